Background: an optimization exercise with open tools, aiming at small area. Do not read the settings as production practice.
Where RTL was checked, it was by simulation tests only, not by an equivalence proof against the original.
The runs stand in the order in which they began. Some may have run side by side, so a run need not build on the results above it, and the first need not be the original design.
The series may have gaps, and a smaller design here may also do less where the tests do not look.
Function not checked in runs 1 to 4 and 8 to 11: the RTL went through the layout flow alone.
No activity file was given, so power comes from the tool's default toggle rates. The flow treats the clock pin as an ideal source, which a real chip does not have.

[flow/design.v]
package afi_phy_pkg;
	typedef logic [3-1:0] shift_t;
	typedef struct packed
	{
		logic [15-1:0] addr;
		logic [3-1:0] ba;
		logic [1-1:0] cs_n;
		logic [1-1:0] cke;
		logic [1-1:0] odt;
		logic ras_n;
		logic cas_n;
		logic we_n;
		logic rst_n;
	} afi_cmd_t;
	typedef struct packed
	{
		logic [32-1:0] wdata;
		logic [4-1:0] dm;
		logic valid;
	} afi_wr_t;
	typedef struct packed
	{
		afi_cmd_t cmd;
		logic [32-1:0] dq;
		logic [4-1:0] dm;
		logic dqs_en;
		logic oct_en;
		logic dq_oe;
	} mem_bus_t;
	localparam int AFI_CMD_W = 15 + 3 + 3 * 1 + 4;
	localparam int AFI_WR_W = 32 + 4 + 1;
	localparam int MEM_BUS_W = AFI_CMD_W + 32 + 4 + 3;
	localparam afi_cmd_t AFI_NOP = {
		15'(0),  
		3'(0),  
		{1{1'b1}},  
		1'(0),  
		1'(0),  
		1'b1,  
		1'b1,  
		1'b1,  
		1'b0  
	};
endpackage
module afi_delay_line
#(
	parameter int W = 1,
	parameter int DEPTH = 8
)
(
	input logic pll_afi_clk,
	input logic reset,
	input logic [3-1:0] tap,
	input logic [W-1:0] d,
	output logic [W-1:0] q
);
	logic [W-1:0] stage [DEPTH-1];
	logic [3-1:0] sel;
	assign sel = tap - 3'(1);
	always_ff @(posedge pll_afi_clk)
	begin
		if (reset)
		begin
			for (int i = 0; i < DEPTH - 1; i++)
				stage[i] <= '0;
			q <= '0;
		end
		else
		begin
			stage[0] <= d;
			for (int i = 1; i < DEPTH - 1; i++)
				stage[i] <= stage[i-1];
			q <= (tap == '0) ? d : stage[sel];
		end
	end
endmodule
module addr_cmd_path
(
	input logic pll_afi_clk,
	input logic reset,
	input afi_phy_pkg::afi_cmd_t afi_cmd,
	input afi_phy_pkg::shift_t ac_shift,
	input logic mem_stable,
	output afi_phy_pkg::afi_cmd_t cmd
);
	afi_phy_pkg::afi_cmd_t cmd_dly;
	afi_delay_line #(
		.W(afi_phy_pkg::AFI_CMD_W),
		.DEPTH(8)
	) u_cmd_dly (
		.pll_afi_clk(pll_afi_clk),
		.reset(reset),
		.tap(ac_shift),
		.d(afi_cmd),
		.q(cmd_dly)
	);
	always_comb
	begin
		if (mem_stable)
			cmd = cmd_dly;
		else
			cmd = afi_phy_pkg::AFI_NOP;
	end
endmodule
module write_path
(
	input logic pll_afi_clk,
	input logic reset,
	input afi_phy_pkg::afi_wr_t afi_wr,
	input afi_phy_pkg::shift_t wlat,
	output afi_phy_pkg::afi_wr_t wr,
	output logic dqs_en,
	output logic oct_en
);
	afi_phy_pkg::afi_wr_t wr_dly;
	logic oct_post;
	afi_delay_line #(
		.W(afi_phy_pkg::AFI_WR_W),
		.DEPTH(8)
	) u_wr_dly (
		.pll_afi_clk(pll_afi_clk),
		.reset(reset),
		.tap(wlat),
		.d(afi_wr),
		.q(wr_dly)
	);
	always_ff @(posedge pll_afi_clk)
	begin
		if (reset)
		begin
			wr <= '0;
			oct_post <= 1'b0;
		end
		else
		begin
			wr <= wr_dly;
			oct_post <= wr.valid;
		end
	end
	assign dqs_en = wr_dly.valid | wr.valid;
	assign oct_en = dqs_en | oct_post;
endmodule
module phy_regs
(
	input logic pll_afi_clk,
	input logic reset,
	input logic [8-1:0] paddr,
	input logic psel,
	input logic penable,
	input logic pwrite,
	input logic [32-1:0] pwdata,
	output logic [32-1:0] prdata,
	output logic pready,
	output logic pslverr,
	output afi_phy_pkg::shift_t ac_shift,
	output afi_phy_pkg::shift_t wlat,
	output logic mem_stable,
	output logic mem_clk_disable,
	output logic [8-1:0] calib_skip_steps
);
	logic addr_hit;
	logic access;
	assign pready = 1'b1;
	assign access = psel & penable;
	always_comb
	begin
		prdata = '0;
		addr_hit = 1'b1;
		case (paddr)
			8'('h0):
				prdata[1:0] = {mem_clk_disable, mem_stable};
			8'('h4):
			begin
				prdata[3-1:0] = ac_shift;
				prdata[4 +: 3] = wlat;
			end
			8'('h8):
				prdata[8-1:0] = calib_skip_steps;
			default:
				addr_hit = 1'b0;
		endcase
	end
	assign pslverr = access & ~addr_hit;
	always_ff @(posedge pll_afi_clk)
	begin
		if (reset)
		begin
			mem_stable <= 1'b0;
			mem_clk_disable <= 1'b0;
			ac_shift <= '0;
			wlat <= '0;
			calib_skip_steps <= '1;
		end
		else if (access && pwrite)
		begin
			case (paddr)
				8'('h0):
				begin
					mem_stable <= pwdata[0];
					mem_clk_disable <= pwdata[1];
				end
				8'('h4):
				begin
					ac_shift <= pwdata[3-1:0];
					wlat <= pwdata[4 +: 3];
				end
				8'('h8):
					calib_skip_steps <= pwdata[8-1:0];
				default:
					;
			endcase
		end
	end
endmodule
module mem_out_stage
(
	input logic pll_afi_clk,
	input logic reset,
	input afi_phy_pkg::afi_cmd_t cmd,
	input afi_phy_pkg::afi_wr_t wr,
	input logic dqs_en,
	input logic oct_en,
	input logic mem_clk_disable,
	output afi_phy_pkg::mem_bus_t mem,
	output logic mem_ck_en
);
	always_ff @(posedge pll_afi_clk)
	begin
		if (reset)
		begin
			mem.cmd <= afi_phy_pkg::AFI_NOP;
			mem.dq <= '0;
			mem.dm <= '0;
			mem.dqs_en <= 1'b0;
			mem.oct_en <= 1'b0;
			mem.dq_oe <= 1'b0;
			mem_ck_en <= 1'b1;
		end
		else
		begin
			mem.cmd <= cmd;
			mem.dq <= wr.wdata;
			mem.dm <= wr.dm;
			mem.dqs_en <= dqs_en;
			mem.oct_en <= oct_en;
			mem.dq_oe <= dqs_en;
			mem_ck_en <= ~mem_clk_disable;
		end
	end
endmodule
module afi_phy_top
(
	input logic pll_afi_clk,
	input logic reset,
	input logic [afi_phy_pkg::AFI_CMD_W-1:0] afi_cmd,
	input logic [afi_phy_pkg::AFI_WR_W-1:0] afi_wr,
	input logic [8-1:0] paddr,
	input logic psel,
	input logic penable,
	input logic pwrite,
	input logic [32-1:0] pwdata,
	output logic [32-1:0] prdata,
	output logic pready,
	output logic pslverr,
	output logic [afi_phy_pkg::MEM_BUS_W-1:0] mem,
	output logic mem_ck_en,
	output logic [8-1:0] calib_skip_steps
);
	afi_phy_pkg::shift_t ac_shift;
	afi_phy_pkg::shift_t wlat;
	logic mem_stable;
	logic mem_clk_disable;
	afi_phy_pkg::afi_cmd_t ac_cmd;
	afi_phy_pkg::afi_wr_t wr_slot;
	logic dqs_en;
	logic oct_en;
	phy_regs u_regs (
		.pll_afi_clk(pll_afi_clk),
		.reset(reset),
		.paddr(paddr),
		.psel(psel),
		.penable(penable),
		.pwrite(pwrite),
		.pwdata(pwdata),
		.prdata(prdata),
		.pready(pready),
		.pslverr(pslverr),
		.ac_shift(ac_shift),
		.wlat(wlat),
		.mem_stable(mem_stable),
		.mem_clk_disable(mem_clk_disable),
		.calib_skip_steps(calib_skip_steps)
	);
	addr_cmd_path u_ac (
		.pll_afi_clk(pll_afi_clk),
		.reset(reset),
		.afi_cmd(afi_cmd),
		.ac_shift(ac_shift),
		.mem_stable(mem_stable),
		.cmd(ac_cmd)
	);
	write_path u_wr (
		.pll_afi_clk(pll_afi_clk),
		.reset(reset),
		.afi_wr(afi_wr),
		.wlat(wlat),
		.wr(wr_slot),
		.dqs_en(dqs_en),
		.oct_en(oct_en)
	);
	mem_out_stage u_out (
		.pll_afi_clk(pll_afi_clk),
		.reset(reset),
		.cmd(ac_cmd),
		.wr(wr_slot),
		.dqs_en(dqs_en),
		.oct_en(oct_en),
		.mem_clk_disable(mem_clk_disable),
		.mem(mem),
		.mem_ck_en(mem_ck_en)
	);
endmodule
[flow/run.sh]
#!/bin/bash
# synth_recipe.tcl (not shown) runs the flow's synth.tcl, then flattens the netlist and writes it again
# the make line also repeats each setting of config.mk as NAME=value (left out here)
make -C /OpenROAD-flow-scripts/flow DESIGN_CONFIG=/design/flow/config.mk WORK_HOME=/design/flow/orfs CLKGATE_MAP_FILE= SYNTH_SCRIPT=/design/flow/synth_recipe.tcl finish
[flow/config.mk]
export PLATFORM = sky130hd
export DESIGN_NAME = afi_phy_top
export DESIGN_NICKNAME = afi_phy_top
export VERILOG_FILES = /design/flow/design.v
export SDC_FILE = /design/flow/constraint.sdc
export NUM_CORES = 4
export LEC_CHECK = 0
export CAP_MARGIN = 20
export CORE_MARGIN = 2
export CORE_UTILIZATION = 40
export SLEW_MARGIN = 20
[flow/constraint.sdc]
create_clock -name core_clock -period 5.0 [get_ports {pll_afi_clk}]
set_input_delay 1.0000 -clock core_clock [delete_from_list [all_inputs] [get_ports {pll_afi_clk}]]
set_output_delay 1.0000 -clock core_clock [all_outputs]
set_load 0.01 [all_outputs]
==> results of run 1 <==
layout make-up:
cell class	instances	area share (%)
Sequential cell	614	49.0
Multi-Input combinational cell	1179	31.4
Clock buffer	101	8.00
Timing Repair Buffer	186	7.45
Tap cell	680	3.39
Clock inverter	12	0.484
Inverter	13	0.194
Antenna cell	2	0.0199
worst max-delay path, cell delays in order:
cell             delay [ns]
clkdlybuf4s50_1        0.56
nor2b_1                0.44
a22oi_1                0.17
nor2_1                 0.13
clkdlybuf4s50_1        0.55
metal layers:
| layer | vias up | global-route usage [%] | wire length [um] | share of wire, % |
|---|---|---|---|---|
| li1 | 6610 | - | - | - |
| met1 | 6413 | 21.3 | 20800 | 48 |
| met2 | 237 | 26.2 | 20000 | 46 |
| met3 | 66 | 3.39 | 1790 | 4.1 |
| met4 | 0 | 4.94 | 944 | 2.2 |
| met5 | - | 0 | 0 | 0 |
registers in the layout, indices dropped and copies added, names as in the netlist, 3 cells and up:
| register | count |
|---|---|
| u_regs.calib_skip_steps | 8 |
| u_regs.wlat | 3 |
| u_ac.u_cmd_dly.stage | 175 |
| u_out.mem | 63 |
| u_wr.wr | 37 |
| u_wr.u_wr_dly.stage | 259 |
| u_wr.u_wr_dly.q | 37 |
| u_regs.ac_shift | 3 |
| u_ac.u_cmd_dly.q | 25 |
synthesized netlist by cell type (all sizes together) (15+ instances only):
cell    instances  area (um^2)
nand3          16         80.1
a211o          30          263
mux4           17          383
and3           18          113
a211oi         56          420
dfxtp         614        12300
mux2i         115         1150
nor2          150          568
nor2b         509         3190
o22ai          16          100
and2           22          138
buf            70          494
o211ai         15          113
mux2           15          169
nand2b         23          144
o21ai          15         75.1
nor3           16         80.1
clkbuf         91          342
nand2          37          139
per-stage QoR:
step                total power, uW  cell area [um^2]  setup WS [ns]
floorplan                      5370             21100           2.21
global placement               5500             22900           1.17
detailed placement             5510             22900           1.15
CTS                           10300             25100           1.14
global route                  10500             25100          0.990
finish                        10100             25100           1.15
logic make-up (layout without fill, tap and decap cells):
logic type	after synthesis	in the layout	synth area share [%]
buffers and inverters	174	312	4.22
other	2	27	0.0358
flip-flops	614	614	58.6
AO/OA/AOI/OAI	191	191	6.79
multiplexers	147	147	8.12
AND/OR/NAND/NOR	816	816	22.2
cell usage in the layout (no fill, tap or decap), drive strengths merged, types with 10 or more instances in the layout:
cell type / instances
dfxtp: 614
nor2b: 509
clkdlybuf4s50: 163
nor2: 150
mux2i: 115
clkbuf: 101
a211oi: 56
nand2: 37
a211o: 30
conb: 25
nand2b: 23
buf: 23
and2: 22
and3: 18
mux4: 17
nand3: 16
nor3: 16
o22ai: 16
o211ai: 15
mux2: 15
o21ai: 15
a21oi: 13
inv: 13
a221oi: 13
nor3b: 13
clkinv: 10
worst paths after layout:
path	depth (start not counted)	endpoint	from	slack, ns
setup / recovery	5	prdata[4]	paddr[2]	1.15
hold / removal	1	u_out.mem[41]	u_ac.u_cmd_dly.q[2]	0.41
setup reg to reg	5	u_wr.u_wr_dly.q[8]	u_regs.wlat[1]	2.16
hold reg to reg	1	u_out.mem[41]	u_ac.u_cmd_dly.q[2]	0.41
where the power goes:
| group | internal [uW] | switching, uW | leakage (uW) |
|---|---|---|---|
| Sequential | 5020 | 45.7 | 0.00501 |
| Clock | 2860 | 1870 | 0.00105 |
| Combinational | 171 | 165 | 0.00354 |
| Total | 8050 | 2080 | 0.00961 |
==> out/qor.txt, run 1 <==
Clock Sinks: 614
total CTS buffers: 66
share of cells above drive strength 1: 7.36%
Final Core Density: 48.6%
Mapped Cells: 1944
critical path class: in2out
# IOs: 214
Port Buffers: 164
status: timing/DRC/antenna clean
Yosys reg bits: 614
Post-synth ARST share: 0%
sequential area share after synthesis: 58.6%
P&R area growth vs syn: 19.7%
Initial DRC Count: 591
Die Y-Extent: 233 um
Placed Cells incl. Taps: 2671
total area of sequential cells: 12300 um^2
overflow left after global routing: 0
WL final: 43500 um
maxcap violations: 0
WHS: 0.410 ns
Final HPWL DP: 26000 um
CP max FO: 7
final hold vios: 0
pwr dens: 404 nW/um^2
area of the multi-input gates: 7890 um^2
crit share post-route: 76.9%
Reg clk slew, reported paths: 0.06 ns
most common flop cell mapped by yosys: dfxtp_1
HP Class: reg2reg
synthesized area: 21000 um^2
routed vias: 13300
Mapped Avg Cell Area: 10.8 um^2
DRC: 0
clock period minus final worst setup slack: 3.85 ns
H-tree depth: 3
setup TNS: 0 ns
arrival time at the worst endpoint: 2.85 ns
crit path capture type: primary output
Final Wtd Congestion: 0.785
Worst setup SP type: input pin
Peak VDD IR: 0.241 mV
CTS Root Cell: clkbuf_16
vias in the first global route: 13200
die area: 54300 um^2
gr usage total: 16.1%
cell leakage power: 0.00961 uW
Floorplan Core Area: 51600 um^2
fin. max-slew vios: 0
number of nets with antenna violations after routing: 0
post-synthesis cell type count: 48
Initial Util: 40.6%
wire length per cell: 15.6 um
WP data required: 4.00 ns
CTS resizes: 0
Setup Skew: 0.0253 ns
Clock Latency Late Sink: 0.58 ns
Post-CTS Hold Buffers: 0
Post-synth EDFFs: 0
postcts setup bufs: 0
first-pass GRT wire length: 69800 um
final setup fails: 0
Total Nets Final: 2167
1st-pass router iterations: 6
fillers: 4679
Slew HR: 23.7%
vias per cell: 4.78
fmax: 0.260 GHz
RSZ-0062 raised after global routing: false
largest net degree at the start of global routing: 160
Die Wd: 233 um
Site Rows: 83
clock buffer depth: 3
initial antenna violation count: 0
final std cells w/o fill: 2787
Worst Max-Slew Pin Slew: 1.14 ns
CTS tree: built
yosys warns: 8
==> run 2: changes to the inputs <==
--- a/flow/design.v
+++ b/flow/design.v
@@ -49,29 +49,40 @@
 )
 (
 	input logic pll_afi_clk,
-	input logic reset,
-	input logic [3-1:0] tap,
+	input logic [DEPTH-1:0] sel,
 	input logic [W-1:0] d,
 	output logic [W-1:0] q
 );
 	logic [W-1:0] stage [DEPTH-1];
-	logic [3-1:0] sel;
-	assign sel = tap - 3'(1);
+	logic [W-1:0] nxt;
+	always_comb
+	begin
+		nxt = {W{sel[0]}} & d;
+		for (int k = 1; k < DEPTH; k++)
+			nxt = nxt | ({W{sel[k]}} & stage[k-1]);
+	end
 	always_ff @(posedge pll_afi_clk)
 	begin
-		if (reset)
-		begin
-			for (int i = 0; i < DEPTH - 1; i++)
-				stage[i] <= '0;
-			q <= '0;
-		end
-		else
-		begin
-			stage[0] <= d;
-			for (int i = 1; i < DEPTH - 1; i++)
-				stage[i] <= stage[i-1];
-			q <= (tap == '0) ? d : stage[sel];
-		end
+		stage[0] <= d;
+		for (int i = 1; i < DEPTH - 1; i++)
+			stage[i] <= stage[i-1];
+		q <= nxt;
+	end
+endmodule
+module afi_tap_sel
+#(
+	parameter int DEPTH = 8
+)
+(
+	input logic reset,
+	input logic [3-1:0] tap,
+	input logic [3-1:0] age,
+	output logic [DEPTH-1:0] sel
+);
+	always_comb
+	begin
+		for (int k = 0; k < DEPTH; k++)
+			sel[k] = ~reset && (tap == 3'(k)) && (age >= 3'(k));
 	end
 endmodule
 module addr_cmd_path
@@ -80,27 +91,27 @@
 	input logic reset,
 	input afi_phy_pkg::afi_cmd_t afi_cmd,
 	input afi_phy_pkg::shift_t ac_shift,
-	input logic mem_stable,
+	input afi_phy_pkg::shift_t age,
 	output afi_phy_pkg::afi_cmd_t cmd
 );
-	afi_phy_pkg::afi_cmd_t cmd_dly;
+	logic [8-1:0] sel;
+	afi_tap_sel #(
+		.DEPTH(8)
+	) u_sel (
+		.reset(reset),
+		.tap(ac_shift),
+		.age(age),
+		.sel(sel)
+	);
 	afi_delay_line #(
 		.W(afi_phy_pkg::AFI_CMD_W),
 		.DEPTH(8)
 	) u_cmd_dly (
 		.pll_afi_clk(pll_afi_clk),
-		.reset(reset),
-		.tap(ac_shift),
+		.sel(sel),
 		.d(afi_cmd),
-		.q(cmd_dly)
+		.q(cmd)
 	);
-	always_comb
-	begin
-		if (mem_stable)
-			cmd = cmd_dly;
-		else
-			cmd = afi_phy_pkg::AFI_NOP;
-	end
 endmodule
 module write_path
 (
@@ -108,36 +119,47 @@
 	input logic reset,
 	input afi_phy_pkg::afi_wr_t afi_wr,
 	input afi_phy_pkg::shift_t wlat,
-	output afi_phy_pkg::afi_wr_t wr,
+	input afi_phy_pkg::shift_t age,
+	output logic [32+4-1:0] wr_data,
 	output logic dqs_en,
 	output logic oct_en
 );
+	logic [8-1:0] sel;
 	afi_phy_pkg::afi_wr_t wr_dly;
+	logic wr_valid;
 	logic oct_post;
+	afi_tap_sel #(
+		.DEPTH(8)
+	) u_sel (
+		.reset(reset),
+		.tap(wlat),
+		.age(age),
+		.sel(sel)
+	);
 	afi_delay_line #(
 		.W(afi_phy_pkg::AFI_WR_W),
 		.DEPTH(8)
 	) u_wr_dly (
 		.pll_afi_clk(pll_afi_clk),
-		.reset(reset),
-		.tap(wlat),
+		.sel(sel),
 		.d(afi_wr),
 		.q(wr_dly)
 	);
 	always_ff @(posedge pll_afi_clk)
 	begin
+		wr_data <= {wr_dly.wdata, wr_dly.dm};
 		if (reset)
 		begin
-			wr <= '0;
+			wr_valid <= 1'b0;
 			oct_post <= 1'b0;
 		end
 		else
 		begin
-			wr <= wr_dly;
-			oct_post <= wr.valid;
+			wr_valid <= wr_dly.valid;
+			oct_post <= wr_valid;
 		end
 	end
-	assign dqs_en = wr_dly.valid | wr.valid;
+	assign dqs_en = wr_dly.valid | wr_valid;
 	assign oct_en = dqs_en | oct_post;
 endmodule
 module phy_regs
@@ -217,36 +239,41 @@
 	input logic pll_afi_clk,
 	input logic reset,
 	input afi_phy_pkg::afi_cmd_t cmd,
-	input afi_phy_pkg::afi_wr_t wr,
+	input logic mem_stable,
+	input logic [32+4-1:0] wr_data,
 	input logic dqs_en,
 	input logic oct_en,
 	input logic mem_clk_disable,
 	output afi_phy_pkg::mem_bus_t mem,
 	output logic mem_ck_en
 );
+	logic dq_en;
+	always_ff @(posedge pll_afi_clk)
+	begin
+		if (reset || !mem_stable)
+			mem.cmd <= afi_phy_pkg::AFI_NOP;
+		else
+			mem.cmd <= cmd;
+	end
+	always_ff @(posedge pll_afi_clk)
+		{mem.dq, mem.dm} <= wr_data;
 	always_ff @(posedge pll_afi_clk)
 	begin
 		if (reset)
 		begin
-			mem.cmd <= afi_phy_pkg::AFI_NOP;
-			mem.dq <= '0;
-			mem.dm <= '0;
-			mem.dqs_en <= 1'b0;
+			dq_en <= 1'b0;
 			mem.oct_en <= 1'b0;
-			mem.dq_oe <= 1'b0;
 			mem_ck_en <= 1'b1;
 		end
 		else
 		begin
-			mem.cmd <= cmd;
-			mem.dq <= wr.wdata;
-			mem.dm <= wr.dm;
-			mem.dqs_en <= dqs_en;
+			dq_en <= dqs_en;
 			mem.oct_en <= oct_en;
-			mem.dq_oe <= dqs_en;
 			mem_ck_en <= ~mem_clk_disable;
 		end
 	end
+	assign mem.dqs_en = dq_en;
+	assign mem.dq_oe = dq_en;
 endmodule
 module afi_phy_top
 (
@@ -271,7 +298,8 @@
 	logic mem_stable;
 	logic mem_clk_disable;
 	afi_phy_pkg::afi_cmd_t ac_cmd;
-	afi_phy_pkg::afi_wr_t wr_slot;
+	afi_phy_pkg::shift_t age;
+	logic [32+4-1:0] wr_data;
 	logic dqs_en;
 	logic oct_en;
 	phy_regs u_regs (
@@ -291,12 +319,19 @@
 		.mem_clk_disable(mem_clk_disable),
 		.calib_skip_steps(calib_skip_steps)
 	);
+	always_ff @(posedge pll_afi_clk)
+	begin
+		if (reset)
+			age <= '0;
+		else if (age != '1)
+			age <= age + 3'(1);
+	end
 	addr_cmd_path u_ac (
 		.pll_afi_clk(pll_afi_clk),
 		.reset(reset),
 		.afi_cmd(afi_cmd),
 		.ac_shift(ac_shift),
-		.mem_stable(mem_stable),
+		.age(age),
 		.cmd(ac_cmd)
 	);
 	write_path u_wr (
@@ -304,7 +339,8 @@
 		.reset(reset),
 		.afi_wr(afi_wr),
 		.wlat(wlat),
-		.wr(wr_slot),
+		.age(age),
+		.wr_data(wr_data),
 		.dqs_en(dqs_en),
 		.oct_en(oct_en)
 	);
@@ -312,7 +348,8 @@
 		.pll_afi_clk(pll_afi_clk),
 		.reset(reset),
 		.cmd(ac_cmd),
-		.wr(wr_slot),
+		.mem_stable(mem_stable),
+		.wr_data(wr_data),
 		.dqs_en(dqs_en),
 		.oct_en(oct_en),
 		.mem_clk_disable(mem_clk_disable),
--- a/flow/config.mk
+++ b/flow/config.mk
@@ -5,7 +5,9 @@
 export SDC_FILE = /design/flow/constraint.sdc
 export NUM_CORES = 4
 export LEC_CHECK = 0
+export ABC_AREA = 1
 export CAP_MARGIN = 20
 export CORE_MARGIN = 2
 export CORE_UTILIZATION = 40
+export CTS_BUF_LIST = sky130_fd_sc_hd__clkbuf_4 sky130_fd_sc_hd__clkbuf_8
 export SLEW_MARGIN = 20
==> out/qor.txt, run 2 <==
status: timing/DRC/antenna clean
DRC: 0
setup TNS: 0 ns
arrival time at the worst endpoint: 3.06 ns
cell leakage power: 0.0102 uW
Worst Max-Slew Pin Slew: 1.06 ns
Initial DRC Count: 708
Final Wtd Congestion: 0.762
CTS resizes: 0
Die Y-Extent: 217 um
Largest register FFs: 259
ANT cells: 0
CTS tree: built
most common flop cell mapped by yosys: dfxtp_1
HP Class: reg2reg
Final Core Density: 49.6%
most frequent cell after synthesis: dfxtp_1
# IOs: 214
critical path class: in2out
Placed Cells incl. Taps: 2572
yosys warns: 11
Yosys top cell by area: dfxtp_1
r2r setup slk: 2.41 ns
gr usage total: 17.9%
worst path buffer plus inverter count: 2
Mapped Cells: 1879
maxcap violations: 0
final std cells w/o fill: 2748
Slew HR: 29.7%
Total Nets Final: 2184
Post-synth top cells: 617 x dfxtp_1, 398 x nand3_1, 360 x nand2_1, 229 x nor2_1, 106 x inv_1
RSZ-0062 raised after global routing: false
clock network power share: 45.7%
routed vias: 12600
post-synthesis cell type count: 27
crit path capture type: primary output
biggest regs: u_wr.u_wr_dly.stage x259, u_ac.u_cmd_dly.stage x175, u_out.mem x62
CTS Root Cell: clkbuf_8
largest net degree at the start of global routing: 63
Crit path largest cell delay: 0.57 ns
clock buffer depth: 3
H-tree depth: 3
largest reg by FF count: u_wr.u_wr_dly.stage
post-synth top area share: 68.0%
total CTS buffers: 98
pwr dens: 464 nW/um^2
Port Buffers: 164
Final HPWL DP: 23000 um
fin area: 22400 um^2
logic gate share of total power: 3.5%
CP top delay family: simple AND/OR/NAND/NOR gates
vias in the first global route: 12800
share of cells above drive strength 1: 10.4%
WP data required: 4.00 ns
Post-synth EDFFs: 0
NetSw: 2270 uW
Initial Util: 40.3%
cell area after placement: 20100 um^2
number of nets with antenna violations after routing: 0
Die Wd: 217 um
1st-pass router iterations: 7
crit share post-route: 81.3%
P&R area growth vs syn: 23.1%
Site Rows: 78
Mapped Avg Cell Area: 9.67 um^2
sequential area share after synthesis: 68.0%
Reg clk slew, reported paths: 0.06 ns
synthesized area: 18200 um^2
initial antenna violation count: 0
wire length per cell: 15.1 um
final setup fails: 0
Clock Sinks: 617
Post-CTS Hold Buffers: 0
fmax: 0.246 GHz
overflow left after global routing: 0
die area: 47100 um^2
Setup Skew: 0.0353 ns
final hold vios: 0
Peak VDD IR: 0.321 mV
vias per cell: 4.57
synth top area cells: dfxtp_1 68%, nand3_1 11%, nand2_1 7.4%
WL final: 41500 um
clock period minus final worst setup slack: 4.06 ns
Clock Latency Late Sink: 0.69 ns
fin. max-slew vios: 0
switch share: 21.9%
Slowest-stage cell, CP: nor2_2
postcts setup bufs: 0
internal power: 8090 uW
most common cell after layout, fill and taps aside: dfxtp_1
Yosys reg bits: 617
commonest cells after routing, fill and taps aside: 617 x dfxtp_1, 396 x nand3_1, 358 x nand2_1
Post-synth ARST share: 0%
CP Cell Sequence: clkdlybuf4s50_1 -> nor2_1 -> nand3_1 -> nor2_2 -> nand2_1 -> nand3_1 -> clkdlybuf4s50_1
Floorplan Core Area: 45100 um^2
CP max FO: 18
first-pass GRT wire length: 66700 um
register share of total power: 50.9%
Worst setup SP type: input pin
## run 2: kinds of logic (layout without fill, tap and decap cells)
family                   Yosys count  in the layout  synth area share (%)
AO/OA/AOI/OAI                     20             20                 0.551
adder cells (fa/ha/maj)            5              5                 0.344
buffers and inverters            216            462                  6.01
flip-flops                       617            617                  68.0
AND/OR/NAND/NOR                 1019           1019                  25.1
other                              2             25                0.0413
## run 2: power groups by stage
stage                     Combinational, uW  Sequential [uW]  Clock, uW
after detailed placement                360             5370          0
final                                   359             5270       4730
after global routing                    390             5290       5080
after floorplan                         181             5350          0
after CTS                               362             5270       4850
after global placement                  359             5360          0
## run 2: final timing paths
path / from / endpoint / cells past startpoint
max: paddr[1] / prdata[0] / 7
min reg2reg: u_wr.wr_data[27] / u_out.mem[30] / 0
min: u_wr.wr_data[27] / u_out.mem[30] / 0
max reg2reg: age[1] / u_wr.u_wr_dly.q[29] / 9
## run 2: cell type report
class	count	area (um^2)
fillers	4207	22700
flip-flops and latches	617	12400
multi-input cells	1069	4840
clock buffers	159	2040
repair buffers	175	1720
well taps	600	751
inverters	111	422
clock inverters	17	228
## run 2: per-layer routing
layer,GRT usage (%),wire length (um)
met1,21.9,18300
met2,30.1,19700
met3,4.28,2300
met4,8.04,1290
met5,0,0
## run 2: stage by stage
| stage | setup WS [ns] | total power [uW] | hold WS (ns) |
|---|---|---|---|
| 6_report | 0.935 | 10400 | 0.314 |
| 5_1_grt | 0.728 | 10800 | 0.326 |
| 4_1_cts | 0.918 | 10500 | 0.311 |
| 3_5_place_dp | 0.919 | 5730 | 0.312 |
| 3_3_place_gp | 0.999 | 5720 | 0.310 |
| 2_1_floorplan | 2.04 | 5530 | 0.310 |
==> run 3: changes to the inputs <==
==> flow/config.mk (replaced) <==
export PLATFORM = sky130hd
export DESIGN_NAME = afi_phy_top
export DESIGN_NICKNAME = afi_phy_top
export VERILOG_FILES = /design/flow/design.v
export SDC_FILE = /design/flow/constraint.sdc
export NUM_CORES = 4
export LEC_CHECK = 0
export CAP_MARGIN = 20
export CORE_MARGIN = 2
export CORE_UTILIZATION = 40
export SLEW_MARGIN = 20
==> out/qor.txt, run 3 <==
HP Start: u_wr.u_wr_dly.q[5]
largest reg by FF count: u_wr.u_wr_dly.stage
CP Cell Sequence: clkdlybuf4s50_1 -> nor4_1 -> and2_1 -> and3_1 -> clkdlybuf4s50_1
clock buffer depth: 3
WL final: 37600 um
1st-pass router iterations: 6
Hold Path Depth: 0
adder-cell share of the synthesized area: 0.368%
r2r setup slk: 2.27 ns
most common flop cell mapped by yosys: dfxtp_1
Final HPWL DP: 20200 um
yosys warns: 11
RSZ-0062 raised after global routing: false
number of nets with antenna violations after routing: 0
Worst Hold Endpoint: u_wr.wr_data[4]
status: timing/DRC/antenna clean
clock period minus final worst setup slack: 3.95 ns
Site Rows: 75
RR Startpoint: age[1]
Die Wd: 210 um
FF-to-FF path depth: 8
Yosys reg bits: 617
most frequent cell after synthesis: dfxtp_1
CP top delay family: simple AND/OR/NAND/NOR gates
post-synthesis cell type count: 46
CP Depth: 5
total area of sequential cells: 12400 um^2
synthesized area: 17000 um^2
Crit path largest cell delay: 0.56 ns
Die Y-Extent: 210 um
largest net degree at the start of global routing: 82
Slowest-stage cell, CP: nor4_1
crit path capture type: primary output
Initial Util: 40.5%
H-tree depth: 2
largest family of logic cells by synthesized area: compound AO/OA/AOI/OAI gates
routed vias: 10000
Floorplan Core Area: 41900 um^2
fin. max-slew vios: 0
total CTS buffers: 58
most frequent CP cell: clkdlybuf4s50_1
worst path buffer plus inverter count: 2
wire length per cell: 18.6 um
commonest cells after routing, fill and taps aside: 615 x dfxtp_1, 164 x clkdlybuf4s50_1, 128 x a22oi_1
first-pass GRT wire length: 58600 um
Worst setup SP type: input pin
WP data required: 4.00 ns
maxcap violations: 0
overflow left after global routing: 0
sequential area share after synthesis: 72.7%
fraction of the mapped netlist area in simple logic gates: 8.08%
Total Nets Final: 1547
Slew HR: 24.7%
WHS: 0.322 ns
gr usage total: 17.0%
setup TNS: 0 ns
share of cells above drive strength 1: 10.7%
fillers: 3711
Peak VDD IR: 0.285 mV
final hold vios: 0
Post-synth EDFFs: 0
Clock Sinks: 617
final setup fails: 0
mux contribution to synthesized area: 1.07%
biggest regs: u_wr.u_wr_dly.stage x259, u_ac.u_cmd_dly.stage x175, u_out.mem x62
vias per cell: 4.97
initial antenna violation count: 5
Compound-Gate Fraction of Synth Area: 14.2%
most common cell after layout, fill and taps aside: dfxtp_1
Post-synth ARST share: 0%
vias in the first global route: 10300
Post-synth top cells: 617 x dfxtp_1, 128 x a22oi_1, 66 x nand3_1, 43 x nand2b_1
Mapped Cells: 1274
Mapped Avg Cell Area: 13.3 um^2
Placed Cells incl. Taps: 1914
cell leakage power: 0.00815 uW
DRC: 0
HP Class: reg2reg
Clock Latency Late Sink: 0.61 ns
R2R Path End: u_wr.u_wr_dly.q[21]
Port Buffers: 164
CTS tree: built
area of the multi-input gates: 4200 um^2
fin area: 20900 um^2
Reg clk slew, reported paths: 0.07 ns
post-synth top area share: 72.7%
die area: 44100 um^2
crit share post-route: 79.1%
post-synthesis xor/xnor area fraction: 0.0516%
CTS Root Cell: clkbuf_16
cell area after placement: 19000 um^2
Largest register FFs: 259
Worst Max-Slew Pin Slew: 1.13 ns
CP max FO: 4
Setup Skew: 0.0216 ns
critical path class: in2out
CTS resizes: 0
final std cells w/o fill: 2018
fmax: 0.253 GHz
# IOs: 214
postcts setup bufs: 0
arrival time at the worst endpoint: 2.95 ns
P&R area growth vs syn: 23.2%
Yosys top cell by area: dfxtp_1
Final Wtd Congestion: 0.740
Initial DRC Count: 536
pwr dens: 474 nW/um^2
synth top area cells: dfxtp_1 73%, a22oi_1 5.7%, a221oi_2 2.7%
Post-CTS Hold Buffers: 0
## run 3: cell count changes in the layout (fill, tap and decap cells not counted), sizes merged, moves of 24 or more
cell / change
clkbuf: -76
inv: -109
nand2b: +43
a22oi: +128
o211ai: +37
and3: +29
nor2: -223
nand3: -334
nand2: -351
a21oi: +27
a211oi: +24
a221oi: +37
## run 3: cell type report
class / count / area share (%)
well taps: 539 / 3.22
multi-input cells: 572 / 20.1
diodes: 1 / 0.0120
flip-flops and latches: 617 / 59.1
clock inverters: 20 / 1.06
repair buffers: 182 / 8.50
inverters: 4 / 0.0718
clock buffers: 83 / 7.97
## run 3: worst max-delay path by stage
stage          startpoint        end  slack, ns
6_report         paddr[5]  prdata[7]       1.05
5_1_grt          paddr[4]  prdata[0]       0.86
4_1_cts          paddr[5]  prdata[0]       1.06
3_3_place_gp     paddr[5]  prdata[0]       1.05
2_1_floorplan    paddr[5]  prdata[3]       2.09
3_5_place_dp     paddr[5]  prdata[0]       1.06
## run 3: cells by family (layout without fill, tap and decap cells)
logic type,after synthesis,in the layout
xor gates and xnor gates,1,1
adders and majority gates,5,5
AOI/OAI and AO/OA,295,295
buffers and inverters,108,289
other,2,26
DFF,617,617
muxes,18,18
and+or+nand+nor,228,228
## run 3: where the power goes
group,switching [uW],total (uW),internal [uW]
logic,176,334,158
registers,107,5270,5170
clock network,1790,4310,2520
## run 3: per-stage QoR
stage               total power [uW]  util, %  setup WS (ns)
floorplan                       5520        -           2.09
global placement                5710     45.3           1.05
global route                   10300     49.8          0.861
detailed placement              5720     45.3           1.06
finish                          9910     49.9           1.05
CTS                            10000     49.8           1.06
## run 3: metal layers
metal | global-route usage [%] | wire (um) | vias to the layer above
met1 | 21.7 | 16900 | 4885
met2 | 28.6 | 18000 | 219
met5 | 0 | 49 | -
met4 | 4.38 | 616 | 8
li1 | - | - | 4867
met3 | 4.53 | 2020 | 58
==> run 4: changes to the inputs <==
--- a/flow/config.mk
+++ b/flow/config.mk
@@ -7,5 +7,7 @@
 export LEC_CHECK = 0
 export CAP_MARGIN = 20
 export CORE_MARGIN = 2
-export CORE_UTILIZATION = 40
+export CORE_UTILIZATION = 70
+export CTS_CLUSTER_DIAMETER = 100
+export CTS_CLUSTER_SIZE = 30
 export SLEW_MARGIN = 20
==> out/qor.txt, run 4 <==
largest net degree at the start of global routing: 44
clock period minus final worst setup slack: 4.00 ns
RSZ-0062 raised after global routing: false
synth top area cells: dfxtp_1 73%, a22oi_1 5.7%, a221oi_2 2.7%
Clock Sinks: 617
biggest regs: u_wr.u_wr_dly.stage x259, u_ac.u_cmd_dly.stage x175, u_out.mem x62
H-tree depth: 1
final setup fails: 0
CTS Root Cell: clkbuf_16
RR Startpoint: age[1]
CTS tree: built
critical path class: in2out
total CTS buffers: 24
# IOs: 214
commonest cells after routing, fill and taps aside: 615 x dfxtp_1, 164 x clkdlybuf4s50_1, 128 x a22oi_1
setup TNS: 0 ns
CP max FO: 6
post-synthesis cell type count: 46
vias in the first global route: 10100
Hold Path Depth: 0
synthesized area: 17000 um^2
internal power: 6210 uW
logic gate share of total power: 4.3%
clock buffer depth: 3
Die Y-Extent: 160 um
DRC: 0
final hold vios: 0
largest reg by FF count: u_wr.u_wr_dly.stage
r2r setup slk: 2.21 ns
HP Start: u_wr.wr_data[14]
cell area after placement: 18800 um^2
Total Nets Final: 1517
die area: 25500 um^2
Clock Latency Late Sink: 0.57 ns
R2R Path End: u_wr.u_wr_dly.q[17]
Mapped Cells: 1274
Post-synth EDFFs: 0
total power: 7860 uW
most common cell after layout, fill and taps aside: dfxtp_1
CP Cell Sequence: clkdlybuf4s50_1 -> nor4_1 -> nand2_1 -> nor2_1 -> clkdlybuf4s50_1
most frequent CP cell: clkdlybuf4s50_1
ANT cells: 0
routed vias: 10100
share of cells above drive strength 1: 7.05%
register share of total power: 67.1%
vias per cell: 5.86
Floorplan Core Area: 23600 um^2
Yosys top cell by area: dfxtp_1
overflow left after global routing: 0
fin area: 19400 um^2
Worst setup SP type: input pin
Mapped Avg Cell Area: 13.3 um^2
Site Rows: 56
wire length per cell: 20.1 um
Final HPWL DP: 21000 um
most common flop cell mapped by yosys: dfxtp_1
arrival time at the worst endpoint: 3.00 ns
switch share: 21.0%
Slew HR: 30.0%
sequential area share after synthesis: 72.7%
pwr dens: 405 nW/um^2
Worst Hold Endpoint: u_out.mem[17]
Final Wtd Congestion: 0.796
Post-synth top cells: 617 x dfxtp_1, 128 x a22oi_1, 66 x nand3_1, 43 x nand2b_1
Port Buffers: 164
WP data required: 4.00 ns
crit path capture type: primary output
1st-pass router iterations: 8
fmax: 0.250 GHz
FF-to-FF path depth: 6
Initial DRC Count: 670
most frequent cell after synthesis: dfxtp_1
post-synth top area share: 72.7%
postcts setup bufs: 0
number of nets with antenna violations after routing: 0
initial antenna violation count: 0
cell leakage power: 0.00757 uW
Post-synth ARST share: 0%
fin. max-slew vios: 0
Post-CTS Hold Buffers: 0
first-pass GRT wire length: 54200 um
Setup Skew: 0.0170 ns
Worst Max-Slew Pin Slew: 1.05 ns
Crit path largest cell delay: 0.58 ns
Reg clk slew, reported paths: 0.10 ns
WHS: 0.319 ns
WL final: 34700 um
P&R area growth vs syn: 14.5%
Largest register FFs: 259
CTS resizes: 0
Slowest-stage cell, CP: nor4_1
Die Wd: 160 um
Peak VDD IR: 0.410 mV
Initial Util: 71.9%
clock network power share: 28.6%
Yosys reg bits: 617
maxcap violations: 0
NetSw: 1650 uW
yosys warns: 11
HP Class: reg2reg
gr usage total: 26.4%
crit share post-route: 80.1%
status: timing/DRC/antenna clean
==> run 4: changes by cell type in the layout (fill, tap and decap cells not counted), moves of 4 or more <==
cell / previous run / this run
clkbuf_16: 59 / 24
clkbuf_1: 14 / 0
clkbuf_8: 10 / 0
clkinv_2: 9 / 0
bufinv_16: 4 / 0
clkinvlp_4: 4 / 0
==> run 4: worst max path at each step <==
stage                        start         to  cells after the start
after floorplan           paddr[5]  prdata[3]                      3
after global placement    paddr[5]  prdata[1]                      5
after detailed placement  paddr[5]  prdata[1]                      5
after CTS                 paddr[4]  prdata[1]                      5
after global routing      paddr[5]  prdata[1]                      5
final                     paddr[4]  prdata[1]                      5
==> run 4: area by class of cell <==
cell class              count  area (um^2)
repair buffers            186         1850
clock buffers              24          601
inverters                   4         15.0
multi-input cells         572         4190
well taps                 319          399
fillers                  1390         4180
flip-flops and latches    617        12400
clock inverters             2         32.5
==> run 4: power groups by stage <==
| stage | clock, uW | combinational [uW] | sequential [uW] |
|---|---|---|---|
| finish | 2250 | 338 | 5280 |
| floorplan | 0 | 172 | 5350 |
| global route | 2440 | 360 | 5310 |
| CTS | 2270 | 340 | 5280 |
| global placement | 0 | 315 | 5370 |
| detailed placement | 0 | 337 | 5390 |
==> run 4: through the flow <==
step	setup slack [ns]	util (%)	cells
floorplan	2.09	-	1297
global placement	1.00	79.4	1696
detailed placement	0.957	79.6	1698
CTS	0.956	82.3	1724
global route	0.847	82.3	1724
finish	0.995	82.3	1724
==> run 4: metal layers <==
metal,track usage [%],up-vias,wire [um]
met5,0,-,0
li1,-,4765,-
met4,7.27,0,853
met2,45.0,330,17000
met3,3.84,58,2060
met1,35.6,4952,14900
==> run 4: logic make-up (layout without fill, tap and decap cells) <==
| family | after synthesis | after routing | synth area share, % |
|---|---|---|---|
| flops | 617 | 617 | 72.7 |
| compound gates | 295 | 295 | 14.2 |
| simple gates | 228 | 228 | 8.08 |
| buf+inv | 108 | 216 | 3.46 |
| mux | 18 | 18 | 1.07 |
| fa+ha+maj | 5 | 5 | 0.368 |
| other cells | 2 | 25 | 0.0442 |
| xor+xnor | 1 | 1 | 0.0516 |
==> run 4: critical path: cells and delay by family <==
kind | cells | cell delay (ns)
and+or+nand+nor | 3 | 1.04
buffers and inverters | 2 | 0.96
==> run 5: changes to the inputs <==
--- a/flow/design.v
+++ b/flow/design.v
@@ -55,11 +55,22 @@
 );
 	logic [W-1:0] stage [DEPTH-1];
 	logic [W-1:0] nxt;
-	always_comb
-	begin
-		nxt = {W{sel[0]}} & d;
-		for (int k = 1; k < DEPTH; k++)
-			nxt = nxt | ({W{sel[k]}} & stage[k-1]);
+	for (genvar b = 0; b < W; b++)
+	begin : g_bit
+		logic [DEPTH-1:0] taps;
+		always_comb
+		begin
+			taps[0] = d[b];
+			for (int k = 1; k < DEPTH; k++)
+				taps[k] = stage[k-1][b];
+		end
+		afi_sel_bit #(
+			.N(DEPTH)
+		) u_sel (
+			.sel(sel),
+			.taps(taps),
+			.y(nxt[b])
+		);
 	end
 	always_ff @(posedge pll_afi_clk)
 	begin
@@ -85,6 +96,28 @@
 			sel[k] = ~reset && (tap == 3'(k)) && (age >= 3'(k));
 	end
 endmodule
+module afi_sel_bit
+#(
+	parameter int N = 8
+)
+(
+	input logic [N-1:0] sel,
+	input logic [N-1:0] taps,
+	output logic y
+);
+	logic n0, n1;
+	afi_aoi222 u_a0 (.a(sel[2:0]), .b(taps[2:0]), .y(n0));
+	afi_aoi222 u_a1 (.a(sel[5:3]), .b(taps[5:3]), .y(n1));
+	assign y = ~(n0 & n1) | (sel[6] & taps[6]) | (sel[7] & taps[7]);
+endmodule
+module afi_aoi222
+(
+	input logic [2:0] a,
+	input logic [2:0] b,
+	output logic y
+);
+	assign y = ~|(a & b);
+endmodule
 module addr_cmd_path
 (
 	input logic pll_afi_clk,
--- a/flow/config.mk
+++ b/flow/config.mk
@@ -7,7 +7,9 @@
 export LEC_CHECK = 0
 export CAP_MARGIN = 20
 export CORE_MARGIN = 2
-export CORE_UTILIZATION = 70
-export CTS_CLUSTER_DIAMETER = 100
-export CTS_CLUSTER_SIZE = 30
+export CORE_UTILIZATION = 60
+export CTS_CLUSTER_DIAMETER = 80
+export CTS_CLUSTER_SIZE = 25
 export SLEW_MARGIN = 20
+export SYNTH_HIERARCHICAL = 1
+export SYNTH_MINIMUM_KEEP_SIZE = 0
==> out/qor.txt, run 5 <==
Yosys top cell by area: dfxtp_1
crit path capture type: primary output
Floorplan Core Area: 25800 um^2
postcts setup bufs: 0
synthesized area: 15700 um^2
number of nets with antenna violations after routing: 0
Mapped Avg Cell Area: 14.9 um^2
total area of sequential cells: 12400 um^2
RSZ-0062 raised after global routing: false
NetSw: 1570 uW
HP Class: reg2reg
fmax: 0.252 GHz
ANT cells: 0
CTS resizes: 0
setup TNS: 0 ns
CP Cell Sequence: clkdlybuf4s50_1 -> nor2b_1 -> and4_2 -> clkdlybuf4s50_1
Reg clk slew, reported paths: 0.09 ns
cell leakage power: 0.00737 uW
final setup fails: 0
final hold vios: 0
Site Rows: 59
initial antenna violation count: 0
vias per cell: 5.75
CP Depth: 4
overflow left after global routing: 0
Worst setup SP type: input pin
Final Wtd Congestion: 0.725
WL final: 30000 um
Post-synth EDFFs: 0
Port Buffers: 164
Die Y-Extent: 166 um
WP data required: 4.00 ns
# IOs: 214
CTS tree: built
total power: 7980 uW
area of the multi-input gates: 3260 um^2
synth top area cells: dfxtp_1 79%, a222oi_1 7.9%, a22oi_1 3.2%
Hold Path Depth: 0
total CTS buffers: 28
P&R area growth vs syn: 18.7%
Total Nets Final: 1364
gr usage total: 21.4%
Post-CTS Hold Buffers: 0
most common flop cell mapped by yosys: dfxtp_1
biggest regs: u_wr.u_wr_dly.stage x259, u_ac.u_cmd_dly.stage x175, u_out.mem x62
FF-to-FF path depth: 5
most common cell after layout, fill and taps aside: dfxtp_1
Mapped Cells: 1054
first-pass GRT wire length: 48400 um
clock buffer depth: 3
Crit path largest cell delay: 0.56 ns
Final HPWL DP: 17400 um
maxcap violations: 0
status: timing/DRC/antenna clean
Initial DRC Count: 1101
post-synthesis cell type count: 34
most frequent cell after synthesis: dfxtp_1
largest reg by FF count: u_wr.u_wr_dly.stage
die area: 27500 um^2
sequential area share after synthesis: 78.7%
Slowest-stage cell, CP: clkdlybuf4s50_1
CTS Root Cell: clkbuf_16
vias in the first global route: 8971
routed vias: 9143
CP top delay family: buffers and inverters
commonest cells after routing, fill and taps aside: 617 x dfxtp_1, 163 x clkdlybuf4s50_1, 124 x a222oi_1
Worst Max-Slew Pin Slew: 0.895 ns
switch share: 19.7%
register share of total power: 66.0%
post-synth top area share: 78.7%
H-tree depth: 1
logic gate share of total power: 2.8%
Yosys reg bits: 617
Slew HR: 40.0%
critical path class: in2out
share of cells above drive strength 1: 5.73%
fillers: 1794
Placed Cells incl. Taps: 1560
Post-synth ARST share: 0%
wire length per cell: 18.8 um
Setup Skew: 0.0173 ns
final std cells w/o fill: 1591
Die Wd: 166 um
Initial Util: 60.7%
Peak VDD IR: 0.318 mV
clock period minus final worst setup slack: 3.96 ns
Clock Latency Late Sink: 0.57 ns
arrival time at the worst endpoint: 2.96 ns
DRC: 0
fin. max-slew vios: 0
CP max FO: 9
worst path buffer plus inverter count: 2
most frequent CP cell: clkdlybuf4s50_1
pwr dens: 428 nW/um^2
internal power: 6400 uW
yosys warns: 17
Post-synth top cells: 617 x dfxtp_1, 124 x a222oi_1, 66 x a22oi_1, 64 x nand3_1, 35 x nor2_1
crit share post-route: 79.3%
largest net degree at the start of global routing: 45
1st-pass router iterations: 10
clock network power share: 31.2%
Clock Sinks: 617
Largest register FFs: 259
## run 5: per-module statistics from Yosys (local to each module, per instance), a selection
module | area [um^2] | times used | cells inside
afi_aoi222 | 10.0 | 124 | 1
afi_phy_top | 125 | 1 | 11
mem_out_stage | 1570 | 1 | 98
phy_regs | 1060 | 1 | 123
write_path | 786 | 1 | 42
## run 5: metrics by stage
| stage | instance area, um^2 | hold WS, ns | util [%] | worst slack [ns] |
|---|---|---|---|---|
| CTS | 18600 | 0.332 | 72.1 | 1.04 |
| global placement | 17800 | 0.310 | 68.9 | 1.06 |
| finish | 18600 | 0.331 | 72.1 | 1.04 |
| floorplan | 15800 | 0.310 | - | 0.664 |
| detailed placement | 17800 | 0.312 | 69.1 | 1.04 |
| global route | 18600 | 0.336 | 72.1 | 0.885 |
## run 5: path summary, 6_finish.rpt
| kind | from | endpoint | slack [ns] |
|---|---|---|---|
| worst min-delay path | u_wr.u_wr_dly.q[4] | u_wr.wr_data[3] | 0.33 |
| worst min register to register | u_wr.u_wr_dly.q[4] | u_wr.wr_data[3] | 0.33 |
| worst max-delay path | paddr[3] | prdata[7] | 1.04 |
| worst max register to register | u_regs.ac_shift[2] | u_ac.u_cmd_dly.q[6] | 2.83 |
## run 5: worst reg2reg max path, cell delays in order (launching register included)
cell	delay [ns]
dfxtp_1	0.59
nand3b_1	0.20
nor3_2	0.71
buf_4	0.39
a222oi_1	0.11
nand3_1	0.10
## run 5: kinds of logic after synthesis
| group | count (synthesis) | share of synthesized area (%) |
|---|---|---|
| mux | 20 | 1.28 |
| fa+ha+maj | 2 | 0.159 |
| other cells | 2 | 0.0479 |
| flops | 617 | 78.7 |
| buf+inv | 36 | 1.67 |
| compound gates | 195 | 11.3 |
| xor+xnor | 1 | 0.0558 |
| simple gates | 181 | 6.80 |
## run 5: final cells by class
| type | count | area share [%] |
|---|---|---|
| Sequential cell | 617 | 66.3 |
| Timing Repair Buffer | 184 | 9.73 |
| Clock inverter | 3 | 0.410 |
| Clock buffer | 28 | 3.76 |
| Tap cell | 335 | 2.25 |
| Multi-Input combinational cell | 424 | 17.5 |
## run 5: power by group through the flow
stage / combinational (uW) / clock [uW] / sequential (uW)
floorplan: 99.6 / 0 / 5350
global placement: 225 / 0 / 5360
detailed placement: 226 / 0 / 5380
CTS: 228 / 2550 / 5260
global route: 244 / 2750 / 5290
finish: 227 / 2490 / 5260
## run 5: routing by layer
layer,track usage [%],up-vias,part of all wire [%]
li1,-,4345,-
met1,31.6,4442,47
met2,34.4,325,46
met3,3.23,31,6.5
met4,3.59,0,0.98
met5,0,-,0
==> run 6: changes to the inputs <==
--- a/flow/config.mk
+++ b/flow/config.mk
@@ -7,9 +7,9 @@
 export LEC_CHECK = 0
 export CAP_MARGIN = 20
 export CORE_MARGIN = 2
-export CORE_UTILIZATION = 60
-export CTS_CLUSTER_DIAMETER = 80
-export CTS_CLUSTER_SIZE = 25
+export CORE_UTILIZATION = 70
+export CTS_CLUSTER_DIAMETER = 100
+export CTS_CLUSTER_SIZE = 30
 export SLEW_MARGIN = 20
 export SYNTH_HIERARCHICAL = 1
 export SYNTH_MINIMUM_KEEP_SIZE = 0
==> out/qor.txt, run 6 <==
Peak VDD IR: 0.450 mV
Worst setup SP type: input pin
Worst Max-Slew Pin Slew: 1.10 ns
Mapped Cells: 1054
most common flop cell mapped by yosys: dfxtp_1
Placed Cells incl. Taps: 1501
cell leakage power: 0.00728 uW
CTS resizes: 0
CP max FO: 9
WHS: 0.333 ns
crit share post-route: 80.1%
CTS Root Cell: clkbuf_16
fin. max-slew vios: 0
share of cells above drive strength 1: 5.05%
pwr dens: 422 nW/um^2
CP Cell Sequence: clkdlybuf4s50_1 -> nor2b_1 -> and4_2 -> clkdlybuf4s50_1
Post-CTS Hold Buffers: 0
Post-synth top cells: 617 x dfxtp_1, 124 x a222oi_1, 66 x a22oi_1, 64 x nand3_1, 35 x nor2_1
most frequent CP cell: clkdlybuf4s50_1
Die Wd: 154 um
vias in the first global route: 9360
Yosys top cell by area: dfxtp_1
largest net degree at the start of global routing: 44
most common cell after layout, fill and taps aside: dfxtp_1
sequential area share after synthesis: 78.7%
overflow left after global routing: 0
HP Start: u_wr.u_wr_dly.q[33]
final setup fails: 0
cell area after placement: 17700 um^2
Setup Skew: 0.0175 ns
area of the multi-input gates: 3260 um^2
Port Buffers: 164
routed vias: 9407
Total Nets Final: 1356
Worst setup startpoint: paddr[3]
Reg clk slew, reported paths: 0.10 ns
fillers: 1204
Final Core Density: 83.9%
commonest cells after routing, fill and taps aside: 617 x dfxtp_1, 163 x clkdlybuf4s50_1, 124 x a222oi_1
gr usage total: 25.7%
CTS tree: built
setup TNS: 0 ns
GRT busiest layer: met2
final hold vios: 0
critical path class: in2out
Initial DRC Count: 1132
DRC: 0
biggest regs: u_wr.u_wr_dly.stage x259, u_ac.u_cmd_dly.stage x175, u_out.mem x62
most frequent cell after synthesis: dfxtp_1
Die Y-Extent: 154 um
WL final: 31100 um
die area: 23600 um^2
status: timing/DRC/antenna clean
crit path capture type: primary output
clock period minus final worst setup slack: 4.00 ns
postcts setup bufs: 0
P&R area growth vs syn: 17.0%
clock buffer depth: 3
Initial Util: 71.7%
largest reg by FF count: u_wr.u_wr_dly.stage
Floorplan Core Area: 21900 um^2
yosys warns: 17
Yosys reg bits: 617
Final HPWL DP: 18200 um
number of nets with antenna violations after routing: 0
Post-synth EDFFs: 0
HP Class: reg2reg
Slew HR: 26.7%
met3 Track Usage GR: 3.95%
fin area: 18400 um^2
H-tree depth: 1
Post-synth ARST share: 0%
RR Startpoint: u_regs.wlat[2]
Final Wtd Congestion: 0.754
final std cells w/o fill: 1528
Crit path largest cell delay: 0.58 ns
Clock Latency Late Sink: 0.56 ns
ANT cells: 0
wire length per cell: 20.3 um
RSZ-0062 raised after global routing: false
total area of sequential cells: 12400 um^2
fmax: 0.250 GHz
GRT met2 Usage: 43.6%
synth top area cells: dfxtp_1 79%, a222oi_1 7.9%, a22oi_1 3.2%
initial antenna violation count: 1
Largest register FFs: 259
met1 Usage GRT: 35.1%
Mapped Avg Cell Area: 14.9 um^2
arrival time at the worst endpoint: 3.00 ns
synthesized area: 15700 um^2
total CTS buffers: 24
1st-pass router iterations: 9
Clock Sinks: 617
WP data required: 4.00 ns
maxcap violations: 0
first-pass GRT wire length: 49300 um
vias per cell: 6.16
Slowest-stage cell, CP: nor2b_1
Site Rows: 54
# IOs: 214
post-synth top area share: 78.7%
post-synthesis cell type count: 34
## run 6: cell counts after synthesis
Identical to the previous run, type by type.
## run 6: final timing paths
check / to / slack [ns] / cells past startpoint
worst max-delay path: prdata[3] / 1.0 / 4
worst min-delay path: u_wr.wr_data[32] / 0.33 / 0
worst max register to register: u_wr.u_wr_dly.q[25] / 2.66 / 4
worst min register to register: u_wr.wr_data[32] / 0.33 / 0
## run 6: power breakdown
| part | leakage, uW | switching [uW] | total (uW) | internal, uW |
|---|---|---|---|---|
| Combinational | 0.00179 | 99.1 | 232 | 133 |
| Clock | 0.000311 | 1350 | 2240 | 882 |
| Sequential | 0.00518 | 110 | 5270 | 5160 |
| Total | 0.00728 | 1560 | 7740 | 6180 |
## run 6: modules after synthesis (local to each module, per instance), excerpt
module | copies in the design | area [um^2] | cells
write_path | 1 | 786 | 42
afi_phy_top | 1 | 125 | 11
afi_aoi222 | 124 | 10.0 | 1
phy_regs | 1 | 1060 | 123
mem_out_stage | 1 | 1570 | 98
## run 6: stage by stage
stage / total power [uW] / setup WS [ns]
3_3_place_gp: 5580 / 1.06
2_1_floorplan: 5450 / 0.664
4_1_cts: 7770 / 0.979
6_report: 7740 / 0.997
5_1_grt: 7990 / 0.887
3_5_place_dp: 5610 / 0.982
## run 6: cells by family after synthesis
family | count (synthesis) | synth area share [%]
mux | 20 | 1.28
buf+inv | 36 | 1.67
compound gates | 195 | 11.3
fa+ha+maj | 2 | 0.159
other cells | 2 | 0.0479
xor+xnor | 1 | 0.0558
flops | 617 | 78.7
simple gates | 181 | 6.80
## run 6: worst max-delay path, delay by kind of cell
family,cells,cell delay (ns)
buffers and inverters,2,1.11
and+or+nand+nor,2,0.89
## run 6: layout make-up
cell class	instances	share of cell area, %
Timing Repair Buffer	180	9.57
Clock inverter	2	0.177
Clock buffer	25	3.29
Sequential cell	617	67.3
Multi-Input combinational cell	424	17.8
Tap cell	280	1.91
## run 6: metal layers
| layer | routed length (um) | up-vias |
|---|---|---|
| met5 | 0 | - |
| met4 | 589 | 0 |
| met3 | 2210 | 51 |
| met2 | 15100 | 352 |
| met1 | 13200 | 4680 |
| li1 | - | 4324 |
==> run 7: changes to the inputs <==
==> flow/flow/run.sh (new file) <==
#!/bin/bash
# Standard ORFS layout, with the port buffers made of the smallest buffer
# cell instead of the one buffer_ports picks by default.
set -euo pipefail
bash standard.sh "BUFFER_PORTS_ARGS=-buffer_cell sky130_fd_sc_hd__buf_1" finish > standard_make.log 2>&1
==> flow/standard.sh (new file) <==
#!/bin/bash
# synth_recipe.tcl (not shown) runs the flow's synth.tcl, then flattens the netlist and writes it again
# the make line also repeats each setting of config.mk as NAME=value (left out here)
make -C /OpenROAD-flow-scripts/flow DESIGN_CONFIG=/design/flow/config.mk WORK_HOME=/design/flow/orfs CLKGATE_MAP_FILE= SYNTH_SCRIPT=/design/flow/synth_recipe.tcl "${@:-finish}"
removed: flow/run.sh
==> out/qor.txt, run 7 <==
crit path capture type: primary output
vias per cell: 5.95
sequential area share after synthesis: 78.7%
clock network power share: 29.0%
first-pass GRT wire length: 45800 um
synthesized area: 15700 um^2
Site Rows: 54
Yosys top cell by area: dfxtp_1
NetSw: 1540 uW
clock buffer depth: 3
setup TNS: 0 ns
final hold vios: 0
status: timing/DRC/antenna clean
switch share: 20.1%
Setup Skew: 0.0240 ns
cell leakage power: 0.00684 uW
DRC: 0
synth top area cells: dfxtp_1 79%, a222oi_1 7.9%, a22oi_1 3.2%
Die Y-Extent: 154 um
Port Buffers: 164
fin. max-slew vios: 0
yosys warns: 17
vias in the first global route: 8707
internal power: 6110 uW
RR Startpoint: u_regs.wlat[2]
overflow left after global routing: 0
Post-synth ARST share: 0%
Yosys reg bits: 617
die area: 23600 um^2
Total Nets Final: 1355
initial antenna violation count: 3
# IOs: 214
RSZ-0062 raised after global routing: false
number of nets with antenna violations after routing: 0
routed vias: 9089
Largest register FFs: 259
Die Wd: 154 um
total power: 7650 uW
1st-pass router iterations: 8
pwr dens: 441 nW/um^2
biggest regs: u_wr.u_wr_dly.stage x259, u_ac.u_cmd_dly.stage x175, u_out.mem x62
arrival time at the worst endpoint: 2.23 ns
share of cells above drive strength 1: 4.98%
WL final: 28900 um
Peak VDD IR: 0.500 mV
HP Class: reg2reg
CTS resizes: 0
Reg clk slew, reported paths: 0.11 ns
Final Wtd Congestion: 0.713
CP max FO: 9
fmax: 0.310 GHz
Slew HR: 28.6%
Worst setup SP type: input pin
post-synth top area share: 78.7%
final setup fails: 0
largest net degree at the start of global routing: 48
H-tree depth: 1
postcts setup bufs: 0
P&R area growth vs syn: 10.4%
most common flop cell mapped by yosys: dfxtp_1
Mapped Cells: 1054
commonest cells after routing, fill and taps aside: 617 x dfxtp_1, 163 x buf_1, 124 x a222oi_1
post-synthesis cell type count: 34
crit share post-route: 64.6%
most frequent cell after synthesis: dfxtp_1
Post-synth top cells: 617 x dfxtp_1, 124 x a222oi_1, 66 x a22oi_1, 64 x nand3_1, 35 x nor2_1
r2r setup slk: 2.67 ns
CTS tree: built
Clock Sinks: 617
Worst setup startpoint: paddr[3]
Post-synth EDFFs: 0
Mapped Avg Cell Area: 14.9 um^2
critical path class: in2out
clock period minus final worst setup slack: 3.23 ns
largest reg by FF count: u_wr.u_wr_dly.stage
CTS Root Cell: clkbuf_16
Initial Util: 71.7%
WP data required: 4.00 ns
gr usage total: 23.9%
Floorplan Core Area: 21900 um^2
Worst Max-Slew Pin Slew: 1.07 ns
most common cell after layout, fill and taps aside: dfxtp_1
register share of total power: 68.9%
Final HPWL DP: 16900 um
maxcap violations: 0
fillers: 1329
total CTS buffers: 24
logic gate share of total power: 2.1%
Post-CTS Hold Buffers: 0
Clock Latency Late Sink: 0.56 ns
HP Start: u_wr.u_wr_dly.q[29]
Initial DRC Count: 1140
wire length per cell: 18.9 um
==> run 7: cell counts after synthesis <==
No cell type changed its count.
==> run 7: per-module statistics from Yosys (local to each module, per instance), excerpt <==
module	area, um^2	flops+latches
afi_aoi222	10.0	0
afi_phy_top	125	3
mem_out_stage	1570	64
phy_regs	1060	16
write_path	786	38
==> run 7: critical path, cell delays in order <==
cell     delay (ns)
buf_1          0.19
nor2b_1        0.59
and4_2         0.30
buf_1          0.15
==> run 7: cell type report <==
| type | count | area (um^2) | share of cell area (%) |
|---|---|---|---|
| diodes | 2 | 5.00 | 0.0289 |
| clock inverters | 2 | 32.5 | 0.188 |
| flip-flops and latches | 617 | 12400 | 71.3 |
| well taps | 280 | 350 | 2.02 |
| clock buffers | 24 | 601 | 3.47 |
| repair buffers | 179 | 729 | 4.21 |
| multi-input cells | 424 | 3260 | 18.8 |
==> run 7: final timing paths <==
check                             end  depth (start not counted)
setup / recovery            prdata[3]                          4
hold / removal       u_wr.wr_data[28]                          0
setup reg to reg  u_wr.u_wr_dly.q[20]                          4
hold reg to reg      u_wr.wr_data[28]                          0
==> run 7: power groups by stage <==
| stage | logic (uW) | registers [uW] | clock network (uW) |
|---|---|---|---|
| 2_1_floorplan | 99.6 | 5350 | 0 |
| 3_3_place_gp | 158 | 5360 | 0 |
| 3_5_place_dp | 160 | 5380 | 0 |
| 4_1_cts | 162 | 5270 | 2250 |
| 5_1_grt | 178 | 5300 | 2420 |
| 6_report | 161 | 5270 | 2220 |
==> run 7: logic make-up (layout without fill, tap and decap cells) <==
family / Yosys count / in the layout / synth area share, %
and+or+nand+nor: 181 / 181 / 6.80
buffers and inverters: 36 / 205 / 1.67
other: 2 / 27 / 0.0479
AOI/OAI and AO/OA: 195 / 195 / 11.3
adders and majority gates: 2 / 2 / 0.159
xor gates and xnor gates: 1 / 1 / 0.0558
DFF: 617 / 617 / 78.7
muxes: 20 / 20 / 1.28
==> run 7: routing by layer <==
layer  part of all wire [%]  GRT usage, %  wire length [um]
met4                    1.3          5.29               388
met2                     47          39.4             13700
met1                     43          34.1             12500
met3                    7.7          3.61              2220
met5                  0.090             0                26
==> run 7: through the flow <==
stage	hold WS, ns	std cells	util (%)	setup WS (ns)	area [um^2]
global placement	0.310	1500	76.3	1.73	16700
detailed placement	0.312	1500	76.3	1.72	16700
finish	0.332	1528	79.2	1.77	17300
global route	0.334	1526	79.1	1.62	17300
floorplan	0.310	1077	-	0.664	15800
CTS	0.332	1526	79.1	1.77	17300
==> run 8: changes to the inputs <==
--- a/flow/design.v
+++ b/flow/design.v
@@ -272,7 +272,7 @@
 	input logic pll_afi_clk,
 	input logic reset,
 	input afi_phy_pkg::afi_cmd_t cmd,
-	input logic mem_stable,
+	input logic cmd_hold,
 	input logic [32+4-1:0] wr_data,
 	input logic dqs_en,
 	input logic oct_en,
@@ -282,12 +282,7 @@
 );
 	logic dq_en;
 	always_ff @(posedge pll_afi_clk)
-	begin
-		if (reset || !mem_stable)
-			mem.cmd <= afi_phy_pkg::AFI_NOP;
-		else
-			mem.cmd <= cmd;
-	end
+		mem.cmd <= cmd_hold ? afi_phy_pkg::AFI_NOP : cmd;
 	always_ff @(posedge pll_afi_clk)
 		{mem.dq, mem.dm} <= wr_data;
 	always_ff @(posedge pll_afi_clk)
@@ -331,6 +326,7 @@
 	logic mem_stable;
 	logic mem_clk_disable;
 	afi_phy_pkg::afi_cmd_t ac_cmd;
+	logic cmd_hold;
 	afi_phy_pkg::shift_t age;
 	logic [32+4-1:0] wr_data;
 	logic dqs_en;
@@ -359,6 +355,7 @@
 		else if (age != '1)
 			age <= age + 3'(1);
 	end
+	assign cmd_hold = reset | ~mem_stable;
 	addr_cmd_path u_ac (
 		.pll_afi_clk(pll_afi_clk),
 		.reset(reset),
@@ -381,7 +378,7 @@
 		.pll_afi_clk(pll_afi_clk),
 		.reset(reset),
 		.cmd(ac_cmd),
-		.mem_stable(mem_stable),
+		.cmd_hold(cmd_hold),
 		.wr_data(wr_data),
 		.dqs_en(dqs_en),
 		.oct_en(oct_en),
==> out/qor.txt, run 8 <==
status: timing/DRC/antenna clean
Die Wd: 153 um
Post-synth ARST share: 0%
RSZ-0062 raised after global routing: false
RR Startpoint: u_regs.wlat[2]
first-pass GRT wire length: 45900 um
fin. max-slew vios: 0
Setup Skew: 0.0166 ns
postcts setup bufs: 0
largest net degree at the start of global routing: 43
clock period minus final worst setup slack: 3.29 ns
commonest cells after routing, fill and taps aside: 617 x dfxtp_1, 163 x buf_1, 124 x a222oi_1
setup TNS: 0 ns
most frequent cell after synthesis: dfxtp_1
pwr dens: 442 nW/um^2
share of cells above drive strength 1: 5.05%
Mapped Cells: 1053
Largest register FFs: 259
Final HPWL DP: 17200 um
Worst setup SP type: input pin
Yosys top cell by area: dfxtp_1
Initial DRC Count: 948
cell leakage power: 0.00672 uW
crit path capture type: primary output
post-synthesis cell type count: 33
switch share: 20.1%
Post-synth top cells: 617 x dfxtp_1, 124 x a222oi_1, 66 x a22oi_1, 64 x nand3_1, 35 x nor2_1
total CTS buffers: 24
vias in the first global route: 8989
P&R area growth vs syn: 10.6%
CTS resizes: 0
internal power: 6110 uW
final setup fails: 0
1st-pass router iterations: 9
Peak VDD IR: 0.498 mV
CP max FO: 9
Final Wtd Congestion: 0.750
NetSw: 1530 uW
CTS tree: built
Total Nets Final: 1356
met1 Usage GRT: 30.5%
Die Y-Extent: 153 um
most common flop cell mapped by yosys: dfxtp_1
routed vias: 9025
Reg clk slew, reported paths: 0.10 ns
Mapped Avg Cell Area: 14.8 um^2
Port Buffers: 164
initial antenna violation count: 1
logic gate share of total power: 2.1%
Initial Util: 71.4%
synthesized area: 15600 um^2
wire length per cell: 19.1 um
yosys warns: 17
H-tree depth: 1
maxcap violations: 0
largest reg by FF count: u_wr.u_wr_dly.stage
die area: 23500 um^2
WL final: 29200 um
Placed Cells incl. Taps: 1501
HP Class: reg2reg
fillers: 1344
most common cell after layout, fill and taps aside: dfxtp_1
HP Start: u_wr.wr_data[7]
sequential area share after synthesis: 79.0%
post-synth top area share: 79.0%
Floorplan Core Area: 21900 um^2
final hold vios: 0
critical path class: in2out
Worst Max-Slew Pin Slew: 1.04 ns
CTS Root Cell: clkbuf_16
arrival time at the worst endpoint: 2.29 ns
overflow left after global routing: 0
GRT busiest layer: met2
vias per cell: 5.91
fmax: 0.304 GHz
Post-synth EDFFs: 0
Post-CTS Hold Buffers: 0
Clock Sinks: 617
gr usage total: 23.9%
clock buffer depth: 3
DRC: 0
Site Rows: 54
number of nets with antenna violations after routing: 0
clock network power share: 28.9%
Worst setup startpoint: paddr[3]
area of the multi-input gates: 3220 um^2
met3 Track Usage GR: 3.83%
WP data required: 4.00 ns
crit share post-route: 65.8%
GRT met2 Usage: 42.5%
r2r setup slk: 2.73 ns
total area of sequential cells: 12400 um^2
Clock Latency Late Sink: 0.56 ns
Yosys reg bits: 617
Slew HR: 30.5%
synth top area cells: dfxtp_1 79%, a222oi_1 7.9%, a22oi_1 3.2%
final std cells w/o fill: 1528
register share of total power: 68.9%
biggest regs: u_wr.u_wr_dly.stage x259, u_ac.u_cmd_dly.stage x175, u_out.mem x62
# IOs: 214
-- run 8: logic make-up (layout without fill, tap and decap cells) --
group	Yosys count	in the layout	share of synthesized area, %
buffers and inverters	34	205	1.59
AO/OA/AOI/OAI	195	195	11.3
other	2	26	0.0481
AND/OR/NAND/NOR	182	182	6.49
multiplexers	20	20	1.28
flip-flops	617	617	79.0
XOR/XNOR	1	1	0.0561
adder cells (fa/ha/maj)	2	2	0.160
-- run 8: path summary, 6_finish.rpt --
| path | endpoint | cells after the start |
|---|---|---|
| worst max-delay path | prdata[3] | 4 |
| worst min-delay path | u_out.mem[10] | 0 |
| worst max register to register | u_wr.u_wr_dly.q[8] | 4 |
| worst min register to register | u_out.mem[10] | 0 |
-- run 8: final cells by class --
cell class                 instances  area share (%)
clock inverter                     2           0.188
sequential                       617            71.5
tap                              280            2.03
clock buffer                      24            3.47
timing repair buffer             179            4.22
antenna                            1          0.0145
multi-input combinational        425            18.6
-- run 8: power groups by stage --
stage               Clock [uW]  Combinational, uW  Sequential (uW)
floorplan                    0               97.4             5350
global placement             0                155             5360
detailed placement           0                159             5380
CTS                       2250                161             5270
global route              2410                179             5300
finish                    2210                162             5270
-- run 8: worst max-delay path, cell delays in order --
cell     delay [ns]
buf_1          0.19
nor2b_1        0.64
and4_2         0.31
buf_1          0.15
-- run 8: layer usage --
layer  vias to the layer above  part of all wire [%]  routed length [um]
met5                         -                     0                   0
met4                         0                   2.0                 585
met3                        37                   6.1                1770
met2                       266                    51               14800
met1                      4418                    41               12000
li1                       4304                     -                   -
-- run 8: stage by stage --
step           setup WS, ns  power [uW]  area, um^2  utilization, %  hold slack [ns]
6_report               1.71        7640       17300            79.0            0.325
5_1_grt                1.54        7890       17300            78.9            0.328
4_1_cts                1.73        7690       17300            78.9            0.328
3_5_place_dp           1.73        5540       16600            76.0            0.312
3_3_place_gp           1.78        5520       16600            76.0            0.310
2_1_floorplan         0.664        5450       15700               -            0.310
-- run 8: Yosys stat by module, one instance, submodules excluded, excerpt --
module / copies in the design / cell area (um^2) / flip-flops and latches / cells
afi_aoi222: 124 / 10.0 / 0 / 1
afi_phy_top: 1 / 131 / 3 / 12
mem_out_stage: 1 / 1490 / 64 / 96
phy_regs: 1 / 1060 / 16 / 123
write_path: 1 / 786 / 38 / 42
==> run 9: changes to the inputs <==
==> flow/flow/run.sh (replaced) <==
#!/bin/bash
# Standard ORFS layout, with the port buffers made of the smallest buffer
# cell instead of the one buffer_ports picks by default.
set -euo pipefail
bash standard.sh "BUFFER_PORTS_ARGS=-buffer_cell sky130_fd_sc_hd__buf_1" "RECOVER_POWER=100" finish > standard_make.log 2>&1
==> out/qor.txt, run 9 <==
Mapped Avg Cell Area: 14.8 um^2
Final Wtd Congestion: 0.750
Setup Skew: 0.0160 ns
crit path capture type: register
sequential area share after synthesis: 79.0%
cell leakage power: 0.00671 uW
adder-cell share of the synthesized area: 0.160%
routed vias: 9001
yosys warns: 17
Violated Checks: max-capacitance violations, max-slew violations
Slew HR: -8.82%
Yosys reg bits: 617
Floorplan Core Area: 21900 um^2
RR Startpoint: u_regs.ac_shift[2]
mux contribution to synthesized area: 1.28%
Final HPWL DP: 17200 um
fmax: 0.255 GHz
Post-synth top cells: 617 x dfxtp_1, 124 x a222oi_1, 66 x a22oi_1, 64 x nand3_1, 35 x nor2_1
status: finished with violations
synthesized area: 15600 um^2
most common cell after layout, fill and taps aside: dfxtp_1
Peak VDD IR: 0.499 mV
clock buffer depth: 3
wire length per cell: 19.1 um
RSZ-0062 raised after global routing: false
Worst Max-Slew Pin Slew: 1.63 ns
Die Wd: 153 um
Die Y-Extent: 153 um
FF-to-FF path depth: 5
commonest cells after routing, fill and taps aside: 617 x dfxtp_1, 163 x buf_1, 124 x a222oi_1
Hold Path Depth: 0
Total Nets Final: 1356
Reg clk slew, reported paths: 0.10 ns
most frequent cell after synthesis: dfxtp_1
CTS Root Cell: clkbuf_16
critical path class: in2reg
pwr dens: 443 nW/um^2
largest reg by FF count: u_wr.u_wr_dly.stage
fin. max-slew vios: 43
arrival time at the worst endpoint: 4.35 ns
HP Class: reg2reg
largest family of logic cells by synthesized area: compound AO/OA/AOI/OAI gates
final hold vios: 0
Port Buffers: 164
P&R area growth vs syn: 10.4%
Compound-Gate Fraction of Synth Area: 11.3%
Clock Latency Late Sink: 0.55 ns
post-synthesis cell type count: 33
Clock Sinks: 617
fillers: 1348
first-pass GRT wire length: 45900 um
CP max FO: 42
gr usage total: 23.9%
share of cells above drive strength 1: 4.49%
Initial Util: 71.4%
overflow left after global routing: 0
final setup fails: 0
Worst setup startpoint: reset
Yosys top cell by area: dfxtp_1
die area: 23500 um^2
initial antenna violation count: 1
DRC: 0
most common flop cell mapped by yosys: dfxtp_1
largest net degree at the start of global routing: 43
H-tree depth: 1
Largest register FFs: 259
WP data required: 5.42 ns
number of nets with antenna violations after routing: 0
biggest regs: u_wr.u_wr_dly.stage x259, u_ac.u_cmd_dly.stage x175, u_out.mem x62
Mapped Cells: 1053
setup TNS: 0 ns
Post-synth EDFFs: 0
HP Start: u_wr.wr_data[7]
# IOs: 214
CTS tree: built
clock period minus final worst setup slack: 3.93 ns
total CTS buffers: 24
1st-pass router iterations: 8
vias per cell: 5.89
Initial DRC Count: 982
maxcap violations: 1
post-synth top area share: 79.0%
Site Rows: 54
WL final: 29200 um
postcts setup bufs: 0
post-synthesis xor/xnor area fraction: 0.0560%
WHS: 0.326 ns
CTS resizes: 0
Post-synth ARST share: 0%
Post-CTS Hold Buffers: 0
Worst setup SP type: input pin
vias in the first global route: 8989
crit share post-route: 78.6%
synth top area cells: dfxtp_1 79%, a222oi_1 7.9%, a22oi_1 3.2%
fraction of the mapped netlist area in simple logic gates: 6.49%
==> run 9: power breakdown <==
part	leakage [uW]	internal, uW	switching, uW
clock	0.000310	879	1340
sequential	0.00518	5160	108
combinational	0.00122	68.8	91.3
total	0.00671	6110	1540
==> run 9: critical path, stage by stage <==
cell	delay, ns
clkbuf_1	0.48
clkbuf_1	1.25
nor4_1	0.18
clkbuf_2	0.63
a222oi_1	0.62
nand3_1	0.15
==> run 9: through the flow <==
stage          cells  power, uW  util, %  instance area [um^2]  setup slack, ns
6_report        1528       7640     78.8                 17200             1.07
5_1_grt         1527       7880     78.8                 17200            0.822
4_1_cts         1527       7690     78.9                 17300             1.73
3_5_place_dp    1501       5540     76.0                 16600             1.73
3_3_place_gp    1501       5520     76.0                 16600             1.78
2_1_floorplan   1076       5450        -                 15700            0.664
==> run 9: cell families (layout without fill, tap and decap cells) <==
family	Yosys count	in the layout
AND/OR/NAND/NOR	182	182
flip-flops	617	617
XOR/XNOR	1	1
adder cells (fa/ha/maj)	2	2
buffers and inverters	34	205
multiplexers	20	20
AO/OA/AOI/OAI	195	195
other	2	26
==> run 9: worst paths after layout <==
path | end | slack, ns
worst min-delay path | u_out.mem[10] | 0.33
worst max register to register | u_ac.u_cmd_dly.q[3] | 2.38
worst max-delay path | u_wr.u_wr_dly.q[18] | 1.07
worst min register to register | u_out.mem[10] | 0.33
==> run 9: Yosys stat by module, one instance, submodules excluded, excerpt <==
module	cell area [um^2]	copies in the design
afi_aoi222	10.0	124
mem_out_stage	1490	1
afi_phy_top	131	1
write_path	786	1
phy_regs	1060	1
==> run 9: routing by layer <==
| layer | global-route usage, % | share of wire, % |
|---|---|---|
| met4 | 6.90 | 2.1 |
| met3 | 3.83 | 6.1 |
| met2 | 42.5 | 50 |
| met5 | 0 | 0 |
| met1 | 30.5 | 42 |
==> run 9: layout make-up <==
cell class,instances,area [um^2],share of cell area [%]
Timing Repair Buffer,179,718,4.16
Antenna cell,1,2.50,0.0145
Clock buffer,24,601,3.48
Sequential cell,617,12400,71.6
Multi-Input combinational cell,425,3190,18.5
Tap cell,280,350,2.03
Clock inverter,2,32.5,0.189
==> run 10: changes to the inputs <==
==> flow/flow/run.sh (replaced) <==
#!/bin/bash
# Standard ORFS layout, with the port buffers made of the smallest buffer
# cell instead of the one buffer_ports picks by default.
set -euo pipefail
bash standard.sh "BUFFER_PORTS_ARGS=-buffer_cell sky130_fd_sc_hd__buf_1" finish > standard_make.log 2>&1
==> flow/config.mk (replaced) <==
export PLATFORM = sky130hd
export DESIGN_NAME = afi_phy_top
export DESIGN_NICKNAME = afi_phy_top
export VERILOG_FILES = /design/flow/design.v
export SDC_FILE = /design/flow/constraint.sdc
export NUM_CORES = 4
export LEC_CHECK = 0
export CAP_MARGIN = 0
export CORE_MARGIN = 2
export CORE_UTILIZATION = 70
export CTS_CLUSTER_DIAMETER = 80
export CTS_CLUSTER_SIZE = 35
export SLEW_MARGIN = 0
export SYNTH_HIERARCHICAL = 1
export SYNTH_MINIMUM_KEEP_SIZE = 0
==> out/qor.txt, run 10 <==
1st-pass router iterations: 9
FF-to-FF path depth: 5
final std cells w/o fill: 1526
R2R Path End: u_ac.u_cmd_dly.q[18]
share of cells above drive strength 1: 4.82%
H-tree depth: 1
status: timing/DRC/antenna clean
maxcap violations: 0
first-pass GRT wire length: 45500 um
number of nets with antenna violations after routing: 0
HP Start: u_wr.u_wr_dly.q[22]
initial antenna violation count: 1
Post-synth top cells: 617 x dfxtp_1, 124 x a222oi_1, 66 x a22oi_1, 64 x nand3_1, 35 x nor2_1
CTS resizes: 0
clock buffer depth: 3
pwr dens: 440 nW/um^2
final hold vios: 0
crit path capture type: primary output
overflow left after global routing: 0
# IOs: 214
Largest register FFs: 259
vias per cell: 5.89
r2r setup slk: 2.71 ns
CTS Root Cell: clkbuf_16
Clock Latency Late Sink: 0.55 ns
Port Buffers: 164
fin. max-slew vios: 0
Mapped Cells: 1053
Peak VDD IR: 0.374 mV
Initial DRC Count: 821
Clock Sinks: 617
CP max FO: 9
RSZ-0062 raised after global routing: false
CTS tree: built
crit share post-route: 66.1%
Mapped Avg Cell Area: 14.8 um^2
die area: 23500 um^2
Setup Skew: 0.0112 ns
post-synthesis cell type count: 33
synthesized area: 15600 um^2
Reg clk slew, reported paths: 0.12 ns
HP Class: reg2reg
Initial Util: 71.4%
routed vias: 8991
largest net degree at the start of global routing: 43
critical path class: in2out
Placed Cells incl. Taps: 1501
Post-synth EDFFs: 0
postcts setup bufs: 0
commonest cells after routing, fill and taps aside: 617 x dfxtp_1, 163 x buf_1, 124 x a222oi_1
WL final: 28700 um
Worst setup SP type: input pin
Hold Path Depth: 0
Post-CTS Hold Buffers: 0
sequential area share after synthesis: 79.0%
synth top area cells: dfxtp_1 79%, a222oi_1 7.9%, a22oi_1 3.2%
Worst Hold Endpoint: u_wr.wr_data[21]
Worst Max-Slew Pin Slew: 1.08 ns
setup TNS: 0 ns
Site Rows: 54
Final HPWL DP: 17200 um
Final Wtd Congestion: 0.750
biggest regs: u_wr.u_wr_dly.stage x259, u_ac.u_cmd_dly.stage x175, u_out.mem x62
Die Y-Extent: 153 um
arrival time at the worst endpoint: 2.30 ns
Total Nets Final: 1353
final setup fails: 0
yosys warns: 17
RR Startpoint: age[1]
Floorplan Core Area: 21900 um^2
wire length per cell: 18.8 um
total CTS buffers: 21
Yosys top cell by area: dfxtp_1
vias in the first global route: 8931
most frequent cell after synthesis: dfxtp_1
DRC: 0
post-synth top area share: 79.0%
Slew HR: 27.8%
P&R area growth vs syn: 10.2%
Die Wd: 153 um
WP data required: 4.00 ns
Yosys reg bits: 617
gr usage total: 23.5%
largest reg by FF count: u_wr.u_wr_dly.stage
most common flop cell mapped by yosys: dfxtp_1
Post-synth ARST share: 0%
fmax: 0.303 GHz
most common cell after layout, fill and taps aside: dfxtp_1
clock period minus final worst setup slack: 3.30 ns
cell leakage power: 0.00669 uW
[run 10: cell counts after synthesis]
Identical to the previous run, type by type.
[run 10: Yosys stat by module, one instance, submodules excluded, excerpt]
module / cells / flops+latches / area, um^2 / times used
afi_aoi222: 1 / 0 / 10.0 / 124
afi_phy_top: 12 / 3 / 131 / 1
mem_out_stage: 96 / 64 / 1490 / 1
phy_regs: 123 / 16 / 1060 / 1
write_path: 42 / 38 / 786 / 1
[run 10: through the flow]
step / area [um^2] / hold slack (ns) / total power, uW / setup WS [ns] / utilization, %
after floorplan: 15700 / 0.310 / 5450 / 0.664 / -
after global placement: 16600 / 0.310 / 5520 / 1.78 / 76.0
after detailed placement: 16600 / 0.312 / 5540 / 1.73 / 76.0
after CTS: 17200 / 0.337 / 7610 / 1.73 / 78.6
after global routing: 17200 / 0.342 / 7800 / 1.54 / 78.6
final: 17200 / 0.335 / 7570 / 1.70 / 78.6
[run 10: final cells by class]
type	instances	area, um^2
Multi-Input combinational cell	425	3210
Timing Repair Buffer	179	729
Sequential cell	617	12400
Tap cell	280	350
Antenna cell	1	2.50
Clock inverter	3	50.0
Clock buffer	21	526
Fill cell	1352	4670
[run 10: critical path: stages]
cell	delay [ns]
buf_1	0.19
nor2b_1	0.65
and4_2	0.31
buf_1	0.15
[run 10: cells by family (layout without fill, tap and decap cells)]
family | Yosys count | after routing | share of synthesized area [%]
AND/OR/NAND/NOR | 182 | 182 | 6.49
AO/OA/AOI/OAI | 195 | 195 | 11.3
multiplexers | 20 | 20 | 1.28
other | 2 | 26 | 0.0481
buffers and inverters | 34 | 203 | 1.59
flip-flops | 617 | 617 | 79.0
XOR/XNOR | 1 | 1 | 0.0561
adder cells (fa/ha/maj) | 2 | 2 | 0.160
[run 10: how the worst max path moves through the flow]
stage / startpoint / end / slack [ns] / depth (start not counted)
floorplan: reset / u_wr.u_wr_dly.q[0] / 0.66 / 3
global placement: paddr[3] / prdata[7] / 1.78 / 4
detailed placement: paddr[3] / prdata[3] / 1.73 / 4
CTS: paddr[3] / prdata[3] / 1.73 / 4
global route: paddr[3] / prdata[5] / 1.54 / 5
finish: paddr[3] / prdata[3] / 1.70 / 4
[run 10: power breakdown]
part	leakage (uW)	switching (uW)	internal, uW
Clock	0.000284	1310	830
Combinational	0.00124	90.2	69.6
Sequential	0.00518	107	5160
[run 10: layer usage]
layer,wire (um),vias up,track usage (%)
li1,-,4291,-
met1,12000,4410,30.5
met3,1700,37,3.91
met4,533,0,5.37
met5,0,-,0
met2,14500,253,41.7
==> run 11: changes to the inputs <==
==> flow/flow/run.sh (replaced) <==
#!/bin/bash
# Standard ORFS layout, with the port buffers made of the smallest buffer
# cell instead of the one buffer_ports picks by default.
set -euo pipefail
bash standard.sh "BUFFER_PORTS_ARGS=-buffer_cell sky130_fd_sc_hd__buf_1" "CTS_ARGS=-sink_clustering_enable -repair_clock_nets -sink_clustering_size 35 -sink_clustering_max_diameter 80 -dont_use_dummy_load" finish > standard_make.log 2>&1
==> out/qor.txt, run 11 <==
status: timing/DRC/antenna clean
Setup Skew: 0.0465 ns
Floorplan Core Area: 21900 um^2
Post-CTS Hold Buffers: 0
Yosys top cell by area: dfxtp_1
DRC: 0
most frequent cell after synthesis: dfxtp_1
Yosys reg bits: 617
commonest cells after routing, fill and taps aside: 617 x dfxtp_1, 163 x buf_1, 124 x a222oi_1
Mapped Avg Cell Area: 14.8 um^2
CP top delay family: simple AND/OR/NAND/NOR gates
Placed Cells incl. Taps: 1501
synthesized area: 15600 um^2
overflow left after global routing: 0
CTS resizes: 0
Site Rows: 54
setup TNS: 0 ns
CTS tree: built
Worst Max-Slew Pin Slew: 1.09 ns
vias per cell: 5.90
cell area after placement: 16600 um^2
synth top area cells: dfxtp_1 79%, a222oi_1 7.9%, a22oi_1 3.2%
Slowest-stage cell, CP: nor2b_1
biggest regs: u_wr.u_wr_dly.stage x259, u_ac.u_cmd_dly.stage x175, u_out.mem x62
wire length per cell: 18.9 um
pwr dens: 436 nW/um^2
cell leakage power: 0.00667 uW
initial antenna violation count: 1
routed vias: 8982
clock period minus final worst setup slack: 3.31 ns
largest reg by FF count: u_wr.u_wr_dly.stage
postcts setup bufs: 0
CP Cell Sequence: buf_1 -> nor2b_1 -> and4_2 -> buf_1
H-tree depth: 1
Clock Sinks: 617
critical path class: in2out
fin. max-slew vios: 0
fin area: 17200 um^2
WP data required: 4.00 ns
sequential area share after synthesis: 79.0%
Mapped Cells: 1053
Peak VDD IR: 0.376 mV
CP max FO: 9
Post-synth EDFFs: 0
final std cells w/o fill: 1523
most common flop cell mapped by yosys: dfxtp_1
# IOs: 214
Worst setup SP type: input pin
Final Wtd Congestion: 0.750
arrival time at the worst endpoint: 2.31 ns
largest net degree at the start of global routing: 43
WHS: 0.335 ns
vias in the first global route: 8938
Die Wd: 153 um
crit path capture type: primary output
1st-pass router iterations: 6
die area: 23500 um^2
Total Nets Final: 1353
final setup fails: 0
maxcap violations: 0
Post-synth ARST share: 0%
Port Buffers: 164
Clock Latency Late Sink: 0.55 ns
total CTS buffers: 21
most frequent CP cell: buf_1
Slew HR: 26.8%
first-pass GRT wire length: 45500 um
yosys warns: 17
number of nets with antenna violations after routing: 0
most common cell after layout, fill and taps aside: dfxtp_1
fmax: 0.302 GHz
Initial Util: 71.4%
share of cells above drive strength 1: 4.59%
final hold vios: 0
post-synth top area share: 79.0%
Die Y-Extent: 153 um
HP Class: reg2reg
WL final: 28800 um
Reg clk slew, reported paths: 0.11 ns
P&R area growth vs syn: 9.86%
post-synthesis cell type count: 33
RSZ-0062 raised after global routing: false
Crit path largest cell delay: 0.66 ns
clock buffer depth: 3
worst path buffer plus inverter count: 2
CTS Root Cell: clkbuf_16
Post-synth top cells: 617 x dfxtp_1, 124 x a222oi_1, 66 x a22oi_1, 64 x nand3_1, 35 x nor2_1
Final HPWL DP: 17200 um
gr usage total: 23.5%
Initial DRC Count: 947
crit share post-route: 66.2%
Largest register FFs: 259
-- run 11: cell counts after synthesis --
Identical to the previous run, type by type.
-- run 11: area by class of cell --
class / count / area (um^2)
flip-flops and latches: 617 / 12400
fillers: 1365 / 4720
multi-input cells: 425 / 3210
repair buffers: 179 / 729
clock buffers: 21 / 526
well taps: 280 / 350
diodes: 1 / 2.50
-- run 11: cell families after synthesis --
group / after synthesis / synth area share, %
compound gates: 195 / 11.3
xor+xnor: 1 / 0.0561
fa+ha+maj: 2 / 0.160
buf+inv: 34 / 1.59
flops: 617 / 79.0
mux: 20 / 1.28
other cells: 2 / 0.0481
simple gates: 182 / 6.49
-- run 11: Yosys stat by module (local to each module, per instance), excerpt --
module         copies in the design  flops+latches  cells inside
mem_out_stage                     1             64            96
phy_regs                          1             16           123
write_path                        1             38            42
afi_phy_top                       1              3            12
afi_aoi222                      124              0             1
-- run 11: per-stage QoR --
stage	total power, uW	util, %	worst slack (ns)
2_1_floorplan	5450	-	0.664
3_3_place_gp	5520	76.0	1.78
3_5_place_dp	5540	76.0	1.73
4_1_cts	7520	78.4	1.73
5_1_grt	7710	78.4	1.54
6_report	7480	78.4	1.69
-- run 11: power breakdown --
part           leakage (uW)  internal [uW]  switching [uW]
logic               0.00124           69.6            90.5
registers           0.00518           5160             107
clock network      0.000259            766            1290
-- run 11: worst paths after layout --
kind / from / to / slack [ns] / depth (start not counted)
worst min-delay path: u_wr.wr_data[20] / u_out.mem[23] / 0.33 / 0
worst min register to register: u_wr.wr_data[20] / u_out.mem[23] / 0.33 / 0
worst max register to register: age[1] / u_ac.u_cmd_dly.q[6] / 2.66 / 5
worst max-delay path: paddr[3] / prdata[3] / 1.69 / 4
-- run 11: routing by layer --
layer,global-route usage [%],vias up,share of wire [%]
li1,-,4288,-
met1,30.5,4380,42
met2,41.8,275,50
met3,3.94,39,6.5
met4,5.29,0,1.9
met5,0,-,0
-- run 11: worst register-to-register path: stages (launching register included) --
cell and delay [ns]:
dfxtp_1 0.57, nor2_1 0.11, nor4_2 0.90, buf_4 0.41, a222oi_1 0.16, nand3_1 0.13
==> run 12: changes to the inputs <==
--- a/flow/design.v
+++ b/flow/design.v
@@ -236,37 +236,66 @@
 		endcase
 	end
 	assign pslverr = access & ~addr_hit;
+	logic wr;
+	logic we_ctrl, we_lat, we_calib;
+	logic [1:0] ctrl_d;
+	logic [2:0] ac_shift_d, wlat_d;
+	logic [8-1:0] calib_d;
+	assign wr = access & pwrite;
+	assign we_ctrl = wr && (paddr == 8'('h0));
+	assign we_lat = wr && (paddr == 8'('h4));
+	assign we_calib = wr && (paddr == 8'('h8));
+	phy_reg_next #(.W(2), .RST(2'b00)) u_ctrl_d (
+		.reset(reset), .we(we_ctrl), .wdata(pwdata[1:0]),
+		.q({mem_clk_disable, mem_stable}), .d(ctrl_d));
+	phy_reg_next #(.W(3), .RST('0)) u_ac_d (
+		.reset(reset), .we(we_lat), .wdata(pwdata[3-1:0]),
+		.q(ac_shift), .d(ac_shift_d));
+	phy_reg_next #(.W(3), .RST('0)) u_wlat_d (
+		.reset(reset), .we(we_lat), .wdata(pwdata[4 +: 3]),
+		.q(wlat), .d(wlat_d));
+	phy_reg_next #(.W(8), .RST('1)) u_calib_d (
+		.reset(reset), .we(we_calib), .wdata(pwdata[8-1:0]),
+		.q(calib_skip_steps), .d(calib_d));
 	always_ff @(posedge pll_afi_clk)
 	begin
-		if (reset)
-		begin
-			mem_stable <= 1'b0;
-			mem_clk_disable <= 1'b0;
-			ac_shift <= '0;
-			wlat <= '0;
-			calib_skip_steps <= '1;
-		end
-		else if (access && pwrite)
-		begin
-			case (paddr)
-				8'('h0):
-				begin
-					mem_stable <= pwdata[0];
-					mem_clk_disable <= pwdata[1];
-				end
-				8'('h4):
-				begin
-					ac_shift <= pwdata[3-1:0];
-					wlat <= pwdata[4 +: 3];
-				end
-				8'('h8):
-					calib_skip_steps <= pwdata[8-1:0];
-				default:
-					;
-			endcase
-		end
+		{mem_clk_disable, mem_stable} <= ctrl_d;
+		ac_shift <= ac_shift_d;
+		wlat <= wlat_d;
+		calib_skip_steps <= calib_d;
 	end
 endmodule
+module phy_reg_next
+#(
+	parameter int W = 1,
+	parameter logic [W-1:0] RST = '0
+)
+(
+	input logic reset,
+	input logic we,
+	input logic [W-1:0] wdata,
+	input logic [W-1:0] q,
+	output logic [W-1:0] d
+);
+	for (genvar i = 0; i < W; i++)
+	begin : g_bit
+		phy_reg_bit_next #(.RST(RST[i])) u_bit (
+			.reset(reset), .we(we), .wdata(wdata[i]), .q(q[i]), .d(d[i]));
+	end
+endmodule
+module phy_reg_bit_next
+#(
+	parameter bit RST = 1'b0
+)
+(
+	input logic reset,
+	input logic we,
+	input logic wdata,
+	input logic q,
+	output logic d
+);
+	assign d = reset ? RST : (we ? wdata : q);
+endmodule
 module mem_out_stage
 (
 	input logic pll_afi_clk,
@@ -352,8 +381,12 @@
 	begin
 		if (reset)
 			age <= '0;
-		else if (age != '1)
-			age <= age + 3'(1);
+		else
+		begin
+			age[0] <= ~age[0] | (age[1] & age[2]);
+			age[1] <= (age[1] ^ age[0]) | (age[1] & age[2]);
+			age[2] <= age[2] | (age[1] & age[0]);
+		end
 	end
 	assign cmd_hold = reset | ~mem_stable;
 	addr_cmd_path u_ac (
==> out/qor.txt, run 12 <==
status: timing/DRC/antenna clean
Total Nets Final: 1341
Crit path largest cell delay: 0.53 ns
initial antenna violation count: 2
Initial Util: 71.1%
most common cell after layout, fill and taps aside: dfxtp_1
Slew HR: 30.5%
r2r setup slk: 2.74 ns
routed vias: 8819
Floorplan Core Area: 21800 um^2
Setup Skew: 0.0303 ns
largest reg by FF count: u_wr.u_wr_dly.stage
maxcap violations: 0
most frequent CP cell: buf_1
FF-to-FF path depth: 4
WL final: 28000 um
gr usage total: 23.1%
DRC: 0
most frequent cell after synthesis: dfxtp_1
Yosys reg bits: 617
Clock Sinks: 617
pwr dens: 439 nW/um^2
Worst setup startpoint: paddr[3]
vias in the first global route: 8638
largest net degree at the start of global routing: 38
Worst setup SP type: input pin
wire length per cell: 18.5 um
CTS Root Cell: clkbuf_16
Final HPWL DP: 16500 um
fillers: 1351
post-synth top area share: 79.8%
crit share post-route: 62.4%
Reg clk slew, reported paths: 0.11 ns
clock buffer depth: 3
Final Wtd Congestion: 0.793
Clock Latency Late Sink: 0.54 ns
Post-CTS Hold Buffers: 0
CTS resizes: 0
R2R Path End: u_wr.u_wr_dly.q[21]
CTS tree: built
WHS: 0.302 ns
Worst Max-Slew Pin Slew: 1.04 ns
fin. max-slew vios: 0
final hold vios: 0
sequential area share after synthesis: 79.8%
post-synthesis cell type count: 28
synth top area cells: dfxtp_1 80%, a222oi_1 8.0%, a22oi_1 3.2%
Post-synth ARST share: 0%
biggest regs: u_wr.u_wr_dly.stage x259, u_ac.u_cmd_dly.stage x175, u_out.mem x62
RSZ-0062 raised after global routing: false
share of cells above drive strength 1: 4.39%
Die Y-Extent: 153 um
H-tree depth: 1
vias per cell: 5.83
fmax: 0.320 GHz
cell leakage power: 0.00655 uW
1st-pass router iterations: 7
Initial DRC Count: 938
Post-synth top cells: 617 x dfxtp_1, 124 x a222oi_1, 66 x a22oi_1, 65 x nand3_1, 32 x nor2b_1
most common flop cell mapped by yosys: dfxtp_1
CP Cell Sequence: buf_1 -> nor2b_1 -> a22oi_1 -> nor2_1 -> buf_1
CP max FO: 9
final std cells w/o fill: 1513
arrival time at the worst endpoint: 2.12 ns
Slowest-stage cell, CP: nor2b_1
die area: 23300 um^2
clock period minus final worst setup slack: 3.12 ns
# IOs: 214
Yosys top cell by area: dfxtp_1
Site Rows: 54
Mapped Cells: 1037
overflow left after global routing: 0
synthesized area: 15500 um^2
Die Wd: 153 um
setup TNS: 0 ns
yosys warns: 17
crit path capture type: primary output
worst setup path end: prdata[5]
P&R area growth vs syn: 10.2%
Peak VDD IR: 0.380 mV
Port Buffers: 164
Placed Cells incl. Taps: 1490
final setup fails: 0
Post-synth EDFFs: 0
HP Class: reg2reg
total CTS buffers: 21
RR Startpoint: u_regs.wlat[2]
first-pass GRT wire length: 44200 um
WP data required: 4.00 ns
postcts setup bufs: 0
Mapped Avg Cell Area: 14.9 um^2
number of nets with antenna violations after routing: 0
commonest cells after routing, fill and taps aside: 617 x dfxtp_1, 164 x buf_1, 124 x a222oi_1
critical path class: in2out
Largest register FFs: 259
==> run 12: cell types whose count changed after synthesis, moves of 3 or more <==
| cell | delta |
|---|---|
| clkbuf_1 | -3 |
| nor2_1 | -9 |
| a211o_1 | +8 |
| nor2b_1 | +7 |
| and3_1 | +5 |
| mux2i_1 | -10 |
| a21oi_1 | +4 |
| nand2b_1 | -14 |
==> run 12: worst max-delay path, delay by kind of cell <==
| kind | cells | cell delay (ns) |
|---|---|---|
| simple gates | 2 | 0.66 |
| buf+inv | 2 | 0.32 |
| compound gates | 1 | 0.14 |
==> run 12: cell type report <==
cell class	instances	area, um^2	share of cell area [%]
Sequential cell	617	12400	72.5
Timing Repair Buffer	180	736	4.32
Clock buffer	21	526	3.08
Multi-Input combinational cell	413	3080	18.1
Antenna cell	2	5.00	0.0294
Tap cell	280	350	2.06
==> run 12: layer usage <==
metal	routed length, um	track usage (%)
met1	12300	31.0
met4	546	5.11
met5	0	0
met2	13700	40.3
met3	1360	3.53
==> run 12: report_power, final <==
part           total (uW)  switching, uW  internal (uW)
clock network        2060           1290            766
logic                 150           85.2           65.2
registers            5270            106           5160
total                7480           1480           5990
==> run 12: Yosys stat by module (local to each module, per instance), a selection <==
| module | flip-flops and latches | cells inside | copies in the design | cell area [um^2] |
|---|---|---|---|---|
| phy_regs | 16 | 76 | 1 | 704 |
| mem_out_stage | 64 | 96 | 1 | 1490 |
| afi_aoi222 | 0 | 1 | 124 | 10.0 |
| afi_phy_top | 3 | 11 | 1 | 108 |
| write_path | 38 | 42 | 1 | 786 |
==> run 12: per-stage QoR <==
step / util, % / power [uW] / cell area [um^2] / setup slack, ns
floorplan: - / 5440 / 15600 / 0.664
global placement: 75.9 / 5510 / 16500 / 1.95
detailed placement: 75.9 / 5530 / 16500 / 1.92
CTS: 78.3 / 7510 / 17000 / 1.92
global route: 78.3 / 7710 / 17000 / 1.74
finish: 78.4 / 7480 / 17000 / 1.88
==> run 12: kinds of logic (layout without fill, tap and decap cells) <==
kind of cell	Yosys count	after routing	share of synthesized area, %
flops	617	617	79.8
compound gates	205	205	11.9
simple gates	172	172	6.02
buf+inv	30	201	1.46
mux	10	10	0.647
other cells	2	27	0.0485
fa+ha+maj	1	1	0.0808
==> run 12: worst min path at each step <==
stage / from / to / slack [ns] / depth (start not counted)
2_1_floorplan: u_wr.wr_data[7] / u_out.mem[10] / 0.31 / 0
3_3_place_gp: u_wr.wr_data[22] / u_out.mem[25] / 0.31 / 0
3_5_place_dp: u_wr.u_wr_dly.q[16] / u_wr.wr_data[15] / 0.31 / 0
4_1_cts: u_wr.u_wr_dly.q[8] / u_wr.wr_data[7] / 0.30 / 0
5_1_grt: u_wr.u_wr_dly.q[8] / u_wr.wr_data[7] / 0.31 / 0
6_report: u_wr.u_wr_dly.q[8] / u_wr.wr_data[7] / 0.30 / 0
==> run 13: changes to the inputs <==
==> flow/flow/run.sh (replaced) <==
#!/bin/bash
# Standard ORFS layout, with the port buffers made of the smallest buffer
# cell instead of the one buffer_ports picks by default.
set -euo pipefail
bash standard.sh "BUFFER_PORTS_ARGS=-buffer_cell sky130_fd_sc_hd__buf_1" "CTS_ARGS=-sink_clustering_enable -repair_clock_nets -sink_clustering_size 37 -sink_clustering_max_diameter 70 -dont_use_dummy_load" finish > standard_make.log 2>&1
==> out/qor.txt, run 13 <==
register share of total power: 70.5%
Slew HR: 31.0%
Port Buffers: 164
setup TNS: 0 ns
Post-Place Setup Slack: 1.92 ns
status: timing/DRC/antenna clean
Largest register FFs: 259
crit path capture type: primary output
Site Rows: 54
routed vias: 8901
pwr dens: 438 nW/um^2
Worst Max-Slew Pin Slew: 1.03 ns
Final Core Density: 78.4%
final hold vios: 0
logic gate share of total power: 2.0%
HP Start: u_wr.u_wr_dly.q[32]
total CTS buffers: 21
NetSw: 1480 uW
Yosys top cell by area: dfxtp_1
final std cells w/o fill: 1514
Post-CTS Hold Buffers: 0
WL final: 27800 um
total area of sequential cells: 12400 um^2
Die Y-Extent: 153 um
R2R Path End: u_wr.u_wr_dly.q[21]
yosys warns: 17
fin. max-slew vios: 0
sequential area share after synthesis: 79.8%
DRC: 0
P&R area growth vs syn: 10.2%
initial antenna violation count: 3
wire length per cell: 18.4 um
post-synthesis cell type count: 28
area of the multi-input gates: 3080 um^2
Reg clk slew, reported paths: 0.12 ns
Initial DRC Count: 1034
number of nets with antenna violations after routing: 0
Initial Util: 71.1%
Yosys reg bits: 617
Setup Skew: 0.0322 ns
vias in the first global route: 8773
fillers: 1365
H-tree depth: 1
crit share post-route: 62.5%
Floorplan Core Area: 21800 um^2
Final Wtd Congestion: 0.793
CTS Root Cell: clkbuf_16
cell area after placement: 16500 um^2
fmax: 0.320 GHz
RR Startpoint: age[1]
share of cells above drive strength 1: 4.39%
cell leakage power: 0.00655 uW
clock period minus final worst setup slack: 3.13 ns
vias per cell: 5.88
clock network power share: 27.5%
RSZ-0062 raised after global routing: false
WP data required: 4.00 ns
final worst slack: 1.87 ns
largest reg by FF count: u_wr.u_wr_dly.stage
Clock Sinks: 617
most common flop cell mapped by yosys: dfxtp_1
clock buffer depth: 3
post-synth top area share: 79.8%
first-pass GRT wire length: 44200 um
Die Wd: 153 um
Mapped Cells: 1037
maxcap violations: 0
switch share: 19.8%
r2r setup slk: 2.76 ns
synth top area cells: dfxtp_1 80%, a222oi_1 8.0%, a22oi_1 3.2%
most common cell after layout, fill and taps aside: dfxtp_1
commonest cells after routing, fill and taps aside: 617 x dfxtp_1, 164 x buf_1, 124 x a222oi_1
biggest regs: u_wr.u_wr_dly.stage x259, u_ac.u_cmd_dly.stage x175, u_out.mem x62
Worst Hold Endpoint: u_wr.wr_data[31]
HP Class: reg2reg
Mapped Avg Cell Area: 14.9 um^2
FF-to-FF path depth: 4
# IOs: 214
Peak VDD IR: 0.360 mV
internal power: 5990 uW
fin area: 17000 um^2
largest net degree at the start of global routing: 38
1st-pass router iterations: 8
overflow left after global routing: 0
CP max FO: 9
gr usage total: 23.1%
arrival time at the worst endpoint: 2.13 ns
Placed Cells incl. Taps: 1490
final setup fails: 0
most frequent cell after synthesis: dfxtp_1
postcts setup bufs: 0
Hold Path Depth: 0
Post-synth ARST share: 0%
Post-synth top cells: 617 x dfxtp_1, 124 x a222oi_1, 66 x a22oi_1, 65 x nand3_1, 32 x nor2b_1
critical path class: in2out
Total Nets Final: 1341
die area: 23300 um^2
synthesized area: 15500 um^2
Clock Latency Late Sink: 0.55 ns
Worst setup SP type: input pin
CTS resizes: 0
Final HPWL DP: 16500 um
Post-synth EDFFs: 0
CTS tree: built
[run 13: power groups by stage]
stage | clock network, uW | registers [uW] | logic [uW]
after floorplan | 0 | 5350 | 88.1
after CTS | 2100 | 5270 | 151
final | 2050 | 5270 | 151
after global routing | 2250 | 5300 | 166
after detailed placement | 0 | 5380 | 149
after global placement | 0 | 5360 | 145
[run 13: through the flow]
step	power, uW	hold slack (ns)
2_1_floorplan	5440	0.310
3_3_place_gp	5510	0.310
3_5_place_dp	5530	0.312
4_1_cts	7520	0.305
5_1_grt	7710	0.323
6_report	7470	0.304
[run 13: cell type report]
class,count,share of cell area [%]
flip-flops and latches,617,72.4
multi-input cells,413,18.1
repair buffers,180,4.32
clock buffers,21,3.08
well taps,280,2.05
diodes,3,0.0440
[run 13: how the worst max path moves through the flow]
stage / from / end / slack, ns / cells after the start
2_1_floorplan: reset / u_wr.u_wr_dly.q[0] / 0.66 / 3
3_3_place_gp: paddr[3] / prdata[0] / 1.95 / 5
3_5_place_dp: paddr[3] / prdata[0] / 1.92 / 5
4_1_cts: paddr[3] / prdata[0] / 1.92 / 5
5_1_grt: paddr[3] / prdata[2] / 1.74 / 5
6_report: paddr[3] / prdata[0] / 1.87 / 5
[run 13: critical path, stage by stage]
cell and delay, ns:
buf_1 0.16, nor2b_1 0.53, nand2_1 0.11, a21oi_1 0.16, buf_1 0.17
[run 13: metal layers]
| metal | vias to the layer above | wire length [um] | track usage [%] |
|---|---|---|---|
| li1 | 4258 | - | - |
| met1 | 4344 | 11900 | 30.6 |
| met2 | 265 | 13600 | 39.9 |
| met3 | 34 | 1810 | 3.87 |
| met4 | 0 | 518 | 5.86 |
| met5 | - | 0 | 0 |
[run 13: modules after synthesis, one instance, submodules excluded, excerpt]
module	area, um^2	flip-flops and latches
afi_aoi222	10.0	0
afi_phy_top	108	3
mem_out_stage	1490	64
phy_regs	704	16
write_path	786	38
[run 13: cells by family after synthesis]
logic type | after synthesis | share of synthesized area [%]
buffers and inverters | 30 | 1.46
AOI/OAI and AO/OA | 205 | 11.9
muxes | 10 | 0.647
adders and majority gates | 1 | 0.0808
and+or+nand+nor | 172 | 6.02
DFF | 617 | 79.8
other | 2 | 0.0485
==> run 14: changes to the inputs <==
==> flow/flow/run.sh (replaced) <==
#!/bin/bash
# Standard ORFS layout, with the port buffers made of the smallest buffer
# cell instead of the one buffer_ports picks by default.
set -euo pipefail
bash standard.sh "BUFFER_PORTS_ARGS=-buffer_cell sky130_fd_sc_hd__buf_1" "CTS_ARGS=-sink_clustering_enable -repair_clock_nets -sink_clustering_size 35 -sink_clustering_max_diameter 80 -dont_use_dummy_load -root_buf sky130_fd_sc_hd__clkbuf_8 -tree_buf sky130_fd_sc_hd__clkbuf_8" finish > standard_make.log 2>&1
==> out/qor.txt, run 14 <==
status: timing/DRC/antenna clean
Floorplan Core Area: 21800 um^2
CP Cell Sequence: buf_1 -> nor2b_1 -> a22oi_1 -> nor2_1 -> buf_1
Mapped Avg Cell Area: 14.9 um^2
most frequent CP cell: buf_1
Initial Util: 71.1%
fin. max-slew vios: 0
overflow left after global routing: 0
post-synthesis cell type count: 28
Post-synth top cells: 617 x dfxtp_1, 124 x a222oi_1, 66 x a22oi_1, 65 x nand3_1, 32 x nor2b_1
Initial DRC Count: 945
total CTS buffers: 21
arrival time at the worst endpoint: 2.12 ns
post-synth top area share: 79.8%
clock buffer depth: 3
most common cell after layout, fill and taps aside: dfxtp_1
Worst Max-Slew Pin Slew: 1.04 ns
final hold vios: 0
r2r setup slk: 2.78 ns
crit share post-route: 62.4%
most frequent cell after synthesis: dfxtp_1
routed vias: 8884
vias per cell: 5.87
maxcap violations: 0
die area: 23300 um^2
cell area after placement: 16500 um^2
first-pass GRT wire length: 44200 um
Post-CTS Hold Buffers: 0
postcts setup bufs: 0
Site Rows: 54
biggest regs: u_wr.u_wr_dly.stage x259, u_ac.u_cmd_dly.stage x175, u_out.mem x62
fmax: 0.321 GHz
commonest cells after routing, fill and taps aside: 617 x dfxtp_1, 164 x buf_1, 124 x a222oi_1
setup TNS: 0 ns
critical path class: in2out
share of cells above drive strength 1: 4.39%
Die Wd: 153 um
Yosys reg bits: 617
Final HPWL DP: 16500 um
final setup fails: 0
crit path capture type: primary output
total area of sequential cells: 12400 um^2
Clock Latency Late Sink: 0.63 ns
pwr dens: 435 nW/um^2
number of nets with antenna violations after routing: 0
Mapped Cells: 1037
gr usage total: 23.1%
Post-synth EDFFs: 0
vias in the first global route: 8647
fin area: 17000 um^2
Setup Skew: 0.0580 ns
fillers: 1361
# IOs: 214
Die Y-Extent: 153 um
Port Buffers: 164
CTS resizes: 0
CP top delay family: simple AND/OR/NAND/NOR gates
synth top area cells: dfxtp_1 80%, a222oi_1 8.0%, a22oi_1 3.2%
Slew HR: 30.2%
Clock Sinks: 617
Peak VDD IR: 0.380 mV
Total Nets Final: 1341
worst path buffer plus inverter count: 2
most common flop cell mapped by yosys: dfxtp_1
Crit path largest cell delay: 0.53 ns
H-tree depth: 1
largest reg by FF count: u_wr.u_wr_dly.stage
Slowest-stage cell, CP: nor2b_1
sequential area share after synthesis: 79.8%
wire length per cell: 18.4 um
clock period minus final worst setup slack: 3.12 ns
Largest register FFs: 259
synthesized area: 15500 um^2
yosys warns: 17
Worst setup SP type: input pin
WP data required: 4.00 ns
CP max FO: 9
WL final: 27900 um
cell leakage power: 0.00654 uW
Yosys top cell by area: dfxtp_1
area of the multi-input gates: 3080 um^2
CTS tree: built
HP Class: reg2reg
DRC: 0
RSZ-0062 raised after global routing: false
Final Wtd Congestion: 0.793
Reg clk slew, reported paths: 0.11 ns
largest net degree at the start of global routing: 38
1st-pass router iterations: 8
Post-synth ARST share: 0%
P&R area growth vs syn: 9.94%
CTS Root Cell: clkbuf_8
initial antenna violation count: 2
-- run 14: cell counts after synthesis --
No cell type changed its count.
-- run 14: final timing paths --
| check | start | cells past startpoint | endpoint |
|---|---|---|---|
| max | paddr[3] | 5 | prdata[5] |
| min | u_wr.u_wr_dly.q[8] | 0 | u_wr.wr_data[7] |
| max reg2reg | u_regs.wlat[2] | 4 | u_wr.u_wr_dly.q[21] |
| min reg2reg | u_wr.u_wr_dly.q[8] | 0 | u_wr.wr_data[7] |
-- run 14: metal layers --
layer  GRT usage, %  vias to the layer above  wire length [um]
met2           40.3                      237             13600
li1               -                     4253                 -
met3           3.70                       37              1460
met5              0                        -                 0
met4           5.25                        0               550
met1           30.8                     4357             12200
-- run 14: logic make-up after synthesis --
group	Yosys count	share of synthesized area, %
other	2	0.0485
AO/OA/AOI/OAI	205	11.9
multiplexers	10	0.647
buffers and inverters	30	1.46
adder cells (fa/ha/maj)	1	0.0808
flip-flops	617	79.8
AND/OR/NAND/NOR	172	6.02
-- run 14: through the flow --
step	cells	utilization (%)	total power [uW]	hold slack, ns	setup slack [ns]
2_1_floorplan	1060	-	5440	0.310	0.664
3_3_place_gp	1490	75.9	5510	0.310	1.95
3_5_place_dp	1490	75.9	5530	0.312	1.92
4_1_cts	1511	78.2	7450	0.299	1.92
5_1_grt	1511	78.2	7640	0.310	1.74
6_report	1513	78.2	7410	0.299	1.88
-- run 14: worst register-to-register path, delay by kind of cell, from the launching register on --
kind             cells  cell delay, ns
flip-flops           1            0.61
AO/OA/AOI/OAI        1            0.26
AND/OR/NAND/NOR      3            1.31
-- run 14: cell type report --
class / instances / area share [%]
repair buffers: 180 / 4.32
clock buffers: 21 / 2.89
diodes: 2 / 0.0294
multi-input cells: 413 / 18.1
flip-flops and latches: 617 / 72.6
well taps: 280 / 2.06
-- run 14: power by group --
group | switching [uW] | internal (uW) | total, uW
clock network | 1280 | 705 | 1990
logic | 85.5 | 65.2 | 151
registers | 106 | 5160 | 5270
-- run 14: Yosys stat by module (local to each module, per instance), excerpt --
module / flip-flops and latches / copies in the design / cells / area (um^2)
write_path: 38 / 1 / 42 / 786
afi_phy_top: 3 / 1 / 11 / 108
phy_regs: 16 / 1 / 76 / 704
mem_out_stage: 64 / 1 / 96 / 1490
afi_aoi222: 0 / 124 / 1 / 10.0
==> run 15: changes to the inputs <==
==> flow/flow/run.sh (replaced) <==
#!/bin/bash
# Standard ORFS layout, with the port buffers made of the smallest buffer
# cell instead of the one buffer_ports picks by default.
set -euo pipefail
bash standard.sh "BUFFER_PORTS_ARGS=-buffer_cell sky130_fd_sc_hd__buf_1" "CTS_ARGS=-sink_clustering_enable -repair_clock_nets -sink_clustering_size 35 -sink_clustering_max_diameter 80 -dont_use_dummy_load -root_buf sky130_fd_sc_hd__clkbuf_4 -tree_buf sky130_fd_sc_hd__clkbuf_4" finish > standard_make.log 2>&1
==> out/qor.txt, run 15 <==
status: timing/DRC/antenna clean
# IOs: 214
number of nets with antenna violations after routing: 0
Post-CTS Hold Buffers: 0
post-synth top area share: 79.8%
largest net degree at the start of global routing: 38
biggest regs: u_wr.u_wr_dly.stage x259, u_ac.u_cmd_dly.stage x175, u_out.mem x62
fin. max-slew vios: 0
CP Cell Sequence: buf_1 -> nor2b_1 -> a22oi_1 -> nor2_1 -> buf_1
yosys warns: 17
arrival time at the worst endpoint: 2.12 ns
Site Rows: 54
total area of sequential cells: 12400 um^2
most common cell after layout, fill and taps aside: dfxtp_1
CTS resizes: 0
Post-synth EDFFs: 0
most frequent CP cell: buf_1
Port Buffers: 164
H-tree depth: 1
synth top area cells: dfxtp_1 80%, a222oi_1 8.0%, a22oi_1 3.2%
largest reg by FF count: u_wr.u_wr_dly.stage
first-pass GRT wire length: 44200 um
DRC: 0
commonest cells after routing, fill and taps aside: 617 x dfxtp_1, 164 x buf_1, 124 x a222oi_1
sequential area share after synthesis: 79.8%
Slowest-stage cell, CP: nor2b_1
setup TNS: 0 ns
pwr dens: 434 nW/um^2
final setup fails: 0
Clock Latency Late Sink: 0.79 ns
CP Depth: 5
initial antenna violation count: 3
WHS: 0.299 ns
crit share post-route: 62.4%
most frequent cell after synthesis: dfxtp_1
Post-synth top cells: 617 x dfxtp_1, 124 x a222oi_1, 66 x a22oi_1, 65 x nand3_1, 32 x nor2b_1
Post-synth ARST share: 0%
CP max FO: 9
Mapped Avg Cell Area: 14.9 um^2
die area: 23300 um^2
Die Y-Extent: 153 um
clock period minus final worst setup slack: 3.12 ns
maxcap violations: 0
most common flop cell mapped by yosys: dfxtp_1
Crit path largest cell delay: 0.53 ns
Initial DRC Count: 916
overflow left after global routing: 0
Setup Skew: 0.0597 ns
vias per cell: 5.81
FF-to-FF path depth: 4
WL final: 28100 um
cell leakage power: 0.00653 uW
CTS tree: built
CP top delay family: simple AND/OR/NAND/NOR gates
total CTS buffers: 21
WP data required: 4.00 ns
fillers: 1366
vias in the first global route: 8661
routed vias: 8803
Reg clk slew, reported paths: 0.12 ns
area of the multi-input gates: 3080 um^2
critical path class: in2out
Total Nets Final: 1341
clock buffer depth: 3
Hold Path Depth: 0
synthesized area: 15500 um^2
Slew HR: 29.5%
Clock Sinks: 617
worst path buffer plus inverter count: 2
fmax: 0.320 GHz
Floorplan Core Area: 21800 um^2
Yosys reg bits: 617
Initial Util: 71.1%
P&R area growth vs syn: 9.83%
Peak VDD IR: 0.379 mV
CTS Root Cell: clkbuf_4
RSZ-0062 raised after global routing: false
Mapped Cells: 1037
postcts setup bufs: 0
Die Wd: 153 um
Final Wtd Congestion: 0.793
crit path capture type: primary output
HP Class: reg2reg
Yosys top cell by area: dfxtp_1
Worst Max-Slew Pin Slew: 1.05 ns
post-synthesis cell type count: 28
gr usage total: 23.2%
final hold vios: 0
Worst setup SP type: input pin
1st-pass router iterations: 6
Largest register FFs: 259
wire length per cell: 18.5 um
share of cells above drive strength 1: 4.39%
Final HPWL DP: 16500 um
[run 15: cell types whose count changed in the layout (fill, tap and decap cells not counted), sizes merged]
cell | before | now
diode | 2 | 3
[run 15: area by class of cell]
cell class,count,area share (%)
antenna,3,0.0442
clock buffer,21,2.78
multi-input combinational,413,18.1
sequential,617,72.7
tap,280,2.06
timing repair buffer,180,4.33
[run 15: worst reg2reg max path: stages, from the launching register on]
cell and delay [ns]:
dfxtp_1 0.63, nand4b_1 0.30, nor2_4 0.87, a22oi_1 0.26
nand3_1 0.14
[run 15: per-module statistics from Yosys, one instance, submodules excluded, excerpt]
module | cells inside | times used | flip-flops and latches | cell area (um^2)
write_path | 42 | 1 | 38 | 786
afi_phy_top | 11 | 1 | 3 | 108
mem_out_stage | 96 | 1 | 64 | 1490
phy_regs | 76 | 1 | 16 | 704
afi_aoi222 | 1 | 124 | 0 | 10.0
[run 15: stage by stage]
| step | std cells | setup slack (ns) | area, um^2 | util, % | power [uW] |
|---|---|---|---|---|---|
| after detailed placement | 1490 | 1.92 | 16500 | 75.9 | 5530 |
| after global routing | 1512 | 1.74 | 17000 | 78.1 | 7600 |
| after floorplan | 1060 | 0.664 | 15600 | - | 5440 |
| final | 1514 | 1.88 | 17000 | 78.1 | 7380 |
| after global placement | 1490 | 1.95 | 16500 | 75.9 | 5510 |
| after CTS | 1511 | 1.92 | 17000 | 78.1 | 7410 |
[run 15: logic make-up after synthesis]
kind of cell | count (synthesis) | share of synthesized area, %
buffers and inverters | 30 | 1.46
other | 2 | 0.0485
DFF | 617 | 79.8
AOI/OAI and AO/OA | 205 | 11.9
muxes | 10 | 0.647
and+or+nand+nor | 172 | 6.02
adders and majority gates | 1 | 0.0808
[run 15: final timing paths]
check | startpoint | to | slack (ns)
max | paddr[3] | prdata[5] | 1.88
min | u_wr.u_wr_dly.q[8] | u_wr.wr_data[7] | 0.30
max reg2reg | age[2] | u_wr.u_wr_dly.q[21] | 2.77
min reg2reg | u_wr.u_wr_dly.q[8] | u_wr.wr_data[7] | 0.30
[run 15: where the power goes]
part / internal [uW] / switching (uW)
Clock: 670 / 1290
Combinational: 65.2 / 85.3
Sequential: 5160 / 107
Total: 5900 / 1480
[run 15: metal layers]
layer | vias to the layer above | wire length, um | global-route usage (%) | part of all wire, %
li1 | 4258 | - | - | -
met1 | 4257 | 12200 | 30.6 | 44
met2 | 254 | 13700 | 40.4 | 49
met3 | 34 | 1550 | 3.75 | 5.5
met4 | 0 | 537 | 5.86 | 1.9
met5 | - | 0 | 0 | 0
==> run 16: changes to the inputs <==
--- a/flow/design.v
+++ b/flow/design.v
@@ -85,17 +85,32 @@
 	parameter int DEPTH = 8
 )
 (
-	input logic reset,
 	input logic [3-1:0] tap,
-	input logic [3-1:0] age,
+	input logic [DEPTH-1:0] ok,
 	output logic [DEPTH-1:0] sel
 );
-	always_comb
-	begin
-		for (int k = 0; k < DEPTH; k++)
-			sel[k] = ~reset && (tap == 3'(k)) && (age >= 3'(k));
+	for (genvar k = 0; k < DEPTH; k++)
+	begin : g_sel
+		afi_tap_dec #(
+			.K(k)
+		) u_dec (
+			.tap(tap),
+			.ok(ok[k]),
+			.sel(sel[k])
+		);
 	end
 endmodule
+module afi_tap_dec
+#(
+	parameter int K = 0
+)
+(
+	input logic [3-1:0] tap,
+	input logic ok,
+	output logic sel
+);
+	assign sel = ok && (tap == 3'(K));
+endmodule
 module afi_sel_bit
 #(
 	parameter int N = 8
@@ -124,16 +139,15 @@
 	input logic reset,
 	input afi_phy_pkg::afi_cmd_t afi_cmd,
 	input afi_phy_pkg::shift_t ac_shift,
-	input afi_phy_pkg::shift_t age,
+	input logic [8-1:0] tap_ok,
 	output afi_phy_pkg::afi_cmd_t cmd
 );
 	logic [8-1:0] sel;
 	afi_tap_sel #(
 		.DEPTH(8)
 	) u_sel (
-		.reset(reset),
 		.tap(ac_shift),
-		.age(age),
+		.ok(tap_ok),
 		.sel(sel)
 	);
 	afi_delay_line #(
@@ -152,7 +166,7 @@
 	input logic reset,
 	input afi_phy_pkg::afi_wr_t afi_wr,
 	input afi_phy_pkg::shift_t wlat,
-	input afi_phy_pkg::shift_t age,
+	input logic [8-1:0] tap_ok,
 	output logic [32+4-1:0] wr_data,
 	output logic dqs_en,
 	output logic oct_en
@@ -164,9 +178,8 @@
 	afi_tap_sel #(
 		.DEPTH(8)
 	) u_sel (
-		.reset(reset),
 		.tap(wlat),
-		.age(age),
+		.ok(tap_ok),
 		.sel(sel)
 	);
 	afi_delay_line #(
@@ -357,6 +370,7 @@
 	afi_phy_pkg::afi_cmd_t ac_cmd;
 	logic cmd_hold;
 	afi_phy_pkg::shift_t age;
+	logic [8-1:0] tap_ok;
 	logic [32+4-1:0] wr_data;
 	logic dqs_en;
 	logic oct_en;
@@ -388,13 +402,21 @@
 			age[2] <= age[2] | (age[1] & age[0]);
 		end
 	end
+	assign tap_ok[0] = ~reset;
+	assign tap_ok[1] = ~reset & (age[2] | age[1] | age[0]);
+	assign tap_ok[2] = ~reset & (age[2] | age[1]);
+	assign tap_ok[3] = ~reset & (age[2] | (age[1] & age[0]));
+	assign tap_ok[4] = ~reset & age[2];
+	assign tap_ok[5] = ~reset & age[2] & (age[1] | age[0]);
+	assign tap_ok[6] = ~reset & age[2] & age[1];
+	assign tap_ok[7] = ~reset & age[2] & age[1] & age[0];
 	assign cmd_hold = reset | ~mem_stable;
 	addr_cmd_path u_ac (
 		.pll_afi_clk(pll_afi_clk),
 		.reset(reset),
 		.afi_cmd(afi_cmd),
 		.ac_shift(ac_shift),
-		.age(age),
+		.tap_ok(tap_ok),
 		.cmd(ac_cmd)
 	);
 	write_path u_wr (
@@ -402,7 +424,7 @@
 		.reset(reset),
 		.afi_wr(afi_wr),
 		.wlat(wlat),
-		.age(age),
+		.tap_ok(tap_ok),
 		.wr_data(wr_data),
 		.dqs_en(dqs_en),
 		.oct_en(oct_en)
==> flow/flow/run.sh (replaced) <==
#!/bin/bash
# Standard ORFS layout, with the port buffers made of the smallest buffer
# cell instead of the one buffer_ports picks by default.
set -euo pipefail
bash standard.sh "BUFFER_PORTS_ARGS=-buffer_cell sky130_fd_sc_hd__buf_1" "CTS_ARGS=-sink_clustering_enable -repair_clock_nets -sink_clustering_size 35 -sink_clustering_max_diameter 80 -dont_use_dummy_load -root_buf sky130_fd_sc_hd__clkbuf_8 -tree_buf sky130_fd_sc_hd__clkbuf_8" finish > standard_make.log 2>&1
==> out/qor.txt, run 16 <==
status: timing/DRC/antenna clean
CTS tree: built
Final Core Density: 77.4%
clock buffer depth: 3
CP max FO: 9
Post-CTS Hold Buffers: 0
HP Class: reg2reg
share of cells above drive strength 1: 3.30%
fillers: 1408
Initial DRC Count: 1044
Worst setup SP type: input pin
synthesized area: 15500 um^2
die area: 23400 um^2
# IOs: 214
Final HPWL DP: 16500 um
vias per cell: 5.91
H-tree depth: 1
Yosys reg bits: 617
cell leakage power: 0.00656 uW
Peak VDD IR: 0.364 mV
Die Y-Extent: 153 um
most frequent CP cell: buf_1
postcts setup bufs: 0
Floorplan Core Area: 21800 um^2
crit share post-route: 62.1%
most common cell after layout, fill and taps aside: dfxtp_1
pwr dens: 438 nW/um^2
wire length per cell: 18.8 um
WP data required: 4.00 ns
biggest regs: u_wr.u_wr_dly.stage x259, u_ac.u_cmd_dly.stage x175, u_out.mem x62
first-pass GRT wire length: 44600 um
vias in the first global route: 8618
critical path class: in2out
total CTS buffers: 21
Post-synth ARST share: 0%
setup TNS: 0 ns
1st-pass router iterations: 6
crit path capture type: primary output
yosys warns: 16
fmax: 0.322 GHz
most common flop cell mapped by yosys: dfxtp_1
Post-synth EDFFs: 0
fin. max-slew vios: 0
Port Buffers: 164
Mapped Cells: 1030
P&R area growth vs syn: 8.84%
Site Rows: 54
DRC: 0
post-synth top area share: 79.6%
arrival time at the worst endpoint: 2.11 ns
Reg clk slew, reported paths: 0.12 ns
Post-synth top cells: 617 x dfxtp_1, 124 x a222oi_1, 66 x a22oi_1, 63 x nand3_1, 32 x nor2b_1
CTS Root Cell: clkbuf_8
overflow left after global routing: 0
gr usage total: 23.3%
Total Nets Final: 1323
sequential area share after synthesis: 79.6%
most frequent cell after synthesis: dfxtp_1
largest reg by FF count: u_wr.u_wr_dly.stage
Initial Util: 71.1%
Worst Max-Slew Pin Slew: 1.16 ns
routed vias: 8824
initial antenna violation count: 0
number of nets with antenna violations after routing: 0
Mapped Avg Cell Area: 15.1 um^2
CTS resizes: 0
RSZ-0062 raised after global routing: false
clock period minus final worst setup slack: 3.11 ns
CP Cell Sequence: buf_1 -> nor2b_1 -> nand2_1 -> a21oi_1 -> buf_1
Setup Skew: 0.0571 ns
commonest cells after routing, fill and taps aside: 617 x dfxtp_1, 164 x buf_1, 124 x a222oi_1
Clock Latency Late Sink: 0.63 ns
WL final: 28000 um
Final Wtd Congestion: 0.751
synth top area cells: dfxtp_1 80%, a222oi_1 8.0%, a22oi_1 3.2%
Yosys top cell by area: dfxtp_1
Slew HR: 22.9%
post-synthesis cell type count: 31
largest net degree at the start of global routing: 38
Clock Sinks: 617
final hold vios: 0
final setup fails: 0
maxcap violations: 0
Slowest-stage cell, CP: nor2b_1
Largest register FFs: 259
Crit path largest cell delay: 0.50 ns
Die Wd: 153 um
## run 16: cell types whose count changed in the layout (fill, tap and decap cells not counted), sizes merged, moves of 3 or more
cell / previous run / this run
buf: 180 / 169
nor4: 8 / 0
and4b: 0 / 6
and4bb: 0 / 6
nand2b: 6 / 1
nor2: 26 / 21
nor3: 6 / 1
inv: 0 / 3
## run 16: layer usage
metal	share of wire, %	vias to the layer above	GRT usage [%]
met5	0	-	0
met4	1.6	0	6.04
met3	5.9	29	3.54
met2	48	263	39.5
met1	44	4329	32.0
li1	-	4203	-
## run 16: logic make-up after synthesis
family          after synthesis  synth area share [%]
fa+ha+maj                     2                 0.161
mux                          10                 0.645
flops                       617                  79.6
compound gates              204                  11.8
simple gates                161                  6.17
other cells                   2                0.0484
buf+inv                      34                  1.58
## run 16: per-stage QoR
| step | cells | total power [uW] | cell area, um^2 | worst slack [ns] | hold WS (ns) |
|---|---|---|---|---|---|
| floorplan | 1053 | 5440 | 15600 | 1.76 | 0.310 |
| global placement | 1471 | 5500 | 16400 | 1.92 | 0.310 |
| detailed placement | 1471 | 5520 | 16400 | 1.89 | 0.312 |
| CTS | 1492 | 7430 | 16900 | 1.91 | 0.316 |
| finish | 1493 | 7400 | 16900 | 1.89 | 0.319 |
| global route | 1492 | 7630 | 16900 | 1.72 | 0.324 |
## run 16: where the power goes
group | leakage, uW | total (uW) | internal (uW) | switching (uW)
clock network | 0.000243 | 1980 | 705 | 1280
registers | 0.00518 | 5260 | 5160 | 101
logic | 0.00114 | 147 | 64.7 | 82.7
total | 0.00656 | 7400 | 5930 | 1460
## run 16: per-module statistics from Yosys, one instance, submodules excluded, a selection
module / cells inside / flip-flops and latches / copies in the design
afi_aoi222: 1 / 0 / 124
afi_phy_top: 24 / 3 / 1
mem_out_stage: 96 / 64 / 1
phy_regs: 76 / 16 / 1
write_path: 42 / 38 / 1
## run 16: final timing paths
kind,to,slack [ns],start,cells past startpoint
hold / removal,u_wr.u_wr_dly.stage[3][35],0.32,u_wr.u_wr_dly.stage[2][35],0
setup / recovery,prdata[0],1.89,paddr[3],5
hold reg to reg,u_wr.u_wr_dly.stage[3][35],0.32,u_wr.u_wr_dly.stage[2][35],0
setup reg to reg,u_ac.u_cmd_dly.q[15],2.69,age[1],5
## run 16: worst max-delay path, delay by kind of cell
kind,cells,cell delay (ns)
AOI/OAI and AO/OA,1,0.15
buffers and inverters,2,0.35
and+or+nand+nor,2,0.60
## run 16: final cells by class
type | instances | area, um^2 | share of cell area [%]
clock buffers | 21 | 492 | 2.91
diodes | 1 | 2.50 | 0.0148
inverters | 3 | 11.3 | 0.0666
repair buffers | 169 | 653 | 3.87
well taps | 280 | 350 | 2.07
multi-input cells | 402 | 3040 | 18.0
flip-flops and latches | 617 | 12400 | 73.1
==> run 17: changes to the inputs <==
==> flow/flow/run.sh (replaced) <==
#!/bin/bash
# Standard ORFS layout, with the port buffers made of the smallest buffer
# cell instead of the one buffer_ports picks by default.
set -euo pipefail
bash standard.sh "BUFFER_PORTS_ARGS=-buffer_cell sky130_fd_sc_hd__buf_1" "CTS_ARGS=-sink_clustering_enable -repair_clock_nets -sink_clustering_size 40 -sink_clustering_max_diameter 50 -dont_use_dummy_load -root_buf sky130_fd_sc_hd__clkbuf_8 -tree_buf sky130_fd_sc_hd__clkbuf_8" finish > standard_make.log 2>&1
==> out/qor.txt, run 17 <==
status: timing/DRC/antenna clean
register share of total power: 65.6%
clock buffer depth: 3
first-pass GRT wire length: 46300 um
area of the multi-input gates: 3040 um^2
initial antenna violation count: 0
Post-synth top cells: 617 x dfxtp_1, 124 x a222oi_1, 66 x a22oi_1, 63 x nand3_1, 32 x nor2b_1
synthesized area: 15500 um^2
CTS Root Cell: clkbuf_8
most frequent cell after synthesis: dfxtp_1
vias per cell: 5.96
most common cell after layout, fill and taps aside: dfxtp_1
HP Class: reg2reg
Site Rows: 54
pwr dens: 465 nW/um^2
synth top area cells: dfxtp_1 80%, a222oi_1 8.0%, a22oi_1 3.2%
fmax: 0.321 GHz
Port Buffers: 164
Clock Latency Late Sink: 0.61 ns
cell area after placement: 16400 um^2
switch share: 19.7%
most common flop cell mapped by yosys: dfxtp_1
Die Wd: 153 um
clock network power share: 32.6%
commonest cells after routing, fill and taps aside: 617 x dfxtp_1, 164 x buf_1, 124 x a222oi_1
postcts setup bufs: 0
Reg clk slew, reported paths: 0.10 ns
# IOs: 214
post-synth top area share: 79.6%
Mapped Avg Cell Area: 15.1 um^2
vias in the first global route: 8961
fin. max-slew vios: 0
arrival time at the worst endpoint: 2.12 ns
DRC: 0
logic gate share of total power: 1.8%
CP max FO: 9
largest net degree at the start of global routing: 38
Post-synth ARST share: 0%
Yosys top cell by area: dfxtp_1
Worst setup SP type: input pin
Final Wtd Congestion: 0.751
Peak VDD IR: 0.365 mV
Worst setup startpoint: paddr[3]
gr usage total: 24.4%
final setup fails: 0
r2r setup slk: 2.72 ns
final hold vios: 0
WP data required: 4.00 ns
Mapped Cells: 1030
Largest register FFs: 259
Initial Util: 71.1%
R2R Path End: u_ac.u_cmd_dly.q[0]
clock period minus final worst setup slack: 3.12 ns
1st-pass router iterations: 8
Floorplan Core Area: 21800 um^2
Final HPWL DP: 16500 um
die area: 23400 um^2
Total Nets Final: 1339
final std cells w/o fill: 1509
wire length per cell: 19.2 um
NetSw: 1580 uW
P&R area growth vs syn: 11.3%
internal power: 6440 uW
maxcap violations: 0
setup TNS: 0 ns
Setup Skew: 0.0623 ns
number of nets with antenna violations after routing: 0
Yosys reg bits: 617
fin area: 17300 um^2
Die Y-Extent: 153 um
total area of sequential cells: 12400 um^2
post-synthesis cell type count: 31
crit path capture type: primary output
worst setup path end: prdata[0]
Clock Sinks: 617
overflow left after global routing: 0
routed vias: 8989
crit share post-route: 62.3%
Slew HR: 22.4%
biggest regs: u_wr.u_wr_dly.stage x259, u_ac.u_cmd_dly.stage x175, u_out.mem x62
RR Startpoint: age[1]
Worst Max-Slew Pin Slew: 1.16 ns
H-tree depth: 2
CTS tree: built
largest reg by FF count: u_wr.u_wr_dly.stage
yosys warns: 16
Placed Cells incl. Taps: 1471
RSZ-0062 raised after global routing: false
total CTS buffers: 37
Post-synth EDFFs: 0
cell leakage power: 0.00675 uW
share of cells above drive strength 1: 4.56%
Initial DRC Count: 1004
FF-to-FF path depth: 5
WL final: 28900 um
CTS resizes: 0
sequential area share after synthesis: 79.6%
Post-CTS Hold Buffers: 0
fillers: 1350
critical path class: in2out
-- run 17: cell counts after synthesis --
Identical to the previous run, type by type.
-- run 17: Yosys stat by module, one instance, submodules excluded, excerpt --
module / copies in the design / flops+latches
phy_regs: 1 / 16
mem_out_stage: 1 / 64
write_path: 1 / 38
afi_phy_top: 1 / 3
afi_aoi222: 124 / 0
-- run 17: cells by family (layout without fill, tap and decap cells) --
group                      Yosys count  count (layout)  share of synthesized area [%]
DFF                                617             617                           79.6
other                                2              26                         0.0484
AOI/OAI and AO/OA                  204             204                           11.8
buffers and inverters               34             209                           1.58
and+or+nand+nor                    161             161                           6.17
adders and majority gates            2               2                          0.161
muxes                               10              10                          0.645
-- run 17: area by class of cell --
cell class	instances	area share [%]
well taps	280	2.03
diodes	1	0.0145
inverters	3	0.0652
clock buffers	37	5.03
multi-input cells	402	17.6
flip-flops and latches	617	71.5
repair buffers	169	3.78
-- run 17: metrics by stage --
step	hold WS (ns)	worst slack, ns	utilization, %	power [uW]
6_report	0.305	1.88	79.2	8030
5_1_grt	0.314	1.72	79.1	8290
4_1_cts	0.307	1.91	79.1	8070
3_5_place_dp	0.312	1.89	75.2	5520
3_3_place_gp	0.310	1.92	75.2	5500
2_1_floorplan	0.310	1.76	-	5440
-- run 17: per-layer routing --
layer  wire, um  vias to the layer above  share of wire, %  global-route usage, %
li1           -                     4235                 -                      -
met1      12700                     4414                44                   32.7
met2      13900                      290                48                   41.2
met3       1740                       50               6.0                   3.97
met4        590                        0               2.0                   7.72
met5          0                        -                 0                      0
-- run 17: worst min path at each step --
stage                                from                          to  cells past startpoint
6_report                 u_wr.wr_data[22]               u_out.mem[25]                      0
5_1_grt        u_wr.u_wr_dly.stage[1][24]  u_wr.u_wr_dly.stage[2][24]                      0
3_3_place_gp          u_wr.u_wr_dly.q[24]            u_wr.wr_data[23]                      0
4_1_cts                  u_wr.wr_data[22]               u_out.mem[25]                      0
2_1_floorplan             u_wr.wr_data[7]               u_out.mem[10]                      0
3_5_place_dp          u_wr.u_wr_dly.q[24]            u_wr.wr_data[23]                      0
-- run 17: power by group through the flow --
| stage | combinational, uW | sequential [uW] | clock [uW] |
|---|---|---|---|
| 2_1_floorplan | 88.5 | 5350 | 0 |
| 3_3_place_gp | 143 | 5360 | 0 |
| 3_5_place_dp | 146 | 5380 | 0 |
| 4_1_cts | 148 | 5260 | 2660 |
| 5_1_grt | 164 | 5290 | 2840 |
| 6_report | 148 | 5260 | 2610 |
-- run 17: critical path, cell delays in order --
cell,delay [ns]
buf_1,0.17
nor2b_1,0.50
nand2_1,0.11
a21oi_1,0.15
buf_1,0.18
==> run 18: changes to the inputs <==
==> flow/flow/run.sh (replaced) <==
#!/bin/bash
# Standard ORFS layout, with the port buffers made of the smallest buffer
# cell instead of the one buffer_ports picks by default.
set -euo pipefail
bash standard.sh "BUFFER_PORTS_ARGS=-buffer_cell sky130_fd_sc_hd__buf_1" "CTS_ARGS=-sink_clustering_enable -repair_clock_nets -sink_clustering_size 20 -sink_clustering_max_diameter 60 -dont_use_dummy_load -buf_list sky130_fd_sc_hd__clkbuf_8 -root_buf sky130_fd_sc_hd__clkbuf_8" finish > standard_make.log 2>&1
--- a/flow/config.mk
+++ b/flow/config.mk
@@ -8,8 +8,6 @@
 export CAP_MARGIN = 0
 export CORE_MARGIN = 2
 export CORE_UTILIZATION = 70
-export CTS_CLUSTER_DIAMETER = 80
-export CTS_CLUSTER_SIZE = 35
 export SLEW_MARGIN = 0
 export SYNTH_HIERARCHICAL = 1
 export SYNTH_MINIMUM_KEEP_SIZE = 0
==> out/qor.txt, run 18 <==
Mapped Cells: 1030
yosys warns: 16
Largest register FFs: 259
final hold vios: 0
register share of total power: 71.2%
vias per cell: 5.90
fin area: 16900 um^2
pwr dens: 437 nW/um^2
commonest cells after routing, fill and taps aside: 617 x dfxtp_1, 164 x buf_1, 124 x a222oi_1
DRC: 0
status: timing/DRC/antenna clean
Clock Sinks: 617
final std cells w/o fill: 1509
Peak VDD IR: 0.406 mV
Post-synth EDFFs: 0
area of the multi-input gates: 3040 um^2
HP Class: reg2reg
vias in the first global route: 8711
arrival time at the worst endpoint: 2.12 ns
largest net degree at the start of global routing: 38
fin. max-slew vios: 0
synth top area cells: dfxtp_1 80%, a222oi_1 8.0%, a22oi_1 3.2%
Post-synth ARST share: 0%
NetSw: 1490 uW
Initial DRC Count: 904
Floorplan Core Area: 21800 um^2
most common cell after layout, fill and taps aside: dfxtp_1
Initial Util: 71.1%
Worst Max-Slew Pin Slew: 1.17 ns
number of nets with antenna violations after routing: 0
fmax: 0.321 GHz
final worst slack: 1.88 ns
total area of sequential cells: 12400 um^2
initial antenna violation count: 0
Yosys reg bits: 617
Final HPWL DP: 16500 um
die area: 23400 um^2
Clock Latency Late Sink: 0.56 ns
gr usage total: 23.5%
switch share: 20.2%
largest reg by FF count: u_wr.u_wr_dly.stage
WP data required: 4.00 ns
crit share post-route: 62.3%
Yosys top cell by area: dfxtp_1
logic gate share of total power: 2.0%
Setup Skew: 0.0735 ns
clock period minus final worst setup slack: 3.12 ns
CTS resizes: 0
sequential area share after synthesis: 79.6%
CTS Root Cell: clkbuf_8
setup TNS: 0 ns
Post-synth top cells: 617 x dfxtp_1, 124 x a222oi_1, 66 x a22oi_1, 63 x nand3_1, 32 x nor2b_1
fillers: 1415
Post-CTS Hold Buffers: 0
Final Wtd Congestion: 0.751
Mapped Avg Cell Area: 15.1 um^2
Port Buffers: 164
postcts setup bufs: 0
crit path capture type: primary output
P&R area growth vs syn: 8.95%
Placed Cells incl. Taps: 1471
routed vias: 8902
WL final: 28100 um
# IOs: 214
post-synthesis cell type count: 31
1st-pass router iterations: 8
cell area after placement: 16400 um^2
Post-Place Setup Slack: 1.89 ns
biggest regs: u_wr.u_wr_dly.stage x259, u_ac.u_cmd_dly.stage x175, u_out.mem x62
first-pass GRT wire length: 44700 um
maxcap violations: 0
internal power: 5900 uW
H-tree depth: 2
final setup fails: 0
cell leakage power: 0.00658 uW
post-synth top area share: 79.6%
total CTS buffers: 37
clock buffer depth: 3
critical path class: in2out
synthesized area: 15500 um^2
Die Y-Extent: 153 um
most common flop cell mapped by yosys: dfxtp_1
wire length per cell: 18.6 um
CP max FO: 9
Die Wd: 153 um
Slew HR: 21.8%
share of cells above drive strength 1: 4.56%
most frequent cell after synthesis: dfxtp_1
Site Rows: 54
Total Nets Final: 1339
clock network power share: 26.8%
RSZ-0062 raised after global routing: false
CTS tree: built
Worst setup SP type: input pin
WHS: 0.328 ns
Reg clk slew, reported paths: 0.09 ns
overflow left after global routing: 0
==> run 18: cell counts after synthesis <==
No cell type changed its count.
==> run 18: worst paths after layout <==
kind / from / end / slack [ns] / depth (start not counted)
max: paddr[3] / prdata[0] / 1.88 / 5
min: u_ac.u_cmd_dly.stage[1][0] / u_ac.u_cmd_dly.stage[2][0] / 0.33 / 0
max reg2reg: age[1] / u_ac.u_cmd_dly.q[0] / 2.71 / 5
min reg2reg: u_ac.u_cmd_dly.stage[1][0] / u_ac.u_cmd_dly.stage[2][0] / 0.33 / 0
==> run 18: critical path: stages <==
cell	delay, ns
buf_1	0.17
nor2b_1	0.50
nand2_1	0.11
a21oi_1	0.16
buf_1	0.18
==> run 18: kinds of logic (layout without fill, tap and decap cells) <==
logic type | count (synthesis) | in the layout | synth area share (%)
AOI/OAI and AO/OA | 204 | 204 | 11.8
adders and majority gates | 2 | 2 | 0.161
buffers and inverters | 34 | 209 | 1.58
DFF | 617 | 617 | 79.6
muxes | 10 | 10 | 0.645
other | 2 | 26 | 0.0484
and+or+nand+nor | 161 | 161 | 6.17
==> run 18: power by group through the flow <==
| stage | combinational [uW] | sequential (uW) | clock [uW] |
|---|---|---|---|
| finish | 146 | 5260 | 1980 |
| global route | 163 | 5290 | 2200 |
| CTS | 147 | 5260 | 2030 |
| detailed placement | 146 | 5380 | 0 |
| global placement | 143 | 5360 | 0 |
| floorplan | 88.5 | 5350 | 0 |
==> run 18: metrics by stage <==
stage,power [uW],util (%)
floorplan,5440,-
global placement,5500,75.2
detailed placement,5520,75.2
CTS,7440,77.5
global route,7650,77.5
finish,7390,77.5
==> run 18: area by class of cell <==
| cell class | count | share of cell area, % |
|---|---|---|
| diodes | 1 | 0.0148 |
| multi-input cells | 402 | 17.9 |
| repair buffers | 169 | 3.86 |
| flip-flops and latches | 617 | 73.0 |
| well taps | 280 | 2.07 |
| clock buffers | 37 | 3.01 |
| inverters | 3 | 0.0666 |
==> run 18: routing by layer <==
| layer | vias up | track usage, % | routed length, um | share of wire (%) |
|---|---|---|---|---|
| li1 | 4237 | - | - | - |
| met4 | 0 | 7.10 | 496 | 1.8 |
| met5 | - | 0 | 0 | 0 |
| met1 | 4327 | 32.1 | 12600 | 45 |
| met3 | 36 | 4.59 | 1900 | 6.8 |
| met2 | 302 | 38.5 | 13100 | 47 |
==> run 18: modules after synthesis, one instance, submodules excluded, a selection <==
module	area, um^2	cells inside
phy_regs	704	76
mem_out_stage	1490	96
write_path	786	42
afi_aoi222	10.0	1
afi_phy_top	181	24
==> run 19: changes to the inputs <==
==> flow/run.sh (new file) <==
#!/bin/bash
# synth_recipe.tcl (not shown) runs the flow's synth.tcl, then flattens the netlist and writes it again
# the make line also repeats each setting of config.mk as NAME=value (left out here)
make -C /OpenROAD-flow-scripts/flow DESIGN_CONFIG=/design/flow/config.mk WORK_HOME=/design/flow/orfs CLKGATE_MAP_FILE= SYNTH_SCRIPT=/design/flow/synth_recipe.tcl finish
--- a/flow/config.mk
+++ b/flow/config.mk
@@ -8,6 +8,8 @@
 export CAP_MARGIN = 0
 export CORE_MARGIN = 2
 export CORE_UTILIZATION = 70
+export CTS_CLUSTER_DIAMETER = 80
+export CTS_CLUSTER_SIZE = 35
 export SLEW_MARGIN = 0
 export SYNTH_HIERARCHICAL = 1
 export SYNTH_MINIMUM_KEEP_SIZE = 0
removed: flow/flow/run.sh
removed: flow/standard.sh
==> out/qor.txt, run 19 <==
post-synth top area share: 79.6%
routed vias: 9021
most common cell after layout, fill and taps aside: dfxtp_1
most frequent cell after synthesis: dfxtp_1
most common flop cell mapped by yosys: dfxtp_1
Largest register FFs: 259
Yosys top cell by area: dfxtp_1
clock period minus final worst setup slack: 3.87 ns
Die Y-Extent: 153 um
share of cells above drive strength 1: 4.01%
postcts setup bufs: 0
yosys warns: 16
Initial Util: 71.1%
Post-synth EDFFs: 0
CTS resizes: 0
CP top delay family: buffers and inverters
Final HPWL DP: 17300 um
Clock Latency Late Sink: 0.55 ns
RSZ-0062 raised after global routing: false
crit share post-route: 77.4%
RR Startpoint: age[1]
die area: 23400 um^2
total CTS buffers: 21
worst path buffer plus inverter count: 2
status: timing/DRC/antenna clean
CP Depth: 5
Clock Sinks: 617
R2R Path End: u_wr.u_wr_dly.q[22]
WHS: 0.325 ns
sequential area share after synthesis: 79.6%
Final Wtd Congestion: 0.764
most frequent CP cell: clkdlybuf4s50_1
final hold vios: 0
Crit path largest cell delay: 0.57 ns
# IOs: 214
P&R area growth vs syn: 16.2%
setup TNS: 0 ns
commonest cells after routing, fill and taps aside: 617 x dfxtp_1, 164 x clkdlybuf4s50_1, 124 x a222oi_1
Peak VDD IR: 0.419 mV
fmax: 0.258 GHz
Post-synth ARST share: 0%
Worst setup SP type: input pin
Port Buffers: 164
synthesized area: 15500 um^2
largest net degree at the start of global routing: 38
cell leakage power: 0.00706 uW
H-tree depth: 1
post-synthesis cell type count: 31
Post-Place Setup Slack: 1.13 ns
vias in the first global route: 9016
Worst setup startpoint: paddr[3]
Slew HR: 36.8%
arrival time at the worst endpoint: 2.87 ns
Yosys reg bits: 617
wire length per cell: 19.9 um
vias per cell: 6.00
crit path capture type: primary output
1st-pass router iterations: 9
synth top area cells: dfxtp_1 80%, a222oi_1 8.0%, a22oi_1 3.2%
DRC: 0
WP data required: 4.00 ns
clock buffer depth: 3
initial antenna violation count: 1
Die Wd: 153 um
Mapped Avg Cell Area: 15.1 um^2
CTS tree: built
Post-CTS Hold Buffers: 0
Worst Hold Endpoint: u_out.mem[11]
WL final: 29900 um
Worst Max-Slew Pin Slew: 0.948 ns
CP Cell Sequence: clkdlybuf4s50_1 -> nor2b_1 -> nand2_1 -> a21oi_1 -> clkdlybuf4s50_1
critical path class: in2out
Slowest-stage cell, CP: clkdlybuf4s50_1
number of nets with antenna violations after routing: 0
Total Nets Final: 1330
FF-to-FF path depth: 6
Post-synth top cells: 617 x dfxtp_1, 124 x a222oi_1, 66 x a22oi_1, 63 x nand3_1, 32 x nor2b_1
Mapped Cells: 1030
Final Core Density: 82.7%
biggest regs: u_wr.u_wr_dly.stage x259, u_ac.u_cmd_dly.stage x175, u_out.mem x62
r2r setup slk: 2.69 ns
fillers: 1204
final setup fails: 0
HP Start: u_wr.wr_data[8]
CTS Root Cell: clkbuf_16
largest reg by FF count: u_wr.u_wr_dly.stage
gr usage total: 24.8%
first-pass GRT wire length: 47200 um
Floorplan Core Area: 21800 um^2
fin. max-slew vios: 0
Hold Path Depth: 0
final worst slack: 1.13 ns
CP max FO: 9
overflow left after global routing: 0
Reg clk slew, reported paths: 0.11 ns
Initial DRC Count: 1023
HP Class: reg2reg
Site Rows: 54
pwr dens: 421 nW/um^2
maxcap violations: 0
Setup Skew: 0.0200 ns
==> run 19: cell counts after synthesis <==
No cell type changed its count.
==> run 19: how the worst max path moves through the flow <==
stage                          to  slack (ns)
2_1_floorplan  u_wr.u_wr_dly.q[0]        1.76
3_3_place_gp            prdata[1]        1.17
3_5_place_dp            prdata[1]        1.13
4_1_cts                 prdata[1]        1.13
5_1_grt                 prdata[1]        0.98
6_report                prdata[1]        1.13
==> run 19: worst reg2reg max path, stage by stage (launching register included) <==
cell and delay [ns]:
dfxtp_1 0.37, ha_1 0.20, nor2_1 0.14, nor2_1 0.09
and4b_2 0.54, a222oi_1 0.63, nand3_1 0.20
==> run 19: final cells by class <==
type | count | area, um^2 | share of cell area [%]
antenna | 1 | 2.50 | 0.0139
clock buffer | 22 | 529 | 2.93
clock inverter | 2 | 25.0 | 0.139
inverter | 3 | 11.3 | 0.0624
multi-input combinational | 402 | 3040 | 16.8
sequential | 617 | 12400 | 68.5
tap | 280 | 350 | 1.94
timing repair buffer | 176 | 1730 | 9.60
==> run 19: power breakdown <==
group | internal (uW) | switching [uW] | leakage [uW] | total, uW
Sequential | 5160 | 107 | 0.00518 | 5270
Clock | 781 | 1320 | 0.000271 | 2100
Combinational | 128 | 85.7 | 0.00161 | 214
Total | 6070 | 1510 | 0.00706 | 7590
==> run 19: modules after synthesis, one instance, submodules excluded, excerpt <==
module | flops+latches | area [um^2] | cells
afi_phy_top | 3 | 181 | 24
write_path | 38 | 786 | 42
phy_regs | 16 | 704 | 76
mem_out_stage | 64 | 1490 | 96
afi_aoi222 | 0 | 10.0 | 1
==> run 19: logic make-up (layout without fill, tap and decap cells) <==
kind of cell	count (synthesis)	count (layout)	synth area share, %
muxes	10	10	0.645
adders and majority gates	2	2	0.161
AOI/OAI and AO/OA	204	204	11.8
buffers and inverters	34	203	1.58
other	2	26	0.0484
DFF	617	617	79.6
and+or+nand+nor	161	161	6.17
==> run 19: layer usage <==
layer,GRT usage (%),vias up,wire length (um),part of all wire [%]
met5,0,-,0,0
met4,6.53,0,607,2.0
met3,4.08,46,1890,6.3
met2,43.4,306,14900,50
met1,32.4,4446,12500,42
li1,-,4223,-,-
==> run 19: stage by stage <==
stage | power (uW) | cells | cell area (um^2)
6_report | 7590 | 1503 | 18000
3_5_place_dp | 5590 | 1478 | 17500
2_1_floorplan | 5440 | 1053 | 15600
4_1_cts | 7620 | 1502 | 18000
3_3_place_gp | 5570 | 1478 | 17500
5_1_grt | 7810 | 1502 | 18000

-- re-timing with driven ports --
How much do the figures lean on ideal ports? The routed layouts below were timed once more, with nothing changed but the port constraints. Step 1 sets driving cells, clkbuf_16 on the clock port and buf_2 on the other inputs (assumed; they add their load-dependent delay and slew). Step 2 moves the port delays by t, midway between the first and last clock arrival at a register: inputs arrive t later, outputs are due t later. That takes back most of the time a late clock gives input paths. a / b / c = no drivers / after step 1 / after step 2; a / b = the first two.
| run | t (ns) | setup WS [ns] | clock arrival spread, ns | worst slew at a driven data input, ns | pins driven straight from the clock port |
|---|---|---|---|---|---|
| run 1 | 0.625 | 1.153 / 1.128 / 1.128 | 0.028 / 0.028 | 0.12 | 1 |
| run 2 | 0.715 | 0.935 / 0.912 / 0.912 | 0.043 / 0.042 | 0.08 | 1 |
| run 3 | 0.646 | 1.045 / 1.016 / 1.016 | 0.024 / 0.024 | 0.08 | 1 |
| run 4 | 0.615 | 0.995 / 0.970 / 0.970 | 0.020 / 0.020 | 0.07 | 1 |
| run 5 | 0.608 | 1.036 / 1.002 / 1.002 | 0.018 / 0.018 | 0.08 | 1 |
| run 6 | 0.601 | 0.997 / 0.972 / 0.972 | 0.021 / 0.020 | 0.06 | 1 |
| run 7 | 0.597 | 1.771 / 1.750 / 1.712 | 0.029 / 0.029 | 0.07 | 1 |
| run 8 | 0.595 | 1.708 / 1.685 / 1.685 | 0.022 / 0.022 | 0.07 | 1 |
| run 9 | 0.595 | 1.071 / 1.093 / 0.497 | 0.023 / 0.023 | 0.07 | 1 |
| run 10 | 0.587 | 1.696 / 1.674 / 1.674 | 0.014 / 0.015 | 0.07 | 1 |
| run 11 | 0.574 | 1.688 / 1.665 / 1.665 | 0.049 / 0.050 | 0.07 | 1 |
| run 12 | 0.580 | 1.878 / 1.855 / 1.855 | 0.037 / 0.036 | 0.08 | 1 |
| run 13 | 0.580 | 1.875 / 1.851 / 1.851 | 0.038 / 0.039 | 0.08 | 1 |
| run 14 | 0.644 | 1.881 / 1.857 / 1.857 | 0.066 / 0.066 | 0.07 | 1 |
| run 15 | 0.811 | 1.878 / 1.855 / 1.855 | 0.067 / 0.066 | 0.08 | 1 |
| run 16 | 0.647 | 1.894 / 1.872 / 1.826 | 0.058 / 0.058 | 0.07 | 1 |
| run 17 | 0.613 | 1.885 / 1.864 / 1.829 | 0.069 / 0.069 | 0.07 | 1 |
| run 18 | 0.576 | 1.885 / 1.863 / 1.832 | 0.079 / 0.079 | 0.07 | 1 |
| run 19 | 0.590 | 1.129 / 1.090 / 1.090 | 0.020 / 0.020 | 0.07 | 1 |
For run 9, which loses most, drivers alone change the setup slack by +0.022 ns; drivers and shift together by -0.574 ns.
